This is an optimization exercise on Yosys and OpenROAD, whose aim is small area and a short achievable clock period, not a production implementation.
The RTL was checked by simulation tests, not by an equivalence proof against the original design.
Runs are listed by start time; runs that overlapped did not see each other's results, and the first one shown may already differ from the original design.
The series may have gaps, and a smaller design here may also do less where the tests do not look.

--- flow/run.sh ---
#!/bin/bash
# synth_recipe.tcl (not shown) runs the flow's synth.tcl, then flattens the netlist and writes it again
# the make line also repeats each setting of config.mk as NAME=value (left out here)
make -C /OpenROAD-flow-scripts/flow DESIGN_CONFIG=/design/flow/config.mk WORK_HOME=/design/flow/orfs CLKGATE_MAP_FILE= SYNTH_SCRIPT=/design/flow/synth_recipe.tcl finish
--- flow/config.mk ---
export PLATFORM = sky130hd
export DESIGN_NAME = usb_data_buffer
export DESIGN_NICKNAME = usb_data_buffer
export VERILOG_FILES = /design/flow/design.v
export SDC_FILE = /design/flow/constraint.sdc
export NUM_CORES = 4
export LEC_CHECK = 0
export CAP_MARGIN = 20
export CORE_MARGIN = 2
export CORE_UTILIZATION = 30
export SLEW_MARGIN = 20
--- flow/constraint.sdc ---
create_clock -name core_clock -period 7.0 [get_ports {clk}]
set_input_delay 1.4000 -clock core_clock [delete_from_list [all_inputs] [get_ports {clk}]]
set_output_delay 1.4000 -clock core_clock [all_outputs]
set_load 0.01 [all_outputs]
--- flow/design.v ---
package usb_pkg;
  localparam int unsigned USB_BUF_DEPTH  = 64;
  localparam int unsigned USB_BUF_ADDR_W = 6;
  localparam logic [1:0] SIZE_BYTE = 2'd0;
  localparam logic [1:0] SIZE_HALF = 2'd1;
  localparam logic [1:0] SIZE_WORD = 2'd2;
  localparam logic [3:0] PID_OUT   = 4'b0001;
  localparam logic [3:0] PID_IN    = 4'b1001;
  localparam logic [3:0] PID_DATA0 = 4'b0011;
  localparam logic [3:0] PID_DATA1 = 4'b1011;
  localparam logic [3:0] PID_ACK   = 4'b0010;
  localparam logic [3:0] PID_NAK   = 4'b1010;
  localparam logic [3:0] PID_STALL = 4'b1110;
  function automatic logic [2:0] size_bytes(input logic [1:0] sz);
    logic [2:0] n;
    case (sz)
      SIZE_BYTE: n = 3'd1;
      SIZE_HALF: n = 3'd2;
      SIZE_WORD: n = 3'd4;
      default:   n = 3'd0;
    endcase
    size_bytes = n;
  endfunction
endpackage
module usb_buffer_mem
#(
  parameter int unsigned DEPTH  = usb_pkg::USB_BUF_DEPTH,
  parameter int unsigned ADDR_W = usb_pkg::USB_BUF_ADDR_W
) (
  input  logic              clk_i,
  input  logic [ADDR_W-1:0] waddr_i,
  input  logic [2:0]        wcount_i,
  input  logic [31:0]       wdata_i,
  input  logic [ADDR_W-1:0] raddr_i,
  output logic [31:0]       rdata_o
);
  localparam int unsigned Rows  = DEPTH / 4;
  localparam int unsigned RowW  = ADDR_W - 2;
  logic [7:0] bank_q [4][Rows];
  logic [7:0] bank_rd [4];
  for (genvar b = 0; b < 4; b++) begin : gen_bank
    logic [1:0]      wlane, rlane;
    logic [RowW-1:0] wrow, rrow;
    logic [7:0]      wbyte;
    logic            wen;
    assign wlane = 2'(b) - waddr_i[1:0];
    assign wrow  = waddr_i[ADDR_W-1:2] + RowW'(2'(b) < waddr_i[1:0]);
    assign wbyte = wdata_i[8*wlane +: 8];
    assign wen   = wcount_i > {1'b0, wlane};
    assign rrow  = raddr_i[ADDR_W-1:2] + RowW'(2'(b) < raddr_i[1:0]);
    assign bank_rd[b] = bank_q[b][rrow];
    for (genvar r = 0; r < Rows; r++) begin : gen_row
      always_ff @(posedge clk_i) begin
        if (wen && wrow == RowW'(r)) bank_q[b][r] <= wbyte;
      end
    end
  end
  for (genvar k = 0; k < 4; k++) begin : gen_lane
    logic [1:0] bsel;
    assign bsel = raddr_i[1:0] + 2'(k);
    assign rdata_o[8*k +: 8] = bank_rd[bsel];
  end
endmodule
module usb_data_buffer
#(
  parameter int unsigned DEPTH  = usb_pkg::USB_BUF_DEPTH,
  parameter int unsigned ADDR_W = usb_pkg::USB_BUF_ADDR_W
) (
  input  logic              clk,
  input  logic              n_rst,
  input  logic              flush,
  input  logic              clear,
  input  logic              store_rx_packet_data,
  input  logic [7:0]        rx_packet_data,
  input  logic              get_rx_data,
  input  logic              store_tx_data,
  input  logic [1:0]        data_size,
  input  logic [31:0]       tx_data,
  output logic [31:0]       rx_data,
  input  logic              get_tx_packet_data,
  output logic [7:0]        tx_packet_data,
  output logic [ADDR_W:0]   buffer_occupancy
);
  localparam int unsigned CntW = ADDR_W + 1;
  logic [ADDR_W-1:0] rd_ptr_q, rd_ptr_d;
  logic [ADDR_W-1:0] wr_ptr_q, wr_ptr_d;
  logic [CntW-1:0]   occ_q, occ_d;
  logic [2:0]  push_size, pop_size, push_cnt, pop_cnt, rx_size;
  logic [31:0] push_data, win;
  always_comb begin
    push_size = '0;
    push_data = '0;
    if (store_rx_packet_data) begin
      push_size = 3'd1;
      push_data = {24'h0, rx_packet_data};
    end else if (store_tx_data) begin
      push_size = usb_pkg::size_bytes(data_size);
      push_data = tx_data;
    end
    pop_size = '0;
    if (get_tx_packet_data) begin
      pop_size = 3'd1;
    end else if (get_rx_data) begin
      pop_size = usb_pkg::size_bytes(data_size);
    end
    push_cnt = (occ_q + CntW'(push_size) <= CntW'(DEPTH)) ? push_size : '0;
    pop_cnt  = (occ_q >= CntW'(pop_size)) ? pop_size : '0;
    wr_ptr_d = wr_ptr_q + ADDR_W'(push_cnt);
    rd_ptr_d = rd_ptr_q + ADDR_W'(pop_cnt);
    occ_d    = occ_q + CntW'(push_cnt) - CntW'(pop_cnt);
    if (flush || clear) begin
      push_cnt = '0;
      pop_cnt  = '0;
      wr_ptr_d = '0;
      rd_ptr_d = '0;
      occ_d    = '0;
    end
  end
  always_ff @(posedge clk or negedge n_rst) begin
    if (!n_rst) begin
      rd_ptr_q <= '0;
      wr_ptr_q <= '0;
      occ_q    <= '0;
    end else begin
      rd_ptr_q <= rd_ptr_d;
      wr_ptr_q <= wr_ptr_d;
      occ_q    <= occ_d;
    end
  end
  usb_buffer_mem #(
    .DEPTH  (DEPTH),
    .ADDR_W (ADDR_W)
  ) u_mem (
    .clk_i    (clk),
    .waddr_i  (wr_ptr_q),
    .wcount_i (push_cnt),
    .wdata_i  (push_data),
    .raddr_i  (rd_ptr_q),
    .rdata_o  (win)
  );
  always_comb begin
    rx_size = usb_pkg::size_bytes(data_size);
    rx_data = '0;
    for (int k = 0; k < 4; k++) begin
      if (rx_size > 3'(k) && occ_q > CntW'(k)) begin
        rx_data[8*k +: 8] = win[8*k +: 8];
      end
    end
    tx_packet_data = (occ_q != '0) ? win[7:0] : 8'h00;
  end
  assign buffer_occupancy = occ_q;
endmodule
==> results of run 1 <==
## Yosys cell counts (20+ instances only)
cell type	instances
o211ai_1	27
a21oi_1	100
nand2_1	171
mux2i_1	84
and3_1	32
mux2_2	70
a31oi_1	34
buf_2	61
o21ai_0	77
nand4_1	37
o22ai_1	37
nor2_1	183
inv_1	51
a22oi_1	40
nor3_1	43
nor2b_1	42
nand3_1	77
and3b_1	20
ha_1	50
a211oi_1	26
edfxtp_1	512
clkbuf_1	74
## registers in the layout (all words and copies together), names as in the netlist
name          flops
u_mem.bank_q    512
occ_q             7
rd_ptr_q          6
wr_ptr_q          6
## layer usage
metal	vias up	share of wire [%]	wire (µm)	GRT usage, %
met5	-	0	0	0
met4	0	4.1	4280	7.94
met3	238	13	13700	7.16
met2	1522	42	43800	30.9
met1	10900	41	42900	29.7
li1	9362	-	-	-
## logic make-up after synthesis
logic type,Yosys count,share of synthesized area [%]
simple gates,738,13.5
compound gates,588,15.3
flops,531,56.8
buf+inv,222,3.71
mux,177,7.47
fa+ha+maj,56,2.67
xor+xnor,17,0.534
## metrics by stage
stage,std cells,worst slack [ns]
after floorplan,2329,1.21
after global placement,3639,0.386
after detailed placement,3639,0.329
after CTS,3736,0.159
after global routing,3737,0.0218
final,3738,0.0960
## area by class of cell
class | instances | area [µm²]
fillers | 9001 | 59400
multi-input cells | 1576 | 11200
clock inverters | 34 | 288
diodes | 1 | 2.50
flip-flops and latches | 531 | 15900
repair buffers | 238 | 2080
clock buffers | 63 | 1410
inverters | 52 | 195
well taps | 1243 | 1560
## how the worst min path moves through the flow
stage	start	end	depth (start not counted)
6_report	wr_ptr_q[1]	wr_ptr_q[1]	3
5_1_grt	rd_ptr_q[1]	rd_ptr_q[1]	2
4_1_cts	wr_ptr_q[1]	wr_ptr_q[1]	3
3_5_place_dp	wr_ptr_q[1]	wr_ptr_q[1]	3
3_3_place_gp	wr_ptr_q[1]	wr_ptr_q[1]	3
2_1_floorplan	rd_ptr_q[0]	rd_ptr_q[0]	2
## critical path: cells and delay by family (launching register included)
| kind | cells | cell delay (ns) |
|---|---|---|
| multiplexers | 1 | 0.18 |
| adder cells (fa/ha/maj) | 1 | 0.33 |
| buffers and inverters | 4 | 1.15 |
| flip-flops | 1 | 0.48 |
| AND/OR/NAND/NOR | 2 | 1.06 |
| AO/OA/AOI/OAI | 5 | 1.68 |
## repair_timing
item / 4_1_cts / 5_1_grt
hold buffers: 0 / 0
pin swaps: 0 / 1
setup endpoints to repair: 1 / 23
setup buffers: 0 / 1
resized for setup: 1 / 9
==> flow_metrics.env, run 1 <==
export IMPL_status="complete, no violations"
export IMPL_max_slew_margin_pct=21.4
export IMPL_remaining_drc_errors=0
export IMPL_max_freq_mhz=145
export IMPL_design_area_um2=32600
export IMPL_area_growth_pct=16.8
export IMPL_timing_rr_start="occ_q[0]"
export IMPL_vias=22000
export IMPL_hold_violations=0
export IMPL_finalCritPeriodShare_pct=98.6
export IMPL_clk_pin_slew_worst_paths_ns=0.06
export IMPL_layout_commonest_cell="edfxtp_1"
export IMPL_grt_pass1_vias=20700
export IMPL_placed_cell_area_um2=30800
export IMPL_firstDrtPassIters=6
export IMPL_critical_path_max_fanout=17
export IMPL_fin_worst_skew_ns=0.0228
export IMPL_period_minus_slack_ns=6.90
export IMPL_start_util_pct=30.3
export IMPL_initialDrtViolationCount=3215
export IMPL_worst_r2r_path_depth=13
export IMPL_cts_sinks=531
export IMPL_die_y_um=309
export IMPL_portBuffers=96
export IMPL_die_area_um2=95400
export IMPL_grt_setup_unrepaired="no"
export IMPL_synth_top_area_share_pct=55.1
export IMPL_syn_inst=2329
export IMPL_grt_use_total_pct=21.4
export IMPL_clock_latency_ns=0.63
export IMPL_fin_util_pct=35.4
export IMPL_start_kind="flip-flop"
export IMPL_syn_area_per_cell_um2=12.0
export IMPL_hp_class="reg2reg"
export IMPL_ys_types=98
export IMPL_netlist_area_um2=27900
export IMPL_nets=2558
export IMPL_reg2reg_slack_ns=2.12
export IMPL_crit_end="rx_data[24]"
export IMPL_drt_wl_total_mm=105
export IMPL_critPathMaxStageDelay_ns=0.73
export IMPL_routedWlPerCell_um=28.0
export IMPL_startpoint="rd_ptr_q[1]"
export IMPL_clockBufferDepth=3
export IMPL_hold_ws_ns=0.796
export IMPL_path_cells="clkinv_1 > buf_4 > nor2_1 > ha_2 > a21boi_2 > buf_4 > nor2_1 > a32oi_1 > a22o_1 > o211ai_1 > mux2i_1 > o22ai_1 > clkdlybuf4s50_1"
export IMPL_layout_common_cells="512 x edfxtp_1, 183 x nor2_1, 171 x nand2_1"
export IMPL_ioPinCount=97
export IMPL_overflow=0
export IMPL_gp_congestion=1.01
export IMPL_ys_async_sr_fraction_pct=3.58
export IMPL_fp_dieW_um=309
export IMPL_synth_area_top_cells="edfxtp_1 55%, mux2i_1 3.0%, mux2_2 2.8%, nor2_1 2.5%, nand2_1 2.3%"
export IMPL_ys_warn_count=4
export IMPL_worst_pin_slew_ns=1.18
export IMPL_maxCapViolations=0
export IMPL_worst_setup_path_end_kind="output pin"
export IMPL_synth_seq_cells=531
export IMPL_slew_violations=0
export IMPL_synth_ff_type="edfxtp_1"
export IMPL_synth_seq_area_share_pct=56.8
export IMPL_syn_nets=2435
export IMPL_core_um2=91900
export IMPL_rows=111
export IMPL_slowest_stage="nor2_1"
export IMPL_path_class="reg2out"
export IMPL_synth_largest_area_cell="edfxtp_1"
export IMPL_drive_gt1_share_pct=15.9
export IMPL_vias_per_cell=5.89
export IMPL_final_setup_tns_ns=0
export IMPL_antenna_found_initial=2
export IMPL_dp_hpwl_mm=75.4
export IMPL_rr_endpoint="u_mem.bank_q[5][2]"
export IMPL_setup_viol=0
export IMPL_cts_root_buf="clkbuf_16"
export IMPL_numCtsBuffers=53
export IMPL_cts_tree="built"
export IMPL_htreeDepth=2
export IMPL_grt_pass1_wl_mm=148
export IMPL_crit_required_ns=5.60
export IMPL_synth_edf_count=512
export IMPL_arrival_ns=5.50
export IMPL_grt_max_degree=64
export IMPL_ant_nets=0
Power of run 1 is not shown: the default activity estimate is doubtful for this run.
==> run 2, diff against run 1 <==
--- a/flow/design.v
+++ b/flow/design.v
@@ -29,7 +29,7 @@
 ) (
   input  logic              clk_i,
   input  logic [ADDR_W-1:0] waddr_i,
-  input  logic [2:0]        wcount_i,
+  input  logic [3:0]        wlane_en_i,
   input  logic [31:0]       wdata_i,
   input  logic [ADDR_W-1:0] raddr_i,
   output logic [31:0]       rdata_o
@@ -39,14 +39,14 @@
   logic [7:0] bank_q [4][Rows];
   logic [7:0] bank_rd [4];
   for (genvar b = 0; b < 4; b++) begin : gen_bank
-    logic [1:0]      wlane, rlane;
+    logic [1:0]      wlane;
     logic [RowW-1:0] wrow, rrow;
     logic [7:0]      wbyte;
     logic            wen;
     assign wlane = 2'(b) - waddr_i[1:0];
     assign wrow  = waddr_i[ADDR_W-1:2] + RowW'(2'(b) < waddr_i[1:0]);
     assign wbyte = wdata_i[8*wlane +: 8];
-    assign wen   = wcount_i > {1'b0, wlane};
+    assign wen   = wlane_en_i[wlane];
     assign rrow  = raddr_i[ADDR_W-1:2] + RowW'(2'(b) < raddr_i[1:0]);
     assign bank_rd[b] = bank_q[b][rrow];
     for (genvar r = 0; r < Rows; r++) begin : gen_row
@@ -86,16 +86,17 @@
   logic [ADDR_W-1:0] wr_ptr_q, wr_ptr_d;
   logic [CntW-1:0]   occ_q, occ_d;
   logic [2:0]  push_size, pop_size, push_cnt, pop_cnt, rx_size;
-  logic [31:0] push_data, win;
+  logic [31:0] push_data, behind;
+  logic [3:0]  slot_free;
+  logic [3:0][7:0] win_q, win_d;
+  logic [7:0][7:0] ext;     
+  logic [7:0][7:0] fill;    
   always_comb begin
     push_size = '0;
-    push_data = '0;
     if (store_rx_packet_data) begin
       push_size = 3'd1;
-      push_data = {24'h0, rx_packet_data};
     end else if (store_tx_data) begin
       push_size = usb_pkg::size_bytes(data_size);
-      push_data = tx_data;
     end
     pop_size = '0;
     if (get_tx_packet_data) begin
@@ -109,8 +110,6 @@
     rd_ptr_d = rd_ptr_q + ADDR_W'(pop_cnt);
     occ_d    = occ_q + CntW'(push_cnt) - CntW'(pop_cnt);
     if (flush || clear) begin
-      push_cnt = '0;
-      pop_cnt  = '0;
       wr_ptr_d = '0;
       rd_ptr_d = '0;
       occ_d    = '0;
@@ -127,26 +126,50 @@
       occ_q    <= occ_d;
     end
   end
+  for (genvar k = 0; k < 4; k++) begin : gen_free
+    assign slot_free[k] = occ_q < CntW'(DEPTH - k);
+  end
+  assign push_data = store_rx_packet_data ? {tx_data[31:8], rx_packet_data} : tx_data;
   usb_buffer_mem #(
     .DEPTH  (DEPTH),
     .ADDR_W (ADDR_W)
   ) u_mem (
-    .clk_i    (clk),
-    .waddr_i  (wr_ptr_q),
-    .wcount_i (push_cnt),
-    .wdata_i  (push_data),
-    .raddr_i  (rd_ptr_q),
-    .rdata_o  (win)
+    .clk_i      (clk),
+    .waddr_i    (wr_ptr_q),
+    .wlane_en_i (slot_free),
+    .wdata_i    (push_data),
+    .raddr_i    (rd_ptr_q + ADDR_W'(4)),
+    .rdata_o    (behind)
   );
+  always_comb begin
+    for (int j = 0; j < 8; j++) begin
+      ext[j]  = (j < 4) ? win_q[j % 4] : behind[8*(j%4) +: 8];
+      fill[j] = ext[j];
+      for (int i = 0; i < 4; i++) begin
+        if (i <= j && occ_q == CntW'(j - i)) fill[j] = push_data[8*i +: 8];
+      end
+    end
+    for (int k = 0; k < 4; k++) begin
+      case (pop_cnt)
+        3'd1:    win_d[k] = fill[k + 1];
+        3'd2:    win_d[k] = fill[k + 2];
+        3'd4:    win_d[k] = fill[k + 4];
+        default: win_d[k] = fill[k];
+      endcase
+    end
+  end
+  always_ff @(posedge clk) begin
+    win_q <= win_d;
+  end
   always_comb begin
     rx_size = usb_pkg::size_bytes(data_size);
     rx_data = '0;
     for (int k = 0; k < 4; k++) begin
       if (rx_size > 3'(k) && occ_q > CntW'(k)) begin
-        rx_data[8*k +: 8] = win[8*k +: 8];
+        rx_data[8*k +: 8] = win_q[k];
       end
     end
-    tx_packet_data = (occ_q != '0) ? win[7:0] : 8'h00;
+    tx_packet_data = (occ_q != '0) ? win_q[0] : 8'h00;
   end
   assign buffer_occupancy = occ_q;
 endmodule
==> flow_metrics.env, run 2 <==
export IMPL_synth_edf_count=520
export IMPL_slew_violations=0
export IMPL_htreeDepth=2
export IMPL_fp_dieW_um=318
export IMPL_cts_root_buf="clkbuf_16"
export IMPL_gp_congestion=0.966
export IMPL_crit_required_ns=5.60
export IMPL_syn_nets=2605
export IMPL_fin_util_pct=34.5
export IMPL_initialDrtViolationCount=2828
export IMPL_ant_nets=0
export IMPL_timing_rr_start="rd_ptr_q[2]"
export IMPL_syn_area_per_cell_um2=11.8
export IMPL_rows=115
export IMPL_start_util_pct=30.2
export IMPL_antenna_found_initial=15
export IMPL_cts_sinks=563
export IMPL_yosys_top_cells_count="520 x edfxtp_1, 225 x nand2_1, 208 x nor2_1"
export IMPL_holdPathStages=4
export IMPL_max_slew_margin_pct=25.2
export IMPL_setup_viol=0
export IMPL_die_area_um2=101000
export IMPL_grt_pass1_wl_mm=149
export IMPL_hold_end="win_q[9]"
export IMPL_die_y_um=318
export IMPL_synth_area_top_cells="edfxtp_1 53%, mux4_2 5.0%, nand2_1 2.9%, mux2i_1 2.7%, nor2_1 2.6%"
export IMPL_critPathMaxStageDelay_ns=0.96
export IMPL_cpLargestDelayFamily="simple AND/OR/NAND/NOR gates"
export IMPL_rr_endpoint="win_q[4]"
export IMPL_finalCritPeriodShare_pct=87.0
export IMPL_start_kind="flip-flop"
export IMPL_largest_reg_flops=512
export IMPL_layout_common_cells="520 x edfxtp_1, 225 x nand2_1, 205 x nor2_1"
export IMPL_numCtsBuffers=60
export IMPL_cts_resized=0
export IMPL_portBuffers=96
export IMPL_arrival_ns=4.69
export IMPL_nets=2633
export IMPL_fin_ws_ns=0.913
export IMPL_cts_hold_buf=0
export IMPL_core_um2=98000
export IMPL_grt_setup_unrepaired="no"
export IMPL_max_freq_mhz=164
export IMPL_final_setup_tns_ns=0
export IMPL_vias=22800
export IMPL_synth_top_area_share_pct=52.8
export IMPL_area_growth_pct=14.4
export IMPL_cts_tree="built"
export IMPL_worst_r2r_path_depth=14
export IMPL_clock_latency_ns=0.67
export IMPL_grt_use_total_pct=19.3
export IMPL_regMostFlops="u_mem.bank_q"
export IMPL_routedWlPerCell_um=26.1
export IMPL_ys_types=94
export IMPL_worst_pin_slew_ns=1.09
export IMPL_clockBufferDepth=3
export IMPL_vias_per_cell=5.90
export IMPL_synth_largest_area_cell="edfxtp_1"
export IMPL_ys_warn_count=4
export IMPL_post_place_ws_ns=0.518
export IMPL_drt_wl_total_mm=101
export IMPL_synth_ff_type="edfxtp_1"
export IMPL_grt_max_degree=50
export IMPL_hold_violations=0
export IMPL_synth_seq_cells=563
export IMPL_remaining_drc_errors=0
export IMPL_ioPinCount=97
export IMPL_worst_setup_path_end_kind="output pin"
export IMPL_fin_worst_skew_ns=0.0606
export IMPL_top_regs="u_mem.bank_q x512, win_q x32, occ_q x7"
export IMPL_hp_class="reg2reg"
export IMPL_clk_pin_slew_worst_paths_ns=0.06
export IMPL_overflow=0
export IMPL_syn_inst=2500
export IMPL_grt_pass1_vias=22000
export IMPL_yosys_cell_count_top_type="edfxtp_1"
export IMPL_slowest_stage="nand2_1"
export IMPL_synth_seq_area_share_pct=56.1
export IMPL_reg2reg_slack_ns=1.27
export IMPL_path_class="reg2out"
export IMPL_drive_gt1_share_pct=11.4
export IMPL_critical_path_max_fanout=24
export IMPL_maxCapViolations=0
export IMPL_postCtsSetupRepairBufs=0
export IMPL_layout_commonest_cell="edfxtp_1"
export IMPL_dp_hpwl_mm=69.3
export IMPL_status="complete, no violations"
export IMPL_period_minus_slack_ns=6.09
export IMPL_cp_num_buf_inv=2
export IMPL_netlist_area_um2=29600
export IMPL_ys_async_sr_fraction_pct=3.37
export IMPL_min_delay_start="win_q[25]"
export IMPL_path_cells="inv_1 > ha_1 > nor4b_2 > nand2_1 > and3_1 > and2_1 > clkdlybuf4s50_1"
export IMPL_firstDrtPassIters=6
-- run 2: changes by cell type in the layout (fill, tap and decap cells not counted), sizes merged, moves of 35 or more --
cell   change
a21oi     +54
nand2     +54
buf       -78
mux2      -46
mux4      +50
o21ai     +35
-- run 2: routing by layer --
layer  up-vias  part of all wire (%)  wire length [µm]  track usage [%]
li1       9815                     -                 -                -
met1     11300                    40             40500             26.4
met2      1333                    45             45200             29.8
met3       305                    11             10900             4.83
met4        24                   3.9              3960             7.03
met5         -                  0.16               159                0
-- run 2: area by class of cell --
type                    count  area [µm²]
fillers                  9589       64200
flip-flops and latches    563       16600
multi-input cells        1698       12000
well taps                1287        1610
clock buffers              71        1540
repair buffers            160        1450
clock inverters            40         454
inverters                  45         169
diodes                      1        2.50
-- run 2: cell families (layout without fill, tap and decap cells) --
group                      after synthesis  after routing  share of synthesized area, %
other                                    0              1                             0
AOI/OAI and AO/OA                      685            685                          15.8
and+or+nand+nor                        757            757                          12.1
xor gates and xnor gates                25             25                          1.20
muxes                                  176            176                          8.94
adders and majority gates               55             55                          2.48
DFF                                    563            563                          56.1
buffers and inverters                  239            316                          3.47
-- run 2: worst max-delay path by stage --
stage / from / endpoint / slack (ns) / depth (start not counted)
final: occ_q[4] / rx_data[20] / 0.91 / 7
after global routing: occ_q[4] / rx_data[20] / 0.61 / 7
after CTS: occ_q[4] / rx_data[20] / 0.93 / 7
after detailed placement: store_rx_packet_data / occ_q[5] / 0.52 / 21
after global placement: store_rx_packet_data / occ_q[5] / 0.43 / 21
after floorplan: store_rx_packet_data / occ_q[5] / 1.13 / 22
-- run 2: worst min-delay path: cells and delay by family, from the launching register on --
family          cells  cell delay, ns
flops               1            0.35
simple gates        2            0.16
compound gates      2            0.18
-- run 2: per-stage QoR --
step / std cells / hold WS, ns / instance area [µm²]
2_1_floorplan: 2500 / 0.572 / 29600
4_1_cts: 3861 / 0.732 / 33800
3_3_place_gp: 3749 / 0.706 / 31800
6_report: 3865 / 0.718 / 33800
5_1_grt: 3865 / 0.778 / 33800
3_5_place_dp: 3750 / 0.712 / 31800
Power of run 2 is not shown: the default activity estimate is doubtful for this run.
==> run 3, diff against run 2 <==
--- a/flow/design.v
+++ b/flow/design.v
@@ -86,11 +86,8 @@
   logic [ADDR_W-1:0] wr_ptr_q, wr_ptr_d;
   logic [CntW-1:0]   occ_q, occ_d;
   logic [2:0]  push_size, pop_size, push_cnt, pop_cnt, rx_size;
-  logic [31:0] push_data, behind;
+  logic [31:0] push_data, win;
   logic [3:0]  slot_free;
-  logic [3:0][7:0] win_q, win_d;
-  logic [7:0][7:0] ext;     
-  logic [7:0][7:0] fill;    
   always_comb begin
     push_size = '0;
     if (store_rx_packet_data) begin
@@ -138,38 +135,18 @@
     .waddr_i    (wr_ptr_q),
     .wlane_en_i (slot_free),
     .wdata_i    (push_data),
-    .raddr_i    (rd_ptr_q + ADDR_W'(4)),
-    .rdata_o    (behind)
+    .raddr_i    (rd_ptr_q),
+    .rdata_o    (win)
   );
-  always_comb begin
-    for (int j = 0; j < 8; j++) begin
-      ext[j]  = (j < 4) ? win_q[j % 4] : behind[8*(j%4) +: 8];
-      fill[j] = ext[j];
-      for (int i = 0; i < 4; i++) begin
-        if (i <= j && occ_q == CntW'(j - i)) fill[j] = push_data[8*i +: 8];
-      end
-    end
-    for (int k = 0; k < 4; k++) begin
-      case (pop_cnt)
-        3'd1:    win_d[k] = fill[k + 1];
-        3'd2:    win_d[k] = fill[k + 2];
-        3'd4:    win_d[k] = fill[k + 4];
-        default: win_d[k] = fill[k];
-      endcase
-    end
-  end
-  always_ff @(posedge clk) begin
-    win_q <= win_d;
-  end
   always_comb begin
     rx_size = usb_pkg::size_bytes(data_size);
     rx_data = '0;
     for (int k = 0; k < 4; k++) begin
       if (rx_size > 3'(k) && occ_q > CntW'(k)) begin
-        rx_data[8*k +: 8] = win_q[k];
+        rx_data[8*k +: 8] = win[8*k +: 8];
       end
     end
-    tx_packet_data = (occ_q != '0) ? win_q[0] : 8'h00;
+    tx_packet_data = (occ_q != '0) ? win[7:0] : 8'h00;
   end
   assign buffer_occupancy = occ_q;
 endmodule
==> flow_metrics.env, run 3 <==
export IMPL_cts_hold_buf=0
export IMPL_critical_path_max_fanout=25
export IMPL_routedWlPerCell_um=26.9
export IMPL_grt_pass1_vias=21200
export IMPL_fin_ws_ns=0.161
export IMPL_ioPinCount=97
export IMPL_vias_per_cell=5.95
export IMPL_layout_commonest_cell="edfxtp_1"
export IMPL_synth_seq_area_share_pct=56.1
export IMPL_maxCapViolations=0
export IMPL_remaining_drc_errors=0
export IMPL_synth_area_top_cells="edfxtp_1 54%, mux2_2 2.7%, mux2i_1 2.5%, nor2_1 2.2%, nand2_1 2.1%"
export IMPL_numCtsBuffers=56
export IMPL_finalCritPeriodShare_pct=97.7
export IMPL_fp_dieW_um=311
export IMPL_startpoint="rd_ptr_q[1]"
export IMPL_yosys_cell_count_top_type="edfxtp_1"
export IMPL_hp_class="reg2reg"
export IMPL_synth_comb_area_leader="compound AO/OA/AOI/OAI gates"
export IMPL_fin_worst_skew_ns=0.0144
export IMPL_largest_reg_flops=512
export IMPL_synth_ff_type="edfxtp_1"
export IMPL_syn_nets=2502
export IMPL_vias=22500
export IMPL_rows=112
export IMPL_grt_pass1_wl_mm=147
export IMPL_dp_hpwl_mm=70.8
export IMPL_max_freq_mhz=146
export IMPL_min_delay_start="wr_ptr_q[1]"
export IMPL_firstDrtPassIters=6
export IMPL_ys_types=104
export IMPL_path_class="reg2out"
export IMPL_synthAdderAreaFrac_pct=2.52
export IMPL_layout_common_cells="512 x edfxtp_1, 162 x nor2_1, 155 x nand2_1"
export IMPL_initialDrtViolationCount=3209
export IMPL_synth_mux_area_fraction_pct=5.86
export IMPL_arrival_ns=5.44
export IMPL_clk_pin_slew_worst_paths_ns=0.06
export IMPL_period_minus_slack_ns=6.84
export IMPL_grt_max_degree=71
export IMPL_diodes=0
export IMPL_post_place_ws_ns=0.752
export IMPL_synth_simple_gate_area_share_pct=14.7
export IMPL_start_kind="flip-flop"
export IMPL_cts_resized=0
export IMPL_nets=2583
export IMPL_synth_edf_count=512
export IMPL_status="complete, no violations"
export IMPL_cts_tree="built"
export IMPL_portBuffers=96
export IMPL_ant_nets=0
export IMPL_worst_setup_path_end_kind="output pin"
export IMPL_cts_root_buf="clkbuf_16"
export IMPL_synth_top_area_share_pct=54.4
export IMPL_synth_compound_area_share_pct=16.4
export IMPL_drt_wl_total_mm=102
export IMPL_antenna_found_initial=2
export IMPL_crit_required_ns=5.60
export IMPL_timing_rr_start="occ_q[0]"
export IMPL_setup_viol=0
export IMPL_synth_xor_area_share_pct=0.403
export IMPL_syn_inst=2401
export IMPL_start_util_pct=30.3
export IMPL_postCtsSetupRepairBufs=0
export IMPL_clock_latency_ns=0.63
export IMPL_clockBufferDepth=3
export IMPL_overflow=0
export IMPL_synth_largest_area_cell="edfxtp_1"
export IMPL_ys_async_sr_fraction_pct=3.58
export IMPL_cts_sinks=531
export IMPL_top_regs="u_mem.bank_q x512, occ_q x7"
export IMPL_max_slew_margin_pct=19.1
export IMPL_core_um2=93300
export IMPL_netlist_area_um2=28300
export IMPL_die_y_um=311
export IMPL_yosys_top_cells_count="512 x edfxtp_1, 169 x nor2_1, 155 x nand2_1"
export IMPL_syn_area_per_cell_um2=11.8
export IMPL_synth_seq_cells=531
export IMPL_hold_violations=0
export IMPL_htreeDepth=2
export IMPL_gp_congestion=0.965
export IMPL_regMostFlops="u_mem.bank_q"
export IMPL_slew_violations=0
export IMPL_final_setup_tns_ns=0
export IMPL_grt_use_total_pct=20.3
export IMPL_ys_warn_count=4
export IMPL_die_area_um2=96700
export IMPL_drive_gt1_share_pct=14.6
export IMPL_worst_pin_slew_ns=1.21
export IMPL_area_growth_pct=16.2
[run 3: changes by cell type in the layout (fill, tap and decap cells not counted), sizes merged, moves of 28 or more]
cell   before  now
a21oi     154  103
nand4       9   47
nor2      208  171
o21ai     132  104
nand2     225  156
mux2       30   69
buf        64  116
mux4       67    8
[run 3: layout make-up]
class / instances / area (µm²)
Tap cell: 1254 / 1570
Clock inverter: 44 / 490
Fill cell: 9243 / 60500
Clock buffer: 61 / 1420
Inverter: 53 / 199
Timing Repair Buffer: 212 / 1900
Multi-Input combinational cell: 1628 / 11400
Sequential cell: 531 / 15900
[run 3: metrics by stage]
step                area [µm²]  hold slack, ns  utilization, %  instances
detailed placement       30800           0.809            33.1       3676
CTS                      32800           0.811            35.1       3781
global placement         30800           0.795            33.0       3675
floorplan                28300           0.573               -       2401
global route             32800           0.862            35.2       3783
finish                   32800           0.816            35.2       3783
[run 3: logic make-up after synthesis]
kind of cell | count (synthesis)
AND/OR/NAND/NOR | 777
XOR/XNOR | 13
adder cells (fa/ha/maj) | 54
buffers and inverters | 242
multiplexers | 147
flip-flops | 531
AO/OA/AOI/OAI | 637
[run 3: worst paths after layout]
kind	to	slack (ns)	cells past startpoint
max in group asynchronous	rd_ptr_q[4]	5.02	1
worst min register to register	wr_ptr_q[1]	0.82	3
worst max-delay path	rx_data[23]	0.16	13
min in group asynchronous	occ_q[2]	1.30	1
worst max register to register	occ_q[6]	2.45	16
worst min-delay path	wr_ptr_q[1]	0.82	3
[run 3: worst max-delay path, cell delays in order (launching register included)]
cell,delay (ns)
dfrtp_1,0.55
nor2_1,0.23
inv_1,0.07
ha_2,0.26
ha_4,0.29
buf_4,0.19
nor2b_1,0.47
a221oi_1,0.19
nor3_1,0.28
a221oi_1,0.19
a31oi_1,0.59
a21oi_1,0.15
a221oi_1,0.56
clkdlybuf4s50_1,0.78
[run 3: routing by layer]
metal	up-vias	GRT usage (%)	routed length (µm)
met5	-	0	0
met4	0	5.76	2940
met3	181	5.08	12900
met2	1595	29.4	42800
met1	11100	29.9	43200
li1	9633	-	-
Power of run 3 is not shown: the default activity estimate is doubtful for this run.
==> run 4, diff against run 3 <==
--- a/flow/design.v
+++ b/flow/design.v
@@ -86,8 +86,11 @@
   logic [ADDR_W-1:0] wr_ptr_q, wr_ptr_d;
   logic [CntW-1:0]   occ_q, occ_d;
   logic [2:0]  push_size, pop_size, push_cnt, pop_cnt, rx_size;
-  logic [31:0] push_data, win;
+  logic [31:0] push_data, behind;
   logic [3:0]  slot_free;
+  logic [3:0][7:0] win_q, win_d;
+  logic [7:0][7:0] ext;     
+  logic [7:0][7:0] fill;    
   always_comb begin
     push_size = '0;
     if (store_rx_packet_data) begin
@@ -135,18 +138,38 @@
     .waddr_i    (wr_ptr_q),
     .wlane_en_i (slot_free),
     .wdata_i    (push_data),
-    .raddr_i    (rd_ptr_q),
-    .rdata_o    (win)
+    .raddr_i    (rd_ptr_q + ADDR_W'(4)),
+    .rdata_o    (behind)
   );
+  always_comb begin
+    for (int j = 0; j < 8; j++) begin
+      ext[j]  = (j < 4) ? win_q[j % 4] : behind[8*(j%4) +: 8];
+      fill[j] = ext[j];
+      for (int i = 0; i < 4; i++) begin
+        if (i <= j && occ_q == CntW'(j - i)) fill[j] = push_data[8*i +: 8];
+      end
+    end
+    for (int k = 0; k < 4; k++) begin
+      case (pop_cnt)
+        3'd1:    win_d[k] = fill[k + 1];
+        3'd2:    win_d[k] = fill[k + 2];
+        3'd4:    win_d[k] = fill[k + 4];
+        default: win_d[k] = fill[k];
+      endcase
+    end
+  end
+  always_ff @(posedge clk) begin
+    win_q <= win_d;
+  end
   always_comb begin
     rx_size = usb_pkg::size_bytes(data_size);
     rx_data = '0;
     for (int k = 0; k < 4; k++) begin
       if (rx_size > 3'(k) && occ_q > CntW'(k)) begin
-        rx_data[8*k +: 8] = win[8*k +: 8];
+        rx_data[8*k +: 8] = win_q[k];
       end
     end
-    tx_packet_data = (occ_q != '0) ? win[7:0] : 8'h00;
+    tx_packet_data = (occ_q != '0) ? win_q[0] : 8'h00;
   end
   assign buffer_occupancy = occ_q;
 endmodule
--- a/flow/config.mk
+++ b/flow/config.mk
@@ -5,7 +5,9 @@
 export SDC_FILE = /design/flow/constraint.sdc
 export NUM_CORES = 4
 export LEC_CHECK = 0
+export ABC_CLOCK_PERIOD_IN_PS = 4000
 export CAP_MARGIN = 20
 export CORE_MARGIN = 2
 export CORE_UTILIZATION = 30
+export SETUP_SLACK_MARGIN = 3.0
 export SLEW_MARGIN = 20
==> flow_metrics.env, run 4 <==
export IMPL_ys_async_sr_fraction_pct=3.37
export IMPL_period_minus_slack_ns=4.68
export IMPL_hold_ws_ns=0.581
export IMPL_slew_violations=0
export IMPL_cp_num_buf_inv=5
export IMPL_layout_commonest_cell="edfxtp_1"
export IMPL_ff_latch_area_um2=16600
export IMPL_die_area_um2=101000
export IMPL_core_um2=98000
export IMPL_fp_dieW_um=318
export IMPL_worst_pin_slew_ns=1.12
export IMPL_ys_types=94
export IMPL_rr_endpoint="occ_q[5]"
export IMPL_startpoint="data_size[0]"
export IMPL_initialDrtViolationCount=3141
export IMPL_setup_viol=0
export IMPL_ant_nets=0
export IMPL_routedWlPerCell_um=26.4
export IMPL_synth_area_top_cells="edfxtp_1 53%, mux4_2 5.0%, nand2_1 2.9%, mux2i_1 2.7%, nor2_1 2.6%"
export IMPL_hold_violations=0
export IMPL_numCtsBuffers=60
export IMPL_firstDrtPassIters=7
export IMPL_die_y_um=318
export IMPL_max_slew_margin_pct=24.8
export IMPL_clk_pin_slew_worst_paths_ns=0.06
export IMPL_grt_pass1_wl_mm=154
export IMPL_synth_seq_cells=563
export IMPL_worst_setup_path_end_kind="flip-flop"
export IMPL_layout_common_cells="520 x edfxtp_1, 213 x nand2_1, 178 x buf_4"
export IMPL_regMostFlops="u_mem.bank_q"
export IMPL_cpLargestDelayFamily="adder cells"
export IMPL_synth_seq_area_share_pct=56.1
export IMPL_clockBufferDepth=3
export IMPL_timing_rr_start="occ_q[1]"
export IMPL_vias=23600
export IMPL_cts_sinks=563
export IMPL_syn_area_per_cell_um2=11.8
export IMPL_yosys_cell_count_top_type="edfxtp_1"
export IMPL_max_freq_mhz=214
export IMPL_grt_use_total_pct=20.1
export IMPL_fin_util_pct=37.4
export IMPL_hp_class="reg2reg"
export IMPL_status="complete, no violations"
export IMPL_grt_pass1_vias=22600
export IMPL_drive_gt1_share_pct=24.0
export IMPL_remaining_drc_errors=0
export IMPL_path_class="in2reg"
export IMPL_synth_top_area_share_pct=52.8
export IMPL_overflow=0
export IMPL_start_kind="input pin"
export IMPL_dp_hpwl_mm=69.7
export IMPL_fin_worst_skew_ns=0.0651
export IMPL_syn_inst=2500
export IMPL_cts_root_buf="clkbuf_16"
export IMPL_yosys_top_cells_count="520 x edfxtp_1, 225 x nand2_1, 208 x nor2_1"
export IMPL_top_regs="u_mem.bank_q x512, win_q x32, occ_q x7"
export IMPL_fin_cells=4035
export IMPL_multi_input_comb_area_um2=13100
export IMPL_grt_setup_unrepaired="yes"
export IMPL_critPathMaxStageDelay_ns=0.59
export IMPL_gp_congestion=0.961
export IMPL_slowest_stage="fa_1"
export IMPL_antenna_found_initial=7
export IMPL_rows=115
export IMPL_fill_cells=9300
export IMPL_finalCritPeriodShare_pct=66.9
export IMPL_netlist_area_um2=29600
export IMPL_start_util_pct=30.2
export IMPL_grt_max_degree=47
export IMPL_ioPinCount=97
export IMPL_critical_path_max_fanout=3
export IMPL_portBuffers=96
export IMPL_largest_reg_flops=512
export IMPL_cts_tree="built"
export IMPL_nets=2801
export IMPL_synth_ff_type="edfxtp_1"
export IMPL_synth_edf_count=520
export IMPL_vias_per_cell=5.86
export IMPL_drt_wl_total_mm=107
export IMPL_reg2reg_slack_ns=2.63
export IMPL_clock_latency_ns=0.67
export IMPL_path_common_cell="ha_4"
export IMPL_ys_warn_count=4
export IMPL_area_growth_pct=23.9
export IMPL_dp_cells=3763
export IMPL_final_setup_tns_ns=0
export IMPL_crit_required_ns=7.59
export IMPL_arrival_ns=5.27
export IMPL_cts_hold_buf=0
export IMPL_syn_nets=2605
export IMPL_htreeDepth=2
export IMPL_worst_path_stages=21
export IMPL_maxCapViolations=0
export IMPL_path_cells="buf_8 > inv_4 > ha_4 > a21o_1 > ha_4 > fa_1 > nor4_4 > a22oi_2 > o21ai_2 > nand2_2 > fa_1 > buf_4 > inv_2 > ha_4 > a21o_1 > a21oi_2 > inv_1 > a21oi_2 > nor2_2 > or3_1 > a21oi_1"
export IMPL_worst_r2r_path_depth=21
export IMPL_synth_largest_area_cell="edfxtp_1"
export IMPL_crit_end="occ_q[5]"
==> run 4: cell types whose count changed after synthesis, moves of 26 or more <==
cell      before  now
clkbuf_1      72  122
nand4_1       47    9
buf_2         79   31
mux4_2         8   66
nand2_1      155  225
mux2_2        69   30
nor2_1       169  208
o21ai_0       98  124
a21oi_1      102  154
==> run 4: metrics by stage <==
stage | area, µm² | worst slack [ns]
6_report | 36600 | 2.32
2_1_floorplan | 29700 | 1.83
3_3_place_gp | 31900 | 0.869
4_1_cts | 35700 | 2.42
5_1_grt | 36600 | 2.14
3_5_place_dp | 31900 | 0.800
==> run 4: worst min-delay path by stage <==
stage | slack [ns] | start | cells past startpoint | to
final | 0.58 | wr_ptr_q[4] | 2 | wr_ptr_q[4]
after global routing | 0.64 | wr_ptr_q[4] | 2 | wr_ptr_q[4]
after CTS | 0.58 | wr_ptr_q[4] | 2 | wr_ptr_q[4]
after detailed placement | 0.57 | wr_ptr_q[4] | 2 | wr_ptr_q[4]
after global placement | 0.57 | wr_ptr_q[4] | 2 | wr_ptr_q[4]
after floorplan | 0.57 | win_q[25] | 4 | win_q[9]
==> run 4: cell families (layout without fill, tap and decap cells) <==
kind of cell             count (synthesis)  after routing  synth area share [%]
buffers and inverters                  239            479                  3.47
adder cells (fa/ha/maj)                 55             55                  2.48
flip-flops                             563            563                  56.1
AO/OA/AOI/OAI                          685            685                  15.8
other                                    0              2                     0
multiplexers                           176            176                  8.94
XOR/XNOR                                25             29                  1.20
AND/OR/NAND/NOR                        757            759                  12.1
==> run 4: repair_timing <==
item                       in CTS  in global routing
setup buffers                 103                 45
setup endpoints to repair     229                347
gates resized for setup       240                136
cloned                          6                  4
pin swaps                      42                 57
==> run 4: per-layer routing <==
metal	global-route usage, %	share of wire, %	wire length (µm)
met5	0	0.066	70
met4	7.10	3.7	3960
met3	4.66	11	11500
met2	31.3	45	48300
met1	27.5	40	42800
==> run 4: layout make-up <==
type / instances / share of cell area (%)
timing repair buffer: 322 / 8.21
multi-input combinational: 1704 / 35.8
clock buffer: 76 / 4.26
antenna: 2 / 0.0137
sequential: 563 / 45.3
inverter: 45 / 0.584
tap: 1287 / 4.40
clock inverter: 36 / 1.45
==> run 4: worst min-delay path: stages (launching register included) <==
cell and delay (ns):
dfrtp_1 0.39, xor2_1 0.08, nor2_1 0.07
Power of run 4 is not shown: the default activity estimate is doubtful for this run.
==> run 5, diff against run 4 <==
--- a/flow/config.mk
+++ b/flow/config.mk
@@ -5,9 +5,9 @@
 export SDC_FILE = /design/flow/constraint.sdc
 export NUM_CORES = 4
 export LEC_CHECK = 0
-export ABC_CLOCK_PERIOD_IN_PS = 4000
+export ABC_CLOCK_PERIOD_IN_PS = 3400
 export CAP_MARGIN = 20
 export CORE_MARGIN = 2
 export CORE_UTILIZATION = 30
-export SETUP_SLACK_MARGIN = 3.0
+export SETUP_SLACK_MARGIN = 3.6
 export SLEW_MARGIN = 20
==> flow_metrics.env, run 5 <==
export IMPL_crit_required_ns=7.61
export IMPL_fp_dieW_um=318
export IMPL_setup_viol=0
export IMPL_dp_hpwl_mm=68.1
export IMPL_antenna_found_initial=15
export IMPL_gp_congestion=0.958
export IMPL_cts_root_buf="clkbuf_16"
export IMPL_area_growth_pct=28.3
export IMPL_status="complete, no violations"
export IMPL_wl_met3_mm=11.5
export IMPL_grt_pass1_vias=23100
export IMPL_clock_latency_ns=0.68
export IMPL_fill_cells=9062
export IMPL_yosys_cell_count_top_type="edfxtp_1"
export IMPL_worst_pin_slew_ns=1.18
export IMPL_remaining_drc_errors=0
export IMPL_slew_violations=0
export IMPL_critical_path_max_fanout=3
export IMPL_syn_nets=2605
export IMPL_multi_input_comb_area_um2=13800
export IMPL_clk_pin_slew_worst_paths_ns=0.07
export IMPL_post_place_ws_ns=0.895
export IMPL_diodes=0
export IMPL_maxCapViolations=0
export IMPL_netlist_area_um2=29600
export IMPL_slowest_stage="fa_1"
export IMPL_synth_seq_cells=563
export IMPL_hold_violations=0
export IMPL_cts_sinks=563
export IMPL_critPathMaxStageDelay_ns=0.59
export IMPL_vias=24000
export IMPL_overflow=0
export IMPL_die_y_um=318
export IMPL_synth_edf_count=520
export IMPL_core_um2=98000
export IMPL_start_kind="input pin"
export IMPL_initialDrtViolationCount=3187
export IMPL_arrival_ns=5.35
export IMPL_ys_types=94
export IMPL_routedWlPerCell_um=26.2
export IMPL_cpLargestDelayFamily="adder cells"
export IMPL_ant_nets=0
export IMPL_met2WireLength_mm=48.6
export IMPL_final_setup_tns_ns=0
export IMPL_ioPinCount=97
export IMPL_worst_setup_path_end_kind="flip-flop"
export IMPL_ys_warn_count=4
export IMPL_yosys_top_cells_count="520 x edfxtp_1, 225 x nand2_1, 208 x nor2_1"
export IMPL_max_freq_mhz=211
export IMPL_grt_pass1_wl_mm=155
export IMPL_largest_reg_flops=512
export IMPL_path_class="in2reg"
export IMPL_fin_util_pct=38.7
export IMPL_portBuffers=96
export IMPL_ys_async_sr_fraction_pct=3.37
export IMPL_synth_seq_area_share_pct=56.1
export IMPL_syn_inst=2500
export IMPL_numCtsBuffers=57
export IMPL_cts_tree="built"
export IMPL_worst_path_stages=23
export IMPL_finalCritPeriodShare_pct=67.7
export IMPL_syn_area_per_cell_um2=11.8
export IMPL_hold_ws_ns=0.705
export IMPL_max_slew_margin_pct=21.5
export IMPL_nets=2855
export IMPL_htreeDepth=2
export IMPL_fin_worst_skew_ns=0.0799
export IMPL_synth_top_area_share_pct=52.8
export IMPL_clockBufferDepth=3
export IMPL_period_minus_slack_ns=4.74
export IMPL_layout_common_cells="520 x edfxtp_1, 206 x nand2_1, 182 x buf_4"
export IMPL_synth_largest_area_cell="edfxtp_1"
export IMPL_synth_area_top_cells="edfxtp_1 53%, mux4_2 5.0%, nand2_1 2.9%, mux2i_1 2.7%, nor2_1 2.6%"
export IMPL_vias_per_cell=5.88
export IMPL_path_cells="buf_8 > clkinvlp_4 > ha_4 > a21o_1 > ha_2 > fa_1 > and2_1 > o21ai_2 > inv_1 > a21oi_1 > a31oi_1 > o21ai_2 > nand2_2 > fa_1 > inv_1 > ha_1 > a21o_1 > a21oi_2 > inv_1 > a21oi_2 > nor2_1 > or3_1 > a21oi_2"
export IMPL_fin_ws_ns=2.26
export IMPL_drt_wl_total_mm=107
export IMPL_regMostFlops="u_mem.bank_q"
export IMPL_wl_met1_mm=41.8
export IMPL_hp_class="in2async"
export IMPL_routed_top_layer="met5"
export IMPL_cp_num_buf_inv=5
export IMPL_grt_max_degree=43
export IMPL_start_util_pct=30.2
export IMPL_layout_commonest_cell="edfxtp_1"
export IMPL_rr_endpoint="occ_q[5]"
export IMPL_timing_rr_start="occ_q[1]"
export IMPL_grt_setup_unrepaired="yes"
export IMPL_die_area_um2=101000
export IMPL_reg2reg_slack_ns=2.79
export IMPL_top_regs="u_mem.bank_q x512, win_q x32, occ_q x7"
export IMPL_grt_use_total_pct=20.2
export IMPL_rows=115
export IMPL_synth_ff_type="edfxtp_1"
export IMPL_worst_r2r_path_depth=19
export IMPL_drive_gt1_share_pct=29.7
export IMPL_ff_latch_area_um2=16600
export IMPL_firstDrtPassIters=9
[run 5: cell counts after synthesis]
Identical to the previous run, type by type.
[run 5: area by class of cell]
cell class	instances	share of cell area [%]
sequential	563	43.8
multi-input combinational	1701	36.3
clock buffer	75	3.94
inverter	45	0.594
timing repair buffer	382	10.1
tap	1287	4.25
clock inverter	30	0.987
[run 5: stage by stage]
stage | instance area, µm² | cells
after floorplan | 29800 | 2500
after global placement | 32000 | 3758
after CTS | 37000 | 4045
final | 37900 | 4083
after detailed placement | 32000 | 3758
after global routing | 37900 | 4083
[run 5: layer usage]
metal  GRT usage [%]  vias to the layer above
met4            7.68                       30
met1            26.6                    11900
met2            31.9                     1431
met3            5.24                      364
met5               0                        -
li1                -                    10300
[run 5: worst max path at each step]
stage                to                 start  slack [ns]
2_1_floorplan  occ_q[5]  store_rx_packet_data        1.83
3_3_place_gp   occ_q[5]          data_size[1]        0.94
3_5_place_dp   occ_q[5]          data_size[1]        0.89
4_1_cts        occ_q[5]          data_size[0]        2.41
5_1_grt        occ_q[5]          data_size[0]        2.03
6_report       occ_q[5]          data_size[0]        2.26
[run 5: kinds of logic after synthesis]
| logic type | count (synthesis) | synth area share, % |
|---|---|---|
| buffers and inverters | 239 | 3.47 |
| AOI/OAI and AO/OA | 685 | 15.8 |
| DFF | 563 | 56.1 |
| and+or+nand+nor | 757 | 12.1 |
| adders and majority gates | 55 | 2.48 |
| muxes | 176 | 8.94 |
| xor gates and xnor gates | 25 | 1.20 |
[run 5: timing repair]
item | CTS | global route
hold buffers | 0 | 0
pin swaps | 99 | 76
setup buffers | 173 | 37
setup endpoints to repair | 584 | 214
resized for setup | 583 | 126
cloned | 9 | 1
Power of run 5 is not shown: the default activity estimate is doubtful for this run.
==> run 6, diff against run 5 <==
--- a/flow/design.v
+++ b/flow/design.v
@@ -82,35 +82,49 @@
   output logic [ADDR_W:0]   buffer_occupancy
 );
   localparam int unsigned CntW = ADDR_W + 1;
-  logic [ADDR_W-1:0] rd_ptr_q, rd_ptr_d;
-  logic [ADDR_W-1:0] wr_ptr_q, wr_ptr_d;
+  logic [ADDR_W-1:0] rd_ptr_q, rd_ptr_d, wr_ptr;
   logic [CntW-1:0]   occ_q, occ_d;
-  logic [2:0]  push_size, pop_size, push_cnt, pop_cnt, rx_size;
-  logic [31:0] push_data, behind;
-  logic [3:0]  slot_free;
-  logic [3:0][7:0] win_q, win_d;
-  logic [7:0][7:0] ext;     
-  logic [7:0][7:0] fill;    
+  logic [3:0] occ_gt, slot_free;
+  for (genvar k = 0; k < 4; k++) begin : gen_flag
+    assign occ_gt[k]    = occ_q > CntW'(k);
+    assign slot_free[k] = occ_q < CntW'(DEPTH - k);
+  end
+  logic       sz1, sz2, sz4;
+  logic       push_rx, push_tx, pop_tx, pop_rx;
+  logic [2:0] push_oh, pop_oh;    
+  logic       clr;
+  assign sz1     = data_size == 2'd0;
+  assign sz2     = data_size == 2'd1;
+  assign sz4     = data_size == 2'd2;
+  assign push_rx = store_rx_packet_data;
+  assign push_tx = !store_rx_packet_data && store_tx_data;
+  assign pop_tx  = get_tx_packet_data;
+  assign pop_rx  = !get_tx_packet_data && get_rx_data;
+  assign clr     = flush || clear;
+  assign push_oh[0] = (push_rx || (push_tx && sz1)) && slot_free[0];
+  assign push_oh[1] = push_tx && sz2 && slot_free[1];
+  assign push_oh[2] = push_tx && sz4 && slot_free[3];
+  assign pop_oh[0]  = (pop_tx || (pop_rx && sz1)) && occ_gt[0];
+  assign pop_oh[1]  = pop_rx && sz2 && occ_gt[1];
+  assign pop_oh[2]  = pop_rx && sz4 && occ_gt[3];
   always_comb begin
-    push_size = '0;
-    if (store_rx_packet_data) begin
-      push_size = 3'd1;
-    end else if (store_tx_data) begin
-      push_size = usb_pkg::size_bytes(data_size);
+    logic signed [3:0] delta;
+    delta = 4'sd0;
+    if (push_oh[0]) delta = delta + 4'sd1;
+    if (push_oh[1]) delta = delta + 4'sd2;
+    if (push_oh[2]) delta = delta + 4'sd4;
+    if (pop_oh[0])  delta = delta - 4'sd1;
+    if (pop_oh[1])  delta = delta - 4'sd2;
+    if (pop_oh[2])  delta = delta - 4'sd4;
+    occ_d = occ_q;
+    for (int d = -4; d <= 4; d++) begin
+      if (delta == 4'(d)) occ_d = occ_q + CntW'(d);
     end
-    pop_size = '0;
-    if (get_tx_packet_data) begin
-      pop_size = 3'd1;
-    end else if (get_rx_data) begin
-      pop_size = usb_pkg::size_bytes(data_size);
-    end
-    push_cnt = (occ_q + CntW'(push_size) <= CntW'(DEPTH)) ? push_size : '0;
-    pop_cnt  = (occ_q >= CntW'(pop_size)) ? pop_size : '0;
-    wr_ptr_d = wr_ptr_q + ADDR_W'(push_cnt);
-    rd_ptr_d = rd_ptr_q + ADDR_W'(pop_cnt);
-    occ_d    = occ_q + CntW'(push_cnt) - CntW'(pop_cnt);
-    if (flush || clear) begin
-      wr_ptr_d = '0;
+    rd_ptr_d = rd_ptr_q;
+    if (pop_oh[0]) rd_ptr_d = rd_ptr_q + ADDR_W'(1);
+    if (pop_oh[1]) rd_ptr_d = rd_ptr_q + ADDR_W'(2);
+    if (pop_oh[2]) rd_ptr_d = rd_ptr_q + ADDR_W'(4);
+    if (clr) begin
       rd_ptr_d = '0;
       occ_d    = '0;
     end
@@ -118,29 +132,29 @@
   always_ff @(posedge clk or negedge n_rst) begin
     if (!n_rst) begin
       rd_ptr_q <= '0;
-      wr_ptr_q <= '0;
       occ_q    <= '0;
     end else begin
       rd_ptr_q <= rd_ptr_d;
-      wr_ptr_q <= wr_ptr_d;
       occ_q    <= occ_d;
     end
   end
-  for (genvar k = 0; k < 4; k++) begin : gen_free
-    assign slot_free[k] = occ_q < CntW'(DEPTH - k);
-  end
-  assign push_data = store_rx_packet_data ? {tx_data[31:8], rx_packet_data} : tx_data;
+  assign wr_ptr = rd_ptr_q + occ_q[ADDR_W-1:0];
+  logic [31:0] push_data, behind;
+  assign push_data = push_rx ? {tx_data[31:8], rx_packet_data} : tx_data;
   usb_buffer_mem #(
     .DEPTH  (DEPTH),
     .ADDR_W (ADDR_W)
   ) u_mem (
     .clk_i      (clk),
-    .waddr_i    (wr_ptr_q),
+    .waddr_i    (wr_ptr),
     .wlane_en_i (slot_free),
     .wdata_i    (push_data),
     .raddr_i    (rd_ptr_q + ADDR_W'(4)),
     .rdata_o    (behind)
   );
+  logic [3:0][7:0] win_q, win_d;
+  logic [7:0][7:0] ext;     
+  logic [7:0][7:0] fill;    
   always_comb begin
     for (int j = 0; j < 8; j++) begin
       ext[j]  = (j < 4) ? win_q[j % 4] : behind[8*(j%4) +: 8];
@@ -150,26 +164,23 @@
       end
     end
     for (int k = 0; k < 4; k++) begin
-      case (pop_cnt)
-        3'd1:    win_d[k] = fill[k + 1];
-        3'd2:    win_d[k] = fill[k + 2];
-        3'd4:    win_d[k] = fill[k + 4];
-        default: win_d[k] = fill[k];
-      endcase
+      win_d[k] = fill[k];
+      if (pop_oh[0]) win_d[k] = fill[k + 1];
+      if (pop_oh[1]) win_d[k] = fill[k + 2];
+      if (pop_oh[2]) win_d[k] = fill[k + 4];
     end
   end
   always_ff @(posedge clk) begin
     win_q <= win_d;
   end
-  always_comb begin
-    rx_size = usb_pkg::size_bytes(data_size);
-    rx_data = '0;
-    for (int k = 0; k < 4; k++) begin
-      if (rx_size > 3'(k) && occ_q > CntW'(k)) begin
-        rx_data[8*k +: 8] = win_q[k];
-      end
-    end
-    tx_packet_data = (occ_q != '0) ? win_q[0] : 8'h00;
+  logic [3:0] lane_on;
+  assign lane_on[0] = occ_gt[0] && (sz1 || sz2 || sz4);
+  assign lane_on[1] = occ_gt[1] && (sz2 || sz4);
+  assign lane_on[2] = occ_gt[2] && sz4;
+  assign lane_on[3] = occ_gt[3] && sz4;
+  for (genvar k = 0; k < 4; k++) begin : gen_rx
+    assign rx_data[8*k +: 8] = lane_on[k] ? win_q[k] : 8'h00;
   end
+  assign tx_packet_data   = occ_gt[0] ? win_q[0] : 8'h00;
   assign buffer_occupancy = occ_q;
 endmodule
--- a/flow/config.mk
+++ b/flow/config.mk
@@ -5,9 +5,9 @@
 export SDC_FILE = /design/flow/constraint.sdc
 export NUM_CORES = 4
 export LEC_CHECK = 0
-export ABC_CLOCK_PERIOD_IN_PS = 3400
+export ABC_CLOCK_PERIOD_IN_PS = 3500
 export CAP_MARGIN = 20
 export CORE_MARGIN = 2
 export CORE_UTILIZATION = 30
-export SETUP_SLACK_MARGIN = 3.6
+export SETUP_SLACK_MARGIN = 3.3
 export SLEW_MARGIN = 20
==> flow_metrics.env, run 6 <==
export IMPL_layout_commonest_cell="edfxtp_1"
export IMPL_layout_common_cells="520 x edfxtp_1, 220 x nand2_1, 214 x buf_4"
export IMPL_grt_setup_unrepaired="yes"
export IMPL_hp_class="reg2reg"
export IMPL_cts_sinks=557
export IMPL_path_cells="clkinv_8 > ha_4 > nor4b_4 > buf_4 > buf_6 > a221oi_4 > buf_6 > buf_6 > buf_6 > and2_4 > buf_6"
export IMPL_critical_path_max_fanout=4
export IMPL_clock_latency_ns=0.68
export IMPL_nets=2893
export IMPL_finalCritPeriodShare_pct=58.3
export IMPL_fp_dieW_um=316
export IMPL_yosys_top_cells_count="520 x edfxtp_1, 239 x nand2_1, 229 x nor2_1"
export IMPL_routedWlPerCell_um=25.0
export IMPL_synth_top_area_share_pct=53.3
export IMPL_portBuffers=96
export IMPL_core_um2=96700
export IMPL_max_freq_mhz=245
export IMPL_fin_worst_skew_ns=0.0830
export IMPL_htreeDepth=2
export IMPL_synth_xor_area_share_pct=1.79
export IMPL_numCtsBuffers=60
export IMPL_fill_cells=8932
export IMPL_setup_viol=0
export IMPL_netlist_area_um2=29300
export IMPL_start_util_pct=30.3
export IMPL_grt_use_total_pct=19.7
export IMPL_synth_compound_area_share_pct=16.0
export IMPL_antenna_found_initial=2
export IMPL_worst_setup_path_end_kind="output pin"
export IMPL_regMostFlops="u_mem.bank_q"
export IMPL_status="complete, no violations"
export IMPL_area_growth_pct=33.2
export IMPL_initialDrtViolationCount=2805
export IMPL_cts_hold_buf=0
export IMPL_ff_latch_area_um2=16400
export IMPL_vias=23800
export IMPL_grt_pass1_vias=22500
export IMPL_multi_input_comb_area_um2=14400
export IMPL_final_setup_tns_ns=0
export IMPL_die_area_um2=100000
export IMPL_firstDrtPassIters=6
export IMPL_vias_per_cell=5.77
export IMPL_synth_seq_cells=557
export IMPL_ant_nets=0
export IMPL_ys_warn_count=4
export IMPL_clockBufferDepth=3
export IMPL_syn_nets=2590
export IMPL_cts_root_buf="clkbuf_16"
export IMPL_gp_congestion=0.951
export IMPL_clk_pin_slew_worst_paths_ns=0.06
export IMPL_grt_max_degree=44
export IMPL_ys_async_sr_fraction_pct=2.33
export IMPL_synth_simple_gate_area_share_pct=12.1
export IMPL_drive_gt1_share_pct=33.1
export IMPL_synth_edf_count=520
export IMPL_remaining_drc_errors=0
export IMPL_synth_mux_area_fraction_pct=8.72
export IMPL_critPathMaxStageDelay_ns=0.48
export IMPL_syn_area_per_cell_um2=11.8
export IMPL_rows=114
export IMPL_grt_pass1_wl_mm=150
export IMPL_cts_tree="built"
export IMPL_start_kind="flip-flop"
export IMPL_path_common_cell="buf_6"
export IMPL_slowest_stage="dfrtp_4"
export IMPL_drt_wl_total_mm=103
export IMPL_crit_required_ns=5.60
export IMPL_syn_inst=2487
export IMPL_slew_violations=0
export IMPL_synth_area_top_cells="edfxtp_1 53%, mux4_2 4.0%, nand2_1 3.1%, nor2_1 2.9%, mux2i_1 2.8%"
export IMPL_arrival_ns=2.68
export IMPL_worst_pin_slew_ns=1.26
export IMPL_synth_largest_area_cell="edfxtp_1"
export IMPL_path_class="reg2out"
export IMPL_largest_reg_flops=512
export IMPL_synth_comb_area_leader="compound AO/OA/AOI/OAI gates"
export IMPL_synth_seq_area_share_pct=56.1
export IMPL_synthAdderAreaFrac_pct=2.29
export IMPL_yosys_cell_count_top_type="edfxtp_1"
export IMPL_overflow=0
export IMPL_ioPinCount=97
export IMPL_ys_types=101
export IMPL_max_slew_margin_pct=15.8
export IMPL_top_regs="u_mem.bank_q x512, win_q x32, occ_q x7"
export IMPL_hold_violations=0
export IMPL_dp_hpwl_mm=65.0
export IMPL_period_minus_slack_ns=4.08
export IMPL_die_y_um=316
export IMPL_maxCapViolations=0
export IMPL_synth_ff_type="edfxtp_1"
run 6: changes by cell type after synthesis, moves of 12 or more:
cell / change
mux4_2: -14
a22oi_1: -24
clkbuf_1: +13
nand2_1: +14
o21ai_0: -12
nor2b_1: -14
a21oi_1: -19
a211oi_1: +20
xnor2_1: +26
nor2_1: +21
mux2_2: +19
a221oi_1: +27
run 6: logic make-up after synthesis:
logic type	count (synthesis)
simple gates	760
xor+xnor	49
fa+ha+maj	53
compound gates	660
mux	184
buf+inv	224
flops	557
run 6: worst max-delay path, delay by kind of cell, from the launching register on:
| kind | cells | cell delay, ns |
|---|---|---|
| simple gates | 2 | 0.26 |
| buf+inv | 7 | 0.80 |
| flops | 1 | 0.48 |
| fa+ha+maj | 1 | 0.17 |
| compound gates | 1 | 0.30 |
run 6: what timing repair did:
item,CTS,global route
resized for setup,565,208
setup buffers,173,74
setup endpoints to repair,649,599
cloned,6,1
pin swaps,107,110
run 6: path summary, 6_finish.rpt:
path	start	end	slack (ns)	cells past startpoint
worst max register to register	rd_ptr_q[1]	win_q[2]	2.97	16
worst max-delay path	occ_q[3]	rx_data[25]	2.92	11
worst min register to register	occ_q[4]	occ_q[4]	0.74	3
min in group asynchronous	n_rst	rd_ptr_q[1]	1.17	1
max in group asynchronous	n_rst	occ_q[0]	5.28	1
worst min-delay path	occ_q[4]	occ_q[4]	0.74	3
run 6: layout make-up:
type / count / area share, %
flip-flops and latches: 557 / 42.2
multi-input cells: 1712 / 36.9
repair buffers: 421 / 10.9
well taps: 1276 / 4.09
clock buffers: 68 / 3.98
clock inverters: 45 / 1.50
inverters: 38 / 0.529
diodes: 1 / 0.00642
run 6: stage by stage:
step	cell area, µm²	utilization (%)	instances	hold slack [ns]	setup slack [ns]
5_1_grt	39000	40.3	4118	0.755	2.85
3_5_place_dp	31900	33.0	3750	0.752	1.38
2_1_floorplan	29500	-	2487	0.671	2.84
3_3_place_gp	31900	33.0	3750	0.766	1.40
4_1_cts	37400	38.6	4042	0.667	2.90
6_report	39000	40.3	4118	0.736	2.92
run 6: per-layer routing:
layer  up-vias  part of all wire (%)  global-route usage [%]
met5         -                 0.013                       0
met1     11800                    40                    26.8
met3       270                   9.1                    2.89
met2      1406                    46                    31.2
met4         2                   4.8                    9.08
li1      10300                     -                       -
Power of run 6 is not shown: the default activity estimate is doubtful for this run.
==> run 7, diff against run 6 <==
==> flow/flow/run.sh (new file) <==
#!/bin/bash
# The standard ORFS layout, with one change: synthesis maps the logic with an
# area-oriented ABC script (flow/abc_area.script) instead of ORFS's, which
# upsizes and buffers every gate before placement. Timing repair after
# placement sizes up only the gates on paths that need it.
set -euo pipefail
here=$(pwd)
rm -rf "$here/scripts"
cp -r "$FLOW_HOME/scripts" "$here/scripts"
cp "$here/flow/abc_area.script" "$here/scripts/abc_area.script"
bash standard.sh SCRIPTS_DIR="$here/scripts" finish > "$here/orfs_make.log" 2>&1
==> flow/flow/abc_area.script (new file) <==
strash
&get -n
&fraig -x
&put
scorr
dc2
strash
&get -n
&dch -f
&nf -R 1000
&put
==> flow/standard.sh (new file) <==
#!/bin/bash
# synth_recipe.tcl (not shown) runs the flow's synth.tcl, then flattens the netlist and writes it again
# the make line also repeats each setting of config.mk as NAME=value (left out here)
make -C /OpenROAD-flow-scripts/flow DESIGN_CONFIG=/design/flow/config.mk WORK_HOME=/design/flow/orfs CLKGATE_MAP_FILE= SYNTH_SCRIPT=/design/flow/synth_recipe.tcl "${@:-finish}"
--- a/flow/config.mk
+++ b/flow/config.mk
@@ -5,7 +5,7 @@
 export SDC_FILE = /design/flow/constraint.sdc
 export NUM_CORES = 4
 export LEC_CHECK = 0
-export ABC_CLOCK_PERIOD_IN_PS = 3500
+export ABC_AREA = 1
 export CAP_MARGIN = 20
 export CORE_MARGIN = 2
 export CORE_UTILIZATION = 30
removed: flow/run.sh
==> flow_metrics.env, run 7 <==
export IMPL_status="complete, no violations"
export IMPL_crit_required_ns=7.48
export IMPL_cts_tree="built"
export IMPL_syn_nets=2155
export IMPL_die_y_um=296
export IMPL_synth_largest_area_cell="edfxtp_1"
export IMPL_critical_path_max_fanout=5
export IMPL_vias_per_cell=5.93
export IMPL_remaining_drc_errors=0
export IMPL_ys_types=55
export IMPL_core_um2=84900
export IMPL_worst_setup_path_end_kind="flip-flop"
export IMPL_overflow=0
export IMPL_maxCapViolations=0
export IMPL_slowest_stage="a222oi_1"
export IMPL_synth_seq_cells=557
export IMPL_rows=107
export IMPL_hp_class="reg2reg"
export IMPL_critPathMaxStageDelay_ns=0.77
export IMPL_timing_rr_start="rd_ptr_q[2]"
export IMPL_netlist_area_um2=25600
export IMPL_period_minus_slack_ns=4.41
export IMPL_regMostFlops="u_mem.bank_q"
export IMPL_multi_input_comb_area_um2=11800
export IMPL_worst_pin_slew_ns=1.16
export IMPL_grt_pass1_vias=20500
export IMPL_start_util_pct=30.2
export IMPL_ff_latch_area_um2=16400
export IMPL_routedWlPerCell_um=25.2
export IMPL_fin_worst_skew_ns=0.0179
export IMPL_synth_xor_area_share_pct=1.78
export IMPL_finalCritPeriodShare_pct=63.0
export IMPL_ys_warn_count=4
export IMPL_drive_gt1_share_pct=33.6
export IMPL_ioPinCount=97
export IMPL_top_regs="u_mem.bank_q x512, win_q x32, occ_q x7"
export IMPL_worst_r2r_path_depth=19
export IMPL_htreeDepth=2
export IMPL_synth_compound_area_share_pct=18.9
export IMPL_largest_reg_flops=512
export IMPL_max_freq_mhz=227
export IMPL_initialDrtViolationCount=3332
export IMPL_setup_viol=0
export IMPL_portBuffers=96
export IMPL_numCtsBuffers=57
export IMPL_drt_wl_total_mm=93.6
export IMPL_hold_violations=0
export IMPL_holdPathStages=4
export IMPL_yosys_cell_count_top_type="edfxtp_1"
export IMPL_startpoint="rd_ptr_q[2]"
export IMPL_max_slew_margin_pct=20.6
export IMPL_syn_area_per_cell_um2=12.5
export IMPL_clockBufferDepth=3
export IMPL_grt_pass1_wl_mm=133
export IMPL_slew_violations=0
export IMPL_final_setup_tns_ns=0
export IMPL_min_delay_start="win_q[12]"
export IMPL_antenna_found_initial=8
export IMPL_clk_pin_slew_worst_paths_ns=0.06
export IMPL_ant_nets=0
export IMPL_fp_dieW_um=296
export IMPL_area_growth_pct=40.2
export IMPL_syn_inst=2052
export IMPL_synth_simple_gate_area_share_pct=11.0
export IMPL_fin_ws_ns=2.59
export IMPL_fill_cells=7641
export IMPL_synth_top_area_share_pct=61.0
export IMPL_cts_sinks=557
export IMPL_grt_setup_unrepaired="yes"
export IMPL_layout_common_cells="520 x edfxtp_1, 193 x buf_4, 147 x nand2_1"
export IMPL_synthAdderAreaFrac_pct=2.62
export IMPL_start_kind="flip-flop"
export IMPL_synth_area_top_cells="edfxtp_1 61%, a222oi_1 5.1%, a21oi_1 3.8%, nor2_1 3.5%, o21ai_0 3.1%"
export IMPL_synth_edf_count=520
export IMPL_layout_commonest_cell="edfxtp_1"
export IMPL_cts_root_buf="clkbuf_16"
export IMPL_synth_mux_area_fraction_pct=1.21
export IMPL_synth_ff_type="edfxtp_1"
export IMPL_clock_latency_ns=0.63
export IMPL_gp_congestion=0.921
export IMPL_die_area_um2=87700
export IMPL_yosys_top_cells_count="520 x edfxtp_1, 242 x nor2_1, 192 x a21oi_1"
export IMPL_cts_hold_buf=0
export IMPL_ys_async_sr_fraction_pct=2.33
export IMPL_path_cells="clkinv_4 > ha_4 > buf_12 > ha_4 > xnor2_4 > nand2_4 > buf_6 > nor2_4 > buf_4 > a222oi_1 > nand3_4 > a222oi_1 > o21ai_2 > a221oi_2 > nor2_1 > a21oi_2 > a222oi_1 > nor2_1 > a21oi_1"
export IMPL_post_place_ws_ns=0.972
export IMPL_nets=2623
export IMPL_firstDrtPassIters=14
export IMPL_arrival_ns=4.89
export IMPL_path_common_cell="a222oi_1"
export IMPL_grt_use_total_pct=20.1
export IMPL_vias=22000
export IMPL_path_class="reg2reg"
export IMPL_synth_comb_area_leader="compound AO/OA/AOI/OAI gates"
export IMPL_grt_max_degree=48
export IMPL_dp_hpwl_mm=58.3
export IMPL_synth_seq_area_share_pct=64.1
-- run 7: cell types whose count changed after synthesis, sizes merged, moves of 27 or more --
| cell | delta |
|---|---|
| a21oi | +57 |
| a222oi | +114 |
| a22oi | +40 |
| a31oi | -27 |
| and2 | -30 |
| buf | -50 |
| clkbuf | -135 |
| inv | -33 |
| mux2 | -33 |
| mux2i | -70 |
| mux4 | -52 |
| nand2 | -51 |
| nand3 | -39 |
| o21ai | +47 |
-- run 7: final timing paths --
path / to / slack (ns)
worst max-delay path: win_q[19] / 2.59
worst min register to register: win_q[12] / 0.67
worst max register to register: win_q[19] / 2.59
max in group asynchronous: occ_q[6] / 5.24
min in group asynchronous: rd_ptr_q[0] / 1.21
worst min-delay path: win_q[12] / 0.67
-- run 7: cell type report --
cell class / count / share of cell area [%]
diodes: 1 / 0.00697
clock buffers: 65 / 4.06
clock inverters: 40 / 1.31
inverters: 23 / 0.449
multi-input cells: 1475 / 32.8
flip-flops and latches: 557 / 45.8
well taps: 1144 / 3.99
repair buffers: 406 / 11.6
-- run 7: through the flow --
step	hold slack, ns	cell area [µm²]	utilization (%)	instances
6_report	0.674	35900	42.3	3711
5_1_grt	0.691	35900	42.3	3710
4_1_cts	0.649	33900	39.9	3611
3_5_place_dp	0.631	28700	33.8	3351
3_3_place_gp	0.615	28700	33.8	3351
2_1_floorplan	0.572	25800	-	2052
-- run 7: cell families after synthesis --
logic type	after synthesis
compound gates	707
simple gates	631
flops	557
fa+ha+maj	53
xor+xnor	52
mux	29
buf+inv	23
-- run 7: what timing repair did --
action	4_1_cts	5_1_grt
gates resized for setup	587	266
cloned	8	0
pin swaps	183	175
setup buffers	147	98
setup endpoints to repair	637	583
hold endpoints to repair	0	0
-- run 7: worst max-delay path, delay by kind of cell (launching register included) --
kind,cells,cell delay (ns)
AO/OA/AOI/OAI,7,1.99
XOR/XNOR,1,0.16
adder cells (fa/ha/maj),2,0.50
buffers and inverters,4,0.53
flip-flops,1,0.47
AND/OR/NAND/NOR,5,0.59
-- run 7: layer usage --
metal / GRT usage, % / part of all wire, % / up-vias
met5: 0 / 0.11 / -
met3: 3.97 / 9.6 / 264
met1: 26.4 / 38 / 11000
li1: - / - / 9392
met4: 6.48 / 3.8 / 14
met2: 33.1 / 48 / 1351
Power of run 7 is not shown: the default activity estimate is doubtful for this run.
==> run 8, diff against run 7 <==
==> flow/design.v (replaced) <==
package usb_pkg;
  localparam int unsigned USB_BUF_DEPTH  = 64;
  localparam int unsigned USB_BUF_ADDR_W = 6;
  localparam logic [1:0] SIZE_BYTE = 2'd0;
  localparam logic [1:0] SIZE_HALF = 2'd1;
  localparam logic [1:0] SIZE_WORD = 2'd2;
  localparam logic [3:0] PID_OUT   = 4'b0001;
  localparam logic [3:0] PID_IN    = 4'b1001;
  localparam logic [3:0] PID_DATA0 = 4'b0011;
  localparam logic [3:0] PID_DATA1 = 4'b1011;
  localparam logic [3:0] PID_ACK   = 4'b0010;
  localparam logic [3:0] PID_NAK   = 4'b1010;
  localparam logic [3:0] PID_STALL = 4'b1110;
  function automatic logic [2:0] size_bytes(input logic [1:0] sz);
    logic [2:0] n;
    case (sz)
      SIZE_BYTE: n = 3'd1;
      SIZE_HALF: n = 3'd2;
      SIZE_WORD: n = 3'd4;
      default:   n = 3'd0;
    endcase
    size_bytes = n;
  endfunction
endpackage
module usb_buffer_mem
#(
  parameter int unsigned DEPTH  = usb_pkg::USB_BUF_DEPTH,
  parameter int unsigned ADDR_W = usb_pkg::USB_BUF_ADDR_W
) (
  input  logic              clk_i,
  input  logic [ADDR_W-1:0] waddr_i,      
  input  logic [3:0]        wlane_en_i,   
  input  logic [31:0]       wdata_i,      
  input  logic [ADDR_W-1:0] raddr_i,      
  output logic [31:0]       wbank_o,      
  output logic [31:0]       rbank_o       
);
  localparam int unsigned Rows  = DEPTH / 4;
  localparam int unsigned RowW  = ADDR_W - 2;
  logic [7:0] bank_q [4][Rows];
  for (genvar b = 0; b < 4; b++) begin : gen_bank
    logic [1:0]      wlane;
    logic [RowW-1:0] wrow, rrow;
    logic [7:0]      wbyte;
    logic            wen;
    assign wlane = 2'(b) - waddr_i[1:0];
    assign wrow  = waddr_i[ADDR_W-1:2] + RowW'(2'(b) < waddr_i[1:0]);
    assign wbyte = wdata_i[8*wlane +: 8];
    assign wen   = wlane_en_i[wlane];
    assign rrow  = raddr_i[ADDR_W-1:2] + RowW'(2'(b) < raddr_i[1:0]);
    assign rbank_o[8*b +: 8] = bank_q[b][rrow];
    assign wbank_o[8*b +: 8] = wbyte;
    for (genvar r = 0; r < Rows; r++) begin : gen_row
      always_ff @(posedge clk_i) begin
        if (wen && wrow == RowW'(r)) bank_q[b][r] <= wbyte;
      end
    end
  end
endmodule
module usb_data_buffer
#(
  parameter int unsigned DEPTH  = usb_pkg::USB_BUF_DEPTH,
  parameter int unsigned ADDR_W = usb_pkg::USB_BUF_ADDR_W
) (
  input  logic              clk,
  input  logic              n_rst,
  input  logic              flush,
  input  logic              clear,
  input  logic              store_rx_packet_data,
  input  logic [7:0]        rx_packet_data,
  input  logic              get_rx_data,
  input  logic              store_tx_data,
  input  logic [1:0]        data_size,
  input  logic [31:0]       tx_data,
  output logic [31:0]       rx_data,
  input  logic              get_tx_packet_data,
  output logic [7:0]        tx_packet_data,
  output logic [ADDR_W:0]   buffer_occupancy
);
  localparam int unsigned CntW = ADDR_W + 1;
  logic [ADDR_W-1:0] rd_ptr_q, rd_ptr_d, wr_ptr_q, wr_ptr_d;
  logic [CntW-1:0]   occ_q, occ_d;
  logic [7:0] occ_gt;
  logic [3:0] slot_free;
  logic [3:0] occ_gt_q;
  for (genvar k = 0; k < 8; k++) begin : gen_gt
    assign occ_gt[k] = occ_q > CntW'(k);
  end
  for (genvar k = 0; k < 4; k++) begin : gen_free
    assign slot_free[k] = occ_q < CntW'(DEPTH - k);
  end
  logic       sz1, sz2, sz4;
  logic       push_rx, push_tx, pop_tx, pop_rx;
  logic [2:0] push_oh, pop_oh;    
  logic       clr;
  assign sz1     = data_size == 2'd0;
  assign sz2     = data_size == 2'd1;
  assign sz4     = data_size == 2'd2;
  assign push_rx = store_rx_packet_data;
  assign push_tx = !store_rx_packet_data && store_tx_data;
  assign pop_tx  = get_tx_packet_data;
  assign pop_rx  = !get_tx_packet_data && get_rx_data;
  assign clr     = flush || clear;
  assign push_oh[0] = (push_rx || (push_tx && sz1)) && slot_free[0];
  assign push_oh[1] = push_tx && sz2 && slot_free[1];
  assign push_oh[2] = push_tx && sz4 && slot_free[3];
  assign pop_oh[0]  = (pop_tx || (pop_rx && sz1)) && occ_gt[0];
  assign pop_oh[1]  = pop_rx && sz2 && occ_gt[1];
  assign pop_oh[2]  = pop_rx && sz4 && occ_gt[3];
  logic [8:0]      sel;
  logic [CntW-1:0] cand [9];
  logic [3:0]      cand_gt [9];
  logic [3:0]      occ_gt_d;
  always_comb begin
    for (int i = 0; i < 9; i++) begin
      cand[i] = occ_q + CntW'(i) - CntW'(4);
      for (int k = 0; k < 4; k++) cand_gt[i][k] = cand[i] > CntW'(k);
    end
  end
  logic p0, q0;
  assign p0 = !(push_oh[0] || push_oh[1] || push_oh[2]);
  assign q0 = !(pop_oh[0] || pop_oh[1] || pop_oh[2]);
  assign sel[8] = push_oh[2] && q0;
  assign sel[7] = push_oh[2] && pop_oh[0];
  assign sel[6] = (push_oh[1] && q0) || (push_oh[2] && pop_oh[1]);
  assign sel[5] = (push_oh[0] && q0) || (push_oh[1] && pop_oh[0]);
  assign sel[4] = (p0 && q0) || (push_oh[0] && pop_oh[0]) || (push_oh[1] && pop_oh[1]) ||
                  (push_oh[2] && pop_oh[2]);
  assign sel[3] = (p0 && pop_oh[0]) || (push_oh[0] && pop_oh[1]);
  assign sel[2] = (p0 && pop_oh[1]) || (push_oh[1] && pop_oh[2]);
  assign sel[1] = push_oh[0] && pop_oh[2];
  assign sel[0] = p0 && pop_oh[2];
  always_comb begin
    occ_d    = '0;
    occ_gt_d = '0;
    for (int i = 0; i < 9; i++) begin
      occ_d    = occ_d    | ({CntW{sel[i]}} & cand[i]);
      occ_gt_d = occ_gt_d | ({4{sel[i]}} & cand_gt[i]);
    end
    rd_ptr_d = rd_ptr_q;
    if (pop_oh[0]) rd_ptr_d = rd_ptr_q + ADDR_W'(1);
    if (pop_oh[1]) rd_ptr_d = rd_ptr_q + ADDR_W'(2);
    if (pop_oh[2]) rd_ptr_d = rd_ptr_q + ADDR_W'(4);
    wr_ptr_d = wr_ptr_q;
    if (push_oh[0]) wr_ptr_d = wr_ptr_q + ADDR_W'(1);
    if (push_oh[1]) wr_ptr_d = wr_ptr_q + ADDR_W'(2);
    if (push_oh[2]) wr_ptr_d = wr_ptr_q + ADDR_W'(4);
    if (clr) begin
      rd_ptr_d = '0;
      wr_ptr_d = '0;
      occ_d    = '0;
      occ_gt_d = '0;
    end
  end
  always_ff @(posedge clk or negedge n_rst) begin
    if (!n_rst) begin
      rd_ptr_q <= '0;
      wr_ptr_q <= '0;
      occ_q    <= '0;
      occ_gt_q <= '0;
    end else begin
      rd_ptr_q <= rd_ptr_d;
      wr_ptr_q <= wr_ptr_d;
      occ_q    <= occ_d;
      occ_gt_q <= occ_gt_d;
    end
  end
  logic [31:0] push_data, wbank, rbank;
  assign push_data = push_rx ? {tx_data[31:8], rx_packet_data} : tx_data;
  usb_buffer_mem #(
    .DEPTH  (DEPTH),
    .ADDR_W (ADDR_W)
  ) u_mem (
    .clk_i      (clk),
    .waddr_i    (wr_ptr_q),
    .wlane_en_i (slot_free),
    .wdata_i    (push_data),
    .raddr_i    (rd_ptr_q + ADDR_W'(4)),
    .wbank_o    (wbank),
    .rbank_o    (rbank)
  );
  logic [3:0][7:0] win_q, win_d;
  for (genvar b = 0; b < 4; b++) begin : gen_win
    logic [1:0] pos;       
    logic       popped;
    assign pos    = 2'(b) - rd_ptr_q[1:0];
    assign popped = pop_oh[2] || (pop_oh[1] && !pos[1]) || (pop_oh[0] && pos == 2'd0);
    always_comb begin
      if (popped) win_d[b] = occ_gt[3'(pos) + 3'd4] ? rbank[8*b +: 8] : wbank[8*b +: 8];
      else        win_d[b] = occ_gt[3'(pos)]        ? win_q[b]         : wbank[8*b +: 8];
    end
  end
  always_ff @(posedge clk) begin
    win_q <= win_d;
  end
  logic [3:0][7:0] lane;
  logic [3:0]      lane_on;
  for (genvar k = 0; k < 4; k++) begin : gen_lane
    logic [1:0] bank;
    assign bank    = 2'(k) + rd_ptr_q[1:0];
    assign lane[k] = win_q[bank];
  end
  assign lane_on[0] = occ_gt_q[0] && !(data_size[1] && data_size[0]);
  assign lane_on[1] = (occ_gt_q[1] && data_size[1] && !data_size[0]) ||
                      (occ_gt_q[1] && !data_size[1] && data_size[0]);
  assign lane_on[2] = occ_gt_q[2] && data_size[1] && !data_size[0];
  assign lane_on[3] = occ_gt_q[3] && data_size[1] && !data_size[0];
  for (genvar k = 0; k < 4; k++) begin : gen_rx
    assign rx_data[8*k +: 8] = lane_on[k] ? lane[k] : 8'h00;
  end
  assign tx_packet_data   = occ_gt_q[0] ? lane[0] : 8'h00;
  assign buffer_occupancy = occ_q;
endmodule
==> flow/run.sh (new file) <==
#!/bin/bash
# synth_recipe.tcl (not shown) runs the flow's synth.tcl, then flattens the netlist and writes it again
# the make line also repeats each setting of config.mk as NAME=value (left out here)
make -C /OpenROAD-flow-scripts/flow DESIGN_CONFIG=/design/flow/config.mk WORK_HOME=/design/flow/orfs CLKGATE_MAP_FILE= SYNTH_SCRIPT=/design/flow/synth_recipe.tcl finish
==> flow/config.mk (replaced) <==
export PLATFORM = sky130hd
export DESIGN_NAME = usb_data_buffer
export DESIGN_NICKNAME = usb_data_buffer
export VERILOG_FILES = /design/flow/design.v
export SDC_FILE = /design/flow/constraint.sdc
export NUM_CORES = 4
export LEC_CHECK = 0
export CAP_MARGIN = 20
export CORE_MARGIN = 2
export CORE_UTILIZATION = 45
export CTS_BUF_LIST = sky130_fd_sc_hd__clkbuf_8
export SETUP_SLACK_MARGIN = 3.5
export SLEW_MARGIN = 20
removed: flow/flow/run.sh
removed: flow/flow/abc_area.script
removed: flow/standard.sh
==> flow_metrics.env, run 8 <==
export IMPL_post_place_ws_ns=1.84
export IMPL_vias=21100
export IMPL_initialDrtViolationCount=2423
export IMPL_arrival_ns=2.42
export IMPL_worst_r2r_path_depth=13
export IMPL_grt_setup_unrepaired="yes"
export IMPL_critical_path_max_fanout=4
export IMPL_synth_ff_type="edfxtp_1"
export IMPL_fp_dieW_um=254
export IMPL_remaining_drc_errors=0
export IMPL_drive_gt1_share_pct=23.8
export IMPL_cts_tree="built"
export IMPL_yosys_top_cells_count="544 x edfxtp_1, 218 x nand2_1, 171 x nor2_1"
export IMPL_grt_max_degree=54
export IMPL_ioPinCount=97
export IMPL_multi_input_comb_area_um2=11400
export IMPL_top_regs="u_mem.bank_q x512, win_q x32, occ_q x7"
export IMPL_cp_num_buf_inv=4
export IMPL_grt_pass1_vias=20300
export IMPL_synth_simple_gate_area_share_pct=12.0
export IMPL_ant_nets=0
export IMPL_die_area_um2=64500
export IMPL_max_slew_margin_pct=29.3
export IMPL_largest_reg_flops=512
export IMPL_dp_cells=3138
export IMPL_critPathMaxStageDelay_ns=0.49
export IMPL_ys_warn_count=5
export IMPL_core_um2=61700
export IMPL_syn_area_per_cell_um2=12.3
export IMPL_syn_inst=2289
export IMPL_drt_wl_total_mm=91.5
export IMPL_netlist_area_um2=28100
export IMPL_rr_endpoint="win_q[20]"
export IMPL_vias_per_cell=6.21
export IMPL_synth_compound_area_share_pct=12.8
export IMPL_portBuffers=96
export IMPL_finalCritPeriodShare_pct=54.6
export IMPL_clk_pin_slew_worst_paths_ns=0.07
export IMPL_max_freq_mhz=262
export IMPL_grt_use_total_pct=28.2
export IMPL_ys_types=83
export IMPL_fin_cells=3393
export IMPL_slowest_stage="mux4_2"
export IMPL_synth_edf_count=544
export IMPL_placed_cell_area_um2=30200
export IMPL_reg2reg_slack_ns=3.53
export IMPL_grt_pass1_wl_mm=134
export IMPL_fill_cells=5299
export IMPL_period_minus_slack_ns=3.82
export IMPL_crit_required_ns=5.60
export IMPL_ff_latch_area_um2=16900
export IMPL_synth_mux_area_fraction_pct=8.34
export IMPL_design_area_um2=33800
export IMPL_path_cells="buf_12 > clkinv_8 > ha_4 > buf_6 > mux4_2 > nor2b_4 > buf_6"
export IMPL_hold_violations=0
export IMPL_path_class="reg2out"
export IMPL_maxCapViolations=0
export IMPL_path_common_cell="buf_6"
export IMPL_synth_area_top_cells="edfxtp_1 58%, nand2_1 2.9%, mux4_2 2.9%, mux2i_1 2.8%, mux2_2 2.6%"
export IMPL_timing_rr_start="rd_ptr_q[0]"
export IMPL_gp_congestion=0.971
export IMPL_start_kind="flip-flop"
export IMPL_syn_nets=2389
export IMPL_fin_ws_ns=3.18
export IMPL_layout_common_cells="544 x edfxtp_1, 215 x nand2_1, 131 x nor2_1"
export IMPL_numCtsBuffers=95
export IMPL_synth_comb_area_leader="compound AO/OA/AOI/OAI gates"
export IMPL_yosys_cell_count_top_type="edfxtp_1"
export IMPL_firstDrtPassIters=6
export IMPL_synth_seq_cells=567
export IMPL_worst_pin_slew_ns=1.06
export IMPL_start_util_pct=45.6
export IMPL_synth_seq_area_share_pct=60.1
export IMPL_synth_top_area_share_pct=58.1
export IMPL_clockBufferDepth=3
export IMPL_clock_latency_ns=0.71
export IMPL_layout_commonest_cell="edfxtp_1"
export IMPL_hp_class="in2async"
export IMPL_rows=91
export IMPL_htreeDepth=3
export IMPL_final_setup_tns_ns=0
export IMPL_synthAdderAreaFrac_pct=2.22
export IMPL_area_growth_pct=20.1
export IMPL_ys_async_sr_fraction_pct=4.06
export IMPL_fin_worst_skew_ns=0.0360
export IMPL_status="complete, no violations"
export IMPL_slew_violations=0
export IMPL_synth_xor_area_share_pct=1.71
export IMPL_synth_largest_area_cell="edfxtp_1"
export IMPL_die_y_um=254
export IMPL_antenna_found_initial=2
export IMPL_dp_hpwl_mm=58.8
export IMPL_cts_hold_buf=0
export IMPL_overflow=0
export IMPL_nets=2586
export IMPL_setup_viol=0
export IMPL_cts_sinks=567
export IMPL_cpLargestDelayFamily="multiplexers"
export IMPL_regMostFlops="u_mem.bank_q"
export IMPL_cts_root_buf="clkbuf_8"
export IMPL_worst_setup_path_end_kind="output pin"
export IMPL_routedWlPerCell_um=27.0
run 8: cell count changes after synthesis, sizes merged, moves of 50 or more:
cell,delta
mux2,+50
a222oi,-123
a21oi,-65
mux2i,+66
o21ai,-50
clkbuf,+124
nand3,+85
nor2,-71
run 8: final cells by class:
class                      count  share of cell area [%]
multi-input combinational   1532                    33.6
tap                          837                    3.10
clock inverter                70                    1.30
timing repair buffer         264                    7.57
antenna                        1                 0.00741
inverter                      26                   0.374
clock buffer                  96                    3.91
sequential                   567                    50.1
run 8: cells by family after synthesis:
kind of cell	after synthesis
AND/OR/NAND/NOR	719
flip-flops	567
AO/OA/AOI/OAI	543
buffers and inverters	192
multiplexers	181
adder cells (fa/ha/maj)	50
XOR/XNOR	37
run 8: worst max-delay path by stage:
stage | from | to | slack (ns) | depth (start not counted)
global placement | data_size[0] | rx_data[10] | 2.02 | 5
detailed placement | store_rx_packet_data | occ_gt_q[2] | 1.84 | 8
global route | rd_ptr_q[0] | rx_data[15] | 3.13 | 7
floorplan | rd_ptr_q[1] | rx_data[29] | 3.49 | 7
CTS | rd_ptr_q[0] | rx_data[15] | 3.16 | 7
finish | rd_ptr_q[0] | rx_data[15] | 3.18 | 7
run 8: metrics by stage:
stage | hold slack [ns] | utilization, %
floorplan | 0.594 | -
global placement | 0.704 | 48.9
detailed placement | 0.737 | 49.0
CTS | 0.725 | 53.6
global route | 0.775 | 54.7
finish | 0.756 | 54.7
run 8: routing by layer:
layer | up-vias | part of all wire, % | routed length (µm) | GRT usage, %
li1 | 9259 | - | - | -
met1 | 10500 | 41 | 37700 | 39.6
met2 | 1145 | 47 | 42700 | 44.7
met3 | 178 | 9.0 | 8190 | 4.86
met4 | 0 | 3.1 | 2880 | 9.16
met5 | - | 0 | 0 | 0
run 8: repair_timing:
item                                    4_1_cts  5_1_grt
gates resized for setup                     335       96
endpoints found under the setup margin      617      444
cloned                                        6        3
setup buffers                                51       28
pin swaps                                    19       16
Power of run 8 is not shown: the default activity estimate is doubtful for this run.
==> run 9, diff against run 8 <==
--- a/flow/config.mk
+++ b/flow/config.mk
@@ -7,7 +7,6 @@
 export LEC_CHECK = 0
 export CAP_MARGIN = 20
 export CORE_MARGIN = 2
-export CORE_UTILIZATION = 45
-export CTS_BUF_LIST = sky130_fd_sc_hd__clkbuf_8
+export CORE_UTILIZATION = 30
 export SETUP_SLACK_MARGIN = 3.5
 export SLEW_MARGIN = 20
==> flow_metrics.env, run 9 <==
export IMPL_status="complete, no violations"
export IMPL_numCtsBuffers=58
export IMPL_fill_cells=8880
export IMPL_core_um2=93000
export IMPL_synth_seq_cells=567
export IMPL_vias_per_cell=5.65
export IMPL_hold_violations=0
export IMPL_yosys_top_cells_count="544 x edfxtp_1, 218 x nand2_1, 171 x nor2_1"
export IMPL_drive_gt1_share_pct=23.9
export IMPL_path_cells="clkinv_4 > ha_4 > mux4_2 > nor2b_1 > buf_2"
export IMPL_layout_common_cells="544 x edfxtp_1, 216 x nand2_1, 145 x buf_4"
export IMPL_ys_warn_count=5
export IMPL_max_freq_mhz=267
export IMPL_clock_latency_ns=0.64
export IMPL_syn_inst=2289
export IMPL_syn_nets=2389
export IMPL_synth_seq_area_share_pct=60.1
export IMPL_ant_nets=0
export IMPL_layout_commonest_cell="edfxtp_1"
export IMPL_synth_edf_count=544
export IMPL_critPathMaxStageDelay_ns=0.55
export IMPL_grt_pass1_vias=20100
export IMPL_worst_pin_slew_ns=1.16
export IMPL_nets=2565
export IMPL_syn_area_per_cell_um2=12.3
export IMPL_path_class="reg2out"
export IMPL_max_slew_margin_pct=22.5
export IMPL_worst_setup_path_end_kind="output pin"
export IMPL_yosys_cell_count_top_type="edfxtp_1"
export IMPL_die_area_um2=96200
export IMPL_critical_path_max_fanout=6
export IMPL_ys_types=83
export IMPL_area_growth_pct=23.7
export IMPL_synth_ff_type="edfxtp_1"
export IMPL_htreeDepth=2
export IMPL_die_y_um=310
export IMPL_cts_tree="built"
export IMPL_start_kind="flip-flop"
export IMPL_fp_dieW_um=310
export IMPL_reg2reg_slack_ns=3.36
export IMPL_regMostFlops="u_mem.bank_q"
export IMPL_diodes=0
export IMPL_synth_top_area_share_pct=58.1
export IMPL_synth_largest_area_cell="edfxtp_1"
export IMPL_antenna_found_initial=1
export IMPL_start_util_pct=30.2
export IMPL_finalCritPeriodShare_pct=53.6
export IMPL_fin_worst_skew_ns=0.0206
export IMPL_setup_viol=0
export IMPL_gp_congestion=0.876
export IMPL_slowest_stage="mux4_2"
export IMPL_drt_wl_total_mm=94.3
export IMPL_portBuffers=96
export IMPL_dp_hpwl_mm=60.9
export IMPL_period_minus_slack_ns=3.75
export IMPL_slew_violations=0
export IMPL_final_setup_tns_ns=0
export IMPL_clk_pin_slew_worst_paths_ns=0.07
export IMPL_hp_class="reg2reg"
export IMPL_remaining_drc_errors=0
export IMPL_grt_use_total_pct=19.1
export IMPL_cts_root_buf="clkbuf_16"
export IMPL_vias=21300
export IMPL_maxCapViolations=0
export IMPL_ioPinCount=97
export IMPL_largest_reg_flops=512
export IMPL_initialDrtViolationCount=2590
export IMPL_crit_required_ns=5.60
export IMPL_overflow=0
export IMPL_cts_sinks=567
export IMPL_firstDrtPassIters=7
export IMPL_top_regs="u_mem.bank_q x512, win_q x32, occ_q x7"
export IMPL_arrival_ns=2.35
export IMPL_synth_area_top_cells="edfxtp_1 58%, nand2_1 2.9%, mux4_2 2.9%, mux2i_1 2.8%, mux2_2 2.6%"
export IMPL_grt_setup_unrepaired="yes"
export IMPL_rows=112
export IMPL_cpLargestDelayFamily="multiplexers"
export IMPL_grt_max_degree=53
export IMPL_routedWlPerCell_um=25.0
export IMPL_clockBufferDepth=3
export IMPL_ys_async_sr_fraction_pct=4.06
export IMPL_cp_num_buf_inv=2
export IMPL_grt_pass1_wl_mm=137
export IMPL_netlist_area_um2=28100
run 9: cell counts after synthesis:
Identical to the previous run, type by type.
run 9: path summary, 6_finish.rpt:
| kind | start | endpoint | cells after the start |
|---|---|---|---|
| worst max-delay path | rd_ptr_q[0] | rx_data[15] | 5 |
| worst min-delay path | occ_q[0] | occ_q[0] | 2 |
| worst max register to register | occ_q[1] | u_mem.bank_q[25][2] | 7 |
| worst min register to register | occ_q[0] | occ_q[0] | 2 |
| max in group asynchronous | n_rst | occ_q[1] | 2 |
| min in group asynchronous | n_rst | occ_q[3] | 2 |
run 9: worst register-to-register path, delay by kind of cell, from the launching register on:
family	cells	cell delay (ns)
simple gates	2	1.14
compound gates	3	0.96
flops	1	0.57
fa+ha+maj	1	0.35
buf+inv	1	0.25
run 9: metal layers:
metal	global-route usage, %	share of wire, %
met5	0	0
met4	5.91	2.8
met3	2.92	9.7
met2	29.5	45
met1	27.5	42
run 9: area by class of cell:
cell class	instances	area (µm²)	area share, %
Sequential cell	567	16900	48.6
Multi-Input combinational cell	1532	11500	33.0
Timing Repair Buffer	280	2640	7.59
Tap cell	1254	1570	4.51
Clock buffer	69	1520	4.38
Clock inverter	39	519	1.49
Inverter	26	133	0.381
run 9: cells by family (layout without fill, tap and decap cells):
logic type / after synthesis / after routing / share of synthesized area [%]
compound gates: 543 / 544 / 12.8
xor+xnor: 37 / 38 / 1.71
fa+ha+maj: 50 / 50 / 2.22
buf+inv: 192 / 414 / 2.69
flops: 567 / 567 / 60.1
mux: 181 / 181 / 8.34
simple gates: 719 / 719 / 12.0
run 9: stage by stage:
| stage | setup slack, ns | instance area (µm²) | utilization, % | hold WS [ns] | std cells |
|---|---|---|---|---|---|
| final | 3.25 | 34800 | 37.4 | 0.714 | 3767 |
| after global routing | 3.21 | 34800 | 37.4 | 0.745 | 3767 |
| after CTS | 3.23 | 34100 | 36.6 | 0.708 | 3723 |
| after detailed placement | 1.61 | 30700 | 33.0 | 0.681 | 3552 |
| after global placement | 1.59 | 30700 | 33.0 | 0.698 | 3550 |
| after floorplan | 3.49 | 28200 | - | 0.594 | 2289 |
run 9: what timing repair did:
action | CTS | global route
hold buffers | 0 | 0
cloned | 6 | 3
resized for setup | 391 | 78
setup buffers | 57 | 39
pin swaps | 19 | 14
setup endpoints to repair | 701 | 442
Power of run 9 is not shown: the default activity estimate is doubtful for this run.
==> run 10, diff against run 9 <==
==> flow/flow/run.sh (new file) <==
#!/bin/bash
# The standard ORFS layout, with one change: synthesis maps the logic with an
# area-oriented ABC script (flow/abc_area.script) instead of ORFS's, which
# upsizes and buffers every gate before placement. Timing repair after
# placement sizes up only the gates on paths that need it.
set -euo pipefail
here=$(pwd)
rm -rf "$here/scripts"
cp -r "$FLOW_HOME/scripts" "$here/scripts"
cp "$here/flow/abc_area.script" "$here/scripts/abc_area.script"
bash standard.sh SCRIPTS_DIR="$here/scripts" finish > "$here/orfs_make.log" 2>&1
==> flow/flow/abc_area.script (new file) <==
strash
&get -n
&fraig -x
&put
scorr
dc2
strash
&get -n
&dch -f
&nf -R 1000
&put
==> flow/standard.sh (new file) <==
#!/bin/bash
# synth_recipe.tcl (not shown) runs the flow's synth.tcl, then flattens the netlist and writes it again
# the make line also repeats each setting of config.mk as NAME=value (left out here)
make -C /OpenROAD-flow-scripts/flow DESIGN_CONFIG=/design/flow/config.mk WORK_HOME=/design/flow/orfs CLKGATE_MAP_FILE= SYNTH_SCRIPT=/design/flow/synth_recipe.tcl "${@:-finish}"
--- a/flow/config.mk
+++ b/flow/config.mk
@@ -5,8 +5,10 @@
 export SDC_FILE = /design/flow/constraint.sdc
 export NUM_CORES = 4
 export LEC_CHECK = 0
+export ABC_AREA = 1
 export CAP_MARGIN = 20
 export CORE_MARGIN = 2
-export CORE_UTILIZATION = 30
+export CORE_UTILIZATION = 45
+export CTS_BUF_LIST = sky130_fd_sc_hd__clkbuf_8
 export SETUP_SLACK_MARGIN = 3.5
 export SLEW_MARGIN = 20
removed: flow/run.sh
==> flow_metrics.env, run 10 <==
export IMPL_fp_dieW_um=240
export IMPL_rows=86
export IMPL_ys_async_sr_fraction_pct=4.06
export IMPL_slowest_stage="dfrtp_4"
export IMPL_layout_commonest_cell="edfxtp_1"
export IMPL_portBuffers=96
export IMPL_path_class="reg2out"
export IMPL_vias_per_cell=6.31
export IMPL_ioPinCount=97
export IMPL_antenna_found_initial=1
export IMPL_path_common_cell="buf_6"
export IMPL_syn_inst=1820
export IMPL_synth_compound_area_share_pct=13.7
export IMPL_area_growth_pct=25.1
export IMPL_ant_nets=0
export IMPL_netlist_area_um2=25000
export IMPL_critical_path_max_fanout=4
export IMPL_syn_area_per_cell_um2=13.7
export IMPL_synth_top_area_share_pct=65.4
export IMPL_start_util_pct=45.4
export IMPL_start_kind="flip-flop"
export IMPL_status="complete, no violations"
export IMPL_timing_rr_start="rd_ptr_q[1]"
export IMPL_holdPathStages=2
export IMPL_synthAdderAreaFrac_pct=2.51
export IMPL_grt_pass1_vias=17900
export IMPL_final_setup_tns_ns=0
export IMPL_arrival_ns=2.49
export IMPL_grt_use_total_pct=29.3
export IMPL_regMostFlops="u_mem.bank_q"
export IMPL_grt_pass1_wl_mm=121
export IMPL_ys_warn_count=5
export IMPL_drt_wl_total_mm=85.1
export IMPL_yosys_cell_count_top_type="edfxtp_1"
export IMPL_top_regs="u_mem.bank_q x512, win_q x32, occ_q x7"
export IMPL_nets=2278
export IMPL_cts_hold_buf=0
export IMPL_numCtsBuffers=92
export IMPL_synth_ff_type="edfxtp_1"
export IMPL_yosys_top_cells_count="544 x edfxtp_1, 232 x nor2_1, 152 x nand2_1"
export IMPL_ys_types=51
export IMPL_initialDrtViolationCount=2541
export IMPL_max_freq_mhz=257
export IMPL_htreeDepth=3
export IMPL_setup_viol=0
export IMPL_vias=18900
export IMPL_finalCritPeriodShare_pct=55.6
export IMPL_period_minus_slack_ns=3.89
export IMPL_fin_worst_skew_ns=0.0484
export IMPL_reg2reg_slack_ns=3.46
export IMPL_maxCapViolations=0
export IMPL_synth_comb_area_leader="compound AO/OA/AOI/OAI gates"
export IMPL_critPathMaxStageDelay_ns=0.51
export IMPL_routedWlPerCell_um=28.4
export IMPL_synth_largest_area_cell="edfxtp_1"
export IMPL_max_slew_margin_pct=27.8
export IMPL_synth_area_top_cells="edfxtp_1 65%, a222oi_1 3.6%, nor2_1 3.5%, ha_1 2.5%, a22oi_1 2.4%"
export IMPL_cts_sinks=567
export IMPL_cpLargestDelayFamily="flip-flops"
export IMPL_synth_mux_area_fraction_pct=3.37
export IMPL_remaining_drc_errors=0
export IMPL_synth_xor_area_share_pct=1.86
export IMPL_startpoint="rd_ptr_q[1]"
export IMPL_crit_required_ns=5.60
export IMPL_worst_setup_path_end_kind="output pin"
export IMPL_hold_violations=0
export IMPL_clockBufferDepth=3
export IMPL_die_y_um=240
export IMPL_slew_violations=0
export IMPL_worst_path_stages=6
export IMPL_gp_congestion=0.959
export IMPL_layout_common_cells="544 x edfxtp_1, 151 x nor2_1, 140 x nand2_1"
export IMPL_synth_seq_cells=567
export IMPL_worst_r2r_path_depth=11
export IMPL_syn_nets=1920
export IMPL_cts_root_buf="clkbuf_8"
export IMPL_core_um2=55000
export IMPL_largest_reg_flops=512
export IMPL_fin_cells=3001
export IMPL_synth_simple_gate_area_share_pct=10.5
export IMPL_dp_cells=2739
export IMPL_dp_hpwl_mm=56.8
export IMPL_grt_setup_unrepaired="yes"
export IMPL_firstDrtPassIters=9
export IMPL_die_area_um2=57400
export IMPL_path_cells="clkinv_8 > ha_4 > buf_6 > mux4_2 > and2_4 > buf_6"
export IMPL_worst_pin_slew_ns=1.08
export IMPL_hp_class="reg2reg"
export IMPL_synth_seq_area_share_pct=67.7
export IMPL_grt_max_degree=39
export IMPL_drive_gt1_share_pct=25.0
export IMPL_rr_endpoint="win_q[8]"
export IMPL_synth_edf_count=544
export IMPL_clk_pin_slew_worst_paths_ns=0.06
export IMPL_cts_tree="built"
export IMPL_overflow=0
export IMPL_clock_latency_ns=0.71
export IMPL_crit_end="rx_data[15]"
export IMPL_cp_num_buf_inv=3
run 10: changes by cell type in the layout (fill, tap and decap cells not counted), sizes merged, moves of 20 or more:
cell / delta
mux4: -20
nand2: -66
nand3: -81
a31oi: -33
o21ai: -36
a222oi: +83
nor2b: -30
mux2i: -59
clkinv: +27
mux2: -41
clkbuf: +25
a22oi: +53
nor2: +61
run 10: how the worst min path moves through the flow:
stage                              from          end
finish              u_mem.bank_q[63][3]    win_q[27]
global route        u_mem.bank_q[63][3]    win_q[27]
CTS                 u_mem.bank_q[63][3]    win_q[27]
detailed placement  u_mem.bank_q[63][3]    win_q[27]
global placement            rd_ptr_q[4]  rd_ptr_q[4]
floorplan           u_mem.bank_q[63][3]    win_q[27]
run 10: kinds of logic (layout without fill, tap and decap cells):
| kind of cell | after synthesis | after routing |
|---|---|---|
| muxes | 61 | 61 |
| buffers and inverters | 21 | 452 |
| DFF | 567 | 567 |
| AOI/OAI and AO/OA | 482 | 483 |
| adders and majority gates | 50 | 50 |
| and+or+nand+nor | 586 | 586 |
| xor gates and xnor gates | 53 | 53 |
| other | 0 | 1 |
run 10: per-layer routing:
layer,track usage (%),up-vias,share of wire [%]
li1,-,8131,-
met1,42.2,9476,41
met2,43.5,1172,44
met3,5.42,163,11
met4,13.2,0,4.0
met5,0,-,0
run 10: timing repair:
action                     CTS  global route
setup buffers               53            36
pin swaps                   30            32
setup endpoints to repair  698           460
gates cloned                 2             2
gates resized for setup    360           132
run 10: layout make-up:
class | instances | area, µm²
clock inverter | 73 | 384
tap | 748 | 936
sequential | 567 | 16900
antenna | 1 | 2.50
inverter | 21 | 104
multi-input combinational | 1233 | 9070
clock buffer | 95 | 1310
timing repair buffer | 262 | 2480
timing repair inverter | 1 | 16.3
fill | 4488 | 23700
run 10: worst min-delay path, stage by stage (launching register included):
cell and delay [ns]:
edfxtp_1 0.32, a21oi_1 0.06, nor2_1 0.10
run 10: through the flow:
| stage | utilization (%) | cell area [µm²] | hold slack (ns) | setup slack, ns |
|---|---|---|---|---|
| after detailed placement | 50.2 | 27600 | 0.572 | 1.63 |
| final | 56.8 | 31200 | 0.590 | 3.11 |
| after floorplan | - | 25100 | 0.526 | 3.42 |
| after global routing | 56.8 | 31200 | 0.612 | 3.07 |
| after CTS | 55.3 | 30400 | 0.580 | 3.06 |
| after global placement | 50.1 | 27600 | 0.555 | 1.63 |
Power of run 10 is not shown: the default activity estimate is doubtful for this run.
==> run 11, diff against run 10 <==
--- a/flow/config.mk
+++ b/flow/config.mk
@@ -8,7 +8,6 @@
 export ABC_AREA = 1
 export CAP_MARGIN = 20
 export CORE_MARGIN = 2
-export CORE_UTILIZATION = 45
-export CTS_BUF_LIST = sky130_fd_sc_hd__clkbuf_8
+export CORE_UTILIZATION = 30
 export SETUP_SLACK_MARGIN = 3.5
 export SLEW_MARGIN = 20
==> flow_metrics.env, run 11 <==
export IMPL_ys_warn_count=5
export IMPL_numCtsBuffers=56
export IMPL_yosys_top_cells_count="544 x edfxtp_1, 232 x nor2_1, 152 x nand2_1"
export IMPL_overflow=0
export IMPL_holdPathStages=1
export IMPL_dp_hpwl_mm=56.0
export IMPL_vias_per_cell=5.74
export IMPL_max_slew_margin_pct=24.5
export IMPL_grt_use_total_pct=18.7
export IMPL_remaining_drc_errors=0
export IMPL_start_kind="input pin"
export IMPL_synth_top_area_share_pct=65.4
export IMPL_top_regs="u_mem.bank_q x512, win_q x32, occ_q x7"
export IMPL_fp_dieW_um=292
export IMPL_clockBufferDepth=3
export IMPL_synth_edf_count=544
export IMPL_portBuffers=96
export IMPL_clk_pin_slew_worst_paths_ns=0.06
export IMPL_cts_hold_buf=0
export IMPL_hp_class="reg2reg"
export IMPL_die_y_um=292
export IMPL_period_minus_slack_ns=3.84
export IMPL_worst_setup_path_end_kind="output pin"
export IMPL_cts_root_buf="clkbuf_16"
export IMPL_gp_congestion=0.916
export IMPL_cts_tree="built"
export IMPL_grt_pass1_wl_mm=120
export IMPL_setup_viol=0
export IMPL_fin_util_pct=39.1
export IMPL_synth_largest_area_cell="edfxtp_1"
export IMPL_crit_required_ns=5.60
export IMPL_netlist_area_um2=25000
export IMPL_regMostFlops="u_mem.bank_q"
export IMPL_finalCritPeriodShare_pct=54.8
export IMPL_drt_wl_total_mm=83.4
export IMPL_core_um2=82200
export IMPL_grt_pass1_vias=17800
export IMPL_synth_seq_area_share_pct=67.7
export IMPL_grt_setup_unrepaired="yes"
export IMPL_worst_pin_slew_ns=1.13
export IMPL_arrival_ns=2.44
export IMPL_final_setup_tns_ns=0
export IMPL_syn_inst=1820
export IMPL_synth_ff_type="edfxtp_1"
export IMPL_initialDrtViolationCount=2839
export IMPL_die_area_um2=85500
export IMPL_yosys_cell_count_top_type="edfxtp_1"
export IMPL_slew_violations=0
export IMPL_routedWlPerCell_um=25.4
export IMPL_rows=105
export IMPL_clock_latency_ns=0.65
export IMPL_ioPinCount=97
export IMPL_hold_violations=0
export IMPL_firstDrtPassIters=8
export IMPL_cts_sinks=567
export IMPL_ys_types=51
export IMPL_synth_area_top_cells="edfxtp_1 65%, a222oi_1 3.6%, nor2_1 3.5%, ha_1 2.5%, a22oi_1 2.4%"
export IMPL_syn_nets=1920
export IMPL_nets=2267
export IMPL_maxCapViolations=0
export IMPL_largest_reg_flops=512
export IMPL_ys_async_sr_fraction_pct=4.06
export IMPL_layout_commonest_cell="edfxtp_1"
export IMPL_vias=18800
export IMPL_start_util_pct=30.4
export IMPL_area_growth_pct=28.8
export IMPL_grt_max_degree=39
export IMPL_hold_ws_ns=0.609
export IMPL_worst_r2r_path_depth=14
export IMPL_htreeDepth=2
export IMPL_drive_gt1_share_pct=26.0
export IMPL_status="complete, no violations"
export IMPL_fin_worst_skew_ns=0.0395
export IMPL_synth_seq_cells=567
export IMPL_layout_common_cells="544 x edfxtp_1, 148 x nor2_1, 141 x buf_4"
export IMPL_path_class="in2out"
export IMPL_ant_nets=0
export IMPL_critical_path_max_fanout=5
export IMPL_fill_cells=7597
export IMPL_antenna_found_initial=0
export IMPL_syn_area_per_cell_um2=13.7
export IMPL_max_freq_mhz=261
run 11: cell types whose count changed in the layout (fill, tap and decap cells not counted), sizes merged, moves of 4 or more:
cell      delta
clkbuf      -33
inv         -33
buf         +24
clkinv       -7
bufinv       +6
clkinvlp     +4
run 11: what timing repair did:
action                                  4_1_cts  5_1_grt
hold endpoints to repair                      0        0
pin swaps                                    46       53
gates cloned                                  4        1
endpoints found under the setup margin      651      578
setup buffers                                71       47
resized for setup                           381      143
run 11: logic make-up (layout without fill, tap and decap cells):
group / after synthesis / count (layout) / synth area share (%)
flops: 567 / 567 / 67.7
simple gates: 586 / 586 / 10.5
xor+xnor: 53 / 53 / 1.86
buf+inv: 21 / 413 / 0.316
fa+ha+maj: 50 / 50 / 2.51
other cells: 0 / 1 / 0
mux: 61 / 61 / 3.37
compound gates: 482 / 482 / 13.7
run 11: final cells by class:
cell class | count | area (µm²) | share of cell area (%)
Tap cell | 1070 | 1340 | 4.16
Clock inverter | 43 | 474 | 1.47
Multi-Input combinational cell | 1232 | 9160 | 28.5
Timing Repair inverter | 1 | 8.76 | 0.0272
Timing Repair Buffer | 288 | 2710 | 8.43
Sequential cell | 567 | 16900 | 52.7
Antenna cell | 1 | 2.50 | 0.00778
Inverter | 21 | 105 | 0.327
Clock buffer | 60 | 1420 | 4.40
run 11: final timing paths:
kind	to	start	slack (ns)
setup reg to reg	win_q[22]	rd_ptr_q[0]	3.38
setup / recovery	rx_data[10]	data_size[1]	3.16
min in group asynchronous	occ_gt_q[2]	n_rst	1.18
max in group asynchronous	wr_ptr_q[0]	n_rst	5.51
hold / removal	rd_ptr_q[4]	rd_ptr_q[4]	0.61
hold reg to reg	rd_ptr_q[4]	rd_ptr_q[4]	0.61
run 11: layer usage:
metal  GRT usage (%)  wire (µm)  vias to the layer above
met5               0          0                        -
met4            4.17       1680                        0
met3            4.41      10200                      124
met2            28.1      36600                     1177
met1            27.4      34900                     9455
li1                -          -                     8080
run 11: critical path, stage by stage:
cell,delay (ns)
buf_8,0.10
and2_4,0.16
nor3b_4,0.29
buf_4,0.18
buf_6,0.08
and2_4,0.12
buf_6,0.09
run 11: through the flow:
step | instance area, µm² | setup WS, ns | instances
2_1_floorplan | 25100 | 3.42 | 1820
3_3_place_gp | 27900 | 2.14 | 3055
3_5_place_dp | 28000 | 2.02 | 3056
4_1_cts | 31100 | 3.19 | 3234
5_1_grt | 32200 | 3.15 | 3282
6_report | 32200 | 3.16 | 3283
Power of run 11 is not shown: the default activity estimate is doubtful for this run.
==> run 12, diff against run 11 <==
--- a/flow/design.v
+++ b/flow/design.v
@@ -180,14 +180,29 @@
     .rbank_o    (rbank)
   );
   logic [3:0][7:0] win_q, win_d;
+  logic [3:0] rot_q, rot_d;
+  always_comb begin
+    rot_d = rot_q;
+    if (pop_oh[0]) rot_d = {rot_q[2:0], rot_q[3]};
+    if (pop_oh[1]) rot_d = {rot_q[1:0], rot_q[3:2]};
+    if (clr)       rot_d = 4'b0001;
+  end
+  always_ff @(posedge clk or negedge n_rst) begin
+    if (!n_rst) rot_q <= 4'b0001;
+    else        rot_q <= rot_d;
+  end
   for (genvar b = 0; b < 4; b++) begin : gen_win
-    logic [1:0] pos;       
-    logic       popped;
-    assign pos    = 2'(b) - rd_ptr_q[1:0];
-    assign popped = pop_oh[2] || (pop_oh[1] && !pos[1]) || (pop_oh[0] && pos == 2'd0);
+    logic [3:0] at;        
+    logic       popped, held, behind_held;
+    for (genvar j = 0; j < 4; j++) begin : gen_at
+      assign at[j] = rot_q[(b - j + 4) % 4];
+    end
+    assign popped      = pop_oh[2] || (pop_oh[1] && (at[0] || at[1])) || (pop_oh[0] && at[0]);
+    assign held        = |(at & occ_gt[3:0]);
+    assign behind_held = |(at & occ_gt[7:4]);
     always_comb begin
-      if (popped) win_d[b] = occ_gt[3'(pos) + 3'd4] ? rbank[8*b +: 8] : wbank[8*b +: 8];
-      else        win_d[b] = occ_gt[3'(pos)]        ? win_q[b]         : wbank[8*b +: 8];
+      if (popped) win_d[b] = behind_held ? rbank[8*b +: 8] : wbank[8*b +: 8];
+      else        win_d[b] = held        ? win_q[b]         : wbank[8*b +: 8];
     end
   end
   always_ff @(posedge clk) begin
@@ -195,10 +210,10 @@
   end
   logic [3:0][7:0] lane;
   logic [3:0]      lane_on;
-  for (genvar k = 0; k < 4; k++) begin : gen_lane
-    logic [1:0] bank;
-    assign bank    = 2'(k) + rd_ptr_q[1:0];
-    assign lane[k] = win_q[bank];
+  always_comb begin
+    lane = '0;
+    for (int k = 0; k < 4; k++)
+      for (int b = 0; b < 4; b++) lane[k] = lane[k] | (win_q[b] & {8{rot_q[(b - k + 4) % 4]}});
   end
   assign lane_on[0] = occ_gt_q[0] && !(data_size[1] && data_size[0]);
   assign lane_on[1] = (occ_gt_q[1] && data_size[1] && !data_size[0]) ||
--- a/flow/config.mk
+++ b/flow/config.mk
@@ -8,6 +8,7 @@
 export ABC_AREA = 1
 export CAP_MARGIN = 20
 export CORE_MARGIN = 2
-export CORE_UTILIZATION = 30
+export CORE_UTILIZATION = 45
+export CTS_BUF_LIST = sky130_fd_sc_hd__clkbuf_8
 export SETUP_SLACK_MARGIN = 3.5
 export SLEW_MARGIN = 20
==> flow_metrics.env, run 12 <==
export IMPL_status="complete, no violations"
export IMPL_core_um2=54900
export IMPL_synth_largest_area_cell="edfxtp_1"
export IMPL_diodes=0
export IMPL_path_cells="buf_8 > and2_4 > or3b_4 > buf_6 > a21oi_2 > buf_2"
export IMPL_remaining_drc_errors=0
export IMPL_routedWlPerCell_um=28.8
export IMPL_cts_root_buf="clkbuf_8"
export IMPL_htreeDepth=3
export IMPL_layout_commonest_cell="edfxtp_1"
export IMPL_synth_seq_area_share_pct=68.4
export IMPL_grt_pass1_wl_mm=119
export IMPL_grt_max_degree=46
export IMPL_path_class="in2out"
export IMPL_crit_required_ns=5.60
export IMPL_antenna_found_initial=1
export IMPL_clk_pin_slew_worst_paths_ns=0.07
export IMPL_clock_latency_ns=0.72
export IMPL_grt_setup_unrepaired="yes"
export IMPL_overflow=0
export IMPL_synth_top_area_share_pct=65.6
export IMPL_ant_nets=0
export IMPL_area_growth_pct=21.5
export IMPL_arrival_ns=2.54
export IMPL_critical_path_max_fanout=5
export IMPL_synth_seq_cells=571
export IMPL_largest_reg_flops=512
export IMPL_rows=86
export IMPL_regMostFlops="u_mem.bank_q"
export IMPL_cts_tree="built"
export IMPL_setup_viol=0
export IMPL_period_minus_slack_ns=3.94
export IMPL_yosys_top_cells_count="544 x edfxtp_1, 195 x nor2_1, 160 x nand2_1"
export IMPL_nets=2208
export IMPL_cp_num_buf_inv=3
export IMPL_syn_area_per_cell_um2=13.8
export IMPL_min_delay_start="rd_ptr_q[0]"
export IMPL_hold_violations=0
export IMPL_yosys_cell_count_top_type="edfxtp_1"
export IMPL_drive_gt1_share_pct=20.3
export IMPL_layout_common_cells="544 x edfxtp_1, 156 x nand2_1, 128 x nor2_1"
export IMPL_initialDrtViolationCount=2602
export IMPL_max_slew_margin_pct=27.3
export IMPL_finalCritPeriodShare_pct=56.3
export IMPL_worst_pin_slew_ns=1.08
export IMPL_gp_congestion=0.944
export IMPL_vias_per_cell=6.52
export IMPL_ioPinCount=97
export IMPL_syn_nets=1897
export IMPL_vias=18800
export IMPL_fin_worst_skew_ns=0.0318
export IMPL_rr_endpoint="u_mem.bank_q[16][0]"
export IMPL_synth_area_top_cells="edfxtp_1 66%, a222oi_1 4.9%, a22oi_1 3.0%, nor2_1 2.9%, dfrtp_1 2.6%"
export IMPL_synth_ff_type="edfxtp_1"
export IMPL_hp_class="reg2reg"
export IMPL_worst_r2r_path_depth=10
export IMPL_cts_sinks=571
export IMPL_timing_rr_start="occ_q[1]"
export IMPL_slew_violations=0
export IMPL_grt_use_total_pct=28.6
export IMPL_synth_edf_count=544
export IMPL_start_util_pct=45.4
export IMPL_netlist_area_um2=24900
export IMPL_die_y_um=239
export IMPL_grt_pass1_vias=17900
export IMPL_fin_util_pct=55.1
export IMPL_ys_async_sr_fraction_pct=4.73
export IMPL_die_area_um2=57200
export IMPL_dp_hpwl_mm=54.6
export IMPL_worst_setup_path_end_kind="output pin"
export IMPL_firstDrtPassIters=8
export IMPL_ys_types=54
export IMPL_start_kind="input pin"
export IMPL_clockBufferDepth=3
export IMPL_critPathMaxStageDelay_ns=0.46
export IMPL_numCtsBuffers=92
export IMPL_final_setup_tns_ns=0
export IMPL_hold_end="rd_ptr_q[0]"
export IMPL_drt_wl_total_mm=83.0
export IMPL_reg2reg_slack_ns=3.53
export IMPL_syn_inst=1800
export IMPL_slowest_stage="or3b_4"
export IMPL_ys_warn_count=5
export IMPL_top_regs="u_mem.bank_q x512, win_q x32, occ_q x7"
export IMPL_fp_dieW_um=239
export IMPL_max_freq_mhz=254
export IMPL_cpLargestDelayFamily="simple AND/OR/NAND/NOR gates"
export IMPL_holdPathStages=1
export IMPL_portBuffers=96
export IMPL_maxCapViolations=0
## run 12: worst max path at each step
stage / cells past startpoint / start / slack (ns) / endpoint
final: 6 / data_size[1] / 3.06 / rx_data[12]
after detailed placement: 5 / data_size[1] / 1.82 / rx_data[30]
after global placement: 5 / data_size[1] / 1.93 / rx_data[30]
after floorplan: 3 / data_size[0] / 3.37 / rx_data[11]
after global routing: 6 / data_size[1] / 3.02 / rx_data[15]
after CTS: 6 / data_size[1] / 3.06 / rx_data[12]
## run 12: metal layers
metal | vias up | track usage [%] | share of wire (%)
met5 | - | 0 | 0
met4 | 0 | 10.6 | 3.5
met3 | 179 | 5.96 | 10
met2 | 1049 | 44.5 | 46
met1 | 9472 | 39.9 | 41
li1 | 8077 | - | -
## run 12: through the flow
step                      setup slack (ns)  instance area, µm²  hold WS, ns  cells
final                                 3.06               30200        0.567   2882
after global routing                  3.02               30200        0.597   2882
after CTS                             3.06               30000        0.566   2871
after detailed placement              1.82               27200        0.553   2651
after global placement                1.93               27200        0.544   2651
after floorplan                       3.37               25000        0.502   1800
## run 12: repair_timing
action                                  4_1_cts  5_1_grt
cloned                                        1        1
endpoints found under the setup margin      701      348
hold buffers                                  0        0
hold endpoints to repair                      0        0
setup buffers                                58       10
pin swaps                                    16       12
resized for setup                           295       91
## run 12: cell families after synthesis
kind of cell | synth area share (%)
DFF | 68.4
AOI/OAI and AO/OA | 16.0
and+or+nand+nor | 9.83
xor gates and xnor gates | 1.90
adders and majority gates | 2.36
muxes | 1.21
buffers and inverters | 0.302
## run 12: area by class of cell
class                      count  area [µm²]
timing repair buffer         217        1970
inverter                      20        82.6
sequential                   571       17000
fill                        4519       24600
multi-input combinational   1209        8540
tap                          704         881
clock buffer                  92        1270
clock inverter                69         464
Power of run 12 is not shown: the default activity estimate is doubtful for this run.
==> run 13, diff against run 12 <==
--- a/flow/config.mk
+++ b/flow/config.mk
@@ -10,5 +10,7 @@
 export CORE_MARGIN = 2
 export CORE_UTILIZATION = 45
 export CTS_BUF_LIST = sky130_fd_sc_hd__clkbuf_8
+export CTS_CLUSTER_DIAMETER = 50
+export CTS_CLUSTER_SIZE = 16
 export SETUP_SLACK_MARGIN = 3.5
 export SLEW_MARGIN = 20
==> flow_metrics.env, run 13 <==
export IMPL_ant_nets=0
export IMPL_ys_types=54
export IMPL_synth_largest_area_cell="edfxtp_1"
export IMPL_firstDrtPassIters=9
export IMPL_period_minus_slack_ns=3.94
export IMPL_diodes=0
export IMPL_syn_area_per_cell_um2=13.8
export IMPL_start_util_pct=45.4
export IMPL_area_growth_pct=20.0
export IMPL_slew_violations=0
export IMPL_yosys_cell_count_top_type="edfxtp_1"
export IMPL_setup_viol=0
export IMPL_clock_latency_ns=0.70
export IMPL_portBuffers=96
export IMPL_remaining_drc_errors=0
export IMPL_largest_reg_flops=512
export IMPL_crit_required_ns=5.60
export IMPL_overflow=0
export IMPL_netlist_area_um2=24900
export IMPL_syn_inst=1800
export IMPL_core_um2=54900
export IMPL_clk_pin_slew_worst_paths_ns=0.08
export IMPL_path_cells="buf_8 > and2_4 > or3b_4 > buf_4 > a21oi_2 > buf_2"
export IMPL_post_place_ws_ns=1.82
export IMPL_arrival_ns=2.54
export IMPL_grt_max_degree=46
export IMPL_cts_root_buf="clkbuf_8"
export IMPL_grt_setup_unrepaired="yes"
export IMPL_yosys_top_cells_count="544 x edfxtp_1, 195 x nor2_1, 160 x nand2_1"
export IMPL_clockBufferDepth=3
export IMPL_htreeDepth=2
export IMPL_die_y_um=239
export IMPL_drive_gt1_share_pct=20.5
export IMPL_initialDrtViolationCount=2661
export IMPL_critical_path_max_fanout=5
export IMPL_antenna_found_initial=0
export IMPL_status="complete, no violations"
export IMPL_min_delay_start="rd_ptr_q[0]"
export IMPL_start_kind="input pin"
export IMPL_nets=2180
export IMPL_regMostFlops="u_mem.bank_q"
export IMPL_hold_violations=0
export IMPL_synth_ff_type="edfxtp_1"
export IMPL_grt_use_total_pct=28.2
export IMPL_ys_warn_count=5
export IMPL_max_freq_mhz=254
export IMPL_routedWlPerCell_um=29.1
export IMPL_finalCritPeriodShare_pct=56.3
export IMPL_vias_per_cell=6.58
export IMPL_synth_seq_area_share_pct=68.4
export IMPL_ys_async_sr_fraction_pct=4.73
export IMPL_max_slew_margin_pct=26.8
export IMPL_maxCapViolations=0
export IMPL_drt_wl_total_mm=82.2
export IMPL_synth_top_area_share_pct=65.6
export IMPL_top_regs="u_mem.bank_q x512, win_q x32, occ_q x7"
export IMPL_ioPinCount=97
export IMPL_syn_nets=1897
export IMPL_worst_setup_path_end_kind="output pin"
export IMPL_synth_area_top_cells="edfxtp_1 66%, a222oi_1 4.9%, a22oi_1 3.0%, nor2_1 2.9%, dfrtp_1 2.6%"
export IMPL_fin_ws_ns=3.06
export IMPL_critPathMaxStageDelay_ns=0.46
export IMPL_grt_pass1_vias=17500
export IMPL_final_setup_tns_ns=0
export IMPL_fp_dieW_um=239
export IMPL_cts_sinks=571
export IMPL_layout_common_cells="544 x edfxtp_1, 153 x nand2_1, 123 x a222oi_1"
export IMPL_cts_tree="built"
export IMPL_layout_commonest_cell="edfxtp_1"
export IMPL_worst_pin_slew_ns=1.09
export IMPL_dp_hpwl_mm=54.6
export IMPL_fin_worst_skew_ns=0.0330
export IMPL_vias=18600
export IMPL_die_area_um2=57200
export IMPL_hp_class="reg2reg"
export IMPL_synth_seq_cells=571
export IMPL_slowest_stage="or3b_4"
export IMPL_path_class="in2out"
export IMPL_cpLargestDelayFamily="simple AND/OR/NAND/NOR gates"
export IMPL_rows=86
export IMPL_cts_hold_buf=0
export IMPL_synth_edf_count=544
export IMPL_numCtsBuffers=53
export IMPL_gp_congestion=0.944
export IMPL_startpoint="data_size[1]"
export IMPL_timing_rr_start="rd_ptr_q[2]"
export IMPL_grt_pass1_wl_mm=117
export IMPL_reg2reg_slack_ns=3.50
export IMPL_cp_num_buf_inv=3
run 13: cell counts after synthesis:
No cell type changed its count.
run 13: final cells by class:
| type | instances | area (µm²) |
|---|---|---|
| multi-input cells | 1211 | 8620 |
| flip-flops and latches | 571 | 17000 |
| inverters | 20 | 80.1 |
| fillers | 4583 | 25000 |
| clock buffers | 55 | 757 |
| well taps | 704 | 881 |
| clock inverters | 36 | 383 |
| repair buffers | 226 | 2110 |
run 13: worst register-to-register path: stages (launching register included):
cell and delay (ns):
dfrtp_2 0.48, clkinv_2 0.18, ha_2 0.54, ha_1 0.37, nand2b_1 0.25, nor2_2 0.15, a222oi_1 0.50, a21boi_0 0.29
nand4_1 0.24, o22a_1 0.23
run 13: metal layers:
metal / share of wire (%) / track usage, % / vias to the layer above
met5: 0.18 / 0 / -
met4: 4.2 / 11.7 / 2
met3: 9.5 / 4.13 / 179
met2: 45 / 43.3 / 1023
met1: 41 / 40.4 / 9361
li1: - / - / 8009
run 13: per-stage QoR:
step / instances / utilization, % / hold WS [ns] / area, µm²
finish: 2823 / 54.4 / 0.571 / 29900
global route: 2823 / 54.4 / 0.603 / 29900
CTS: 2795 / 53.6 / 0.569 / 29400
detailed placement: 2651 / 49.6 / 0.553 / 27200
global placement: 2651 / 49.6 / 0.544 / 27200
floorplan: 1800 / - / 0.502 / 25000
run 13: cells by family after synthesis:
logic type / Yosys count / synth area share, %
AND/OR/NAND/NOR: 536 / 9.83
flip-flops: 571 / 68.4
multiplexers: 28 / 1.21
adder cells (fa/ha/maj): 47 / 2.36
buffers and inverters: 20 / 0.302
XOR/XNOR: 54 / 1.90
AO/OA/AOI/OAI: 544 / 16.0
run 13: final timing paths:
| path | depth (start not counted) | to |
|---|---|---|
| max | 6 | rx_data[9] |
| min | 1 | rd_ptr_q[0] |
| max reg2reg | 9 | win_q[7] |
| min reg2reg | 1 | rd_ptr_q[0] |
| max in group asynchronous | 2 | occ_q[2] |
| min in group asynchronous | 2 | rd_ptr_q[4] |
run 13: what timing repair did:
item,CTS,global route
setup endpoints to repair,696,479
gates cloned,2,2
gates resized for setup,321,85
setup buffers,51,26
pin swaps,13,18
Power of run 13 is not shown: the default activity estimate is doubtful for this run.
==> run 14, diff against run 13 <==
--- a/flow/design.v
+++ b/flow/design.v
@@ -209,20 +209,34 @@
     win_q <= win_d;
   end
   logic [3:0][7:0] lane;
-  logic [3:0]      lane_on;
   always_comb begin
     lane = '0;
     for (int k = 0; k < 4; k++)
       for (int b = 0; b < 4; b++) lane[k] = lane[k] | (win_q[b] & {8{rot_q[(b - k + 4) % 4]}});
   end
-  assign lane_on[0] = occ_gt_q[0] && !(data_size[1] && data_size[0]);
-  assign lane_on[1] = (occ_gt_q[1] && data_size[1] && !data_size[0]) ||
-                      (occ_gt_q[1] && !data_size[1] && data_size[0]);
-  assign lane_on[2] = occ_gt_q[2] && data_size[1] && !data_size[0];
-  assign lane_on[3] = occ_gt_q[3] && data_size[1] && !data_size[0];
-  for (genvar k = 0; k < 4; k++) begin : gen_rx
-    assign rx_data[8*k +: 8] = lane_on[k] ? lane[k] : 8'h00;
-  end
-  assign tx_packet_data   = occ_gt_q[0] ? lane[0] : 8'h00;
+  usb_out_mask u_out_mask (
+    .lane_i      (lane),
+    .occ_gt_i    (occ_gt_q),
+    .data_size_i (data_size),
+    .rx_data_o   (rx_data),
+    .tx_data_o   (tx_packet_data)
+  );
   assign buffer_occupancy = occ_q;
 endmodule
+module usb_out_mask (
+  input  logic [3:0][7:0] lane_i,
+  input  logic [3:0]      occ_gt_i,
+  input  logic [1:0]      data_size_i,
+  output logic [31:0]     rx_data_o,
+  output logic [7:0]      tx_data_o
+);
+  logic [3:0] lane_on;
+  assign lane_on[0] = occ_gt_i[0] && !(data_size_i[1] && data_size_i[0]);
+  assign lane_on[1] = occ_gt_i[1] && (data_size_i[1] != data_size_i[0]);
+  assign lane_on[2] = occ_gt_i[2] && data_size_i[1] && !data_size_i[0];
+  assign lane_on[3] = occ_gt_i[3] && data_size_i[1] && !data_size_i[0];
+  for (genvar k = 0; k < 4; k++) begin : gen_rx
+    assign rx_data_o[8*k +: 8] = lane_on[k] ? lane_i[k] : 8'h00;
+  end
+  assign tx_data_o = occ_gt_i[0] ? lane_i[0] : 8'h00;
+endmodule
--- a/flow/config.mk
+++ b/flow/config.mk
@@ -10,7 +10,7 @@
 export CORE_MARGIN = 2
 export CORE_UTILIZATION = 45
 export CTS_BUF_LIST = sky130_fd_sc_hd__clkbuf_8
-export CTS_CLUSTER_DIAMETER = 50
-export CTS_CLUSTER_SIZE = 16
 export SETUP_SLACK_MARGIN = 3.5
 export SLEW_MARGIN = 20
+export SYNTH_HIERARCHICAL = 1
+export SYNTH_MINIMUM_KEEP_SIZE = 0
==> flow_metrics.env, run 14 <==
export IMPL_status="complete, no violations"
export IMPL_start_kind="flip-flop"
export IMPL_synth_seq_cells=571
export IMPL_routedWlPerCell_um=27.8
export IMPL_synth_largest_area_cell="edfxtp_1"
export IMPL_cts_root_buf="clkbuf_8"
export IMPL_ys_warn_count=11
export IMPL_synth_area_top_cells="edfxtp_1 65%, a222oi_1 5.5%, nand2_1 3.4%, mux4_2 2.9%, dfrtp_1 2.6%"
export IMPL_arrival_ns=2.30
export IMPL_clock_latency_ns=0.70
export IMPL_remaining_drc_errors=0
export IMPL_maxCapViolations=0
export IMPL_ys_async_sr_fraction_pct=4.73
export IMPL_syn_inst=1785
export IMPL_clockBufferDepth=3
export IMPL_grt_pass1_wl_mm=117
export IMPL_die_area_um2=58100
export IMPL_worst_pin_slew_ns=1.12
export IMPL_htreeDepth=3
export IMPL_layout_commonest_cell="edfxtp_1"
export IMPL_hp_class="reg2reg"
export IMPL_cts_tree="built"
export IMPL_max_slew_margin_pct=25.5
export IMPL_initialDrtViolationCount=2566
export IMPL_ant_nets=0
export IMPL_syn_nets=1878
export IMPL_synth_top_area_share_pct=64.7
export IMPL_drive_gt1_share_pct=21.6
export IMPL_max_freq_mhz=270
export IMPL_vias=18500
export IMPL_nets=2178
export IMPL_grt_setup_unrepaired="yes"
export IMPL_firstDrtPassIters=14
export IMPL_ioPinCount=97
export IMPL_numCtsBuffers=93
export IMPL_yosys_top_cells_count="544 x edfxtp_1, 228 x nand2_1, 161 x nor2_1"
export IMPL_grt_use_total_pct=27.7
export IMPL_critical_path_max_fanout=6
export IMPL_regMostFlops="u_mem.bank_q"
export IMPL_path_class="reg2out"
export IMPL_setup_viol=0
export IMPL_yosys_cell_count_top_type="edfxtp_1"
export IMPL_layout_common_cells="544 x edfxtp_1, 221 x nand2_1, 138 x a222oi_1"
export IMPL_vias_per_cell=6.37
export IMPL_period_minus_slack_ns=3.70
export IMPL_fin_util_pct=56.0
export IMPL_fp_dieW_um=241
export IMPL_slew_violations=0
export IMPL_die_y_um=241
export IMPL_largest_reg_flops=512
export IMPL_start_util_pct=45.7
export IMPL_drt_wl_total_mm=80.7
export IMPL_hold_violations=0
export IMPL_antenna_found_initial=0
export IMPL_diodes=0
export IMPL_rows=86
export IMPL_grt_max_degree=43
export IMPL_core_um2=55300
export IMPL_top_regs="u_mem.bank_q x512, win_q x32, occ_q x7"
export IMPL_dp_hpwl_mm=53.2
export IMPL_grt_pass1_vias=17800
export IMPL_synth_seq_area_share_pct=67.3
export IMPL_netlist_area_um2=25300
export IMPL_crit_required_ns=5.60
export IMPL_synth_ff_type="edfxtp_1"
export IMPL_cts_sinks=571
export IMPL_synth_edf_count=544
export IMPL_area_growth_pct=22.6
export IMPL_portBuffers=96
export IMPL_syn_area_per_cell_um2=14.2
export IMPL_hold_ws_ns=0.615
export IMPL_final_setup_tns_ns=0
export IMPL_overflow=0
export IMPL_fin_worst_skew_ns=0.0386
export IMPL_clk_pin_slew_worst_paths_ns=0.06
export IMPL_worst_setup_path_end_kind="output pin"
export IMPL_gp_congestion=0.931
export IMPL_finalCritPeriodShare_pct=52.9
export IMPL_ys_types=50
==> run 14: area by class of cell <==
type | instances | area (µm²)
clock inverter | 64 | 442
sequential | 571 | 17000
timing repair buffer | 205 | 2160
tap | 748 | 936
clock buffer | 97 | 1340
fill | 4568 | 24300
multi-input combinational | 1198 | 9010
inverter | 16 | 68.8
==> run 14: through the flow <==
| step | area (µm²) | setup WS (ns) | cells |
|---|---|---|---|
| floorplan | 25300 | 3.54 | 1785 |
| finish | 31000 | 3.30 | 2899 |
| global route | 31000 | 3.24 | 2899 |
| global placement | 27400 | 2.11 | 2658 |
| detailed placement | 27400 | 2.02 | 2659 |
| CTS | 30300 | 3.26 | 2874 |
==> run 14: critical path, cell delays in order, from the launching register on <==
cell and delay (ns):
dfstp_4 0.49, buf_8 0.15, buf_6 0.12, a222oi_1 0.32, nand2_1 0.10, and2_4 0.18
nor2b_4 0.12, buf_6 0.12
==> run 14: cell families after synthesis <==
family / synth area share, %
buf+inv: 0.238
fa+ha+maj: 2.13
xor+xnor: 1.73
flops: 67.3
simple gates: 11.4
compound gates: 12.3
mux: 4.84
==> run 14: final timing paths <==
kind	from	end	slack (ns)	cells past startpoint
worst min register to register	rd_ptr_q[4]	rd_ptr_q[4]	0.61	1
max in group asynchronous	n_rst	occ_q[1]	5.54	2
worst min-delay path	rd_ptr_q[4]	rd_ptr_q[4]	0.61	1
min in group asynchronous	n_rst	occ_q[5]	1.09	2
worst max register to register	rd_ptr_q[0]	win_q[1]	3.61	11
worst max-delay path	rot_q[0]	rx_data[7]	3.30	7
==> run 14: Yosys stat by module (local to each module, per instance), a selection <==
module,flip-flops and latches,cells inside
usb_data_buffer,59,628
usb_out_mask,0,43
==> run 14: what timing repair did <==
item | CTS | global route
cloned | 6 | 1
resized for setup | 376 | 109
pin swaps | 54 | 71
hold buffers | 0 | 0
endpoints found under the setup margin | 638 | 578
setup buffers | 48 | 24
==> run 14: per-layer routing <==
metal  share of wire, %  global-route usage (%)  vias to the layer above  wire, µm
met5                  0                       0                        -         0
met4                3.3                    9.65                        0      2660
met3                9.5                    5.55                      171      7650
met2                 47                    44.7                     1043     38200
met1                 40                    37.6                     9293     32200
li1                   -                       -                     7972         -
Power of run 14 is not shown: the default activity estimate is doubtful for this run.
==> run 15, diff against run 14 <==
--- a/flow/design.v
+++ b/flow/design.v
@@ -232,7 +232,8 @@
 );
   logic [3:0] lane_on;
   assign lane_on[0] = occ_gt_i[0] && !(data_size_i[1] && data_size_i[0]);
-  assign lane_on[1] = occ_gt_i[1] && (data_size_i[1] != data_size_i[0]);
+  assign lane_on[1] = (occ_gt_i[1] && data_size_i[1] && !data_size_i[0]) ||
+                      (occ_gt_i[1] && !data_size_i[1] && data_size_i[0]);
   assign lane_on[2] = occ_gt_i[2] && data_size_i[1] && !data_size_i[0];
   assign lane_on[3] = occ_gt_i[3] && data_size_i[1] && !data_size_i[0];
   for (genvar k = 0; k < 4; k++) begin : gen_rx
--- a/flow/config.mk
+++ b/flow/config.mk
@@ -10,6 +10,8 @@
 export CORE_MARGIN = 2
 export CORE_UTILIZATION = 45
 export CTS_BUF_LIST = sky130_fd_sc_hd__clkbuf_8
+export CTS_CLUSTER_DIAMETER = 50
+export CTS_CLUSTER_SIZE = 16
 export SETUP_SLACK_MARGIN = 3.5
 export SLEW_MARGIN = 20
 export SYNTH_HIERARCHICAL = 1
==> flow_metrics.env, run 15 <==
export IMPL_status="complete, no violations"
export IMPL_worst_pin_slew_ns=1.09
export IMPL_syn_inst=1772
export IMPL_holdPathStages=1
export IMPL_rows=86
export IMPL_die_y_um=241
export IMPL_fin_util_pct=53.7
export IMPL_synth_ff_type="edfxtp_1"
export IMPL_overflow=0
export IMPL_critPathMaxStageDelay_ns=0.50
export IMPL_clockBufferDepth=3
export IMPL_ys_async_sr_fraction_pct=4.73
export IMPL_hold_ws_ns=0.579
export IMPL_nets=2095
export IMPL_top_regs="u_mem.bank_q x512, win_q x32, occ_q x7"
export IMPL_cts_root_buf="clkbuf_8"
export IMPL_clock_latency_ns=0.70
export IMPL_maxCapViolations=0
export IMPL_reg2reg_slack_ns=3.55
export IMPL_ys_warn_count=11
export IMPL_vias_per_cell=6.46
export IMPL_area_growth_pct=17.7
export IMPL_drive_gt1_share_pct=19.3
export IMPL_period_minus_slack_ns=3.72
export IMPL_layout_commonest_cell="edfxtp_1"
export IMPL_synth_seq_cells=571
export IMPL_grt_pass1_wl_mm=115
export IMPL_drt_wl_total_mm=79.9
export IMPL_worst_r2r_path_depth=8
export IMPL_syn_nets=1864
export IMPL_regMostFlops="u_mem.bank_q"
export IMPL_synth_top_area_share_pct=64.8
export IMPL_cts_tree="built"
export IMPL_ant_nets=0
export IMPL_syn_area_per_cell_um2=14.2
export IMPL_netlist_area_um2=25200
export IMPL_finalCritPeriodShare_pct=53.1
export IMPL_crit_required_ns=5.60
export IMPL_die_area_um2=58000
export IMPL_antenna_found_initial=2
export IMPL_grt_use_total_pct=27.3
export IMPL_start_util_pct=45.6
export IMPL_slew_violations=0
export IMPL_firstDrtPassIters=11
export IMPL_synth_seq_area_share_pct=67.4
export IMPL_max_freq_mhz=269
export IMPL_cts_sinks=571
export IMPL_dp_hpwl_mm=53.6
export IMPL_portBuffers=96
export IMPL_grt_setup_unrepaired="yes"
export IMPL_gp_congestion=0.939
export IMPL_vias=18000
export IMPL_synth_largest_area_cell="edfxtp_1"
export IMPL_yosys_top_cells_count="544 x edfxtp_1, 224 x nand2_1, 164 x nor2_1"
export IMPL_path_common_cell="buf_6"
export IMPL_timing_rr_start="wr_ptr_q[1]"
export IMPL_yosys_cell_count_top_type="edfxtp_1"
export IMPL_largest_reg_flops=512
export IMPL_ioPinCount=97
export IMPL_slowest_stage="dfstp_4"
export IMPL_fin_ws_ns=3.28
export IMPL_numCtsBuffers=54
export IMPL_synth_edf_count=544
export IMPL_setup_viol=0
export IMPL_hp_class="reg2reg"
export IMPL_final_setup_tns_ns=0
export IMPL_path_cells="buf_8 > buf_6 > buf_12 > a222oi_1 > nand2_1 > and2_4 > buf_6"
export IMPL_start_kind="flip-flop"
export IMPL_cts_hold_buf=0
export IMPL_hold_violations=0
export IMPL_max_slew_margin_pct=26.9
export IMPL_rr_endpoint="u_mem.bank_q[35][5]"
export IMPL_grt_max_degree=45
export IMPL_layout_common_cells="544 x edfxtp_1, 211 x nand2_1, 141 x a222oi_1"
export IMPL_htreeDepth=2
export IMPL_initialDrtViolationCount=2746
export IMPL_ys_types=53
export IMPL_fin_worst_skew_ns=0.0374
export IMPL_path_class="reg2out"
export IMPL_clk_pin_slew_worst_paths_ns=0.09
export IMPL_min_delay_start="rd_ptr_q[0]"
export IMPL_grt_pass1_vias=17200
export IMPL_post_place_ws_ns=1.84
export IMPL_worst_setup_path_end_kind="output pin"
export IMPL_synth_area_top_cells="edfxtp_1 65%, a222oi_1 5.6%, nand2_1 3.3%, mux4_2 2.9%, dfrtp_1 2.6%"
export IMPL_routedWlPerCell_um=28.6
export IMPL_remaining_drc_errors=0
export IMPL_arrival_ns=2.32
export IMPL_critical_path_max_fanout=7
export IMPL_core_um2=55300
export IMPL_hold_end="rd_ptr_q[0]"
export IMPL_fp_dieW_um=241
==> run 15: cell count changes after synthesis, sizes merged, moves of 4 or more <==
cell	previous run	this run
nand2	228	224
a21o	8	1
and3	21	14
and2	29	38
nand3	67	59
nor4	8	4
==> run 15: critical path, delay by kind of cell, from the launching register on <==
family                 cells  cell delay (ns)
AOI/OAI and AO/OA          1             0.29
and+or+nand+nor            2             0.32
buffers and inverters      4             0.52
DFF                        1             0.50
==> run 15: area by class of cell <==
| cell class | count | area [µm²] |
|---|---|---|
| fill | 4689 | 25600 |
| sequential | 571 | 17000 |
| multi-input combinational | 1187 | 8790 |
| timing repair buffer | 175 | 1730 |
| tap | 748 | 936 |
| clock buffer | 54 | 743 |
| clock inverter | 38 | 397 |
| inverter | 14 | 63.8 |
| antenna | 1 | 2.50 |
==> run 15: metrics by stage <==
step           instances  cell area, µm²
2_1_floorplan       1772           25200
3_3_place_gp        2645           27400
3_5_place_dp        2645           27400
4_1_cts             2769           29200
5_1_grt             2788           29700
6_report            2788           29700
==> run 15: worst max path at each step <==
stage | startpoint | to
after CTS | rot_q[0] | rx_data[2]
after floorplan | data_size[0] | rx_data[10]
after detailed placement | data_size[0] | rx_data[15]
after global placement | data_size[0] | rx_data[9]
final | rot_q[0] | rx_data[27]
after global routing | rot_q[0] | rx_data[6]
==> run 15: layer usage <==
| metal | part of all wire [%] | global-route usage [%] | routed length, µm |
|---|---|---|---|
| met4 | 3.1 | 8.55 | 2470 |
| met1 | 41 | 38.6 | 32700 |
| met3 | 9.0 | 4.41 | 7180 |
| met5 | 0.016 | 0 | 13 |
| met2 | 47 | 43.7 | 37500 |
==> run 15: what timing repair did <==
| action | 4_1_cts | 5_1_grt |
|---|---|---|
| resized for setup | 340 | 107 |
| cloned | 1 | 1 |
| setup buffers | 31 | 17 |
| pin swaps | 60 | 54 |
| hold endpoints to repair | 0 | 0 |
| endpoints found under the setup margin | 631 | 283 |
==> run 15: modules after synthesis, one instance, submodules excluded, a selection <==
module / cells / flip-flops and latches
usb_data_buffer: 613 / 59
usb_out_mask: 45 / 0
==> run 15: logic make-up after synthesis <==
| family | count (synthesis) | synth area share [%] |
|---|---|---|
| simple gates | 616 | 11.2 |
| fa+ha+maj | 42 | 2.08 |
| mux | 77 | 4.85 |
| compound gates | 399 | 12.4 |
| xor+xnor | 53 | 1.84 |
| buf+inv | 14 | 0.208 |
| flops | 571 | 67.4 |
Power of run 15 is not shown: the default activity estimate is doubtful for this run.
==> run 16, diff against run 15 <==
--- a/flow/design.v
+++ b/flow/design.v
@@ -232,8 +232,7 @@
 );
   logic [3:0] lane_on;
   assign lane_on[0] = occ_gt_i[0] && !(data_size_i[1] && data_size_i[0]);
-  assign lane_on[1] = (occ_gt_i[1] && data_size_i[1] && !data_size_i[0]) ||
-                      (occ_gt_i[1] && !data_size_i[1] && data_size_i[0]);
+  assign lane_on[1] = occ_gt_i[1] && (data_size_i[1] != data_size_i[0]);
   assign lane_on[2] = occ_gt_i[2] && data_size_i[1] && !data_size_i[0];
   assign lane_on[3] = occ_gt_i[3] && data_size_i[1] && !data_size_i[0];
   for (genvar k = 0; k < 4; k++) begin : gen_rx
==> flow/flow/run.sh (replaced) <==
#!/bin/bash
# The standard ORFS layout, with two changes:
#  - synthesis maps the logic with an area-oriented ABC script
#    (flow/abc_area.script) instead of ORFS's, which upsizes and buffers every
#    gate before placement; timing repair after placement sizes up only the
#    gates on paths that need it;
#  - every port still gets its own buffer, but the smallest buffer cell is
#    inserted (repair then sizes up those on critical paths).
set -euo pipefail
here=$(pwd)
rm -rf "$here/scripts"
cp -r "$FLOW_HOME/scripts" "$here/scripts"
cp "$here/flow/abc_area.script" "$here/scripts/abc_area.script"
bash standard.sh SCRIPTS_DIR="$here/scripts" \
  "BUFFER_PORTS_ARGS=-buffer_cell sky130_fd_sc_hd__buf_1" finish > "$here/orfs_make.log" 2>&1
==> flow_metrics.env, run 16 <==
export IMPL_yosys_cell_count_top_type="edfxtp_1"
export IMPL_startpoint="data_size[0]"
export IMPL_clockBufferDepth=3
export IMPL_gp_congestion=0.954
export IMPL_syn_area_per_cell_um2=14.2
export IMPL_clk_pin_slew_worst_paths_ns=0.10
export IMPL_core_um2=55300
export IMPL_path_class="in2out"
export IMPL_grt_use_total_pct=27.1
export IMPL_synth_largest_area_cell="edfxtp_1"
export IMPL_remaining_drc_errors=0
export IMPL_synth_edf_count=544
export IMPL_synth_ff_type="edfxtp_1"
export IMPL_die_y_um=241
export IMPL_hp_class="reg2reg"
export IMPL_ys_async_sr_fraction_pct=4.73
export IMPL_cts_tree="built"
export IMPL_ioPinCount=97
export IMPL_antenna_found_initial=1
export IMPL_ys_warn_count=11
export IMPL_synth_area_top_cells="edfxtp_1 65%, a222oi_1 5.5%, nand2_1 3.4%, mux4_2 2.9%, dfrtp_1 2.6%"
export IMPL_routedWlPerCell_um=28.4
export IMPL_max_freq_mhz=278
export IMPL_die_area_um2=58100
export IMPL_area_growth_pct=16.6
export IMPL_drive_gt1_share_pct=19.8
export IMPL_wl_met3_mm=7.05
export IMPL_firstDrtPassIters=9
export IMPL_htreeDepth=2
export IMPL_critical_path_max_fanout=4
export IMPL_arrival_ns=2.19
export IMPL_max_slew_margin_pct=18.2
export IMPL_rr_endpoint="win_q[16]"
export IMPL_worst_pin_slew_ns=1.22
export IMPL_synth_top_area_share_pct=64.7
export IMPL_rows=86
export IMPL_regMostFlops="u_mem.bank_q"
export IMPL_vias_per_cell=6.44
export IMPL_drt_wl_total_mm=79.6
export IMPL_reg2reg_slack_ns=3.59
export IMPL_path_cells="buf_12 > and3b_2 > buf_6 > and2_4 > buf_6"
export IMPL_crit_end="rx_data[26]"
export IMPL_synth_seq_area_share_pct=67.3
export IMPL_status="complete, no violations"
export IMPL_largest_reg_flops=512
export IMPL_overflow=0
export IMPL_grt_pass1_wl_mm=114
export IMPL_ant_nets=0
export IMPL_setup_viol=0
export IMPL_period_minus_slack_ns=3.59
export IMPL_grt_pass1_vias=17000
export IMPL_grt_setup_unrepaired="yes"
export IMPL_crit_required_ns=5.60
export IMPL_cts_sinks=571
export IMPL_critPathMaxStageDelay_ns=0.27
export IMPL_slew_violations=0
export IMPL_slowest_stage="and3b_2"
export IMPL_timing_rr_start="rd_ptr_q[2]"
export IMPL_fin_ws_ns=3.41
export IMPL_nets=2110
export IMPL_start_util_pct=45.7
export IMPL_routed_top_layer="met4"
export IMPL_dp_hpwl_mm=53.8
export IMPL_initialDrtViolationCount=3036
export IMPL_finalCritPeriodShare_pct=51.3
export IMPL_met2WireLength_mm=37.6
export IMPL_netlist_area_um2=25300
export IMPL_cts_root_buf="clkbuf_8"
export IMPL_hold_violations=0
export IMPL_wl_met1_mm=32.7
export IMPL_fp_dieW_um=241
export IMPL_final_setup_tns_ns=0
export IMPL_top_regs="u_mem.bank_q x512, win_q x32, occ_q x7"
export IMPL_numCtsBuffers=55
export IMPL_vias=18000
export IMPL_clock_latency_ns=0.70
export IMPL_path_common_cell="buf_6"
export IMPL_fin_worst_skew_ns=0.0521
export IMPL_yosys_top_cells_count="544 x edfxtp_1, 228 x nand2_1, 161 x nor2_1"
export IMPL_worst_r2r_path_depth=11
export IMPL_cts_hold_buf=0
export IMPL_ys_types=50
export IMPL_grt_max_degree=42
export IMPL_maxCapViolations=0
export IMPL_syn_nets=1878
export IMPL_portBuffers=96
export IMPL_layout_commonest_cell="edfxtp_1"
export IMPL_worst_setup_path_end_kind="output pin"
export IMPL_synth_seq_cells=571
export IMPL_layout_common_cells="544 x edfxtp_1, 221 x nand2_1, 138 x a222oi_1"
export IMPL_diodes=0
export IMPL_syn_inst=1785
export IMPL_start_kind="input pin"
export IMPL_post_place_ws_ns=2.36
run 16: layout make-up:
class                      count  area [µm²]
tap                          748         936
timing repair buffer         175        1400
fill                        4674       25800
clock buffer                  55         757
sequential                   571       17000
inverter                      16        68.8
multi-input combinational   1198        8840
clock inverter                39         410
run 16: cell families (layout without fill, tap and decap cells):
group,after synthesis,count (layout),synth area share (%)
XOR/XNOR,50,50,1.73
buffers and inverters,16,285,0.238
adder cells (fa/ha/maj),43,43,2.13
AND/OR/NAND/NOR,628,628,11.4
AO/OA/AOI/OAI,400,400,12.3
multiplexers,77,77,4.84
flip-flops,571,571,67.3
run 16: timing repair:
action | 4_1_cts | 5_1_grt
setup buffers | 20 | 26
gates resized for setup | 231 | 69
pin swaps | 39 | 57
endpoints found under the setup margin | 633 | 454
cloned | 2 | 4
run 16: critical path: cells and delay by family:
family,cells,cell delay [ns]
AND/OR/NAND/NOR,2,0.45
buffers and inverters,3,0.33
run 16: routing by layer:
layer	vias to the layer above	track usage, %
li1	7801	-
met1	9178	38.9
met2	921	43.4
met3	131	3.82
met4	0	7.24
met5	-	0
run 16: through the flow:
| step | utilization (%) | hold slack [ns] | cells | area [µm²] |
|---|---|---|---|---|
| after floorplan | - | 0.511 | 1785 | 25300 |
| after global placement | 48.5 | 0.569 | 2656 | 26800 |
| after detailed placement | 48.5 | 0.571 | 2656 | 26800 |
| after CTS | 52.2 | 0.627 | 2772 | 28900 |
| after global routing | 53.3 | 0.562 | 2802 | 29500 |
| final | 53.3 | 0.548 | 2802 | 29500 |
run 16: how the worst min path moves through the flow:
stage | end | start | cells past startpoint | slack, ns
finish | rd_ptr_q[4] | rd_ptr_q[4] | 1 | 0.55
global route | rd_ptr_q[4] | rd_ptr_q[4] | 1 | 0.56
CTS | rd_ptr_q[1] | rd_ptr_q[1] | 2 | 0.63
detailed placement | rd_ptr_q[5] | rd_ptr_q[5] | 2 | 0.57
global placement | rd_ptr_q[5] | rd_ptr_q[5] | 2 | 0.57
floorplan | rd_ptr_q[5] | rd_ptr_q[5] | 2 | 0.51
run 16: Yosys stat by module, one instance, submodules excluded, excerpt:
module	flops+latches	cells inside	area, µm²
usb_out_mask	0	43	280
usb_data_buffer	59	628	5200
Power of run 16 is not shown: the default activity estimate is doubtful for this run.
==> run 17, diff against run 16 <==
--- a/flow/design.v
+++ b/flow/design.v
@@ -45,7 +45,10 @@
     logic            wen;
     assign wlane = 2'(b) - waddr_i[1:0];
     assign wrow  = waddr_i[ADDR_W-1:2] + RowW'(2'(b) < waddr_i[1:0]);
-    assign wbyte = wdata_i[8*wlane +: 8];
+    always_comb begin
+      wbyte = '0;
+      for (int l = 0; l < 4; l++) wbyte = wbyte | (wdata_i[8*l +: 8] & {8{wlane == 2'(l)}});
+    end
     assign wen   = wlane_en_i[wlane];
     assign rrow  = raddr_i[ADDR_W-1:2] + RowW'(2'(b) < raddr_i[1:0]);
     assign rbank_o[8*b +: 8] = bank_q[b][rrow];
@@ -232,7 +235,8 @@
 );
   logic [3:0] lane_on;
   assign lane_on[0] = occ_gt_i[0] && !(data_size_i[1] && data_size_i[0]);
-  assign lane_on[1] = occ_gt_i[1] && (data_size_i[1] != data_size_i[0]);
+  assign lane_on[1] = (occ_gt_i[1] && data_size_i[1] && !data_size_i[0]) ||
+                      (occ_gt_i[1] && !data_size_i[1] && data_size_i[0]);
   assign lane_on[2] = occ_gt_i[2] && data_size_i[1] && !data_size_i[0];
   assign lane_on[3] = occ_gt_i[3] && data_size_i[1] && !data_size_i[0];
   for (genvar k = 0; k < 4; k++) begin : gen_rx
==> flow_metrics.env, run 17 <==
export IMPL_nets=2177
export IMPL_crit_required_ns=5.60
export IMPL_path_class="reg2out"
export IMPL_slew_violations=0
export IMPL_layout_common_cells="544 x edfxtp_1, 284 x nand2_1, 195 x a222oi_1"
export IMPL_yosys_cell_count_top_type="edfxtp_1"
export IMPL_regMostFlops="u_mem.bank_q"
export IMPL_die_y_um=240
export IMPL_drt_wl_total_mm=81.2
export IMPL_syn_inst=1833
export IMPL_slowest_stage="dfstp_4"
export IMPL_synth_seq_cells=571
export IMPL_period_minus_slack_ns=3.67
export IMPL_hold_violations=0
export IMPL_portBuffers=96
export IMPL_yosys_top_cells_count="544 x edfxtp_1, 295 x nand2_1, 195 x a222oi_1"
export IMPL_maxCapViolations=0
export IMPL_finalCritPeriodShare_pct=52.4
export IMPL_cts_sinks=571
export IMPL_remaining_drc_errors=0
export IMPL_numCtsBuffers=57
export IMPL_synth_top_area_share_pct=65.2
export IMPL_initialDrtViolationCount=3138
export IMPL_rows=86
export IMPL_cts_hold_buf=0
export IMPL_antenna_found_initial=8
export IMPL_synth_largest_area_cell="edfxtp_1"
export IMPL_htreeDepth=2
export IMPL_routedWlPerCell_um=28.2
export IMPL_overflow=0
export IMPL_syn_area_per_cell_um2=13.7
export IMPL_hp_class="reg2reg"
export IMPL_clock_latency_ns=0.70
export IMPL_area_growth_pct=17.0
export IMPL_netlist_area_um2=25100
export IMPL_die_area_um2=57600
export IMPL_synth_seq_area_share_pct=67.9
export IMPL_critical_path_max_fanout=12
export IMPL_grt_pass1_wl_mm=117
export IMPL_clockBufferDepth=3
export IMPL_synth_area_top_cells="edfxtp_1 65%, a222oi_1 7.8%, nand2_1 4.4%, dfrtp_1 2.6%, nor2_1 2.5%"
export IMPL_top_regs="u_mem.bank_q x512, win_q x32, occ_q x7"
export IMPL_drive_gt1_share_pct=18.3
export IMPL_cpLargestDelayFamily="flip-flops"
export IMPL_cts_root_buf="clkbuf_8"
export IMPL_critPathMaxStageDelay_ns=0.52
export IMPL_fill_cells=4705
export IMPL_ys_warn_count=11
export IMPL_max_freq_mhz=273
export IMPL_grt_pass1_vias=17300
export IMPL_ys_types=48
export IMPL_ant_nets=0
export IMPL_vias_per_cell=6.42
export IMPL_vias=18500
export IMPL_grt_setup_unrepaired="yes"
export IMPL_arrival_ns=2.27
export IMPL_status="complete, no violations"
export IMPL_ioPinCount=97
export IMPL_fin_worst_skew_ns=0.0272
export IMPL_synth_ff_type="edfxtp_1"
export IMPL_largest_reg_flops=512
export IMPL_start_kind="flip-flop"
export IMPL_synth_edf_count=544
export IMPL_clk_pin_slew_worst_paths_ns=0.10
export IMPL_setup_viol=0
export IMPL_hold_ws_ns=0.600
export IMPL_syn_nets=1928
export IMPL_cts_tree="built"
export IMPL_start_util_pct=45.5
export IMPL_gp_congestion=0.952
export IMPL_ys_async_sr_fraction_pct=4.73
export IMPL_post_place_ws_ns=2.31
export IMPL_dp_hpwl_mm=54.2
export IMPL_worst_pin_slew_ns=1.07
export IMPL_firstDrtPassIters=15
export IMPL_core_um2=55100
export IMPL_grt_max_degree=33
export IMPL_layout_commonest_cell="edfxtp_1"
export IMPL_fin_ws_ns=3.33
export IMPL_cp_num_buf_inv=2
export IMPL_max_slew_margin_pct=28.6
export IMPL_worst_setup_path_end_kind="output pin"
export IMPL_final_setup_tns_ns=0
export IMPL_fp_dieW_um=240
export IMPL_path_cells="buf_4 > a222oi_1 > nand2_1 > and2_0 > buf_1"
export IMPL_grt_use_total_pct=27.6
==> run 17: cell count changes after synthesis, moves of 6 or more <==
cell      before  now
a222oi_1     138  195
or2_0          3   13
a21oi_1       63   49
nor2_1       161  167
and3_1        21   13
a21o_1         8    2
nand3_1       67   51
a22oi_1       58   32
mux4_2        32    0
and2_0        29   36
nand2_1      228  295
==> run 17: cell type report <==
class                           count  area, µm²  area share (%)
Multi-Input combinational cell   1243       8520            29.0
Inverter                           20       90.1           0.307
Timing Repair Buffer              189       1510            5.15
Antenna cell                        6       15.0          0.0512
Tap cell                          748        936            3.19
Sequential cell                   571      17000            58.1
Clock buffer                       58        798            2.72
Clock inverter                     41        437            1.49
==> run 17: stage by stage <==
step,instance area [µm²],cells,utilization [%]
after floorplan,25100,1833,-
after global placement,26600,2708,48.4
after detailed placement,26700,2708,48.4
after CTS,28800,2838,52.2
after global routing,29300,2875,53.3
final,29300,2876,53.3
==> run 17: worst paths after layout <==
path | start | end | slack, ns | cells past startpoint
hold / removal | rd_ptr_q[5] | rd_ptr_q[5] | 0.60 | 2
setup / recovery | rot_q[0] | rx_data[13] | 3.33 | 5
max in group asynchronous | n_rst | occ_q[0] | 5.57 | 1
min in group asynchronous | n_rst | rd_ptr_q[5] | 0.81 | 1
hold reg to reg | rd_ptr_q[5] | rd_ptr_q[5] | 0.60 | 2
setup reg to reg | occ_q[2] | u_mem.bank_q[55][7] | 3.52 | 8
==> run 17: worst reg2reg max path, delay by kind of cell, from the launching register on <==
| family | cells | cell delay (ns) |
|---|---|---|
| AOI/OAI and AO/OA | 2 | 0.79 |
| adders and majority gates | 1 | 0.33 |
| and+or+nand+nor | 4 | 1.25 |
| muxes | 1 | 0.20 |
| DFF | 1 | 0.55 |
==> run 17: cell families (layout without fill, tap and decap cells) <==
logic type	count (synthesis)	after routing	share of synthesized area, %
AND/OR/NAND/NOR	685	686	12.2
flip-flops	571	571	67.9
AO/OA/AOI/OAI	415	415	13.5
XOR/XNOR	50	50	1.75
multiplexers	47	47	2.09
adder cells (fa/ha/maj)	45	45	2.25
buffers and inverters	20	308	0.299
other	0	6	0
==> run 17: what timing repair did <==
item	in CTS	in global routing
setup buffers	30	28
cloned	1	4
resized for setup	225	75
pin swaps	46	50
setup endpoints to repair	630	530
==> run 17: modules after synthesis, one instance, submodules excluded, a selection <==
module	times used	cell area, µm²	flops+latches
usb_data_buffer	1	5160	59
usb_out_mask	1	283	0
==> run 17: routing by layer <==
metal | vias to the layer above | routed length (µm) | GRT usage (%)
li1 | 8017 | - | -
met1 | 9167 | 33000 | 38.6
met2 | 1119 | 38000 | 44.1
met3 | 146 | 7510 | 4.31
met4 | 2 | 2650 | 9.67
met5 | - | 13 | 0
Power of run 17 is not shown: the default activity estimate is doubtful for this run.
==> run 18, diff against run 17 <==
==> flow/flow/run.sh (replaced) <==
#!/bin/bash
# The standard ORFS layout, with one change: synthesis maps the logic with an
# area-oriented ABC script (flow/abc_area.script) instead of ORFS's, which
# upsizes and buffers every gate before placement. Timing repair after
# placement sizes up only the gates on paths that need it.
set -euo pipefail
here=$(pwd)
rm -rf "$here/scripts"
cp -r "$FLOW_HOME/scripts" "$here/scripts"
cp "$here/flow/abc_area.script" "$here/scripts/abc_area.script"
bash standard.sh SCRIPTS_DIR="$here/scripts" finish > "$here/orfs_make.log" 2>&1
==> flow_metrics.env, run 18 <==
export IMPL_firstDrtPassIters=10
export IMPL_cts_tree="built"
export IMPL_area_growth_pct=19.8
export IMPL_core_um2=55100
export IMPL_regMostFlops="u_mem.bank_q"
export IMPL_die_area_um2=57600
export IMPL_setup_viol=0
export IMPL_antenna_found_initial=2
export IMPL_fp_dieW_um=240
export IMPL_remaining_drc_errors=0
export IMPL_hold_ws_ns=0.641
export IMPL_synth_seq_cells=571
export IMPL_path_class="reg2out"
export IMPL_drt_wl_total_mm=79.5
export IMPL_hold_violations=0
export IMPL_gp_congestion=0.930
export IMPL_grt_pass1_vias=17600
export IMPL_fill_cells=4623
export IMPL_min_delay_start="rd_ptr_q[5]"
export IMPL_reg2reg_slack_ns=3.55
export IMPL_clockBufferDepth=3
export IMPL_diodes=0
export IMPL_netlist_area_um2=25100
export IMPL_dp_hpwl_mm=52.8
export IMPL_fin_worst_skew_ns=0.0508
export IMPL_layout_commonest_cell="edfxtp_1"
export IMPL_overflow=0
export IMPL_synth_edf_count=544
export IMPL_slew_violations=0
export IMPL_cts_root_buf="clkbuf_8"
export IMPL_routedWlPerCell_um=27.6
export IMPL_maxCapViolations=0
export IMPL_critPathMaxStageDelay_ns=0.44
export IMPL_hold_end="rd_ptr_q[5]"
export IMPL_finalCritPeriodShare_pct=54.2
export IMPL_htreeDepth=2
export IMPL_period_minus_slack_ns=3.80
export IMPL_drive_gt1_share_pct=19.6
export IMPL_arrival_ns=2.40
export IMPL_max_freq_mhz=263
export IMPL_crit_required_ns=5.60
export IMPL_synth_area_top_cells="edfxtp_1 65%, a222oi_1 7.8%, nand2_1 4.4%, dfrtp_1 2.6%, nor2_1 2.5%"
export IMPL_vias=18600
export IMPL_worst_r2r_path_depth=9
export IMPL_ys_warn_count=11
export IMPL_top_regs="u_mem.bank_q x512, win_q x32, occ_q x7"
export IMPL_ys_types=48
export IMPL_worst_pin_slew_ns=0.997
export IMPL_grt_use_total_pct=27.3
export IMPL_holdPathStages=2
export IMPL_cts_sinks=571
export IMPL_syn_inst=1833
export IMPL_final_setup_tns_ns=0
export IMPL_die_y_um=240
export IMPL_synth_largest_area_cell="edfxtp_1"
export IMPL_numCtsBuffers=55
export IMPL_slowest_stage="dfrtp_2"
export IMPL_critical_path_max_fanout=15
export IMPL_ioPinCount=97
export IMPL_yosys_cell_count_top_type="edfxtp_1"
export IMPL_hp_class="reg2reg"
export IMPL_ys_async_sr_fraction_pct=4.73
export IMPL_synth_seq_area_share_pct=67.9
export IMPL_syn_nets=1928
export IMPL_rr_endpoint="win_q[7]"
export IMPL_ant_nets=0
export IMPL_largest_reg_flops=512
export IMPL_rows=86
export IMPL_layout_common_cells="544 x edfxtp_1, 280 x nand2_1, 195 x a222oi_1"
export IMPL_nets=2195
export IMPL_yosys_top_cells_count="544 x edfxtp_1, 295 x nand2_1, 195 x a222oi_1"
export IMPL_cts_hold_buf=0
export IMPL_dp_cells=2704
export IMPL_startpoint="rot_q[1]"
export IMPL_clock_latency_ns=0.70
export IMPL_start_util_pct=45.5
export IMPL_initialDrtViolationCount=3193
export IMPL_syn_area_per_cell_um2=13.7
export IMPL_grt_setup_unrepaired="yes"
export IMPL_grt_max_degree=33
export IMPL_max_slew_margin_pct=33.3
export IMPL_timing_rr_start="rd_ptr_q[0]"
export IMPL_start_kind="flip-flop"
export IMPL_portBuffers=96
export IMPL_fin_cells=2883
export IMPL_status="complete, no violations"
export IMPL_synth_top_area_share_pct=65.2
export IMPL_clk_pin_slew_worst_paths_ns=0.09
export IMPL_grt_pass1_wl_mm=116
export IMPL_path_cells="buf_12 > a222oi_1 > nand2_1 > and2_0 > dlygate4sd2_1"
export IMPL_worst_setup_path_end_kind="output pin"
export IMPL_synth_ff_type="edfxtp_1"
export IMPL_fin_util_pct=54.5
export IMPL_vias_per_cell=6.44
## run 18: area by class of cell
class,instances,area [µm²],area share [%]
well taps,748,936,3.12
flip-flops and latches,571,17000,56.8
inverters,20,91.3,0.304
clock inverters,35,404,1.35
multi-input cells,1243,8650,28.8
clock buffers,57,785,2.61
repair buffers,209,2110,7.04
## run 18: per-module statistics from Yosys, one instance, submodules excluded, excerpt
module	area [µm²]	times used	cells inside
usb_out_mask	283	1	45
usb_data_buffer	5160	1	613
## run 18: timing repair
| item | in CTS | in global routing |
|---|---|---|
| gates cloned | 4 | 3 |
| gates resized for setup | 322 | 136 |
| endpoints found under the setup margin | 648 | 585 |
| pin swaps | 46 | 65 |
| setup buffers | 36 | 44 |
## run 18: critical path: cells and delay by family, from the launching register on
kind                   cells  cell delay [ns]
AOI/OAI and AO/OA          1             0.44
buffers and inverters      2             0.44
DFF                        1             0.44
and+or+nand+nor            2             0.40
## run 18: stage by stage
stage	setup slack (ns)	cell area [µm²]
floorplan	3.47	25100
global placement	1.89	27200
detailed placement	1.82	27200
CTS	3.26	29200
global route	3.12	30000
finish	3.20	30000
## run 18: worst max path at each step
stage | end | slack, ns
CTS | rx_data[8] | 3.26
finish | rx_data[27] | 3.20
detailed placement | rx_data[11] | 1.82
global route | rx_data[27] | 3.12
floorplan | occ_gt_q[0] | 3.47
global placement | rx_data[10] | 1.89
## run 18: routing by layer
layer / up-vias / GRT usage [%] / part of all wire, %
met4: 2 / 9.09 / 3.2
met3: 165 / 4.54 / 9.6
met5: - / 0 / 0.010
li1: 8054 / - / -
met2: 1115 / 43.4 / 47
met1: 9244 / 38.3 / 41
## run 18: cells by family (layout without fill, tap and decap cells)
kind of cell,after synthesis,count (layout),synth area share (%)
XOR/XNOR,50,50,1.75
adder cells (fa/ha/maj),45,45,2.25
multiplexers,47,47,2.09
flip-flops,571,571,67.9
AO/OA/AOI/OAI,415,415,13.5
buffers and inverters,20,321,0.299
AND/OR/NAND/NOR,685,686,12.2
Power of run 18 is not shown: the default activity estimate is doubtful for this run.
==> run 19, diff against run 18 <==
--- a/flow/design.v
+++ b/flow/design.v
@@ -45,10 +45,7 @@
     logic            wen;
     assign wlane = 2'(b) - waddr_i[1:0];
     assign wrow  = waddr_i[ADDR_W-1:2] + RowW'(2'(b) < waddr_i[1:0]);
-    always_comb begin
-      wbyte = '0;
-      for (int l = 0; l < 4; l++) wbyte = wbyte | (wdata_i[8*l +: 8] & {8{wlane == 2'(l)}});
-    end
+    assign wbyte = wdata_i[8*wlane +: 8];
     assign wen   = wlane_en_i[wlane];
     assign rrow  = raddr_i[ADDR_W-1:2] + RowW'(2'(b) < raddr_i[1:0]);
     assign rbank_o[8*b +: 8] = bank_q[b][rrow];
@@ -235,8 +232,7 @@
 );
   logic [3:0] lane_on;
   assign lane_on[0] = occ_gt_i[0] && !(data_size_i[1] && data_size_i[0]);
-  assign lane_on[1] = (occ_gt_i[1] && data_size_i[1] && !data_size_i[0]) ||
-                      (occ_gt_i[1] && !data_size_i[1] && data_size_i[0]);
+  assign lane_on[1] = occ_gt_i[1] && (data_size_i[1] != data_size_i[0]);
   assign lane_on[2] = occ_gt_i[2] && data_size_i[1] && !data_size_i[0];
   assign lane_on[3] = occ_gt_i[3] && data_size_i[1] && !data_size_i[0];
   for (genvar k = 0; k < 4; k++) begin : gen_rx
==> flow/flow/run.sh (replaced) <==
#!/bin/bash
# The standard ORFS layout, with two changes:
#  - synthesis maps the logic with an area-oriented ABC script
#    (flow/abc_area.script) instead of ORFS's, which upsizes and buffers every
#    gate before placement; timing repair after placement sizes up only the
#    gates on paths that need it;
#  - every port still gets its own buffer, but the smallest buffer cell is
#    inserted (repair then sizes up those on critical paths).
set -euo pipefail
here=$(pwd)
rm -rf "$here/scripts"
cp -r "$FLOW_HOME/scripts" "$here/scripts"
cp "$here/flow/abc_area.script" "$here/scripts/abc_area.script"
bash standard.sh SCRIPTS_DIR="$here/scripts" \
  "BUFFER_PORTS_ARGS=-buffer_cell sky130_fd_sc_hd__buf_1" finish > "$here/orfs_make.log" 2>&1
--- a/flow/config.mk
+++ b/flow/config.mk
@@ -8,10 +8,11 @@
 export ABC_AREA = 1
 export CAP_MARGIN = 20
 export CORE_MARGIN = 2
-export CORE_UTILIZATION = 45
+export CORE_UTILIZATION = 55
 export CTS_BUF_LIST = sky130_fd_sc_hd__clkbuf_8
 export CTS_CLUSTER_DIAMETER = 50
 export CTS_CLUSTER_SIZE = 16
+export PLACE_DENSITY = 0.7
 export SETUP_SLACK_MARGIN = 3.5
 export SLEW_MARGIN = 20
 export SYNTH_HIERARCHICAL = 1
==> flow_metrics.env, run 19 <==
export IMPL_grt_max_degree=43
export IMPL_initialDrtViolationCount=3198
export IMPL_vias=18200
export IMPL_dp_hpwl_mm=51.4
export IMPL_path_cells="a222oi_1 > nand2_1 > and2_2 > nor2b_1 > buf_1"
export IMPL_syn_nets=1878
export IMPL_ys_warn_count=11
export IMPL_ys_types=50
export IMPL_area_growth_pct=15.8
export IMPL_rows=78
export IMPL_routedWlPerCell_um=29.3
export IMPL_worst_setup_path_end_kind="output pin"
export IMPL_cts_sinks=571
export IMPL_clock_latency_ns=0.70
export IMPL_worst_pin_slew_ns=1.10
export IMPL_grt_use_total_pct=32.0
export IMPL_htreeDepth=2
export IMPL_cts_tree="built"
export IMPL_syn_inst=1785
export IMPL_cts_hold_buf=0
export IMPL_clockBufferDepth=3
export IMPL_portBuffers=96
export IMPL_diodes=0
export IMPL_arrival_ns=2.36
export IMPL_synth_top_area_share_pct=64.7
export IMPL_fin_cells=2634
export IMPL_fin_worst_skew_ns=0.0388
export IMPL_slew_violations=0
export IMPL_remaining_drc_errors=0
export IMPL_netlist_area_um2=25300
export IMPL_finalCritPeriodShare_pct=53.7
export IMPL_design_area_um2=29200
export IMPL_critical_path_max_fanout=13
export IMPL_hold_end="rd_ptr_q[1]"
export IMPL_hold_violations=0
export IMPL_grt_setup_unrepaired="yes"
export IMPL_min_delay_start="rd_ptr_q[1]"
export IMPL_fp_dieW_um=218
export IMPL_synth_seq_cells=571
export IMPL_path_class="reg2out"
export IMPL_top_regs="u_mem.bank_q x512, win_q x32, occ_q x7"
export IMPL_synth_largest_area_cell="edfxtp_1"
export IMPL_final_setup_tns_ns=0
export IMPL_hp_class="reg2reg"
export IMPL_fin_util_pct=64.4
export IMPL_cts_root_buf="clkbuf_8"
export IMPL_critPathMaxStageDelay_ns=0.56
export IMPL_drt_wl_total_mm=77.1
export IMPL_synth_area_top_cells="edfxtp_1 65%, a222oi_1 5.5%, nand2_1 3.4%, mux4_2 2.9%, dfrtp_1 2.6%"
export IMPL_overflow=0
export IMPL_syn_area_per_cell_um2=14.2
export IMPL_numCtsBuffers=48
export IMPL_synth_seq_area_share_pct=67.3
export IMPL_ys_async_sr_fraction_pct=4.73
export IMPL_period_minus_slack_ns=3.76
export IMPL_grt_pass1_wl_mm=111
export IMPL_synth_ff_type="edfxtp_1"
export IMPL_grt_pass1_vias=17000
export IMPL_yosys_top_cells_count="544 x edfxtp_1, 228 x nand2_1, 161 x nor2_1"
export IMPL_dp_cells=2507
export IMPL_holdPathStages=2
export IMPL_firstDrtPassIters=10
export IMPL_largest_reg_flops=512
export IMPL_maxCapViolations=0
export IMPL_yosys_cell_count_top_type="edfxtp_1"
export IMPL_max_freq_mhz=266
export IMPL_nets=2097
export IMPL_drive_gt1_share_pct=18.2
export IMPL_crit_required_ns=5.60
export IMPL_ant_nets=0
export IMPL_die_y_um=218
export IMPL_start_util_pct=55.7
export IMPL_cp_num_buf_inv=1
export IMPL_max_slew_margin_pct=26.0
export IMPL_cpLargestDelayFamily="flip-flops"
export IMPL_status="complete, no violations"
export IMPL_slowest_stage="dfstp_4"
export IMPL_placed_cell_area_um2=26600
export IMPL_vias_per_cell=6.93
export IMPL_rr_endpoint="win_q[16]"
export IMPL_ioPinCount=97
export IMPL_core_um2=45400
export IMPL_reg2reg_slack_ns=3.55
export IMPL_layout_commonest_cell="edfxtp_1"
export IMPL_regMostFlops="u_mem.bank_q"
export IMPL_die_area_um2=47700
export IMPL_clk_pin_slew_worst_paths_ns=0.10
export IMPL_setup_viol=0
export IMPL_synth_edf_count=544
export IMPL_timing_rr_start="rd_ptr_q[2]"
export IMPL_start_kind="flip-flop"
export IMPL_worst_r2r_path_depth=11
export IMPL_gp_congestion=0.968
export IMPL_layout_common_cells="544 x edfxtp_1, 222 x nand2_1, 138 x a222oi_1"
export IMPL_antenna_found_initial=0
==> run 19: cell types whose count changed after synthesis, sizes merged, moves of 7 or more <==
cell,previous run,this run
a21oi,49,63
a222oi,195,138
a22oi,32,58
and2,36,29
and3,13,21
mux4,0,32
nand2,295,228
nand3,51,67
or2,13,3
==> run 19: metrics by stage <==
step           hold WS, ns  setup slack (ns)
2_1_floorplan        0.511              3.54
3_3_place_gp         0.589              2.57
3_5_place_dp         0.573              2.41
4_1_cts              0.652              3.36
5_1_grt              0.627              3.22
6_report             0.607              3.24
==> run 19: cell families (layout without fill, tap and decap cells) <==
| logic type | after synthesis | count (layout) | synth area share, % |
|---|---|---|---|
| flops | 571 | 571 | 67.3 |
| buf+inv | 16 | 265 | 0.238 |
| simple gates | 628 | 628 | 11.4 |
| xor+xnor | 50 | 50 | 1.73 |
| mux | 77 | 77 | 4.84 |
| compound gates | 400 | 400 | 12.3 |
| fa+ha+maj | 43 | 43 | 2.13 |
==> run 19: how the worst max path moves through the flow <==
stage / from / end / cells after the start
after detailed placement: occ_q[1] / u_mem.bank_q[56][7] / 9
after CTS: occ_q[1] / u_mem.bank_q[26][1] / 11
after global placement: occ_q[1] / u_mem.bank_q[56][0] / 9
after global routing: rot_q[0] / rx_data[6] / 5
final: rot_q[0] / rx_data[6] / 5
after floorplan: occ_q[2] / occ_q[3] / 11
==> run 19: final cells by class <==
| type | instances | area (µm²) |
|---|---|---|
| tap | 600 | 751 |
| fill | 3269 | 16100 |
| inverter | 16 | 73.8 |
| sequential | 571 | 17000 |
| multi-input combinational | 1198 | 9000 |
| timing repair buffer | 169 | 1420 |
| clock buffer | 51 | 702 |
| clock inverter | 29 | 267 |
==> run 19: tightest hold or removal path, cell delays in order, from the launching register on <==
cell	delay, ns
dfrtp_2	0.45
nand2_1	0.06
o21ai_0	0.06
==> run 19: repair_timing <==
item,in CTS,in global routing
setup buffers,22,22
gates resized for setup,227,91
setup endpoints to repair,630,593
cloned,1,2
pin swaps,35,45
==> run 19: per-module statistics from Yosys, one instance, submodules excluded, a selection <==
module | area [µm²] | times used | flip-flops and latches | cells
usb_out_mask | 280 | 1 | 0 | 43
usb_data_buffer | 5200 | 1 | 59 | 628
==> run 19: layer usage <==
layer	wire length [µm]	vias to the layer above	GRT usage, %
met5	0	-	0
met4	2840	0	10.9
met3	8010	171	5.40
met2	36100	1175	50.2
met1	30200	9133	45.9
li1	-	7767	-
Power of run 19 is not shown: the default activity estimate is doubtful for this run.
==> run 20, diff against run 19 <==
--- a/flow/config.mk
+++ b/flow/config.mk
@@ -8,12 +8,11 @@
 export ABC_AREA = 1
 export CAP_MARGIN = 20
 export CORE_MARGIN = 2
-export CORE_UTILIZATION = 55
+export CORE_UTILIZATION = 45
 export CTS_BUF_LIST = sky130_fd_sc_hd__clkbuf_8
 export CTS_CLUSTER_DIAMETER = 50
 export CTS_CLUSTER_SIZE = 16
-export PLACE_DENSITY = 0.7
-export SETUP_SLACK_MARGIN = 3.5
+export SETUP_SLACK_MARGIN = 3.8
 export SLEW_MARGIN = 20
 export SYNTH_HIERARCHICAL = 1
 export SYNTH_MINIMUM_KEEP_SIZE = 0
==> flow_metrics.env, run 20 <==
export IMPL_cp_num_buf_inv=3
export IMPL_cts_sinks=571
export IMPL_max_slew_margin_pct=26.6
export IMPL_ant_nets=0
export IMPL_nets=2145
export IMPL_clock_latency_ns=0.70
export IMPL_routedWlPerCell_um=28.8
export IMPL_ys_warn_count=11
export IMPL_grt_max_degree=28
export IMPL_grt_setup_unrepaired="yes"
export IMPL_yosys_cell_count_top_type="edfxtp_1"
export IMPL_netlist_area_um2=25300
export IMPL_core_um2=55300
export IMPL_clockBufferDepth=3
export IMPL_portBuffers=96
export IMPL_slew_violations=0
export IMPL_numCtsBuffers=60
export IMPL_vias_per_cell=6.48
export IMPL_synth_edf_count=544
export IMPL_synth_largest_area_cell="edfxtp_1"
export IMPL_syn_nets=1878
export IMPL_critPathMaxStageDelay_ns=0.47
export IMPL_vias=18500
export IMPL_max_freq_mhz=275
export IMPL_cts_tree="built"
export IMPL_cts_root_buf="clkbuf_8"
export IMPL_arrival_ns=2.24
export IMPL_drt_wl_total_mm=82.0
export IMPL_synth_seq_cells=571
export IMPL_synth_top_area_share_pct=64.7
export IMPL_worst_setup_path_end_kind="output pin"
export IMPL_clk_pin_slew_worst_paths_ns=0.09
export IMPL_start_util_pct=45.7
export IMPL_die_y_um=241
export IMPL_largest_reg_flops=512
export IMPL_grt_pass1_vias=17300
export IMPL_status="complete, no violations"
export IMPL_cpLargestDelayFamily="flip-flops"
export IMPL_firstDrtPassIters=11
export IMPL_maxCapViolations=0
export IMPL_synth_ff_type="edfxtp_1"
export IMPL_path_class="reg2out"
export IMPL_finalCritPeriodShare_pct=52.0
export IMPL_fill_cells=4495
export IMPL_synth_area_top_cells="edfxtp_1 65%, a222oi_1 5.5%, nand2_1 3.4%, mux4_2 2.9%, dfrtp_1 2.6%"
export IMPL_critical_path_max_fanout=10
export IMPL_htreeDepth=2
export IMPL_start_kind="flip-flop"
export IMPL_regMostFlops="u_mem.bank_q"
export IMPL_slowest_stage="dfrtp_2"
export IMPL_fin_worst_skew_ns=0.0227
export IMPL_hold_violations=0
export IMPL_syn_inst=1785
export IMPL_period_minus_slack_ns=3.64
export IMPL_ioPinCount=97
export IMPL_remaining_drc_errors=0
export IMPL_cts_hold_buf=0
export IMPL_worst_pin_slew_ns=1.10
export IMPL_top_regs="u_mem.bank_q x512, win_q x32, occ_q x7"
export IMPL_die_area_um2=58100
export IMPL_path_common_cell="buf_4"
export IMPL_dp_hpwl_mm=54.0
export IMPL_layout_commonest_cell="edfxtp_1"
export IMPL_fp_dieW_um=241
export IMPL_layout_common_cells="544 x edfxtp_1, 207 x nand2_1, 138 x a222oi_1"
export IMPL_hp_class="reg2reg"
export IMPL_crit_required_ns=5.60
export IMPL_gp_congestion=0.951
export IMPL_area_growth_pct=22.0
export IMPL_ys_async_sr_fraction_pct=4.73
export IMPL_synth_seq_area_share_pct=67.3
export IMPL_antenna_found_initial=3
export IMPL_yosys_top_cells_count="544 x edfxtp_1, 228 x nand2_1, 161 x nor2_1"
export IMPL_overflow=0
export IMPL_rows=86
export IMPL_path_cells="buf_12 > buf_4 > a222oi_1 > nand2_1 > and3_4 > buf_4"
export IMPL_syn_area_per_cell_um2=14.2
export IMPL_ys_types=50
export IMPL_final_setup_tns_ns=0
export IMPL_initialDrtViolationCount=2741
export IMPL_drive_gt1_share_pct=26.4
export IMPL_setup_viol=0
export IMPL_grt_pass1_wl_mm=117
export IMPL_grt_use_total_pct=27.9
## run 20: layout make-up
class	instances	area [µm²]	area share, %
well taps	748	936	3.04
flip-flops and latches	571	17000	55.3
repair buffers	205	1770	5.73
diodes	2	5.00	0.0162
inverters	16	72.6	0.235
clock inverters	49	507	1.64
multi-input cells	1198	9640	31.3
clock buffers	62	853	2.77
## run 20: cell families after synthesis
| group | count (synthesis) | share of synthesized area, % |
|---|---|---|
| fa+ha+maj | 43 | 2.13 |
| simple gates | 628 | 11.4 |
| buf+inv | 16 | 0.238 |
| xor+xnor | 50 | 1.73 |
| mux | 77 | 4.84 |
| flops | 571 | 67.3 |
| compound gates | 400 | 12.3 |
## run 20: path summary, 6_finish.rpt
| path | startpoint | endpoint | slack [ns] | cells after the start |
|---|---|---|---|---|
| worst max-delay path | rot_q[1] | rx_data[15] | 3.36 | 6 |
| worst min-delay path | u_mem.bank_q[1][4] | win_q[4] | 0.66 | 3 |
| worst max register to register | rd_ptr_q[2] | win_q[20] | 3.67 | 14 |
| worst min register to register | u_mem.bank_q[1][4] | win_q[4] | 0.66 | 3 |
| max in group asynchronous | n_rst | occ_q[3] | 5.54 | 1 |
| min in group asynchronous | n_rst | occ_gt_q[2] | 0.82 | 1 |
## run 20: layer usage
metal,GRT usage (%),part of all wire (%)
met1,39.0,40
met2,44.7,47
met5,0,0
met3,4.33,9.9
met4,9.63,3.2
## run 20: timing repair
item / 4_1_cts / 5_1_grt
gates cloned: 6 / 0
setup buffers: 54 / 27
resized for setup: 296 / 151
pin swaps: 62 / 68
endpoints found under the setup margin: 639 / 571
## run 20: through the flow
step	worst slack (ns)	cell area, µm²	utilization, %	cells	hold slack (ns)
final	3.36	30800	55.7	2851	0.664
after global routing	3.29	30800	55.7	2850	0.703
after CTS	3.39	29900	54.1	2821	0.665
after detailed placement	2.47	26900	48.6	2650	0.600
after global placement	2.52	26900	48.6	2650	0.572
after floorplan	3.74	25400	-	1785	0.511
## run 20: modules after synthesis (local to each module, per instance), a selection
module	cells inside	cell area, µm²	times used	flip-flops and latches
usb_data_buffer	628	5200	1	59
usb_out_mask	43	280	1	0
## run 20: tightest hold or removal path, cell delays in order, from the launching register on
cell      delay, ns
edfxtp_1       0.33
nand2_1        0.05
nand4_1        0.06
mux2_1         0.12
Power of run 20 is not shown: the default activity estimate is doubtful for this run.
==> run 21, diff against run 20 <==
--- a/flow/config.mk
+++ b/flow/config.mk
@@ -12,7 +12,7 @@
 export CTS_BUF_LIST = sky130_fd_sc_hd__clkbuf_8
 export CTS_CLUSTER_DIAMETER = 50
 export CTS_CLUSTER_SIZE = 16
-export SETUP_SLACK_MARGIN = 3.8
+export SETUP_SLACK_MARGIN = 3.2
 export SLEW_MARGIN = 20
 export SYNTH_HIERARCHICAL = 1
 export SYNTH_MINIMUM_KEEP_SIZE = 0
==> flow_metrics.env, run 21 <==
export IMPL_cts_hold_buf=0
export IMPL_cts_sinks=571
export IMPL_routed_top_layer="met4"
export IMPL_core_um2=55300
export IMPL_met2WireLength_mm=35.9
export IMPL_htreeDepth=2
export IMPL_ys_warn_count=11
export IMPL_routedWlPerCell_um=28.5
export IMPL_drt_wl_total_mm=78.3
export IMPL_die_y_um=241
export IMPL_start_util_pct=45.7
export IMPL_min_delay_start="u_mem.bank_q[44][4]"
export IMPL_clock_latency_ns=0.68
export IMPL_synth_top_area_share_pct=64.7
export IMPL_regMostFlops="u_mem.bank_q"
export IMPL_slowest_stage="and3b_2"
export IMPL_maxCapViolations=0
export IMPL_path_cells="clkbuf_2 > and3b_2 > and2_1 > buf_1"
export IMPL_arrival_ns=2.33
export IMPL_fp_dieW_um=241
export IMPL_wl_met3_mm=7.70
export IMPL_synth_seq_cells=571
export IMPL_gp_congestion=0.921
export IMPL_antenna_found_initial=3
export IMPL_layout_common_cells="544 x edfxtp_1, 226 x nand2_1, 138 x a222oi_1"
export IMPL_synth_ff_type="edfxtp_1"
export IMPL_slew_violations=0
export IMPL_hold_end="win_q[20]"
export IMPL_ant_nets=0
export IMPL_timing_rr_start="occ_q[2]"
export IMPL_rr_endpoint="occ_gt_q[2]"
export IMPL_cts_tree="built"
export IMPL_status="complete, no violations"
export IMPL_reg2reg_slack_ns=3.30
export IMPL_synth_seq_area_share_pct=67.3
export IMPL_worst_setup_path_end_kind="output pin"
export IMPL_path_class="in2out"
export IMPL_cpLargestDelayFamily="simple AND/OR/NAND/NOR gates"
export IMPL_final_setup_tns_ns=0
export IMPL_firstDrtPassIters=9
export IMPL_area_growth_pct=11.9
export IMPL_syn_nets=1878
export IMPL_period_minus_slack_ns=3.73
export IMPL_holdPathStages=3
export IMPL_drive_gt1_share_pct=11.3
export IMPL_critPathMaxStageDelay_ns=0.34
export IMPL_grt_max_degree=43
export IMPL_overflow=0
export IMPL_ys_types=50
export IMPL_max_slew_margin_pct=27.7
export IMPL_yosys_top_cells_count="544 x edfxtp_1, 228 x nand2_1, 161 x nor2_1"
export IMPL_hold_violations=0
export IMPL_clockBufferDepth=3
export IMPL_top_regs="u_mem.bank_q x512, win_q x32, occ_q x7"
export IMPL_synth_largest_area_cell="edfxtp_1"
export IMPL_nets=2059
export IMPL_rows=86
export IMPL_vias=17800
export IMPL_largest_reg_flops=512
export IMPL_grt_pass1_wl_mm=113
export IMPL_dp_hpwl_mm=53.3
export IMPL_syn_inst=1785
export IMPL_max_freq_mhz=268
export IMPL_ys_async_sr_fraction_pct=4.73
export IMPL_synth_edf_count=544
export IMPL_layout_commonest_cell="edfxtp_1"
export IMPL_yosys_cell_count_top_type="edfxtp_1"
export IMPL_start_kind="input pin"
export IMPL_finalCritPeriodShare_pct=53.3
export IMPL_portBuffers=96
export IMPL_syn_area_per_cell_um2=14.2
export IMPL_worst_path_stages=4
export IMPL_netlist_area_um2=25300
export IMPL_numCtsBuffers=49
export IMPL_hp_class="reg2reg"
export IMPL_ioPinCount=97
export IMPL_cts_root_buf="clkbuf_8"
export IMPL_remaining_drc_errors=0
export IMPL_clk_pin_slew_worst_paths_ns=0.09
export IMPL_cp_num_buf_inv=2
export IMPL_initialDrtViolationCount=3062
export IMPL_grt_setup_unrepaired="yes"
export IMPL_die_area_um2=58100
export IMPL_critical_path_max_fanout=6
export IMPL_wl_met1_mm=32.7
export IMPL_worst_r2r_path_depth=11
export IMPL_grt_use_total_pct=26.8
export IMPL_fill_cells=4711
export IMPL_synth_area_top_cells="edfxtp_1 65%, a222oi_1 5.5%, nand2_1 3.4%, mux4_2 2.9%, dfrtp_1 2.6%"
export IMPL_crit_required_ns=5.60
export IMPL_worst_pin_slew_ns=1.08
export IMPL_grt_pass1_vias=16700
export IMPL_fin_worst_skew_ns=0.0244
export IMPL_vias_per_cell=6.48
export IMPL_setup_viol=0
-- run 21: repair_timing --
item	4_1_cts	5_1_grt
setup buffers	9	1
gates resized for setup	70	50
pin swaps	3	0
endpoints found under the setup margin	584	507
gates cloned	0	0
-- run 21: layer usage --
layer  track usage, %  up-vias
li1                 -     7683
met1             39.5     8933
met2             41.8     1078
met3             3.90      120
met4             7.37        0
met5                0        -
-- run 21: worst max path at each step --
stage,to,from,slack [ns]
floorplan,u_mem.bank_q[12][0],wr_ptr_q[0],3.21
global placement,occ_gt_q[1],store_rx_packet_data,2.44
global route,win_q[20],rd_ptr_q[1],3.02
CTS,u_mem.bank_q[48][2],occ_q[1],3.19
finish,rx_data[29],data_size[0],3.27
detailed placement,occ_gt_q[1],store_rx_packet_data,2.31
-- run 21: cell families after synthesis --
group | count (synthesis) | synth area share, %
XOR/XNOR | 50 | 1.73
flip-flops | 571 | 67.3
buffers and inverters | 16 | 0.238
multiplexers | 77 | 4.84
AO/OA/AOI/OAI | 400 | 12.3
adder cells (fa/ha/maj) | 43 | 2.13
AND/OR/NAND/NOR | 628 | 11.4
-- run 21: final cells by class --
class,instances,area (µm²),share of cell area (%)
diodes,2,5.00,0.0177
well taps,748,936,3.31
multi-input cells,1198,8560,30.3
clock inverters,32,290,1.03
flip-flops and latches,571,17000,60.2
repair buffers,130,682,2.41
clock buffers,51,702,2.48
inverters,16,67.6,0.239
-- run 21: metrics by stage --
step / worst slack [ns] / hold slack, ns / utilization, % / cells / instance area [µm²]
final: 3.27 / 0.675 / 51.1 / 2748 / 28300
after global routing: 3.02 / 0.707 / 51.1 / 2748 / 28300
after CTS: 3.19 / 0.678 / 50.8 / 2743 / 28100
after detailed placement: 2.31 / 0.618 / 48.4 / 2651 / 26800
after global placement: 2.44 / 0.593 / 48.4 / 2651 / 26700
after floorplan: 3.21 / 0.511 / - / 1785 / 25300
-- run 21: worst min-delay path: cells and delay by family (launching register included) --
kind	cells	cell delay (ns)
flip-flops	1	0.33
multiplexers	1	0.13
AND/OR/NAND/NOR	2	0.12
-- run 21: Yosys stat by module, one instance, submodules excluded, excerpt --
module | times used | cells
usb_data_buffer | 1 | 628
usb_out_mask | 1 | 43
Power of run 21 is not shown: the default activity estimate is doubtful for this run.
==> run 22, diff against run 21 <==
--- a/flow/config.mk
+++ b/flow/config.mk
@@ -12,7 +12,7 @@
 export CTS_BUF_LIST = sky130_fd_sc_hd__clkbuf_8
 export CTS_CLUSTER_DIAMETER = 50
 export CTS_CLUSTER_SIZE = 16
-export SETUP_SLACK_MARGIN = 3.2
+export SETUP_SLACK_MARGIN = 3.0
 export SLEW_MARGIN = 20
 export SYNTH_HIERARCHICAL = 1
 export SYNTH_MINIMUM_KEEP_SIZE = 0
==> flow_metrics.env, run 22 <==
export IMPL_htreeDepth=2
export IMPL_status="complete, no violations"
export IMPL_final_setup_tns_ns=0
export IMPL_period_minus_slack_ns=3.92
export IMPL_max_freq_mhz=255
export IMPL_clockBufferDepth=3
export IMPL_core_um2=55300
export IMPL_synth_ff_type="edfxtp_1"
export IMPL_synth_top_area_share_pct=64.7
export IMPL_fin_ws_ns=3.08
export IMPL_path_class="in2out"
export IMPL_syn_area_per_cell_um2=14.2
export IMPL_slew_violations=0
export IMPL_gp_congestion=0.921
export IMPL_syn_nets=1878
export IMPL_numCtsBuffers=49
export IMPL_die_area_um2=58100
export IMPL_largest_reg_flops=512
export IMPL_setup_viol=0
export IMPL_ys_async_sr_fraction_pct=4.73
export IMPL_synth_seq_cells=571
export IMPL_rows=86
export IMPL_clk_pin_slew_worst_paths_ns=0.09
export IMPL_critical_path_max_fanout=8
export IMPL_ioPinCount=97
export IMPL_synth_largest_area_cell="edfxtp_1"
export IMPL_design_area_um2=28000
export IMPL_worst_setup_path_end_kind="output pin"
export IMPL_dp_hpwl_mm=53.3
export IMPL_grt_pass1_vias=16600
export IMPL_yosys_cell_count_top_type="edfxtp_1"
export IMPL_portBuffers=96
export IMPL_grt_pass1_wl_mm=112
export IMPL_overflow=0
export IMPL_clock_latency_ns=0.67
export IMPL_drive_gt1_share_pct=9.50
export IMPL_fill_cells=4728
export IMPL_maxCapViolations=0
export IMPL_routedWlPerCell_um=28.4
export IMPL_ys_types=50
export IMPL_drt_wl_total_mm=77.8
export IMPL_layout_common_cells="544 x edfxtp_1, 226 x nand2_1, 138 x a222oi_1"
export IMPL_max_slew_margin_pct=26.1
export IMPL_syn_inst=1785
export IMPL_yosys_top_cells_count="544 x edfxtp_1, 228 x nand2_1, 161 x nor2_1"
export IMPL_fp_dieW_um=241
export IMPL_dp_cells=2651
export IMPL_hold_violations=0
export IMPL_firstDrtPassIters=8
export IMPL_area_growth_pct=10.8
export IMPL_synth_seq_area_share_pct=67.3
export IMPL_vias=17600
export IMPL_start_kind="input pin"
export IMPL_synth_edf_count=544
export IMPL_start_util_pct=45.7
export IMPL_placed_cell_area_um2=26800
export IMPL_hp_class="reg2reg"
export IMPL_ys_warn_count=11
export IMPL_fin_cells=2741
export IMPL_cts_hold_buf=0
export IMPL_nets=2051
export IMPL_crit_required_ns=5.60
export IMPL_arrival_ns=2.52
export IMPL_worst_pin_slew_ns=1.11
export IMPL_remaining_drc_errors=0
export IMPL_cts_tree="built"
export IMPL_cts_root_buf="clkbuf_8"
export IMPL_worst_r2r_path_depth=12
export IMPL_top_regs="u_mem.bank_q x512, win_q x32, occ_q x7"
export IMPL_antenna_found_initial=3
export IMPL_vias_per_cell=6.44
export IMPL_die_y_um=241
export IMPL_multi_input_comb_area_um2=8420
export IMPL_layout_commonest_cell="edfxtp_1"
export IMPL_ant_nets=0
export IMPL_ff_latch_area_um2=17000
export IMPL_finalCritPeriodShare_pct=56.0
export IMPL_post_place_ws_ns=2.31
export IMPL_fin_worst_skew_ns=0.0222
export IMPL_regMostFlops="u_mem.bank_q"
export IMPL_netlist_area_um2=25300
export IMPL_initialDrtViolationCount=3103
export IMPL_grt_setup_unrepaired="yes"
export IMPL_cts_sinks=571
export IMPL_grt_max_degree=46
export IMPL_holdPathStages=3
export IMPL_synth_area_top_cells="edfxtp_1 65%, a222oi_1 5.5%, nand2_1 3.4%, mux4_2 2.9%, dfrtp_1 2.6%"
export IMPL_grt_use_total_pct=26.7
run 22: cell counts after synthesis:
Identical to the previous run, type by type.
run 22: routing by layer:
| metal | share of wire (%) | wire length [µm] | track usage, % |
|---|---|---|---|
| met1 | 42 | 32600 | 39.2 |
| met2 | 46 | 35900 | 41.7 |
| met3 | 9.5 | 7420 | 3.77 |
| met4 | 2.4 | 1870 | 7.26 |
| met5 | 0 | 0 | 0 |
run 22: cell families (layout without fill, tap and decap cells):
group	count (synthesis)	count (layout)	synth area share [%]
muxes	77	77	4.84
AOI/OAI and AO/OA	400	400	12.3
xor gates and xnor gates	50	50	1.73
DFF	571	571	67.3
other	0	3	0
buffers and inverters	16	221	0.238
and+or+nand+nor	628	628	11.4
adders and majority gates	43	43	2.13
run 22: cell type report:
class,instances,share of cell area [%]
flip-flops and latches,571,60.8
multi-input cells,1198,30.1
well taps,748,3.34
clock buffers,51,2.51
repair buffers,122,1.98
clock inverters,32,1.04
inverters,16,0.241
diodes,3,0.0268
run 22: worst paths after layout:
kind | to | slack (ns) | from
hold / removal | win_q[21] | 0.67 | u_mem.bank_q[44][5]
setup reg to reg | win_q[4] | 3.15 | rd_ptr_q[2]
setup / recovery | rx_data[29] | 3.08 | data_size[1]
min in group asynchronous | rd_ptr_q[1] | 0.82 | n_rst
hold reg to reg | win_q[21] | 0.67 | u_mem.bank_q[44][5]
max in group asynchronous | occ_q[1] | 5.56 | n_rst
run 22: per-module statistics from Yosys (local to each module, per instance), excerpt:
module | flops+latches | cells inside | area, µm²
usb_out_mask | 0 | 43 | 280
usb_data_buffer | 59 | 628 | 5200
run 22: critical path, stage by stage:
cell and delay, ns:
buf_1 0.24, and3b_2 0.37, and2_0 0.30, buf_1 0.21
run 22: through the flow:
| step | util, % | hold WS (ns) |
|---|---|---|
| finish | 50.6 | 0.674 |
| global route | 50.6 | 0.707 |
| CTS | 50.5 | 0.665 |
| detailed placement | 48.4 | 0.618 |
| global placement | 48.4 | 0.593 |
| floorplan | - | 0.511 |
run 22: what timing repair did:
item	4_1_cts	5_1_grt
endpoints found under the setup margin	544	510
setup buffers	0	2
pin swaps	0	0
gates resized for setup	50	17
Power of run 22 is not shown: the default activity estimate is doubtful for this run.

## re-timing with driven ports
Ports are ideal in the flow. The routed layouts listed here were re-timed in OpenROAD. Step 1 sets driving cells, clkbuf_16 on the clock port and buf_2 on the other inputs (assumed; they add their load-dependent delay and slew). Step 2, shift: input delay + t, output delay - t, t = (earliest + latest rising clock arrival at the registers) / 2. This alone moves slack from input paths to output paths. a / b / c = ideal ports / drivers / drivers and shift; a / b = the first two.
run | t (ns) | slack for setup (ns) | worst setup path after step 2 | cell pins on the clock port's net
run 1 | 0.677 | 0.096 / 0.036 / 0.218 | input to register | 1
run 2 | 0.703 | 0.913 / 0.846 / 0.542 | input to register | 1
run 3 | 0.685 | 0.161 / 0.096 / 0.578 | input to output | 1
run 4 | 0.712 | 2.320 / 2.334 / 1.622 | input to register | 1
run 5 | 0.711 | 2.264 / 2.275 / 1.564 | input to register | 1
run 6 | 0.707 | 2.916 / 2.849 / 2.394 | input to register | 1
run 7 | 0.686 | 2.592 / 2.592 / 2.022 | input to register | 1
run 8 | 0.748 | 3.180 / 3.123 / 2.907 | input to register | 1
run 9 | 0.696 | 3.248 / 3.184 / 2.816 | input to register | 1
run 10 | 0.745 | 3.107 / 3.048 / 2.764 | input to register | 1
run 11 | 0.687 | 3.165 / 3.122 / 2.823 | input to register | 1
run 12 | 0.757 | 3.062 / 3.010 / 2.923 | input to register | 1
run 13 | 0.735 | 3.062 / 3.010 / 2.939 | input to register | 1
run 14 | 0.734 | 3.296 / 3.245 / 2.867 | input to register | 1
run 15 | 0.737 | 3.283 / 3.230 / 2.965 | input to register | 1
run 16 | 0.724 | 3.406 / 3.347 / 2.999 | input to register | 1
run 17 | 0.736 | 3.331 / 3.277 / 2.950 | input to register | 1
run 18 | 0.726 | 3.204 / 3.152 / 2.880 | input to register | 1
run 19 | 0.730 | 3.242 / 3.190 / 3.114 | input to register | 1
run 20 | 0.744 | 3.357 / 3.302 / 3.187 | input to register | 1
run 21 | 0.720 | 3.267 / 3.231 / 2.588 | input to register | 1
run 22 | 0.722 | 3.077 / 3.052 / 2.431 | input to register | 1
After both steps setup and hold are still met in every run listed. For run 5, which loses most, drivers alone change the setup slack by +0.011 ns; drivers and shift together by -0.700 ns.
